What follows belongs to an exercise in optimizing a design on an open flow for small area, a short achievable clock period and few clock cycles; a production flow would make more cautious choices. Where RTL was checked, it was by simulation tests only, not by an equivalence proof against the original. Runs are listed by start time; runs that overlapped did not see each other's results, and the first one shown may already differ from the original design. Not every run is shown, and edits may drop behaviour that the tests do not exercise. For runs 7 to 9, only the layout was checked, not whether the RTL still works.

## flow/design.v

```verilog
package mslcg_pkg;
	localparam int unsigned STATE_W    = 31;
	localparam int unsigned DIM_W      = 7;
	localparam int unsigned PATHS_W    = 16;
	localparam int unsigned CMD_W      = 2;
	localparam int unsigned JUMP_W     = PATHS_W + DIM_W;
	localparam int unsigned CFG_IDX_W  = 8;
	localparam int unsigned CFG_DATA_W = 31;
	localparam int unsigned CNT_W      = $clog2(STATE_W + 1);
	localparam int unsigned MAX_DIM_DEF = 64;
	localparam logic [STATE_W-1:0] LCG_MOD      = 31'h7FFF_FFFF;
	localparam logic [STATE_W-1:0] LCG_MUL      = 31'd16807;
	localparam int unsigned        LCG_MUL_BITS = 15;
	localparam logic [STATE_W-1:0] LCG_MUL_ALIGNED = LCG_MUL << (STATE_W - LCG_MUL_BITS);
	localparam logic [CNT_W-1:0]   MUL_CNT_STEP = CNT_W'(LCG_MUL_BITS);
	localparam logic [CNT_W-1:0]   MUL_CNT_FULL = CNT_W'(STATE_W);
	localparam logic [CMD_W-1:0] CMD_DRAW  = 2'd0;
	localparam logic [CMD_W-1:0] CMD_RESET = 2'd1;
	localparam logic [CMD_W-1:0] CMD_SKIP  = 2'd2;
	localparam logic [CFG_IDX_W-1:0] REG_SEED = 8'd0;
	localparam logic [CFG_IDX_W-1:0] REG_DIM  = 8'd1;
	typedef enum logic [2:0] {
		S_IDLE,
		S_STEP,
		S_EMIT,
		S_JCHK,
		S_JMUL,
		S_JSQR
	} state_t;
endpackage
module minimal_standard_lcg_stream #(
	parameter int unsigned MAX_DIM = mslcg_pkg::MAX_DIM_DEF
) (
	input  logic                              clk,
	input  logic                              arst_n,
	input  logic                              cfg_valid,
	output logic                              cfg_ready,
	input  logic [mslcg_pkg::CFG_IDX_W-1:0]   cfg_index,
	input  logic [mslcg_pkg::CFG_DATA_W-1:0]  cfg_data,
	input  logic                              req_valid,
	output logic                              req_ready,
	input  logic [mslcg_pkg::CMD_W-1:0]       req_cmd,
	input  logic [mslcg_pkg::PATHS_W-1:0]     req_skip_paths,
	output logic                              rsp_valid,
	input  logic                              rsp_ready,
	output logic [mslcg_pkg::STATE_W-1:0]     rsp_sample,
	output logic                              rsp_last
);
	localparam int unsigned STATE_W = mslcg_pkg::STATE_W;
	localparam int unsigned DIM_W   = mslcg_pkg::DIM_W;
	localparam int unsigned PATHS_W = mslcg_pkg::PATHS_W;
	function automatic logic [6:0] skip_digit(input logic [4:0] k, input logic [2:0] d);
		logic [34:0] c;
		case (k)
			5'd0: c = 35'h0000041a7;
			5'd1: c = 35'h010d63af1;
			5'd2: c = 35'h03ab50c2a;
			5'd3: c = 35'h056e509fe;
			5'd4: c = 35'h043cd3747;
			5'd5: c = 35'h0618fb492;
			5'd6: c = 35'h028d61248;
			5'd7: c = 35'h01eb565b2;
			5'd8: c = 35'h03577f881;
			5'd9: c = 35'h0797dfb3d;
			5'd10: c = 35'h06d735787;
			5'd11: c = 35'h014cde233;
			5'd12: c = 35'h008edb801;
			5'd13: c = 35'h046bae07d;
			5'd14: c = 35'h07d947367;
			5'd15: c = 35'h034525102;
			5'd16: c = 35'h0644d5ac5;
			5'd17: c = 35'h0714a282c;
			5'd18: c = 35'h07c02e174;
			5'd19: c = 35'h02482b172;
			5'd20: c = 35'h04d30e005;
			5'd21: c = 35'h07675a048;
			default: c = '0;
		endcase
		case (d)
			3'd0: skip_digit = c[34:28];
			3'd1: skip_digit = c[27:21];
			3'd2: skip_digit = c[20:14];
			3'd3: skip_digit = c[13:7];
			3'd4: skip_digit = c[6:0];
			default: skip_digit = '0;
		endcase
	endfunction
	function automatic logic [STATE_W-1:0] sanitize(input logic [STATE_W-1:0] s);
		sanitize = (s == '0 || s == mslcg_pkg::LCG_MOD) ? STATE_W'(1) : s;
	endfunction
	function automatic logic [STATE_W-1:0] rotl(input logic [STATE_W-1:0] v, input int unsigned r);
		rotl = (v << r) | (v >> (STATE_W - r));
	endfunction
	function automatic logic [2*STATE_W-1:0] csa(input logic [STATE_W-1:0] a, b, c);
		logic [STATE_W-1:0] cy;
		cy = (a & b) | (a & c) | (b & c);
		csa = {a ^ b ^ c, cy[STATE_W-2:0], cy[STATE_W-1]};
	endfunction
	logic [STATE_W-1:0] x_q, seed_q, acc_q;
	logic [DIM_W-1:0]   n_q;
	logic [5:0]         cnt_q;
	logic               valid_q;
	logic               pend_q;
	logic [1:0]         pcmd_q;
	logic [PATHS_W-1:0] paths_q;
	logic               skip_q;
	logic [5:0]         jacc_q;
	logic [4:0]         kscan_q;
	logic               mul_q;
	logic [4:0]         kidx_q;
	logic [2:0]         step_q;
	logic req_fire, cfg_fire, free, cmd_av, exec, advance;
	logic [1:0] cmd;
	logic [DIM_W-1:0] n_new;
	logic [STATE_W-1:0] cfg_clean;
	assign req_ready  = !pend_q && !skip_q && (!valid_q || cnt_q == '0);
	assign cfg_ready  = !pend_q && !skip_q && !valid_q;
	assign rsp_valid  = valid_q;
	assign rsp_sample = x_q;
	assign rsp_last   = (cnt_q == '0);
	assign req_fire = req_valid && req_ready;
	assign cfg_fire = cfg_valid && cfg_ready;
	assign free     = !valid_q || rsp_ready;
	assign cmd_av   = pend_q || req_fire;
	assign cmd      = pend_q ? pcmd_q : req_cmd;
	assign exec     = cmd_av && free;
	assign advance  = valid_q && rsp_ready && cnt_q != '0;
	assign cfg_clean = sanitize(cfg_data);
	always_comb begin
		if (cfg_data[DIM_W-1:0] == '0) begin
			n_new = DIM_W'(1);
		end else if (cfg_data[DIM_W-1:0] > DIM_W'(MAX_DIM)) begin
			n_new = DIM_W'(MAX_DIM);
		end else begin
			n_new = cfg_data[DIM_W-1:0];
		end
	end
	logic [DIM_W-1:0] jsum;
	logic jbit, scan_done, mul_last, mul_free, mul_start, scan_adv;
	assign jsum      = DIM_W'(jacc_q) + (paths_q[0] ? n_q : '0);
	assign jbit      = jsum[0];
	assign scan_done = (paths_q == '0) && (jacc_q == '0);
	assign mul_last  = mul_q && step_q == 3'd4;
	assign mul_free  = !mul_q || mul_last;
	assign mul_start = skip_q && !scan_done && jbit && mul_free;
	assign scan_adv  = skip_q && !scan_done && (!jbit || mul_free);
	logic [6:0] dig;
	logic [STATE_W-1:0] o0, o1, o2, o3, o4, o5, o6, oa, sum;
	logic [2*STATE_W-1:0] l1a, l1b, l2a, l2b, l3, l4;
	logic [STATE_W:0] cpa;
	always_comb begin
		dig = mul_q ? skip_digit(kidx_q, step_q) : 7'h7f;
		o0 = dig[0] ? x_q : '0;
		o1 = dig[1] ? rotl(x_q, 1) : '0;
		o2 = dig[2] ? rotl(x_q, 2) : '0;
		o3 = dig[5] ? rotl(x_q, 5) : '0;
		o4 = !mul_q ? rotl(x_q, 7)  : (dig[3] ? rotl(x_q, 3) : '0);
		o5 = !mul_q ? rotl(x_q, 8)  : (dig[4] ? rotl(x_q, 4) : '0);
		o6 = !mul_q ? rotl(x_q, 14) : (dig[6] ? rotl(x_q, 6) : '0);
		oa = (mul_q && step_q != '0) ? rotl(acc_q, 7) : '0;
		l1a = csa(o0, o1, o2);
		l1b = csa(o3, o4, o5);
		l2a = csa(l1a[2*STATE_W-1:STATE_W], l1a[STATE_W-1:0], l1b[2*STATE_W-1:STATE_W]);
		l2b = csa(l1b[STATE_W-1:0], o6, oa);
		l3  = csa(l2a[2*STATE_W-1:STATE_W], l2a[STATE_W-1:0], l2b[2*STATE_W-1:STATE_W]);
		l4  = csa(l3[2*STATE_W-1:STATE_W], l3[STATE_W-1:0], l2b[STATE_W-1:0]);
		cpa = {1'b0, l4[2*STATE_W-1:STATE_W]} + {1'b0, l4[STATE_W-1:0]};
		sum = cpa[STATE_W-1:0] + STATE_W'(cpa[STATE_W]);
	end
	always_ff @(posedge clk or negedge arst_n) begin
		if (!arst_n) begin
			x_q     <= STATE_W'(1);
			seed_q  <= STATE_W'(1);
			n_q     <= DIM_W'(1);
			valid_q <= 1'b0;
			pend_q  <= 1'b0;
			skip_q  <= 1'b0;
			mul_q   <= 1'b0;
		end else begin
			if (cfg_fire && cfg_index == mslcg_pkg::REG_SEED) begin
				seed_q <= cfg_clean;
				x_q    <= cfg_clean;
			end else if (cfg_fire && cfg_index == mslcg_pkg::REG_DIM) begin
				n_q <= n_new;
				x_q <= seed_q;
			end else if (exec && cmd == mslcg_pkg::CMD_RESET) begin
				x_q <= seed_q;
			end else if (advance || (exec && cmd == mslcg_pkg::CMD_DRAW) || mul_last) begin
				x_q <= sum;
			end
			if (exec) begin
				valid_q <= (cmd == mslcg_pkg::CMD_DRAW);
			end else if (rsp_ready && cnt_q == '0) begin
				valid_q <= 1'b0;
			end
			if (exec) begin
				pend_q <= 1'b0;
			end else if (req_fire) begin
				pend_q <= 1'b1;
			end
			if (exec && cmd == mslcg_pkg::CMD_SKIP) begin
				skip_q <= 1'b1;
			end else if (scan_done && mul_free) begin
				skip_q <= 1'b0;
			end
			if (mul_start) begin
				mul_q <= 1'b1;
			end else if (mul_last) begin
				mul_q <= 1'b0;
			end
		end
	end
	always_ff @(posedge clk) begin
		acc_q <= sum;
		if (exec && cmd == mslcg_pkg::CMD_DRAW) begin
			cnt_q <= 6'(n_q - DIM_W'(1));
		end else if (advance) begin
			cnt_q <= cnt_q - 6'd1;
		end
		if (req_fire) begin
			pcmd_q <= req_cmd;
		end
		if (req_fire) begin
			paths_q <= req_skip_paths;
		end else if (scan_adv) begin
			paths_q <= paths_q >> 1;
		end
		if (exec && cmd == mslcg_pkg::CMD_SKIP) begin
			jacc_q  <= '0;
			kscan_q <= '0;
		end else if (scan_adv) begin
			jacc_q  <= jsum[DIM_W-1:1];
			kscan_q <= kscan_q + 5'd1;
		end
		if (mul_start) begin
			kidx_q <= kscan_q;
			step_q <= '0;
		end else if (mul_q) begin
			step_q <= step_q + 3'd1;
		end
	end
endmodule
```

## flow/run.sh

```bash
#!/bin/bash
# synth_recipe.tcl (not shown) runs the flow's synth.tcl, then flattens the netlist and writes it again
# the make line also repeats each setting of config.mk as NAME=value (left out here)
make -C /OpenROAD-flow-scripts/flow DESIGN_CONFIG=/design/flow/config.mk WORK_HOME=/design/flow/orfs CLKGATE_MAP_FILE= SYNTH_SCRIPT=/design/flow/synth_recipe.tcl finish
```

## flow/config.mk

```make
export PLATFORM = sky130hd
export DESIGN_NAME = minimal_standard_lcg_stream
export DESIGN_NICKNAME = minimal_standard_lcg_stream
export VERILOG_FILES = /design/flow/design.v
export SDC_FILE = /design/flow/constraint.sdc
export NUM_CORES = 4
export LEC_CHECK = 0
export CAP_MARGIN = 20
export CORE_MARGIN = 2
export CORE_UTILIZATION = 40
export SLEW_MARGIN = 20
```

## flow/constraint.sdc

```tcl
create_clock -name core_clock -period 8.0 [get_ports {clk}]
set_input_delay 1.6000 -clock core_clock [delete_from_list [all_inputs] [get_ports {clk}]]
set_output_delay 1.6000 -clock core_clock [all_outputs]
set_load 0.01 [all_outputs]
```

==> summary.txt, run 1 <==
dominant cell type by area after synthesis: fa_1
ys flop type: dfxtp_1
drt initial violations: 1171
Layout area overhead: 16.93%
via count: 13773
post-synthesis xor/xnor area fraction: 0.04110
nets: 2238
H-Tree Level Count: 4
largest family of logic cells by synthesized area: adder cells
n_diodes: 0
most common cell in the synthesized netlist: nand2_1
DRT Pass-1 Iters: 8
grt ovf: 0
Placed Area: 18030 um^2
average size of a mapped cell: 8.783 um^2
largest net degree at the start of global routing: 74
vias in the first global route: 13682
die span in y: 205.6 um
multi-input logic area: 11340 um^2
initial antenna violation count: 0
Crit Path Max Fanout: 5
EDFF count, synth: 29
syn_nets: 2158
# fillers: 3818
async set-reset flop share out of synthesis: 0.4101
die width: 205.6 um
share of layout cells above drive strength 1: 0.1080
clock buffer depth: 2
Ys Warns: 1
CP top delay family: adder cells
critical path endpoint category: flop
WL final: 51120 um
fmax: 129.9 MHz
Worst Clk Skew: 0.01820 ns
post-synth top area share: 0.2315
# setup viols final: 0
Mapped Cells: 1851
status: complete, no violations
clock slew at reported path FFs: 0.07 ns
fin. max-slew vios: 0
CTS buffer count: 17
antenna-violating nets left: 0
Reg area: 4228 um^2
clk sinks: 178
CTS tree: done
Hold Path Class: reg -> reg
first-pass GRT wire length: 78280 um
CP most frequent cell: fa_1
Startpoint Class: flop
Final period util: 0.9624
Slowest-stage cell, CP: fa_1
detailed placer's ending HPWL: 39880 um
top cells by count, synth: 376 x nand2_1, 188 x fa_1, 139 x inv_1, 138 x a21oi_1, 116 x nor2_1
critical path class: reg -> reg
multiplexer share of the synthesized area: 0.01278
Largest stage delay, worst path: 0.56 ns
Die Footprint: 42270 um^2
Synth area leaders: fa_1 23%, dfrtp_1 11%, dfxtp_1 9.4%
Site Rows: 73
final hold vios: 0
core area: 39910 um^2
clock latency (worst-skew pair): 0.45 ns
r2r setup slk: 0.30 ns
final std cells w/o fill: 2469
cell area after layout: 19010 um^2
Final GP Congestion: 0.9502
Mapped Area: 16260 um^2
Yosys cell types: 96
CTS root buf: clkbuf_16
post-synthesis simple-gate area fraction: 0.2009
Least-Margin Pin Slew: 1.001 ns
compound-gate portion of the synthesized area: 0.1491
post-synthesis sequential area ratio: 0.2597
GRT Util Overall: 0.2439
Seq cells post-synth: 178
placed cells: 2422
I/O pins: 97
hold_buf cts: 0
CP Data Required Time: 8.34 ns
Via density: 5.578
max_cap viols: 0
post-placement setup slack: -0.1214 ns
I/O Buffers: 96
Worst Path Buf+Inv: 4
Critical Path AT: 8.04 ns
Final WS setup: 0.3009 ns
Routed WL per cell: 20.70 um
synthesized-area fraction occupied by adder cells: 0.2754
Remaining DRCs: 0
Final min period: 7.699 ns
Initial Util: 0.4073
Rel. slew slack: 0.3304
==> worst reg2reg max path: cells and delay by family (launching register included) <==
kind,cells,cell delay [ns]
adder cells (fa/ha/maj),7,2.66
AND/OR/NAND/NOR,13,2.12
flip-flops,1,0.36
AO/OA/AOI/OAI,10,2.00
buffers and inverters,4,0.46
==> cells by family after synthesis <==
kind of cell               Yosys count
DFF                                178
and+or+nand+nor                    708
xor gates and xnor gates            69
AOI/OAI and AO/OA                  373
muxes                               20
adders and majority gates          245
buffers and inverters              258
==> what timing repair did <==
item	in CTS	in global routing
resized for setup	4	54
setup buffers	0	14
endpoints found under the setup margin	8	38
cloned	0	3
pin swaps	2	32
==> routing by layer <==
metal,vias to the layer above,GRT usage,part of all wire
li1,6304,-,-
met1,6859,0.3596,0.46
met2,533,0.3767,0.44
met3,77,0.03421,0.069
met4,0,0.06038,0.023
met5,-,0,0
==> final timing paths <==
kind,end,cells after the start,start
setup reg to reg,x_q[27],34,step_q[0]
max in group asynchronous,x_q[28],1,arst_n
hold reg to reg,seed_q[29],2,seed_q[29]
hold / removal,seed_q[29],2,seed_q[29]
setup / recovery,x_q[27],34,step_q[0]
min in group asynchronous,x_q[6],1,arst_n
==> layout by cell type (no fill, tap or decap), drive strengths merged, types with 37 or more instances in the layout <==
cell type	instances
a21o	37
a21oi	139
buf	80
clkdlybuf4s50	95
dfrtp	70
dfxtp	76
fa	188
ha	57
inv	148
nand2	376
nor2	118
o21ai	66
xnor2	41
==> per-stage QoR <==
| stage | utilization | hold slack [ns] | TNS [ns] |
|---|---|---|---|
| 6_report | 0.4763 | 0.4594 | 0 |
| 5_1_grt | 0.4763 | 0.4847 | -0.08002 |
| 4_1_cts | 0.4660 | 0.4618 | 0 |
| 3_5_place_dp | 0.4516 | 0.4452 | -0.2540 |
| 3_3_place_gp | 0.4516 | 0.4382 | 0 |
| 2_1_floorplan | - | 0.4273 | 0 |
==> layout make-up <==
| class | instances | share of cell area |
|---|---|---|
| clock buffer | 18 | 0.02257 |
| inverter | 141 | 0.02784 |
| tap | 525 | 0.03455 |
| clock inverter | 14 | 0.007306 |
| sequential | 178 | 0.2224 |
| multi-input combinational | 1416 | 0.5966 |
| timing repair buffer | 177 | 0.08879 |
Testbench counts, summed over its fixed seeds: cycles 9,325.
Power of run 1 is left out: the tool's default activity adds up to more than one toggle a clock period on the data nets, which glitch-free logic cannot reach.
==> run 2: changes to the inputs <==
--- a/flow/design.v
+++ b/flow/design.v
@@ -98,2 +98,26 @@
 	endfunction
+	function automatic logic [STATE_W-1:0] add_eac(input logic [STATE_W-1:0] a, b);
+		logic [STATE_W-1:0] g, p, gg, pp, gn, pn, c;
+		g = a & b;
+		p = a ^ b;
+		gg = g;
+		pp = p;
+		for (int l = 0; (1 << l) < STATE_W; l++) begin
+			gn = gg;
+			pn = pp;
+			for (int i = 0; i < STATE_W; i++) begin
+				if ((i >> l) & 1) begin
+					gn[i] = gg[i] | (pp[i] & gg[((i >> l) << l) - 1]);
+					pn[i] = pp[i] & pp[((i >> l) << l) - 1];
+				end
+			end
+			gg = gn;
+			pp = pn;
+		end
+		c[0] = gg[STATE_W-1];
+		for (int i = 1; i < STATE_W; i++) begin
+			c[i] = gg[i-1] | (pp[i-1] & gg[STATE_W-1]);
+		end
+		add_eac = p ^ c;
+	endfunction
 	logic [STATE_W-1:0] x_q, seed_q, acc_q;
@@ -146,16 +170,24 @@
 	assign scan_adv  = skip_q && !scan_done && (!jbit || mul_free);
-	logic [6:0] dig;
+	logic [6:0] dig_q, dig_d;
+	logic       acc_en_q;
 	logic [STATE_W-1:0] o0, o1, o2, o3, o4, o5, o6, oa, sum;
 	logic [2*STATE_W-1:0] l1a, l1b, l2a, l2b, l3, l4;
-	logic [STATE_W:0] cpa;
 	always_comb begin
-		dig = mul_q ? skip_digit(kidx_q, step_q) : 7'h7f;
-		o0 = dig[0] ? x_q : '0;
-		o1 = dig[1] ? rotl(x_q, 1) : '0;
-		o2 = dig[2] ? rotl(x_q, 2) : '0;
-		o3 = dig[5] ? rotl(x_q, 5) : '0;
-		o4 = !mul_q ? rotl(x_q, 7)  : (dig[3] ? rotl(x_q, 3) : '0);
-		o5 = !mul_q ? rotl(x_q, 8)  : (dig[4] ? rotl(x_q, 4) : '0);
-		o6 = !mul_q ? rotl(x_q, 14) : (dig[6] ? rotl(x_q, 6) : '0);
-		oa = (mul_q && step_q != '0) ? rotl(acc_q, 7) : '0;
+		if (mul_start) begin
+			dig_d = skip_digit(kscan_q, 3'd0);
+		end else if (mul_q && !mul_last) begin
+			dig_d = skip_digit(kidx_q, step_q + 3'd1);
+		end else begin
+			dig_d = 7'h7f;
+		end
+	end
+	always_comb begin
+		o0 = dig_q[0] ? x_q : '0;
+		o1 = dig_q[1] ? rotl(x_q, 1) : '0;
+		o2 = dig_q[2] ? rotl(x_q, 2) : '0;
+		o3 = dig_q[5] ? rotl(x_q, 5) : '0;
+		o4 = !mul_q ? rotl(x_q, 7)  : (dig_q[3] ? rotl(x_q, 3) : '0);
+		o5 = !mul_q ? rotl(x_q, 8)  : (dig_q[4] ? rotl(x_q, 4) : '0);
+		o6 = !mul_q ? rotl(x_q, 14) : (dig_q[6] ? rotl(x_q, 6) : '0);
+		oa = acc_en_q ? rotl(acc_q, 7) : '0;
 		l1a = csa(o0, o1, o2);
@@ -166,4 +198,3 @@
 		l4  = csa(l3[2*STATE_W-1:STATE_W], l3[STATE_W-1:0], l2b[STATE_W-1:0]);
-		cpa = {1'b0, l4[2*STATE_W-1:STATE_W]} + {1'b0, l4[STATE_W-1:0]};
-		sum = cpa[STATE_W-1:0] + STATE_W'(cpa[STATE_W]);
+		sum = add_eac(l4[2*STATE_W-1:STATE_W], l4[STATE_W-1:0]);
 	end
@@ -178,3 +209,7 @@
 			mul_q   <= 1'b0;
+			dig_q    <= 7'h7f;
+			acc_en_q <= 1'b0;
 		end else begin
+			dig_q    <= dig_d;
+			acc_en_q <= mul_q && !mul_last;
 			if (cfg_fire && cfg_index == mslcg_pkg::REG_SEED) begin
==> summary.txt, run 2 <==
GRT Util Overall: 0.2369
Mapped Cells: 1855
top cells by count, synth: 310 x nand2_1, 188 x fa_1, 167 x inv_1, 105 x a21oi_1, 97 x nor2_1
Remaining DRCs: 0
Routed WL per cell: 20.59 um
Critical Path AT: 7.16 ns
WL final: 49760 um
Hold Path Class: reg -> reg
fmax: 147.4 MHz
Yosys cell types: 80
die span in y: 207.1 um
setup repair bufs after CTS: 0
Worst Clk Skew: 0.01521 ns
hold_buf cts: 0
H-Tree Level Count: 4
ys flop type: dfxtp_1
CP most frequent cell: fa_1
clk sinks: 189
Synth area leaders: fa_1 23%, dfrtp_1 11%, dfxtp_1 9.6%
# resized after CTS: 0
dominant cell type by area after synthesis: fa_1
Layout area overhead: 11.69%
post-synth top area share: 0.2280
CTS tree: done
status: complete, no violations
async set-reset flop share out of synthesis: 0.4286
Startpoint Class: flop
most common cell after layout, fill and taps aside: nand2_1
syn_nets: 2166
Ys Warns: 1
max_cap viols: 0
share of layout cells above drive strength 1: 0.04881
Slowest-stage cell, CP: dfrtp_1
Via density: 5.564
critical path class: reg -> reg
core area: 40740 um^2
CTS root buf: clkbuf_16
Crit Path Max Fanout: 19
CP top delay family: adder cells
most common cell in the synthesized netlist: nand2_1
setup TNS: 0 ns
Rel. slew slack: 0.3990
clock slew at reported path FFs: 0.07 ns
DRT Pass-1 Iters: 6
first-pass GRT wire length: 79510 um
r2r setup slk: 1.22 ns
post-synthesis sequential area ratio: 0.2721
clock buffer depth: 2
average size of a mapped cell: 8.899 um^2
Final GP Congestion: 0.9087
EDFF count, synth: 29
drt initial violations: 1066
fin. max-slew vios: 0
n_diodes: 0
Largest stage delay, worst path: 0.59 ns
detailed placer's ending HPWL: 38490 um
via count: 13448
Worst Path Buf+Inv: 4
Seq cells post-synth: 189
Site Rows: 74
I/O Buffers: 96
Initial Util: 0.4052
critical-path cell list: and2_1 -> buf_4 -> a21o_1 -> fa_1 -> inv_1 -> fa_1 -> fa_1 -> inv_1 -> fa_1 -> ha_1 -> a21oi_1 -> nand2_1 -> a221o_1 -> a221o_1 -> nor2_4 -> inv_2 -> fa_1 -> xor2_1 -> nor2_1 -> or3_1 -> a31oi_1
nets: 2183
I/O pins: 97
CP Data Required Time: 8.38 ns
Mapped Area: 16510 um^2
die width: 207.1 um
worst hold slack: 0.4574 ns
Die Footprint: 42910 um^2
Final min period: 6.784 ns
Least-Margin Pin Slew: 0.8967 ns
grt ovf: 0
antenna-violating nets left: 0
# setup viols final: 0
Final period util: 0.8480
final hold vios: 0
initial antenna violation count: 0
most frequent cells in the layout: 310 x nand2_1, 188 x fa_1, 167 x inv_1
largest net degree at the start of global routing: 46
RSZ-0062 raised after global routing: false
vias in the first global route: 13637
critical path endpoint category: flop
clock latency (worst-skew pair): 0.46 ns
CTS buffer count: 17
==> run 2: cell types whose count changed after synthesis, moves of 11 or more <==
cell      delta
a21o_1      +57
a21oi_1     -33
a31oi_1     -12
and2_1      +41
buf_1       -16
clkbuf_1    +13
inv_1       +28
nand2_1     -66
nor2_1      -19
o21ai_0     +26
or3_1       -13
xnor2_1     -11
==> run 2: metal layers <==
metal | track usage | vias up | wire [um]
met1 | 0.3223 | 6694 | 21560
met2 | 0.4003 | 520 | 24000
met4 | 0.05985 | 0 | 1003
li1 | - | 6177 | -
met3 | 0.03078 | 57 | 3199
met5 | 0 | - | 0
==> run 2: cell type report <==
| type | count | area, um^2 |
|---|---|---|
| fillers | 4001 | 22300 |
| multi-input cells | 1377 | 10920 |
| clock buffers | 17 | 425.4 |
| inverters | 170 | 638.1 |
| well taps | 532 | 665.6 |
| flip-flops and latches | 189 | 4492 |
| repair buffers | 117 | 1116 |
| clock inverters | 15 | 181.4 |
==> run 2: worst reg2reg max path, stage by stage (launching register included) <==
cell and delay (ns):
dfrtp_1 0.59, and2_1 0.56, buf_4 0.38, a21o_1 0.19
fa_1 0.41, inv_1 0.09, fa_1 0.41, fa_1 0.49
inv_1 0.05, fa_1 0.43, ha_1 0.39, a21oi_1 0.18
nand2_1 0.11, a221o_1 0.44, a221o_1 0.43, nor2_4 0.23
inv_2 0.12, fa_1 0.45, xor2_1 0.21, nor2_1 0.07
or3_1 0.30, a31oi_1 0.17
==> run 2: worst paths after layout <==
| check | startpoint | depth (start not counted) | end |
|---|---|---|---|
| worst max-delay path | mul_q | 21 | x_q[1] |
| worst min-delay path | seed_q[27] | 2 | seed_q[27] |
| min in group asynchronous | arst_n | 1 | pend_q |
| worst max register to register | mul_q | 21 | x_q[1] |
| worst min register to register | seed_q[27] | 2 | seed_q[27] |
| max in group asynchronous | arst_n | 2 | seed_q[18] |
==> run 2: cells by family (layout without fill, tap and decap cells) <==
kind of cell	Yosys count	in the layout	synth area share
flip-flops	189	189	0.2721
AND/OR/NAND/NOR	651	651	0.1840
multiplexers	32	32	0.01978
adder cells (fa/ha/maj)	249	249	0.2742
XOR/XNOR	43	43	0.02282
AO/OA/AOI/OAI	402	402	0.1593
buffers and inverters	289	319	0.06784
==> run 2: through the flow <==
stage                     area [um^2]  instances  setup WS (ns)  utilization
after global placement          17830       2385          1.440       0.4376
final                           18440       2417          1.216       0.4525
after CTS                       18440       2417          1.276       0.4525
after global routing            18440       2417         0.8599       0.4525
after detailed placement        17830       2385          1.304       0.4376
after floorplan                 16510       1855          1.973            -
Testbench counts for the RTL of run 2, summed over its fixed seeds: cycles 9,325.
Power of run 2 is left out for the same reason.
==> run 3: changes to the inputs <==
--- a/flow/design.v
+++ b/flow/design.v
@@ -51,35 +51,158 @@
 	localparam int unsigned PATHS_W = mslcg_pkg::PATHS_W;
-	function automatic logic [6:0] skip_digit(input logic [4:0] k, input logic [2:0] d);
-		logic [34:0] c;
-		case (k)
-			5'd0: c = 35'h0000041a7;
-			5'd1: c = 35'h010d63af1;
-			5'd2: c = 35'h03ab50c2a;
-			5'd3: c = 35'h056e509fe;
-			5'd4: c = 35'h043cd3747;
-			5'd5: c = 35'h0618fb492;
-			5'd6: c = 35'h028d61248;
-			5'd7: c = 35'h01eb565b2;
-			5'd8: c = 35'h03577f881;
-			5'd9: c = 35'h0797dfb3d;
-			5'd10: c = 35'h06d735787;
-			5'd11: c = 35'h014cde233;
-			5'd12: c = 35'h008edb801;
-			5'd13: c = 35'h046bae07d;
-			5'd14: c = 35'h07d947367;
-			5'd15: c = 35'h034525102;
-			5'd16: c = 35'h0644d5ac5;
-			5'd17: c = 35'h0714a282c;
-			5'd18: c = 35'h07c02e174;
-			5'd19: c = 35'h02482b172;
-			5'd20: c = 35'h04d30e005;
-			5'd21: c = 35'h07675a048;
-			default: c = '0;
-		endcase
-		case (d)
-			3'd0: skip_digit = c[34:28];
-			3'd1: skip_digit = c[27:21];
-			3'd2: skip_digit = c[20:14];
-			3'd3: skip_digit = c[13:7];
-			3'd4: skip_digit = c[6:0];
+	function automatic logic [4:0] skip_digit(input logic [4:0] k, input logic [2:0] d);
+		case ({k, d})
+			{5'd0, 3'd0}: skip_digit = 5'h00;
+			{5'd0, 3'd1}: skip_digit = 5'h00;
+			{5'd0, 3'd2}: skip_digit = 5'h00;
+			{5'd0, 3'd3}: skip_digit = 5'h00;
+			{5'd0, 3'd4}: skip_digit = 5'h10;
+			{5'd0, 3'd5}: skip_digit = 5'h0f;
+			{5'd0, 3'd6}: skip_digit = 5'h09;
+			{5'd1, 3'd0}: skip_digit = 5'h00;
+			{5'd1, 3'd1}: skip_digit = 5'h08;
+			{5'd1, 3'd2}: skip_digit = 5'h0f;
+			{5'd1, 3'd3}: skip_digit = 5'h0c;
+			{5'd1, 3'd4}: skip_digit = 5'h0e;
+			{5'd1, 3'd5}: skip_digit = 5'h19;
+			{5'd1, 3'd6}: skip_digit = 5'h13;
+			{5'd2, 3'd0}: skip_digit = 5'h00;
+			{5'd2, 3'd1}: skip_digit = 5'h1f;
+			{5'd2, 3'd2}: skip_digit = 5'h0d;
+			{5'd2, 3'd3}: skip_digit = 5'h0a;
+			{5'd2, 3'd4}: skip_digit = 5'h05;
+			{5'd2, 3'd5}: skip_digit = 5'h03;
+			{5'd2, 3'd6}: skip_digit = 5'h0a;
+			{5'd3, 3'd0}: skip_digit = 5'h03;
+			{5'd3, 3'd1}: skip_digit = 5'h0d;
+			{5'd3, 3'd2}: skip_digit = 5'h0e;
+			{5'd3, 3'd3}: skip_digit = 5'h0a;
+			{5'd3, 3'd4}: skip_digit = 5'h02;
+			{5'd3, 3'd5}: skip_digit = 5'h11;
+			{5'd3, 3'd6}: skip_digit = 5'h1e;
+			{5'd4, 3'd0}: skip_digit = 5'h03;
+			{5'd4, 3'd1}: skip_digit = 5'h03;
+			{5'd4, 3'd2}: skip_digit = 5'h1c;
+			{5'd4, 3'd3}: skip_digit = 5'h1a;
+			{5'd4, 3'd4}: skip_digit = 5'h0f;
+			{5'd4, 3'd5}: skip_digit = 5'h1a;
+			{5'd4, 3'd6}: skip_digit = 5'h09;
+			{5'd5, 3'd0}: skip_digit = 5'h03;
+			{5'd5, 3'd1}: skip_digit = 5'h10;
+			{5'd5, 3'd2}: skip_digit = 5'h1b;
+			{5'd5, 3'd3}: skip_digit = 5'h01;
+			{5'd5, 3'd4}: skip_digit = 5'h0f;
+			{5'd5, 3'd5}: skip_digit = 5'h04;
+			{5'd5, 3'd6}: skip_digit = 5'h12;
+			{5'd6, 3'd0}: skip_digit = 5'h00;
+			{5'd6, 3'd1}: skip_digit = 5'h14;
+			{5'd6, 3'd2}: skip_digit = 5'h0f;
+			{5'd6, 3'd3}: skip_digit = 5'h0c;
+			{5'd6, 3'd4}: skip_digit = 5'h04;
+			{5'd6, 3'd5}: skip_digit = 5'h12;
+			{5'd6, 3'd6}: skip_digit = 5'h08;
+			{5'd7, 3'd0}: skip_digit = 5'h00;
+			{5'd7, 3'd1}: skip_digit = 5'h11;
+			{5'd7, 3'd2}: skip_digit = 5'h0d;
+			{5'd7, 3'd3}: skip_digit = 5'h0a;
+			{5'd7, 3'd4}: skip_digit = 5'h1b;
+			{5'd7, 3'd5}: skip_digit = 5'h0f;
+			{5'd7, 3'd6}: skip_digit = 5'h12;
+			{5'd8, 3'd0}: skip_digit = 5'h00;
+			{5'd8, 3'd1}: skip_digit = 5'h1a;
+			{5'd8, 3'd2}: skip_digit = 5'h19;
+			{5'd8, 3'd3}: skip_digit = 5'h11;
+			{5'd8, 3'd4}: skip_digit = 5'h1e;
+			{5'd8, 3'd5}: skip_digit = 5'h04;
+			{5'd8, 3'd6}: skip_digit = 5'h03;
+			{5'd9, 3'd0}: skip_digit = 5'h03;
+			{5'd9, 3'd1}: skip_digit = 5'h1c;
+			{5'd9, 3'd2}: skip_digit = 5'h19;
+			{5'd9, 3'd3}: skip_digit = 5'h1d;
+			{5'd9, 3'd4}: skip_digit = 5'h1e;
+			{5'd9, 3'd5}: skip_digit = 5'h1b;
+			{5'd9, 3'd6}: skip_digit = 5'h1f;
+			{5'd10, 3'd0}: skip_digit = 5'h03;
+			{5'd10, 3'd1}: skip_digit = 5'h16;
+			{5'd10, 3'd2}: skip_digit = 5'h19;
+			{5'd10, 3'd3}: skip_digit = 5'h06;
+			{5'd10, 3'd4}: skip_digit = 5'h17;
+			{5'd10, 3'd5}: skip_digit = 5'h1c;
+			{5'd10, 3'd6}: skip_digit = 5'h09;
+			{5'd11, 3'd0}: skip_digit = 5'h00;
+			{5'd11, 3'd1}: skip_digit = 5'h0a;
+			{5'd11, 3'd2}: skip_digit = 5'h0c;
+			{5'd11, 3'd3}: skip_digit = 5'h1d;
+			{5'd11, 3'd4}: skip_digit = 5'h18;
+			{5'd11, 3'd5}: skip_digit = 5'h13;
+			{5'd11, 3'd6}: skip_digit = 5'h15;
+			{5'd12, 3'd0}: skip_digit = 5'h00;
+			{5'd12, 3'd1}: skip_digit = 5'h04;
+			{5'd12, 3'd2}: skip_digit = 5'h0e;
+			{5'd12, 3'd3}: skip_digit = 5'h1d;
+			{5'd12, 3'd4}: skip_digit = 5'h0e;
+			{5'd12, 3'd5}: skip_digit = 5'h00;
+			{5'd12, 3'd6}: skip_digit = 5'h03;
+			{5'd13, 3'd0}: skip_digit = 5'h03;
+			{5'd13, 3'd1}: skip_digit = 5'h05;
+			{5'd13, 3'd2}: skip_digit = 5'h0d;
+			{5'd13, 3'd3}: skip_digit = 5'h17;
+			{5'd13, 3'd4}: skip_digit = 5'h18;
+			{5'd13, 3'd5}: skip_digit = 5'h05;
+			{5'd13, 3'd6}: skip_digit = 5'h1f;
+			{5'd14, 3'd0}: skip_digit = 5'h03;
+			{5'd14, 3'd1}: skip_digit = 5'h1e;
+			{5'd14, 3'd2}: skip_digit = 5'h1b;
+			{5'd14, 3'd3}: skip_digit = 5'h08;
+			{5'd14, 3'd4}: skip_digit = 5'h1c;
+			{5'd14, 3'd5}: skip_digit = 5'h1d;
+			{5'd14, 3'd6}: skip_digit = 5'h09;
+			{5'd15, 3'd0}: skip_digit = 5'h00;
+			{5'd15, 3'd1}: skip_digit = 5'h1a;
+			{5'd15, 3'd2}: skip_digit = 5'h07;
+			{5'd15, 3'd3}: skip_digit = 5'h04;
+			{5'd15, 3'd4}: skip_digit = 5'h14;
+			{5'd15, 3'd5}: skip_digit = 5'h08;
+			{5'd15, 3'd6}: skip_digit = 5'h02;
+			{5'd16, 3'd0}: skip_digit = 5'h03;
+			{5'd16, 3'd1}: skip_digit = 5'h12;
+			{5'd16, 3'd2}: skip_digit = 5'h04;
+			{5'd16, 3'd3}: skip_digit = 5'h1a;
+			{5'd16, 3'd4}: skip_digit = 5'h16;
+			{5'd16, 3'd5}: skip_digit = 5'h16;
+			{5'd16, 3'd6}: skip_digit = 5'h07;
+			{5'd17, 3'd0}: skip_digit = 5'h03;
+			{5'd17, 3'd1}: skip_digit = 5'h18;
+			{5'd17, 3'd2}: skip_digit = 5'h14;
+			{5'd17, 3'd3}: skip_digit = 5'h14;
+			{5'd17, 3'd4}: skip_digit = 5'h0a;
+			{5'd17, 3'd5}: skip_digit = 5'h03;
+			{5'd17, 3'd6}: skip_digit = 5'h0c;
+			{5'd18, 3'd0}: skip_digit = 5'h03;
+			{5'd18, 3'd1}: skip_digit = 5'h1e;
+			{5'd18, 3'd2}: skip_digit = 5'h00;
+			{5'd18, 3'd3}: skip_digit = 5'h07;
+			{5'd18, 3'd4}: skip_digit = 5'h18;
+			{5'd18, 3'd5}: skip_digit = 5'h0d;
+			{5'd18, 3'd6}: skip_digit = 5'h14;
+			{5'd19, 3'd0}: skip_digit = 5'h00;
+			{5'd19, 3'd1}: skip_digit = 5'h12;
+			{5'd19, 3'd2}: skip_digit = 5'h08;
+			{5'd19, 3'd3}: skip_digit = 5'h07;
+			{5'd19, 3'd4}: skip_digit = 5'h0c;
+			{5'd19, 3'd5}: skip_digit = 5'h0d;
+			{5'd19, 3'd6}: skip_digit = 5'h12;
+			{5'd20, 3'd0}: skip_digit = 5'h03;
+			{5'd20, 3'd1}: skip_digit = 5'h06;
+			{5'd20, 3'd2}: skip_digit = 5'h15;
+			{5'd20, 3'd3}: skip_digit = 5'h03;
+			{5'd20, 3'd4}: skip_digit = 5'h18;
+			{5'd20, 3'd5}: skip_digit = 5'h00;
+			{5'd20, 3'd6}: skip_digit = 5'h07;
+			{5'd21, 3'd0}: skip_digit = 5'h03;
+			{5'd21, 3'd1}: skip_digit = 5'h1d;
+			{5'd21, 3'd2}: skip_digit = 5'h09;
+			{5'd21, 3'd3}: skip_digit = 5'h0d;
+			{5'd21, 3'd4}: skip_digit = 5'h08;
+			{5'd21, 3'd5}: skip_digit = 5'h02;
+			{5'd21, 3'd6}: skip_digit = 5'h08;
 			default: skip_digit = '0;
@@ -166,3 +289,3 @@
 	assign scan_done = (paths_q == '0) && (jacc_q == '0);
-	assign mul_last  = mul_q && step_q == 3'd4;
+	assign mul_last  = mul_q && step_q == 3'd6;
 	assign mul_free  = !mul_q || mul_last;
@@ -170,6 +293,6 @@
 	assign scan_adv  = skip_q && !scan_done && (!jbit || mul_free);
-	logic [6:0] dig_q, dig_d;
+	logic [4:0] dig_q, dig_d;
 	logic       acc_en_q;
-	logic [STATE_W-1:0] o0, o1, o2, o3, o4, o5, o6, oa, sum;
-	logic [2*STATE_W-1:0] l1a, l1b, l2a, l2b, l3, l4;
+	logic [STATE_W-1:0] o0, o1, o2, o3, o4, o5, sum;
+	logic [2*STATE_W-1:0] l1a, l1b, l2, l3;
 	always_comb begin
@@ -180,3 +303,3 @@
 		end else begin
-			dig_d = 7'h7f;
+			dig_d = 5'h1f;
 		end
@@ -184,17 +307,13 @@
 	always_comb begin
-		o0 = dig_q[0] ? x_q : '0;
-		o1 = dig_q[1] ? rotl(x_q, 1) : '0;
-		o2 = dig_q[2] ? rotl(x_q, 2) : '0;
-		o3 = dig_q[5] ? rotl(x_q, 5) : '0;
-		o4 = !mul_q ? rotl(x_q, 7)  : (dig_q[3] ? rotl(x_q, 3) : '0);
-		o5 = !mul_q ? rotl(x_q, 8)  : (dig_q[4] ? rotl(x_q, 4) : '0);
-		o6 = !mul_q ? rotl(x_q, 14) : (dig_q[6] ? rotl(x_q, 6) : '0);
-		oa = acc_en_q ? rotl(acc_q, 7) : '0;
+		o0 = ~(dig_q[0] ? x_q : '0);
+		o1 = dig_q[3] ? rotl(x_q, 3) : '0;
+		o2 = !mul_q ? rotl(x_q, 14) : (dig_q[1] ? rotl(x_q, 1) : '0);
+		o3 = !mul_q ? rotl(x_q, 9)  : (dig_q[2] ? rotl(x_q, 2) : '0);
+		o4 = !mul_q ? rotl(x_q, 5)  : (dig_q[4] ? rotl(x_q, 4) : '0);
+		o5 = !mul_q ? ~rotl(x_q, 7) : (acc_en_q ? rotl(acc_q, 5) : '0);
 		l1a = csa(o0, o1, o2);
 		l1b = csa(o3, o4, o5);
-		l2a = csa(l1a[2*STATE_W-1:STATE_W], l1a[STATE_W-1:0], l1b[2*STATE_W-1:STATE_W]);
-		l2b = csa(l1b[STATE_W-1:0], o6, oa);
-		l3  = csa(l2a[2*STATE_W-1:STATE_W], l2a[STATE_W-1:0], l2b[2*STATE_W-1:STATE_W]);
-		l4  = csa(l3[2*STATE_W-1:STATE_W], l3[STATE_W-1:0], l2b[STATE_W-1:0]);
-		sum = add_eac(l4[2*STATE_W-1:STATE_W], l4[STATE_W-1:0]);
+		l2  = csa(l1a[2*STATE_W-1:STATE_W], l1a[STATE_W-1:0], l1b[2*STATE_W-1:STATE_W]);
+		l3  = csa(l2[2*STATE_W-1:STATE_W], l2[STATE_W-1:0], l1b[STATE_W-1:0]);
+		sum = add_eac(l3[2*STATE_W-1:STATE_W], l3[STATE_W-1:0]);
 	end
@@ -209,3 +328,3 @@
 			mul_q   <= 1'b0;
-			dig_q    <= 7'h7f;
+			dig_q    <= 5'h1f;
 			acc_en_q <= 1'b0;
==> summary.txt, run 3 <==
I/O pins: 97
RSZ-0062 raised after global routing: false
hold_buf cts: 0
worst hold slack: 0.4714 ns
initial antenna violation count: 0
core area: 34370 um^2
CP top delay family: adder cells
H-Tree Level Count: 4
Ys Warns: 1
share of layout cells above drive strength 1: 0.05269
Rel. slew slack: 0.3854
post-synthesis sequential area ratio: 0.2706
ys flop type: dfrtp_1
Worst Clk Skew: 0.008847 ns
r2r setup slk: 1.45 ns
vias in the first global route: 12211
Mapped Area: 13890 um^2
nets: 1914
setup TNS: 0 ns
final hold vios: 0
# fillers: 3430
Site Rows: 68
post-synthesis simple-gate area fraction: 0.1830
first-pass GRT wire length: 71460 um
fmax: 152.6 MHz
Mapped Cells: 1644
Final GP Congestion: 0.9629
clock latency (worst-skew pair): 0.43 ns
Initial Util: 0.4041
Hold Path Class: reg -> reg
top cells by count, synth: 211 x a21oi_1, 201 x nand2_1, 145 x nor2_1, 133 x inv_1, 126 x fa_1
largest family of logic cells by synthesized area: adder cells
Via density: 5.836
# setup viols final: 0
fin. max-slew vios: 0
Top Registers: acc_q: 31 flops, seed_q: 31 flops, x_q: 31 flops
synthesized-area fraction occupied by adder cells: 0.2266
clock slew at reported path FFs: 0.06 ns
async set-reset flop share out of synthesis: 0.5163
critical-path cell list: and2_1 -> buf_4 -> a21oi_1 -> fa_1 -> fa_1 -> inv_1 -> fa_1 -> ha_1 -> a21oi_1 -> a21boi_1 -> or2_1 -> a221o_1 -> and2_2 -> o21ai_1 -> nand2_1 -> fa_1 -> xor2_1 -> mux2i_1 -> a2bb2oi_1 -> a21oi_1
syn_nets: 1882
Worst Path Buf+Inv: 2
Routed WL per cell: 21.10 um
post-synthesis xor/xnor area fraction: 0.02396
Final Core Density: 0.4584
most common cell in the synthesized netlist: a21oi_1
Seq cells post-synth: 153
die span in y: 190.3 um
Critical Path AT: 6.91 ns
EDFF count, synth: 29
most common cell after layout, fill and taps aside: a21oi_1
Die Footprint: 36230 um^2
grt ovf: 0
post-synth top area share: 0.1816
DRT Pass-1 Iters: 6
CTS root buf: clkbuf_16
CTS buffer count: 17
via count: 12513
WL final: 45250 um
multiplexer share of the synthesized area: 0.02144
CP Data Required Time: 8.36 ns
# resized after CTS: 0
Least-Margin Pin Slew: 0.9186 ns
detailed placer's ending HPWL: 34690 um
most frequent cells in the layout: 211 x a21oi_1, 201 x nand2_1, 145 x nor2_1
Final period util: 0.8191
clk sinks: 153
CTS tree: done
Yosys cell types: 84
Slowest-stage cell, CP: dfrtp_2
setup repair bufs after CTS: 0
n_diodes: 0
Final min period: 6.553 ns
compound-gate portion of the synthesized area: 0.2087
GRT Util Overall: 0.2550
dominant cell type by area after synthesis: fa_1
die width: 190.3 um
Layout area overhead: 13.44%
Largest stage delay, worst path: 0.71 ns
clock buffer depth: 2
largest net degree at the start of global routing: 56
average size of a mapped cell: 8.449 um^2
Synth area leaders: fa_1 18%, dfrtp_1 13%, a21oi_1 7.6%
drt initial violations: 1311
Remaining DRCs: 0
max_cap viols: 0
critical path endpoint category: flop
status: complete, no violations
Startpoint Class: flop
critical path class: reg -> reg
Crit Path Max Fanout: 32
CP most frequent cell: fa_1
I/O Buffers: 96
antenna-violating nets left: 0
[run 3: final timing paths]
check                                start  depth (start not counted)          to
worst max register to register       mul_q                         20      x_q[1]
worst min register to register  seed_q[28]                          2  seed_q[28]
worst max-delay path                 mul_q                         20      x_q[1]
max in group asynchronous           arst_n                          2       mul_q
worst min-delay path            seed_q[28]                          2  seed_q[28]
min in group asynchronous           arst_n                          1     x_q[15]
[run 3: final cells by class]
class | count | area [um^2] | area share
sequential | 153 | 3760 | 0.2386
timing repair buffer | 115 | 1101 | 0.06988
inverter | 135 | 506.7 | 0.03216
clock inverter | 8 | 52.55 | 0.003335
multi-input combinational | 1254 | 9233 | 0.5860
tap | 455 | 569.3 | 0.03613
clock buffer | 24 | 534.3 | 0.03391
[run 3: per-layer routing]
metal	share of wire	wire length [um]	track usage
met1	0.46	21010	0.3936
met4	0.014	655	0.06112
met2	0.44	19770	0.3762
met5	0	0	0
met3	0.084	3812	0.03257
[run 3: through the flow]
step,setup slack (ns),cell area (um^2),instances
final,1.448,15760,2144
after global routing,1.155,15760,2144
after CTS,1.565,15760,2144
after detailed placement,1.636,15170,2112
after global placement,1.729,15170,2112
after floorplan,2.063,13890,1644
[run 3: cell families after synthesis]
family	after synthesis
AO/OA/AOI/OAI	469
XOR/XNOR	38
adder cells (fa/ha/maj)	176
buffers and inverters	237
flip-flops	153
multiplexers	24
AND/OR/NAND/NOR	547
[run 3: worst reg2reg max path, stage by stage, from the launching register on]
cell	delay, ns
dfrtp_2	0.71
and2_1	0.66
buf_4	0.34
a21oi_1	0.13
fa_1	0.55
fa_1	0.51
inv_1	0.05
fa_1	0.43
ha_1	0.42
a21oi_1	0.26
a21boi_1	0.11
or2_1	0.24
a221o_1	0.39
and2_2	0.21
o21ai_1	0.25
nand2_1	0.15
fa_1	0.44
xor2_1	0.22
mux2i_1	0.10
a2bb2oi_1	0.14
a21oi_1	0.16
Testbench counts for the RTL of run 3, summed over its fixed seeds: cycles 10,098.
Power of run 3 is left out for the same reason.
==> run 4: changes to the inputs <==
--- a/flow/config.mk
+++ b/flow/config.mk
@@ -10,2 +10,3 @@
 export CORE_UTILIZATION = 40
+export SETUP_SLACK_MARGIN = 3.0
 export SLEW_MARGIN = 20
==> summary.txt, run 4 <==
clk sinks: 153
Rel. slew slack: 0.3624
setup TNS: 0 ns
Layout area overhead: 33.44%
Final min period: 5.515 ns
CTS tree: done
Largest stage delay, worst path: 0.78 ns
CP Data Required Time: 8.35 ns
Synth area leaders: fa_1 18%, dfrtp_1 13%, a21oi_1 7.6%
grt ovf: 0
fin. max-slew vios: 0
drt initial violations: 1371
dominant cell type by area after synthesis: fa_1
Ys Warns: 1
async set-reset flop share out of synthesis: 0.5163
most common cell after layout, fill and taps aside: nand2_1
WL final: 51830 um
Top Registers: acc_q: 31 flops, seed_q: 31 flops, x_q: 31 flops
CTS root buf: clkbuf_16
first-pass GRT wire length: 78000 um
Placed Area: 15250 um^2
Via density: 6.041
core area: 34370 um^2
status: complete, no violations
clock latency (worst-skew pair): 0.44 ns
via count: 13580
Mapped Cells: 1644
post-synth top area share: 0.1816
vias in the first global route: 13354
RSZ-0062 raised after global routing: true
Reg area: 3777 um^2
Slowest-stage cell, CP: dfrtp_1
Mapped Area: 13890 um^2
critical path class: reg -> reg
share of layout cells above drive strength 1: 0.2421
# setup viols final: 0
Initial Util: 0.4041
max_cap viols: 0
GRT Util Overall: 0.2811
largest net degree at the start of global routing: 79
most common cell in the synthesized netlist: a21oi_1
cell area after layout: 18530 um^2
average size of a mapped cell: 8.449 um^2
CP most frequent cell: fa_1
I/O pins: 97
Final GP Congestion: 0.9739
worst hold slack: 0.4646 ns
multi-input logic area: 10870 um^2
syn_nets: 1882
ys flop type: dfrtp_1
EDFF count, synth: 29
critical path endpoint category: flop
Least-Margin Pin Slew: 0.9563 ns
Worst Clk Skew: 0.009711 ns
top cells by count, synth: 211 x a21oi_1, 201 x nand2_1, 145 x nor2_1, 133 x inv_1, 126 x fa_1
fmax: 181.3 MHz
Final Core Density: 0.5392
Yosys cell types: 84
critical-path cell list: nor2b_2 -> a21oi_2 -> fa_1 -> fa_1 -> inv_1 -> fa_1 -> ha_4 -> a21oi_2 -> o21ai_2 -> a211o_1 -> a221o_1 -> and2_4 -> buf_4 -> buf_6 -> nor3_4 -> o21bai_2 -> a2111o_1 -> a31oi_1
Critical Path AT: 5.87 ns
most frequent cells in the layout: 195 x nand2_1, 138 x nor2_1, 128 x inv_1, 128 x a21oi_1, 115 x fa_1
n_diodes: 0
Startpoint Class: flop
final hold vios: 0
DRT Pass-1 Iters: 8
clock buffer depth: 2
Hold Path Class: reg -> reg
Die Footprint: 36230 um^2
# fillers: 3024
post-synthesis sequential area ratio: 0.2706
I/O Buffers: 96
die width: 190.3 um
CTS buffer count: 17
Remaining DRCs: 0
Final period util: 0.6894
Seq cells post-synth: 153
antenna-violating nets left: 0
Crit Path Max Fanout: 9
Routed WL per cell: 23.06 um
nets: 2018
die span in y: 190.3 um
detailed placer's ending HPWL: 35440 um
clock slew at reported path FFs: 0.07 ns
initial antenna violation count: 0
H-Tree Level Count: 4
Site Rows: 68
[run 4: logic make-up (layout without fill, tap and decap cells)]
logic type	count (synthesis)	after routing	synth area share
multiplexers	24	24	0.02144
AND/OR/NAND/NOR	547	548	0.1830
AO/OA/AOI/OAI	469	469	0.2087
flip-flops	153	153	0.2706
buffers and inverters	237	385	0.06567
XOR/XNOR	38	38	0.02396
adder cells (fa/ha/maj)	176	176	0.2266
[run 4: repair_timing]
item,4_1_cts,5_1_grt
gates resized for setup,295,84
setup endpoints to repair,62,58
setup buffers,64,35
hold buffers,0,0
gates cloned,7,2
pin swaps,75,75
[run 4: cell type report]
type,instances,area share
clock buffer,20,0.02356
clock inverter,12,0.009046
inverter,135,0.02734
multi-input combinational,1255,0.5865
sequential,153,0.2038
tap,455,0.03072
timing repair buffer,218,0.1190
[run 4: routing by layer]
layer	vias to the layer above	part of all wire	track usage
met5	-	0	0
met4	0	0.040	0.1076
met3	160	0.10	0.06146
met2	772	0.44	0.4144
met1	6713	0.42	0.4021
li1	5935	-	-
[run 4: final timing paths]
path	from	endpoint	slack, ns	cells after the start
setup / recovery	x_q[20]	x_q[26]	2.48	18
hold / removal	seed_q[23]	seed_q[23]	0.46	2
setup reg to reg	x_q[20]	x_q[26]	2.48	18
hold reg to reg	seed_q[23]	seed_q[23]	0.46	2
max in group asynchronous	arst_n	mul_q	6.05	2
min in group asynchronous	arst_n	x_q[15]	0.95	1
[run 4: stage by stage]
stage / setup slack (ns) / std cells
finish: 2.485 / 2248
global route: 2.411 / 2248
CTS: 2.692 / 2211
detailed placement: 1.684 / 2108
global placement: 1.777 / 2108
floorplan: 2.843 / 1644
[run 4: worst max-delay path: cells and delay by family, from the launching register on]
family	cells	cell delay [ns]
fa+ha+maj	4	1.82
compound gates	8	1.71
simple gates	3	0.82
buf+inv	3	0.31
flops	1	0.78
Power of run 4 is left out for the same reason.
==> run 5: changes to the inputs <==
--- a/flow/config.mk
+++ b/flow/config.mk
@@ -9,4 +9,4 @@
 export CORE_MARGIN = 2
-export CORE_UTILIZATION = 40
-export SETUP_SLACK_MARGIN = 3.0
+export CORE_UTILIZATION = 65
+export SETUP_SLACK_MARGIN = 2.0
 export SLEW_MARGIN = 20
==> summary.txt, run 5 <==
antenna-violating nets left: 0
end of the worst register-to-register path: x_q[1]
die width: 150.2 um
# fillers: 1602
# setup viols final: 0
top cells by count, synth: 211 x a21oi_1, 201 x nand2_1, 145 x nor2_1, 133 x inv_1, 126 x fa_1
GRT Util Overall: 0.3896
n_diodes: 0
syn_nets: 1882
Met2 Routed Length: 18560 um
nets: 1923
final hold vios: 0
Crit Path Max Fanout: 12
final std cells w/o fill: 1973
Final GP Congestion: 0.9859
share of layout cells above drive strength 1: 0.06655
most frequent cells in the layout: 211 x a21oi_1, 201 x nand2_1, 145 x nor2_1
fmax: 171.2 MHz
clock latency (worst-skew pair): 0.44 ns
Layout area overhead: 12.80%
Hold Startpoint: seed_q[23]
Critical Path AT: 6.14 ns
die span in y: 150.2 um
core area: 21020 um^2
r2r setup slk: 2.16 ns
Reg2Reg Depth: 20
setup TNS: 0 ns
grt ovf: 0
Min-Delay Endpoint: seed_q[23]
Die Footprint: 22550 um^2
ys flop type: dfrtp_1
WHS Path Cells: 2
clk sinks: 153
post-synthesis sequential area ratio: 0.2706
wl on met1: 17330 um
DRT Pass-1 Iters: 6
Routed WL per cell: 22.08 um
Initial Util: 0.6607
Rel. slew slack: 0.3373
Final min period: 5.840 ns
Startpoint Class: flop
EDFF count, synth: 29
Final period util: 0.7301
Seq cells post-synth: 153
critical path class: reg -> reg
via count: 12936
Top Registers: acc_q: 31 flops, seed_q: 31 flops, x_q: 31 flops
critical path endpoint category: flop
Mapped Area: 13890 um^2
fin. max-slew vios: 0
most common cell after layout, fill and taps aside: a21oi_1
post-synth top area share: 0.1816
Least-Margin Pin Slew: 0.9940 ns
Remaining DRCs: 0
RR Startpoint: mul_q
CTS tree: done
Yosys cell types: 84
Hold Path Class: reg -> reg
I/O Buffers: 96
placed cells: 1931
CTS buffer count: 17
first-pass GRT wire length: 67160 um
drt initial violations: 1382
most common cell in the synthesized netlist: a21oi_1
Worst Clk Skew: 0.01014 ns
met3 WL: 6325 um
Max Used Layer: met5
I/O pins: 97
WL final: 43570 um
async set-reset flop share out of synthesis: 0.5163
clock slew at reported path FFs: 0.07 ns
clock buffer depth: 2
dominant cell type by area after synthesis: fa_1
status: complete, no violations
multi-input logic area: 9284 um^2
Synth area leaders: fa_1 18%, dfrtp_1 13%, a21oi_1 7.6%
RSZ-0062 raised after global routing: false
Ys Warns: 1
CP Data Required Time: 8.30 ns
Mapped Cells: 1644
H-Tree Level Count: 4
max_cap viols: 0
largest net degree at the start of global routing: 77
initial antenna violation count: 0
average size of a mapped cell: 8.449 um^2
Reg area: 3764 um^2
detailed placer's ending HPWL: 31970 um
Site Rows: 53
Via density: 6.557
vias in the first global route: 12411
CTS root buf: clkbuf_16
run 5: cell counts after synthesis:
No cell type changed its count.
run 5: final cells by class:
type,instances,area share
Clock inverter,15,0.008625
Clock buffer,17,0.02715
Timing Repair Buffer,123,0.07714
Sequential cell,153,0.2402
Tap cell,275,0.02196
Inverter,135,0.03234
Multi-Input combinational cell,1255,0.5926
run 5: per-stage QoR:
step	hold slack (ns)	setup WS (ns)	instance area (um^2)	utilization
finish	0.4754	2.160	15670	0.7453
global route	0.5016	1.974	15670	0.7453
CTS	0.4780	2.000	15520	0.7381
detailed placement	0.4530	1.627	14940	0.7106
global placement	0.4467	1.764	14940	0.7106
floorplan	0.4344	2.063	13890	-
run 5: worst max-delay path by stage:
stage	from	to	slack, ns
finish	mul_q	x_q[1]	2.16
global route	mul_q	x_q[1]	1.97
CTS	mul_q	x_q[1]	2.00
detailed placement	mul_q	x_q[1]	1.63
global placement	mul_q	x_q[1]	1.76
floorplan	mul_q	x_q[1]	2.06
run 5: kinds of logic after synthesis:
group / Yosys count / synth area share
adders and majority gates: 176 / 0.2266
muxes: 24 / 0.02144
buffers and inverters: 237 / 0.06567
AOI/OAI and AO/OA: 469 / 0.2087
and+or+nand+nor: 547 / 0.1830
DFF: 153 / 0.2706
xor gates and xnor gates: 38 / 0.02396
run 5: what timing repair did:
action | 4_1_cts | 5_1_grt
endpoints found under the setup margin | 9 | 10
setup buffers | 0 | 8
gates cloned | 0 | 2
hold buffers | 0 | 0
gates resized for setup | 11 | 16
pin swaps | 0 | 4
run 5: per-layer routing:
metal  vias up  track usage
met4         2      0.09623
met3       129       0.1321
met1      6198       0.5657
li1       5727            -
met5         -      0.02727
met2       880       0.5614
run 5: critical path: stages (launching register included):
cell and delay, ns:
dfrtp_2 0.56, and2_4 0.33, buf_4 0.21, a21oi_1 0.11, fa_1 0.53, fa_1 0.56, inv_1 0.05, fa_1 0.54
ha_1 0.25, a21oi_1 0.14, o21ai_1 0.17, a211o_1 0.33, a221o_1 0.36, and2_2 0.21, o21ai_2 0.21, nand2_1 0.13
fa_1 0.44, xor2_1 0.17, mux2i_1 0.14, a2bb2oi_1 0.17, a21oi_1 0.08
Power of run 5 is left out for the same reason.
==> run 6: changes to the inputs <==
--- a/flow/design.v
+++ b/flow/design.v
@@ -284,11 +284,20 @@
 	end
+	logic skip_go;
+	logic [PATHS_W-1:0] sc_p;
+	logic [5:0] sc_jacc;
+	logic [4:0] sc_k;
 	logic [DIM_W-1:0] jsum;
-	logic jbit, scan_done, mul_last, mul_free, mul_start, scan_adv;
-	assign jsum      = DIM_W'(jacc_q) + (paths_q[0] ? n_q : '0);
+	logic jbit, scan_done, scan_on, mul_last, mul_free, mul_start, scan_adv;
+	assign skip_go   = exec && cmd == mslcg_pkg::CMD_SKIP;
+	assign sc_p      = skip_go ? (pend_q ? paths_q : req_skip_paths) : paths_q;
+	assign sc_jacc   = skip_go ? '0 : jacc_q;
+	assign sc_k      = skip_go ? '0 : kscan_q;
+	assign jsum      = DIM_W'(sc_jacc) + (sc_p[0] ? n_q : '0);
 	assign jbit      = jsum[0];
 	assign scan_done = (paths_q == '0) && (jacc_q == '0);
+	assign scan_on   = skip_go || (skip_q && !scan_done);
 	assign mul_last  = mul_q && step_q == 3'd6;
 	assign mul_free  = !mul_q || mul_last;
-	assign mul_start = skip_q && !scan_done && jbit && mul_free;
-	assign scan_adv  = skip_q && !scan_done && (!jbit || mul_free);
+	assign mul_start = scan_on && jbit && mul_free;
+	assign scan_adv  = scan_on && (!jbit || mul_free);
 	logic [4:0] dig_q, dig_d;
@@ -299,3 +308,3 @@
 		if (mul_start) begin
-			dig_d = skip_digit(kscan_q, 3'd0);
+			dig_d = skip_digit(sc_k, 3'd0);
 		end else if (mul_q && !mul_last) begin
@@ -354,3 +363,3 @@
 			end
-			if (exec && cmd == mslcg_pkg::CMD_SKIP) begin
+			if (skip_go) begin
 				skip_q <= 1'b1;
@@ -376,16 +385,13 @@
 		end
-		if (req_fire) begin
+		if (scan_adv) begin
+			paths_q <= sc_p >> 1;
+		end else if (req_fire) begin
 			paths_q <= req_skip_paths;
-		end else if (scan_adv) begin
-			paths_q <= paths_q >> 1;
 		end
-		if (exec && cmd == mslcg_pkg::CMD_SKIP) begin
-			jacc_q  <= '0;
-			kscan_q <= '0;
-		end else if (scan_adv) begin
+		if (scan_adv) begin
 			jacc_q  <= jsum[DIM_W-1:1];
-			kscan_q <= kscan_q + 5'd1;
+			kscan_q <= sc_k + 5'd1;
 		end
 		if (mul_start) begin
-			kidx_q <= kscan_q;
+			kidx_q <= sc_k;
 			step_q <= '0;
--- a/flow/config.mk
+++ b/flow/config.mk
@@ -9,4 +9,3 @@
 export CORE_MARGIN = 2
-export CORE_UTILIZATION = 65
-export SETUP_SLACK_MARGIN = 2.0
+export CORE_UTILIZATION = 40
 export SLEW_MARGIN = 20
==> summary.txt, run 6 <==
# fillers: 3409
average size of a mapped cell: 8.683 um^2
grt ovf: 0
WL final: 44580 um
post-placement setup slack: 1.419 ns
CTS tree: done
drt initial violations: 1234
clock buffer depth: 2
antenna-violating nets left: 0
dominant cell type by area after synthesis: fa_1
Final min period: 6.690 ns
Hold Path Class: reg -> reg
CTS root buf: clkbuf_16
hold_buf cts: 0
Final GP Congestion: 0.9442
largest net degree at the start of global routing: 72
GRT met3 Usage: 0.06365
die span in y: 192.3 um
Routed WL per cell: 20.85 um
Startpoint Class: flop
CP Data Required Time: 8.36 ns
Ys Warns: 1
clock slew at reported path FFs: 0.06 ns
Site Rows: 68
# setup viols final: 0
I/O Buffers: 96
Layout area overhead: 12.84%
setup repair bufs after CTS: 0
fmax: 149.5 MHz
most common cell after layout, fill and taps aside: a21oi_1
Seq cells post-synth: 153
Via density: 5.777
async set-reset flop share out of synthesis: 0.5163
Rel. slew slack: 0.3065
EDFF count, synth: 39
Final period util: 0.8363
Remaining DRCs: 0
grt met2 use: 0.3554
clock latency (worst-skew pair): 0.44 ns
vias in the first global route: 11842
first-pass GRT wire length: 69460 um
Top Registers: acc_q: 31 flops, seed_q: 31 flops, x_q: 31 flops
nets: 1907
Yosys cell types: 97
post-synthesis sequential area ratio: 0.2721
Worst Clk Skew: 0.005490 ns
most frequent cells in the layout: 208 x a21oi_1, 206 x nand2_1, 134 x inv_1
GRT Util Overall: 0.2482
Mapped Area: 14180 um^2
fin. max-slew vios: 0
Critical Path AT: 7.05 ns
H-Tree Level Count: 4
critical path class: reg -> reg
Least-Margin Pin Slew: 1.038 ns
Final WS setup: 1.310 ns
syn_nets: 1871
core area: 34710 um^2
CTS buffer count: 17
critical path endpoint category: flop
# resized after CTS: 0
setup TNS: 0 ns
I/O pins: 97
DRT Pass-1 Iters: 6
die width: 192.3 um
status: complete, no violations
top cells by count, synth: 209 x a21oi_1, 206 x nand2_1, 134 x inv_1, 126 x fa_1, 108 x nor2_1
share of layout cells above drive strength 1: 0.06361
most common cell in the synthesized netlist: a21oi_1
post-synth top area share: 0.1779
Top Usage Layer GRT: met1
Initial Util: 0.4085
Mapped Cells: 1633
via count: 12351
RSZ-0062 raised after global routing: false
final hold vios: 0
detailed placer's ending HPWL: 34460 um
clk sinks: 153
max_cap viols: 0
Synth area leaders: fa_1 18%, dfrtp_1 13%, edfxtp_1 8.3%
GRT met1 Usage: 0.3668
Crit Path Max Fanout: 42
initial antenna violation count: 5
Die Footprint: 36970 um^2
ys flop type: dfrtp_1
## run 6: cell families (layout without fill, tap and decap cells)
kind of cell / Yosys count / after routing / share of synthesized area
AO/OA/AOI/OAI: 465 / 465 / 0.2058
XOR/XNOR: 43 / 43 / 0.02656
buffers and inverters: 232 / 281 / 0.06485
multiplexers: 39 / 39 / 0.03300
AND/OR/NAND/NOR: 525 / 525 / 0.1757
flip-flops: 153 / 153 / 0.2721
adder cells (fa/ha/maj): 176 / 176 / 0.2220
other: 0 / 1 / 0
## run 6: through the flow
step,hold slack [ns],area [um^2],instances,utilization
floorplan,0.4344,14180,1633,-
CTS,0.4675,16000,2137,0.4609
finish,0.4641,16000,2138,0.4609
global route,0.4914,16000,2137,0.4609
global placement,0.4467,15440,2105,0.4447
detailed placement,0.4525,15440,2105,0.4447
## run 6: per-layer routing
metal | wire length [um] | vias up
met3 | 3867 | 80
met2 | 19140 | 513
met5 | 32 | -
li1 | - | 5705
met1 | 20590 | 6047
met4 | 947 | 6
## run 6: worst paths after layout
check / start / endpoint / slack [ns] / cells after the start
hold / removal: seed_q[23] / seed_q[23] / 0.46 / 2
setup / recovery: mul_q / x_q[1] / 1.31 / 20
setup reg to reg: mul_q / x_q[1] / 1.31 / 20
min in group asynchronous: arst_n / acc_en_q / 1.01 / 1
hold reg to reg: seed_q[23] / seed_q[23] / 0.46 / 2
max in group asynchronous: arst_n / n_q[1] / 5.84 / 2
## run 6: critical path, stage by stage, from the launching register on
cell and delay, ns:
dfrtp_2 0.75, buf_4 0.47, and2_1 0.19, buf_4 0.34, a21oi_1 0.17, fa_1 0.58
fa_1 0.51, inv_1 0.05, fa_1 0.45, ha_1 0.41, a21oi_1 0.32, o21ai_0 0.14
a31oi_1 0.29, nand2_2 0.19, a211oi_4 0.51, inv_4 0.09, fa_1 0.44, xor2_1 0.19
nor2_1 0.07, a211o_1 0.27, a31oi_1 0.15
## run 6: cell type report
| cell class | count | area (um^2) | area share |
|---|---|---|---|
| antenna | 1 | 2.502 | 0.0001564 |
| clock buffer | 23 | 499.2 | 0.03120 |
| clock inverter | 9 | 62.56 | 0.003910 |
| inverter | 136 | 513.0 | 0.03206 |
| multi-input combinational | 1248 | 9408 | 0.5880 |
| sequential | 153 | 3860 | 0.2412 |
| tap | 455 | 569.3 | 0.03558 |
| timing repair buffer | 113 | 1086 | 0.06788 |
Testbench counts for the RTL of run 6, summed over its fixed seeds: cycles 10,026.
Power of run 6 is left out for the same reason.
==> run 7: changes to the inputs <==
--- a/flow/design.v
+++ b/flow/design.v
@@ -228,9 +228,5 @@
 		for (int l = 0; (1 << l) < STATE_W; l++) begin
-			gn = gg;
-			pn = pp;
 			for (int i = 0; i < STATE_W; i++) begin
-				if ((i >> l) & 1) begin
-					gn[i] = gg[i] | (pp[i] & gg[((i >> l) << l) - 1]);
-					pn[i] = pp[i] & pp[((i >> l) << l) - 1];
-				end
+				gn[i] = gg[i] | (pp[i] & gg[(i + STATE_W - (1 << l)) % STATE_W]);
+				pn[i] = pp[i] & pp[(i + STATE_W - (1 << l)) % STATE_W];
 			end
@@ -239,5 +235,4 @@
 		end
-		c[0] = gg[STATE_W-1];
-		for (int i = 1; i < STATE_W; i++) begin
-			c[i] = gg[i-1] | (pp[i-1] & gg[STATE_W-1]);
+		for (int i = 0; i < STATE_W; i++) begin
+			c[i] = gg[(i + STATE_W - 1) % STATE_W];
 		end
--- a/flow/config.mk
+++ b/flow/config.mk
@@ -9,3 +9,4 @@
 export CORE_MARGIN = 2
-export CORE_UTILIZATION = 40
+export CORE_UTILIZATION = 65
+export SETUP_SLACK_MARGIN = 2.0
 export SLEW_MARGIN = 20
==> summary.txt, run 7 <==
average size of a mapped cell: 8.419 um^2
largest net degree at the start of global routing: 73
Seq cells post-synth: 153
most common cell after layout, fill and taps aside: a21oi_1
final std cells w/o fill: 2053
ys flop type: dfrtp_1
H-Tree Level Count: 4
share of layout cells above drive strength 1: 0.05471
Final GP Congestion: 1.240
vias in the first global route: 14073
most common cell in the synthesized netlist: a21oi_1
final hold vios: 0
Crit Path Max Fanout: 19
fmax: 168.2 MHz
Placed Area: 15650 um^2
Critical Path AT: 6.31 ns
drt initial violations: 1885
Startpoint Class: flop
fin. max-slew vios: 0
Reg area: 3860 um^2
post-synthesis sequential area ratio: 0.2633
Mapped Cells: 1741
Final WS setup: 2.056 ns
top cells by count, synth: 255 x a21oi_1, 213 x nand2_1, 141 x nor2_1, 131 x inv_1, 125 x fa_1
Final period util: 0.7430
die span in y: 154.2 um
CTS root buf: clkbuf_16
status: complete, no violations
syn_nets: 1980
first-pass GRT wire length: 79840 um
Synth area leaders: fa_1 17%, dfrtp_1 12%, a21oi_1 8.7%
cell area after layout: 16260 um^2
critical path class: reg -> reg
antenna-violating nets left: 0
DRT Pass-1 Iters: 8
Site Rows: 54
# setup viols final: 0
placed cells: 2021
I/O Buffers: 96
Final min period: 5.944 ns
initial antenna violation count: 4
Layout area overhead: 10.90%
GRT Util Overall: 0.4393
Mapped Area: 14660 um^2
Die Footprint: 23770 um^2
Initial Util: 0.6675
die width: 154.2 um
EDFF count, synth: 39
wl on met1: 19130 um
Via density: 7.004
Yosys cell types: 82
core area: 21960 um^2
Routed WL per cell: 25.04 um
met3 WL: 7636 um
detailed placer's ending HPWL: 39920 um
clk sinks: 153
CTS buffer count: 17
critical path endpoint category: flop
I/O pins: 97
Remaining DRCs: 0
RSZ-0062 raised after global routing: false
clock slew at reported path FFs: 0.08 ns
Least-Margin Pin Slew: 1.082 ns
post-placement setup slack: 1.945 ns
most frequent cells in the layout: 254 x a21oi_1, 213 x nand2_1, 141 x nor2_1
setup repair bufs after CTS: 0
via count: 14379
Worst Clk Skew: 0.01526 ns
setup TNS: 0 ns
dominant cell type by area after synthesis: fa_1
post-synth top area share: 0.1707
CP Data Required Time: 8.37 ns
clock buffer depth: 2
Ys Warns: 1
clock latency (worst-skew pair): 0.44 ns
# fillers: 1606
Max Used Layer: met5
grt ovf: 0
Hold Path Class: reg -> reg
WL final: 51400 um
Rel. slew slack: 0.2771
nets: 1999
async set-reset flop share out of synthesis: 0.5163
max_cap viols: 0
CTS tree: done
multi-input logic area: 9878 um^2
Top Registers: acc_q: 31 flops, seed_q: 31 flops, x_q: 31 flops
n_diodes: 0
Met2 Routed Length: 22200 um
## run 7: changes by cell type in the layout (fill, tap and decap cells not counted), sizes merged, moves of 9 or more
cell / previous run / this run
a21o: 15 / 6
a21oi: 218 / 255
nand4: 15 / 31
nor2: 110 / 144
nor3: 26 / 16
o21ai: 98 / 88
o21bai: 5 / 16
o22ai: 10 / 22
## run 7: worst paths after layout
kind | slack [ns] | depth (start not counted) | from | endpoint
hold / removal | 0.48 | 2 | seed_q[14] | seed_q[14]
hold reg to reg | 0.48 | 2 | seed_q[14] | seed_q[14]
setup reg to reg | 2.06 | 16 | mul_q | x_q[25]
setup / recovery | 2.06 | 16 | mul_q | x_q[25]
max in group asynchronous | 5.84 | 2 | arst_n | seed_q[29]
min in group asynchronous | 1.00 | 1 | arst_n | acc_en_q
## run 7: cells by family (layout without fill, tap and decap cells)
logic type,Yosys count,after routing,share of synthesized area
AOI/OAI and AO/OA,514,514,0.2095
xor gates and xnor gates,44,44,0.02629
muxes,41,41,0.03585
and+or+nand+nor,569,569,0.1859
DFF,153,153,0.2633
buffers and inverters,243,275,0.06411
adders and majority gates,177,177,0.2151
## run 7: area by class of cell
class                   instances  area share
clock buffers                  17     0.02617
well taps                     280     0.02155
repair buffers                111     0.06612
multi-input cells            1345      0.6077
clock inverters                15     0.01054
inverters                     132     0.03048
flip-flops and latches        153      0.2375
## run 7: critical path, cell delays in order, from the launching register on
cell	delay (ns)
dfrtp_2	0.48
and2_1	0.47
buf_4	0.34
a21oi_1	0.13
fa_1	0.52
fa_1	0.50
inv_1	0.05
fa_1	0.45
ha_1	0.61
nand2_1	0.29
nor2_1	0.45
a21oi_1	0.13
o31ai_1	0.41
a31oi_1	0.22
xnor2_1	0.61
a211oi_1	0.09
nor2_1	0.12
## run 7: metal layers
| layer | track usage | vias up |
|---|---|---|
| met1 | 0.5904 | 6853 |
| met4 | 0.1842 | 6 |
| li1 | - | 6109 |
| met3 | 0.1477 | 237 |
| met5 | 0 | - |
| met2 | 0.6573 | 1174 |
## run 7: what timing repair did
item / 4_1_cts / 5_1_grt
resized for setup: 1 / 7
gates cloned: 0 / 0
endpoints found under the setup margin: 1 / 26
hold endpoints to repair: 0 / 0
hold buffers: 0 / 0
## run 7: stage by stage
step,util,hold slack (ns)
2_1_floorplan,-,0.4349
3_3_place_gp,0.7128,0.4455
3_5_place_dp,0.7128,0.4589
4_1_cts,0.7400,0.4751
5_1_grt,0.7403,0.5091
6_report,0.7403,0.4771
Power of run 7 is left out for the same reason.
==> run 8: changes to the inputs <==
--- a/flow/design.v
+++ b/flow/design.v
@@ -210,2 +210,14 @@
 	endfunction
+	function automatic logic [2:0] skip_lead(input logic [4:0] k);
+		skip_lead[0] = (32'h000899c6 >> k) & 1'b1;
+		skip_lead[1] = (32'h00000000 >> k) & 1'b1;
+		skip_lead[2] = (32'h00000001 >> k) & 1'b1;
+	endfunction
+	function automatic logic [4:0] skip_first(input logic [4:0] k);
+		skip_first[0] = (32'h003766bc >> k) & 1'b1;
+		skip_first[1] = (32'h003fef3c >> k) & 1'b1;
+		skip_first[2] = (32'h00001044 >> k) & 1'b1;
+		skip_first[3] = (32'h00008906 >> k) & 1'b1;
+		skip_first[4] = (32'h000881c5 >> k) & 1'b1;
+	endfunction
 	function automatic logic [STATE_W-1:0] sanitize(input logic [STATE_W-1:0] s);
@@ -295,3 +307,3 @@
 	assign mul_free  = !mul_q || mul_last;
-	assign mul_start = scan_on && jbit && mul_free;
+	assign mul_start = skip_q && !scan_done && jbit && mul_free;
 	assign scan_adv  = scan_on && (!jbit || mul_free);
@@ -303,3 +315,3 @@
 		if (mul_start) begin
-			dig_d = skip_digit(sc_k, 3'd0);
+			dig_d = skip_first(kscan_q);
 		end else if (mul_q && !mul_last) begin
@@ -345,3 +357,3 @@
 				x_q <= seed_q;
-			end else if (advance || (exec && cmd == mslcg_pkg::CMD_DRAW) || mul_last) begin
+			end else if (advance || (exec && cmd == mslcg_pkg::CMD_DRAW) || mul_last || (skip_go && jbit)) begin
 				x_q <= sum;
@@ -390,4 +402,4 @@
 		if (mul_start) begin
-			kidx_q <= sc_k;
-			step_q <= '0;
+			kidx_q <= kscan_q;
+			step_q <= skip_lead(kscan_q);
 		end else if (mul_q) begin
==> summary.txt, run 8 <==
via count: 16533
clock latency (worst-skew pair): 0.44 ns
Site Rows: 56
post-synthesis sequential area ratio: 0.2470
grt ovf: 0
first-pass GRT wire length: 92470 um
WL final: 60970 um
Ys Warns: 1
core area: 23610 um^2
Synth area leaders: fa_1 16%, dfrtp_1 11%, edfxtp_1 8.0%
Mapped Cells: 1903
Crit. path cell count: 15
Worst Path Buf+Inv: 2
end of the worst register-to-register path: x_q[24]
Final min period: 5.982 ns
Hold Startpoint: seed_q[10]
share of layout cells above drive strength 1: 0.05683
CP Capture Point: x_q[24]
multi-input logic area: 10860 um^2
critical path class: reg -> reg
Hold Path Class: reg -> reg
# setup viols final: 0
Layout area overhead: 10.37%
Routed WL per cell: 27.24 um
die span in y: 159.6 um
post-synth top area share: 0.1590
H-Tree Level Count: 4
Die Footprint: 25480 um^2
ys flop type: dfrtp_1
most frequent cells in the layout: 224 x a21oi_1, 199 x nand2_1, 141 x inv_1
CTS buffer count: 17
Least-Margin Pin Slew: 0.9796 ns
CTS tree: done
Seq cells post-synth: 153
Via density: 7.387
average size of a mapped cell: 8.273 um^2
I/O pins: 97
CP Data Required Time: 8.31 ns
antenna-violating nets left: 0
clock buffer depth: 2
Initial Util: 0.6667
nets: 2147
Mapped Area: 15740 um^2
wl on met1: 21970 um
largest net degree at the start of global routing: 60
setup TNS: 0 ns
clk sinks: 153
Critical Path Source: mul_q
CTS root buf: clkbuf_16
top cells by count, synth: 229 x a21oi_1, 199 x nand2_1, 141 x inv_1, 134 x o21ai_0, 131 x nor2_1
status: complete, no violations
Critical Path AT: 6.29 ns
GRT Util Overall: 0.4729
Top Registers: acc_q: 31 flops, seed_q: 31 flops, x_q: 31 flops
I/O Buffers: 96
Largest stage delay, worst path: 0.64 ns
detailed placer's ending HPWL: 46000 um
Final GP Congestion: 1.103
Worst Clk Skew: 0.009860 ns
Rel. slew slack: 0.3401
RSZ-0062 raised after global routing: false
worst hold slack: 0.4810 ns
CP top delay family: compound AO/OA/AOI/OAI gates
Remaining DRCs: 0
r2r setup slk: 2.02 ns
die width: 159.6 um
met3 WL: 9561 um
Final period util: 0.7478
drt initial violations: 2724
syn_nets: 2145
DRT Pass-1 Iters: 19
final hold vios: 0
RR Startpoint: mul_q
Crit Path Max Fanout: 50
Yosys cell types: 80
Reg2Reg Depth: 15
most common cell after layout, fill and taps aside: a21oi_1
Slowest-stage cell, CP: a41oi_1
max_cap viols: 0
fin. max-slew vios: 0
dominant cell type by area after synthesis: fa_1
Startpoint Class: flop
async set-reset flop share out of synthesis: 0.5163
EDFF count, synth: 42
fmax: 167.2 MHz
initial antenna violation count: 3
vias in the first global route: 15887
critical-path cell list: buf_6 -> nor2b_1 -> a21oi_1 -> fa_1 -> fa_1 -> inv_1 -> fa_1 -> ha_1 -> a21oi_1 -> o21ai_0 -> a21oi_1 -> o21ai_1 -> a41oi_1 -> mux2i_1 -> o21ai_0
# fillers: 1715
critical path endpoint category: flop
clock slew at reported path FFs: 0.07 ns
most common cell in the synthesized netlist: a21oi_1
Met2 Routed Length: 25160 um
Max Used Layer: met5
Reg area: 3892 um^2
==> run 8: cell types whose count changed after synthesis, sizes merged, moves of 14 or more <==
cell,before,now
mux2i,30,49
a21oi,255,229
o21ai,88,135
nand2,213,199
nor3,16,39
nor2b,40,54
o221ai,0,14
buf,20,47
o2111ai,1,18
o211ai,3,21
==> run 8: worst min path at each step <==
| stage | to | slack [ns] | depth (start not counted) |
|---|---|---|---|
| after floorplan | seed_q[3] | 0.44 | 2 |
| after global placement | seed_q[3] | 0.45 | 2 |
| after detailed placement | seed_q[3] | 0.46 | 2 |
| after CTS | seed_q[3] | 0.47 | 2 |
| after global routing | seed_q[3] | 0.50 | 2 |
| final | seed_q[10] | 0.48 | 2 |
==> run 8: repair_timing <==
action                                  in CTS  in global routing
setup buffers                                0                  0
gates cloned                                 0                  0
endpoints found under the setup margin       7                 41
gates resized for setup                      6                 24
hold buffers                                 0                  0
==> run 8: area by class of cell <==
type / instances / area share
flip-flops and latches: 153 / 0.2240
well taps: 319 / 0.02297
inverters: 142 / 0.03068
multi-input cells: 1475 / 0.6251
repair buffers: 116 / 0.06402
clock buffers: 20 / 0.02693
diodes: 1 / 0.0001440
clock inverters: 12 / 0.006121
==> run 8: routing by layer <==
layer	vias to the layer above	global-route usage
met4	2	0.2335
met5	-	0
met3	399	0.1491
met2	1575	0.6897
li1	6756	-
met1	7801	0.6395
==> run 8: logic make-up after synthesis <==
group                    Yosys count  share of synthesized area
AO/OA/AOI/OAI                    586                     0.2296
XOR/XNOR                          43                    0.02392
adder cells (fa/ha/maj)          180                     0.2027
buffers and inverters            275                    0.06922
flip-flops                       153                     0.2470
multiplexers                      58                    0.04117
AND/OR/NAND/NOR                  608                     0.1864
==> run 8: stage by stage <==
stage	cell area, um^2	util	instances	setup WS, ns
after floorplan	15740	-	1903	2.828
after global placement	16710	0.7075	2205	1.607
after detailed placement	16710	0.7077	2205	1.622
after CTS	17290	0.7322	2237	1.970
after global routing	17370	0.7357	2237	1.975
final	17380	0.7359	2238	2.018
==> run 8: tightest hold or removal path, delay by kind of cell, from the launching register on <==
family	cells	cell delay, ns
DFF	1	0.35
and+or+nand+nor	2	0.11
Power of run 8 is left out for the same reason.
==> run 9: changes to the inputs <==
--- a/flow/config.mk
+++ b/flow/config.mk
@@ -9,4 +9,4 @@
 export CORE_MARGIN = 2
-export CORE_UTILIZATION = 65
-export SETUP_SLACK_MARGIN = 2.0
+export CORE_UTILIZATION = 55
+export SETUP_SLACK_MARGIN = 3.0
 export SLEW_MARGIN = 20
==> summary.txt, run 9 <==
status: complete, no violations
hold_buf cts: 0
critical path endpoint category: flop
Final period util: 0.6451
ys flop type: dfrtp_1
Seq cells post-synth: 153
Via density: 6.894
Crit Path Max Fanout: 9
Yosys cell types: 80
RSZ-0062 raised after global routing: true
Least-Margin Pin Slew: 1.037 ns
I/O Buffers: 96
grt ovf: 0
most frequent cells in the layout: 195 x nand2_1, 182 x a21oi_1, 141 x inv_1
fmax: 193.8 MHz
clock buffer depth: 2
nets: 2173
end of the worst register-to-register path: x_q[27]
clk sinks: 153
syn_nets: 2145
Critical Path Source: x_q[19]
CTS root buf: clkbuf_16
Critical Path AT: 5.47 ns
RR Startpoint: x_q[19]
GRT Util Overall: 0.3917
Hold Path Class: reg -> reg
via count: 16007
max_cap viols: 0
Synth area leaders: fa_1 16%, dfrtp_1 11%, edfxtp_1 8.0%
core area: 28010 um^2
Die Footprint: 29990 um^2
Reg2Reg Depth: 14
CTS tree: done
Routed WL per cell: 26.04 um
drt initial violations: 2338
Final Core Density: 0.6723
CP Capture Point: x_q[27]
clock latency (worst-skew pair): 0.44 ns
critical path class: reg -> reg
Mapped Cells: 1903
# setup viols final: 0
Top Registers: acc_q: 31 flops, seed_q: 31 flops, x_q: 31 flops
multi-input logic area: 12000 um^2
top cells by count, synth: 229 x a21oi_1, 199 x nand2_1, 141 x inv_1, 134 x o21ai_0, 131 x nor2_1
Worst Clk Skew: 0.008728 ns
post-placement setup slack: 1.729 ns
Reg area: 3902 um^2
clock slew at reported path FFs: 0.07 ns
n_diodes: 0
Remaining DRCs: 0
CP Data Required Time: 8.31 ns
async set-reset flop share out of synthesis: 0.5163
EDFF count, synth: 42
most common cell in the synthesized netlist: a21oi_1
detailed placer's ending HPWL: 44890 um
Startpoint Class: flop
I/O pins: 97
average size of a mapped cell: 8.273 um^2
final hold vios: 0
setup TNS: 0 ns
die span in y: 173.2 um
fin. max-slew vios: 0
final std cells w/o fill: 2322
Mapped Area: 15740 um^2
dominant cell type by area after synthesis: fa_1
Initial Util: 0.5620
Layout area overhead: 19.62%
Rel. slew slack: 0.3089
# fillers: 2348
largest net degree at the start of global routing: 68
Final WS setup: 2.840 ns
r2r setup slk: 2.84 ns
Ys Warns: 1
Site Rows: 61
WL final: 60470 um
WHS Path Cells: 2
vias in the first global route: 15063
first-pass GRT wire length: 90170 um
Final min period: 5.160 ns
initial antenna violation count: 0
antenna-violating nets left: 0
post-synthesis sequential area ratio: 0.2470
share of layout cells above drive strength 1: 0.1590
post-synth top area share: 0.1590
placed cells: 2264
Final GP Congestion: 1.093
CTS buffer count: 17
die width: 173.2 um
H-Tree Level Count: 4
most common cell after layout, fill and taps aside: nand2_1
DRT Pass-1 Iters: 6
[run 9: stage by stage]
stage | hold slack, ns | cell area [um^2]
after floorplan | 0.4356 | 15750
after global placement | 0.4503 | 16780
after detailed placement | 0.4582 | 16780
after CTS | 0.4749 | 18180
after global routing | 0.5021 | 18830
final | 0.4743 | 18830
[run 9: final cells by class]
class | instances | area share
Inverter | 142 | 0.02830
Tap cell | 378 | 0.02511
Sequential cell | 153 | 0.2072
Timing Repair Buffer | 141 | 0.07043
Multi-Input combinational cell | 1476 | 0.6372
Clock inverter | 12 | 0.006843
Clock buffer | 20 | 0.02485
[run 9: worst min-delay path by stage]
| stage | from | end | slack [ns] |
|---|---|---|---|
| 3_3_place_gp | seed_q[3] | seed_q[3] | 0.45 |
| 5_1_grt | seed_q[23] | seed_q[23] | 0.50 |
| 2_1_floorplan | seed_q[3] | seed_q[3] | 0.44 |
| 6_report | seed_q[25] | seed_q[25] | 0.47 |
| 4_1_cts | seed_q[25] | seed_q[25] | 0.47 |
| 3_5_place_dp | seed_q[25] | seed_q[25] | 0.46 |
[run 9: kinds of logic (layout without fill, tap and decap cells)]
| kind of cell | after synthesis | count (layout) | share of synthesized area |
|---|---|---|---|
| and+or+nand+nor | 608 | 609 | 0.1864 |
| muxes | 58 | 58 | 0.04117 |
| adders and majority gates | 180 | 180 | 0.2027 |
| AOI/OAI and AO/OA | 586 | 586 | 0.2296 |
| DFF | 153 | 153 | 0.2470 |
| xor gates and xnor gates | 43 | 43 | 0.02392 |
| buffers and inverters | 275 | 315 | 0.06922 |
[run 9: repair_timing]
action / CTS / global route
setup buffers: 9 / 16
setup endpoints to repair: 112 / 59
resized for setup: 188 / 111
pin swaps: 11 / 15
cloned: 0 / 1
[run 9: per-layer routing]
metal / share of wire / track usage / vias up
met3: 0.14 / 0.1062 / 233
met4: 0.046 / 0.1462 / 2
met2: 0.42 / 0.5677 / 1234
li1: - / - / 6803
met5: 0.00035 / 0 / -
met1: 0.40 / 0.5605 / 7735
[run 9: worst max-delay path, cell delays in order, from the launching register on]
cell and delay, ns:
dfrtp_1 0.74, nor2b_2 0.41, a21oi_2 0.09, fa_1 0.51, fa_1 0.55, inv_1 0.05
fa_1 0.48, ha_4 0.31, a21oi_1 0.34, o21ai_0 0.21, a21oi_1 0.29, nand2_1 0.21
a31oi_2 0.33, mux2i_2 0.36, o21ai_0 0.14
Power of run 9 is left out for the same reason.
==> run 10: changes to the inputs <==
--- a/flow/design.v
+++ b/flow/design.v
@@ -53,9 +53,2 @@
 		case ({k, d})
-			{5'd0, 3'd0}: skip_digit = 5'h00;
-			{5'd0, 3'd1}: skip_digit = 5'h00;
-			{5'd0, 3'd2}: skip_digit = 5'h00;
-			{5'd0, 3'd3}: skip_digit = 5'h00;
-			{5'd0, 3'd4}: skip_digit = 5'h10;
-			{5'd0, 3'd5}: skip_digit = 5'h0f;
-			{5'd0, 3'd6}: skip_digit = 5'h09;
 			{5'd1, 3'd0}: skip_digit = 5'h00;
@@ -213,3 +206,3 @@
 		skip_lead[1] = (32'h00000000 >> k) & 1'b1;
-		skip_lead[2] = (32'h00000001 >> k) & 1'b1;
+		skip_lead[2] = (32'h00000000 >> k) & 1'b1;
 	endfunction
@@ -220,3 +213,3 @@
 		skip_first[3] = (32'h00008906 >> k) & 1'b1;
-		skip_first[4] = (32'h000881c5 >> k) & 1'b1;
+		skip_first[4] = (32'h000881c4 >> k) & 1'b1;
 	endfunction
@@ -256,4 +249,3 @@
 	logic               valid_q;
-	logic               pend_q;
-	logic [1:0]         pcmd_q;
+	logic               load_q;
 	logic [PATHS_W-1:0] paths_q;
@@ -265,3 +257,3 @@
 	logic [2:0]         step_q;
-	logic req_fire, cfg_fire, free, cmd_av, exec, advance;
+	logic req_fire, cfg_fire, exec, advance;
 	logic [1:0] cmd;
@@ -269,4 +261,4 @@
 	logic [STATE_W-1:0] cfg_clean;
-	assign req_ready  = !pend_q && !skip_q && (!valid_q || cnt_q == '0);
-	assign cfg_ready  = !pend_q && !skip_q && !valid_q;
+	assign req_ready  = !load_q && !skip_q && (!valid_q || (cnt_q == '0 && rsp_ready));
+	assign cfg_ready  = !load_q && !skip_q && !valid_q;
 	assign rsp_valid  = valid_q;
@@ -276,6 +268,4 @@
 	assign cfg_fire = cfg_valid && cfg_ready;
-	assign free     = !valid_q || rsp_ready;
-	assign cmd_av   = pend_q || req_fire;
-	assign cmd      = pend_q ? pcmd_q : req_cmd;
-	assign exec     = cmd_av && free;
+	assign cmd      = req_cmd;
+	assign exec     = req_fire;
 	assign advance  = valid_q && rsp_ready && cnt_q != '0;
@@ -298,3 +288,3 @@
 	assign skip_go   = exec && cmd == mslcg_pkg::CMD_SKIP;
-	assign sc_p      = skip_go ? (pend_q ? paths_q : req_skip_paths) : paths_q;
+	assign sc_p      = skip_go ? req_skip_paths : paths_q;
 	assign sc_jacc   = skip_go ? '0 : jacc_q;
@@ -319,3 +309,3 @@
 		end else begin
-			dig_d = 5'h1f;
+			dig_d = 5'h09;
 		end
@@ -325,6 +315,6 @@
 		o1 = dig_q[3] ? rotl(x_q, 3) : '0;
-		o2 = !mul_q ? rotl(x_q, 14) : (dig_q[1] ? rotl(x_q, 1) : '0);
-		o3 = !mul_q ? rotl(x_q, 9)  : (dig_q[2] ? rotl(x_q, 2) : '0);
-		o4 = !mul_q ? rotl(x_q, 5)  : (dig_q[4] ? rotl(x_q, 4) : '0);
-		o5 = !mul_q ? ~rotl(x_q, 7) : (acc_en_q ? rotl(acc_q, 5) : '0);
+		o2 = (!mul_q ? rotl(x_q, 14) : '0)  | (dig_q[1] ? rotl(x_q, 1) : '0);
+		o3 = (!mul_q ? rotl(x_q, 9)  : '0)  | (dig_q[2] ? rotl(x_q, 2) : '0);
+		o4 = (!mul_q ? rotl(x_q, 5)  : '0)  | (dig_q[4] ? rotl(x_q, 4) : '0);
+		o5 = (!mul_q ? ~rotl(x_q, 7) : '0) | (acc_en_q ? rotl(acc_q, 5) : '0);
 		l1a = csa(o0, o1, o2);
@@ -341,6 +331,6 @@
 			valid_q <= 1'b0;
-			pend_q  <= 1'b0;
+			load_q  <= 1'b0;
 			skip_q  <= 1'b0;
 			mul_q   <= 1'b0;
-			dig_q    <= 5'h1f;
+			dig_q    <= 5'h09;
 			acc_en_q <= 1'b0;
@@ -351,3 +341,6 @@
 				seed_q <= cfg_clean;
-				x_q    <= cfg_clean;
+			end
+			load_q <= cfg_fire && cfg_index == mslcg_pkg::REG_SEED;
+			if (load_q) begin
+				x_q <= seed_q;
 			end else if (cfg_fire && cfg_index == mslcg_pkg::REG_DIM) begin
@@ -365,7 +358,2 @@
 			end
-			if (exec) begin
-				pend_q <= 1'b0;
-			end else if (req_fire) begin
-				pend_q <= 1'b1;
-			end
 			if (skip_go) begin
@@ -389,9 +377,4 @@
 		end
-		if (req_fire) begin
-			pcmd_q <= req_cmd;
-		end
 		if (scan_adv) begin
 			paths_q <= sc_p >> 1;
-		end else if (req_fire) begin
-			paths_q <= req_skip_paths;
 		end
--- a/flow/config.mk
+++ b/flow/config.mk
@@ -10,3 +10,3 @@
 export CORE_UTILIZATION = 55
-export SETUP_SLACK_MARGIN = 3.0
+export SETUP_SLACK_MARGIN = 2.5
 export SLEW_MARGIN = 20
==> summary.txt, run 10 <==
critical path endpoint category: flop
RSZ-0062 raised after global routing: true
Hold Path Class: reg -> reg
Routed WL per cell: 24.49 um
EDFF count, synth: 40
placed cells: 2046
fmax: 182.3 MHz
final std cells w/o fill: 2079
Synth area leaders: fa_1 17%, dfrtp_1 13%, edfxtp_1 8.3%
async set-reset flop share out of synthesis: 0.5267
average size of a mapped cell: 8.511 um^2
antenna-violating nets left: 0
vias in the first global route: 13203
initial antenna violation count: 1
RR Startpoint: mul_q
Min-Delay Endpoint: seed_q[6]
via count: 13561
clock buffer depth: 2
n_diodes: 0
Rel. slew slack: 0.3352
Ys Warns: 1
Critical Path Source: mul_q
max_cap viols: 0
critical path class: reg -> reg
CTS buffer count: 17
die width: 166.5 um
drt initial violations: 1967
GRT Util Overall: 0.3672
share of layout cells above drive strength 1: 0.06307
final hold vios: 0
CP Data Required Time: 8.32 ns
grt ovf: 0
Mapped Area: 14530 um^2
CP top delay family: adder cells
Hold Startpoint: seed_q[6]
I/O Buffers: 96
Site Rows: 59
clk sinks: 150
Layout area overhead: 12.12%
CTS root buf: clkbuf_16
hold_buf cts: 0
setup TNS: 0 ns
Worst Clk Skew: 0.02228 ns
# setup viols final: 0
Via density: 6.523
Initial Util: 0.5591
met3 WL: 5862 um
Worst Path Buf+Inv: 4
most frequent cells in the layout: 300 x nand2_1, 125 x fa_1, 123 x inv_1
syn_nets: 1950
WL final: 50920 um
DRT Pass-1 Iters: 6
post-synth top area share: 0.1722
largest net degree at the start of global routing: 80
Reg2Reg Depth: 17
I/O pins: 97
top cells by count, synth: 300 x nand2_1, 125 x fa_1, 123 x inv_1, 108 x nor2_1, 104 x a21oi_1
status: complete, no violations
WHS Path Cells: 2
wl on met1: 21130 um
ys flop type: dfrtp_1
detailed placer's ending HPWL: 39930 um
core area: 25980 um^2
Startpoint Class: flop
nets: 1974
most common cell in the synthesized netlist: nand2_1
most common cell after layout, fill and taps aside: nand2_1
Slowest-stage cell, CP: fa_1
Die Footprint: 27730 um^2
clock slew at reported path FFs: 0.07 ns
Remaining DRCs: 0
first-pass GRT wire length: 78420 um
Seq cells post-synth: 150
Crit Path Max Fanout: 16
Max Used Layer: met4
Largest stage delay, worst path: 0.54 ns
Least-Margin Pin Slew: 0.9972 ns
Mapped Cells: 1707
end of the worst register-to-register path: x_q[21]
CTS tree: done
dominant cell type by area after synthesis: fa_1
Final GP Congestion: 1.085
clock latency (worst-skew pair): 0.44 ns
post-synthesis sequential area ratio: 0.2619
fin. max-slew vios: 0
Yosys cell types: 87
critical-path cell list: buf_4 -> nor2b_1 -> a21oi_1 -> fa_1 -> inv_1 -> fa_1 -> inv_1 -> fa_1 -> inv_1 -> ha_1 -> a21oi_1 -> o21ai_1 -> a21oi_1 -> o21ai_2 -> a211oi_2 -> xnor2_1 -> a221o_1
die span in y: 166.5 um
H-Tree Level Count: 4
Final min period: 5.484 ns
Final period util: 0.6855
r2r setup slk: 2.52 ns
Critical Path AT: 5.81 ns
Met2 Routed Length: 21990 um
Top Registers: acc_q: 31 flops, seed_q: 31 flops, x_q: 31 flops
## run 10: how the worst max path moves through the flow
stage,depth (start not counted),slack [ns],end
2_1_floorplan,8,3.12,jacc_q[0]
3_3_place_gp,15,2.00,x_q[21]
3_5_place_dp,15,2.14,x_q[21]
4_1_cts,15,2.50,x_q[20]
5_1_grt,17,2.48,x_q[21]
6_report,17,2.52,x_q[21]
## run 10: cells by family (layout without fill, tap and decap cells)
group,Yosys count,after routing,synth area share
and+or+nand+nor,630,630,0.2004
AOI/OAI and AO/OA,438,438,0.2019
buffers and inverters,230,267,0.06286
adders and majority gates,181,181,0.2205
DFF,150,150,0.2619
xor gates and xnor gates,43,43,0.02592
muxes,35,35,0.02661
## run 10: worst register-to-register path: cells and delay by family (launching register included)
kind	cells	cell delay, ns
AO/OA/AOI/OAI	7	1.95
AND/OR/NAND/NOR	1	0.36
flip-flops	1	0.50
buffers and inverters	4	0.38
adder cells (fa/ha/maj)	4	1.98
XOR/XNOR	1	0.23
## run 10: metal layers
| metal | global-route usage | vias to the layer above |
|---|---|---|
| met2 | 0.5451 | 876 |
| met3 | 0.08840 | 147 |
| met1 | 0.5278 | 6566 |
| li1 | - | 5972 |
| met5 | 0 | - |
| met4 | 0.1286 | 0 |
## run 10: final cells by class
class	count	area [um^2]
clock buffers	17	425.4
inverters	124	465.4
fillers	2289	9696
flip-flops and latches	150	3815
well taps	335	419.2
repair buffers	111	1079
multi-input cells	1327	9907
clock inverters	15	178.9
## run 10: stage by stage
step / utilization / hold WS (ns) / instance area (um^2) / setup WS [ns]
3_3_place_gp: 0.5998 / 0.4685 / 15590 / 2.001
2_1_floorplan: - / 0.4244 / 14530 / 3.120
5_1_grt: 0.6269 / 0.5187 / 16290 / 2.481
4_1_cts: 0.6243 / 0.4867 / 16220 / 2.501
3_5_place_dp: 0.6000 / 0.4698 / 15590 / 2.139
6_report: 0.6269 / 0.4877 / 16290 / 2.516
## run 10: repair_timing
action	4_1_cts	5_1_grt
gates cloned	0	0
gates resized for setup	9	20
setup buffers	0	1
endpoints found under the setup margin	24	39
Testbench counts for the RTL of run 10, summed over its fixed seeds: cycles 9,787.
Power of run 10 is left out for the same reason.
==> run 11: changes to the inputs <==
--- a/flow/config.mk
+++ b/flow/config.mk
@@ -10,3 +10,3 @@
 export CORE_UTILIZATION = 55
-export SETUP_SLACK_MARGIN = 2.5
+export SETUP_SLACK_MARGIN = 3.0
 export SLEW_MARGIN = 20
==> summary.txt, run 11 <==
Final GP Congestion: 1.085
critical path class: reg -> reg
end of the worst register-to-register path: x_q[21]
worst hold slack: 0.4886 ns
Least-Margin Pin Slew: 0.9966 ns
placed cells: 2046
Ys Warns: 1
# fillers: 2206
RSZ-0062 raised after global routing: true
Slowest-stage cell, CP: dfrtp_1
Reg2Reg Depth: 17
Via density: 6.568
fmax: 199.9 MHz
Startpoint Class: flop
Remaining DRCs: 0
die span in y: 166.5 um
syn_nets: 1950
initial antenna violation count: 1
clock latency (worst-skew pair): 0.45 ns
Rel. slew slack: 0.3356
Critical Path AT: 5.33 ns
DRT Pass-1 Iters: 6
Seq cells post-synth: 150
Final period util: 0.6255
most common cell after layout, fill and taps aside: nand2_1
WL final: 51650 um
Mapped Cells: 1707
detailed placer's ending HPWL: 39930 um
CP Data Required Time: 8.32 ns
top cells by count, synth: 300 x nand2_1, 125 x fa_1, 123 x inv_1, 108 x nor2_1, 104 x a21oi_1
Die Footprint: 27730 um^2
grt ovf: 0
antenna-violating nets left: 0
Synth area leaders: fa_1 17%, dfrtp_1 13%, edfxtp_1 8.3%
Largest stage delay, worst path: 0.61 ns
Hold Path Class: reg -> reg
Layout area overhead: 16.66%
most common cell in the synthesized netlist: nand2_1
Mapped Area: 14530 um^2
ys flop type: dfrtp_1
I/O pins: 97
Worst Clk Skew: 0.02473 ns
status: complete, no violations
CTS root buf: clkbuf_16
nets: 1986
critical path endpoint category: flop
vias in the first global route: 13335
async set-reset flop share out of synthesis: 0.5267
share of layout cells above drive strength 1: 0.1355
Yosys cell types: 87
r2r setup slk: 3.00 ns
Top Registers: acc_q: 31 flops, seed_q: 31 flops, x_q: 31 flops
CP Capture Point: x_q[21]
Site Rows: 59
Initial Util: 0.5591
Final Core Density: 0.6523
EDFF count, synth: 40
via count: 13734
n_diodes: 0
most frequent cells in the layout: 298 x nand2_1, 125 x fa_1, 123 x inv_1
clk sinks: 150
final hold vios: 0
fin. max-slew vios: 0
RR Startpoint: x_q[18]
CTS tree: done
Crit. path cell count: 17
Final min period: 5.004 ns
core area: 25980 um^2
largest net degree at the start of global routing: 80
first-pass GRT wire length: 79090 um
Routed WL per cell: 24.70 um
clock buffer depth: 2
dominant cell type by area after synthesis: fa_1
drt initial violations: 1956
post-synth top area share: 0.1722
max_cap viols: 0
final std cells w/o fill: 2091
setup TNS: 0 ns
CTS buffer count: 17
hold_buf cts: 0
H-Tree Level Count: 4
# setup viols final: 0
Worst Path Buf+Inv: 4
GRT Util Overall: 0.3702
post-synthesis sequential area ratio: 0.2619
Crit Path Max Fanout: 9
I/O Buffers: 96
clock slew at reported path FFs: 0.07 ns
average size of a mapped cell: 8.511 um^2
CP top delay family: adder cells
Critical Path Source: x_q[18]
die width: 166.5 um
critical-path cell list: nor2b_2 -> a21oi_1 -> fa_1 -> inv_1 -> fa_1 -> inv_1 -> fa_1 -> inv_1 -> ha_2 -> a21oi_2 -> o21ai_2 -> a21oi_1 -> o21ai_2 -> buf_4 -> a211oi_4 -> xnor2_1 -> a221o_1
-- run 11: layer usage --
layer  vias to the layer above  part of all wire  global-route usage
met5                         -                 0                   0
met4                         0             0.041              0.1331
met3                       163              0.11             0.09221
met2                       849              0.43              0.5499
met1                      6715              0.41              0.5285
li1                       6007                 -                   -
-- run 11: worst reg2reg max path, stage by stage, from the launching register on --
cell and delay, ns:
dfrtp_1 0.61, nor2b_2 0.36, a21oi_1 0.10, fa_1 0.51, inv_1 0.05, fa_1 0.54, inv_1 0.05, fa_1 0.48
inv_1 0.05, ha_2 0.36, a21oi_2 0.29, o21ai_2 0.17, a21oi_1 0.24, o21ai_2 0.09, buf_4 0.17, a211oi_4 0.29
xnor2_1 0.19, a221o_1 0.35
-- run 11: stage by stage --
stage	area, um^2	worst slack, ns
floorplan	14530	3.120
global placement	15590	2.001
detailed placement	15590	2.139
CTS	16490	2.980
global route	16950	2.930
finish	16950	2.996
-- run 11: layout make-up --
type	count	area, um^2	share of cell area
Clock buffer	17	425.4	0.02510
Clock inverter	15	178.9	0.01056
Inverter	124	465.4	0.02746
Multi-Input combinational cell	1328	10450	0.6164
Sequential cell	150	3835	0.2263
Tap cell	335	419.2	0.02473
Timing Repair Buffer	122	1177	0.06947
-- run 11: cells by family after synthesis --
group	count (synthesis)	share of synthesized area
AOI/OAI and AO/OA	438	0.2019
xor gates and xnor gates	43	0.02592
muxes	35	0.02661
DFF	150	0.2619
adders and majority gates	181	0.2205
and+or+nand+nor	630	0.2004
buffers and inverters	230	0.06286
-- run 11: what timing repair did --
action                                  CTS  global route
resized for setup                        92           121
endpoints found under the hold margin     0             0
cloned                                    1             0
setup buffers                             4             8
endpoints found under the setup margin   62            81
pin swaps                                 4             4
-- run 11: how the worst min path moves through the flow --
| stage | startpoint | end | slack [ns] | cells after the start |
|---|---|---|---|---|
| floorplan | kscan_q[3] | kidx_q[3] | 0.42 | 0 |
| global route | seed_q[1] | seed_q[1] | 0.52 | 1 |
| global placement | seed_q[6] | seed_q[6] | 0.47 | 2 |
| CTS | seed_q[6] | seed_q[6] | 0.49 | 2 |
| detailed placement | seed_q[6] | seed_q[6] | 0.47 | 2 |
| finish | seed_q[6] | seed_q[6] | 0.49 | 2 |
Power of run 11 is left out for the same reason.
==> run 12: changes to the inputs <==
==> flow/flow/run.sh (new file) <==
#!/bin/bash
# The standard layout (standard.sh: the standard flow's synthesis and ORFS from floorplan to finish), with
# one change: the port buffers that global placement inserts are buf_1 cells instead of the
# cell buffer_ports picks by itself (clkdlybuf4s50_1, a delay cell of 10 um2).
set -e
export BUFFER_PORTS_ARGS="-buffer_cell sky130_fd_sc_hd__buf_1"
bash standard.sh > standard.log 2>&1
==> flow/standard.sh (new file) <==
#!/bin/bash
# synth_recipe.tcl (not shown) runs the flow's synth.tcl, then flattens the netlist and writes it again
# the make line also repeats each setting of config.mk as NAME=value (left out here)
make -C /OpenROAD-flow-scripts/flow DESIGN_CONFIG=/design/flow/config.mk WORK_HOME=/design/flow/orfs CLKGATE_MAP_FILE= SYNTH_SCRIPT=/design/flow/synth_recipe.tcl "${@:-finish}"
removed: flow/run.sh
==> summary.txt, run 12 <==
Remaining DRCs: 0
Crit Path Max Fanout: 31
Slowest-stage cell, CP: fa_1
Final period util: 0.6290
most common cell after layout, fill and taps aside: nand2_1
DRT Pass-1 Iters: 6
Rel. slew slack: 0.3246
end of the worst register-to-register path: x_q[24]
Layout area overhead: 14.49%
syn_nets: 1950
I/O pins: 97
fin. max-slew vios: 0
n_diodes: 0
CTS buffer count: 17
fmax: 198.7 MHz
I/O Buffers: 96
Final GP Congestion: 1.105
Min-Delay Endpoint: n_q[6]
Site Rows: 59
dominant cell type by area after synthesis: fa_1
clock slew at reported path FFs: 0.07 ns
average size of a mapped cell: 8.511 um^2
Reg2Reg Depth: 17
CP Data Required Time: 8.32 ns
via count: 13784
Synth area leaders: fa_1 17%, dfrtp_1 13%, edfxtp_1 8.3%
initial antenna violation count: 0
Worst Clk Skew: 0.01367 ns
clock latency (worst-skew pair): 0.44 ns
# fillers: 2246
Top Registers: acc_q: 31 flops, seed_q: 31 flops, x_q: 31 flops
Ys Warns: 1
Startpoint Class: flop
grt ovf: 0
r2r setup slk: 2.97 ns
RR Startpoint: mul_q
vias in the first global route: 13331
Critical Path AT: 5.35 ns
Mapped Cells: 1707
Hold Startpoint: n_q[6]
top cells by count, synth: 300 x nand2_1, 125 x fa_1, 123 x inv_1, 108 x nor2_1, 104 x a21oi_1
critical-path cell list: clkbuf_16 -> nand2b_1 -> a21boi_0 -> fa_1 -> inv_1 -> fa_1 -> inv_1 -> fa_1 -> inv_1 -> ha_4 -> nand2_1 -> nor2_1 -> a21oi_1 -> o21ai_1 -> a21oi_1 -> xnor2_1 -> a221o_1
nets: 1991
CTS root buf: clkbuf_16
share of layout cells above drive strength 1: 0.1425
antenna-violating nets left: 0
clk sinks: 150
H-Tree Level Count: 4
GRT Util Overall: 0.3724
async set-reset flop share out of synthesis: 0.5267
final hold vios: 0
Mapped Area: 14530 um^2
Hold Path Class: reg -> reg
placed cells: 2045
most frequent cells in the layout: 296 x nand2_1, 125 x fa_1, 123 x inv_1
status: complete, no violations
Least-Margin Pin Slew: 1.013 ns
worst hold slack: 0.5030 ns
drt initial violations: 1859
# setup viols final: 0
ys flop type: dfrtp_1
detailed placer's ending HPWL: 39830 um
final std cells w/o fill: 2096
largest net degree at the start of global routing: 76
Largest stage delay, worst path: 0.58 ns
Die Footprint: 27730 um^2
core area: 25980 um^2
most common cell in the synthesized netlist: nand2_1
clock buffer depth: 2
CTS tree: done
Yosys cell types: 87
critical path endpoint category: flop
first-pass GRT wire length: 79470 um
WHS Path Cells: 1
Final WS setup: 2.968 ns
critical path class: reg -> reg
WL final: 52350 um
setup TNS: 0 ns
post-placement setup slack: 2.263 ns
die span in y: 166.5 um
Routed WL per cell: 24.98 um
Final min period: 5.032 ns
Initial Util: 0.5591
die width: 166.5 um
RSZ-0062 raised after global routing: false
max_cap viols: 0
Seq cells post-synth: 150
post-synth top area share: 0.1722
Via density: 6.576
post-synthesis sequential area ratio: 0.2619
EDFF count, synth: 40
run 12: cell counts after synthesis:
No cell type changed its count.
run 12: how the worst max path moves through the flow:
stage,from,endpoint
3_5_place_dp,mul_q,x_q[11]
2_1_floorplan,req_cmd[0],jacc_q[0]
5_1_grt,mul_q,x_q[24]
3_3_place_gp,mul_q,x_q[11]
4_1_cts,acc_en_q,x_q[11]
6_report,mul_q,x_q[24]
run 12: timing repair:
action | in CTS | in global routing
endpoints found under the hold margin | 0 | 0
gates resized for setup | 85 | 149
pin swaps | 3 | 13
cloned | 0 | 1
setup buffers | 3 | 15
endpoints found under the setup margin | 62 | 51
hold buffers | 0 | 0
run 12: layout make-up:
class,count,area (um^2),share of cell area
timing repair buffer,128,650.6,0.03912
sequential,150,3820,0.2297
tap,335,419.2,0.02520
multi-input combinational,1327,10650,0.6400
inverter,124,465.4,0.02798
clock buffer,17,425.4,0.02558
clock inverter,15,207.7,0.01249
run 12: worst max-delay path, delay by kind of cell, from the launching register on:
kind                     cells  cell delay [ns]
adder cells (fa/ha/maj)      4             1.89
AO/OA/AOI/OAI                5             1.21
AND/OR/NAND/NOR              3             0.68
flip-flops                   1             0.48
buffers and inverters        4             0.40
XOR/XNOR                     1             0.25
run 12: stage by stage:
step / instance area (um^2) / utilization
floorplan: 14530 / -
global placement: 14980 / 0.5767
detailed placement: 14980 / 0.5767
CTS: 15870 / 0.6108
global route: 16630 / 0.6401
finish: 16630 / 0.6401
run 12: layer usage:
metal	part of all wire	up-vias	wire (um)	global-route usage
met3	0.11	141	6017	0.08413
met1	0.42	6791	22090	0.5526
met4	0.036	0	1883	0.1297
met2	0.43	846	22350	0.5375
li1	-	6006	-	-
met5	0	-	0	0
run 12: cells by family after synthesis:
kind of cell    count (synthesis)  share of synthesized area
flops                         150                     0.2619
simple gates                  630                     0.2004
fa+ha+maj                     181                     0.2205
compound gates                438                     0.2019
xor+xnor                       43                    0.02592
mux                            35                    0.02661
buf+inv                       230                    0.06286
Power of run 12 is left out for the same reason.
==> run 13: changes to the inputs <==
==> flow/run.sh (new file) <==
#!/bin/bash
# synth_recipe.tcl (not shown) runs the flow's synth.tcl, then flattens the netlist and writes it again
# the make line also repeats each setting of config.mk as NAME=value (left out here)
make -C /OpenROAD-flow-scripts/flow DESIGN_CONFIG=/design/flow/config.mk WORK_HOME=/design/flow/orfs CLKGATE_MAP_FILE= SYNTH_SCRIPT=/design/flow/synth_recipe.tcl finish
--- a/flow/config.mk
+++ b/flow/config.mk
@@ -10,3 +10,3 @@
 export CORE_UTILIZATION = 55
-export SETUP_SLACK_MARGIN = 3.0
+export SETUP_SLACK_MARGIN = 3.5
 export SLEW_MARGIN = 20
removed: flow/flow/run.sh
removed: flow/standard.sh
==> summary.txt, run 13 <==
status: complete, no violations
antenna-violating nets left: 0
max_cap viols: 0
post-synthesis sequential area ratio: 0.2619
vias in the first global route: 14233
GRT met1 Usage: 0.5335
Synth area leaders: fa_1 17%, dfrtp_1 13%, edfxtp_1 8.3%
largest net degree at the start of global routing: 80
setup TNS: 0 ns
r2r setup slk: 3.24 ns
post-synthesis simple-gate area fraction: 0.2004
Top Usage Layer GRT: met2
async set-reset flop share out of synthesis: 0.5267
critical path endpoint category: flop
Top Registers: acc_q: 31 flops, seed_q: 31 flops, x_q: 31 flops
Final period util: 0.5945
multiplexer share of the synthesized area: 0.02661
nets: 2073
average size of a mapped cell: 8.511 um^2
fmax: 210.3 MHz
via count: 14453
Critical Path Source: mul_q
ys flop type: dfrtp_1
Critical Path AT: 5.06 ns
Largest stage delay, worst path: 0.60 ns
Mapped Cells: 1707
post-synthesis xor/xnor area fraction: 0.02592
detailed placer's ending HPWL: 38940 um
# setup viols final: 0
grt met2 use: 0.5649
Remaining DRCs: 0
end of the worst register-to-register path: x_q[4]
RSZ-0062 raised after global routing: true
clock slew at reported path FFs: 0.07 ns
Least-Margin Pin Slew: 0.9890 ns
compound-gate portion of the synthesized area: 0.2019
CP most frequent cell: fa_1
CP Capture Point: x_q[4]
critical-path cell list: buf_12 -> nand2b_1 -> a21boi_1 -> fa_2 -> fa_1 -> inv_1 -> fa_1 -> ha_4 -> nand4_1 -> o41ai_4 -> buf_4 -> a41oi_2 -> xnor2_2 -> a221o_1
die width: 166.5 um
Crit. path cell count: 14
Mapped Area: 14530 um^2
clk sinks: 150
CTS tree: done
Rel. slew slack: 0.3407
most common cell after layout, fill and taps aside: nand2_1
H-Tree Level Count: 4
RR Startpoint: mul_q
most frequent cells in the layout: 277 x nand2_1, 122 x inv_1, 113 x fa_1
largest family of logic cells by synthesized area: adder cells
Hold Path Class: reg -> reg
fin. max-slew vios: 0
syn_nets: 1950
Ys Warns: 1
Final GP Congestion: 1.174
hold_buf cts: 0
Worst Clk Skew: 0.01661 ns
drt initial violations: 1941
share of layout cells above drive strength 1: 0.2794
most common cell in the synthesized netlist: nand2_1
Reg2Reg Depth: 14
core area: 25980 um^2
clock latency (worst-skew pair): 0.43 ns
dominant cell type by area after synthesis: fa_1
CP Data Required Time: 8.31 ns
EDFF count, synth: 40
grt ovf: 0
die span in y: 166.5 um
Startpoint Class: flop
Routed WL per cell: 24.81 um
Final min period: 4.756 ns
Yosys cell types: 87
I/O Buffers: 96
I/O pins: 97
WL final: 54030 um
final hold vios: 0
synthesized-area fraction occupied by adder cells: 0.2205
GRT met3 Usage: 0.1055
CP top delay family: adder cells
Die Footprint: 27730 um^2
CTS root buf: clkbuf_16
Via density: 6.636
n_diodes: 0
Site Rows: 59
Worst Path Buf+Inv: 3
CTS buffer count: 17
first-pass GRT wire length: 81990 um
critical path class: reg -> reg
post-synth top area share: 0.1722
Layout area overhead: 32.80%
DRT Pass-1 Iters: 9
top cells by count, synth: 300 x nand2_1, 125 x fa_1, 123 x inv_1, 108 x nor2_1, 104 x a21oi_1
Seq cells post-synth: 150
Slowest-stage cell, CP: fa_2
clock buffer depth: 2
GRT Util Overall: 0.3821
Crit Path Max Fanout: 20
initial antenna violation count: 0
Initial Util: 0.5591
[run 13: cell counts after synthesis]
Identical to the previous run, type by type.
[run 13: how the worst min path moves through the flow]
stage          startpoint        end  slack [ns]  depth (start not counted)
6_report        seed_q[6]  seed_q[6]        0.50                          2
5_1_grt         seed_q[6]  seed_q[6]        0.52                          2
4_1_cts         seed_q[6]  seed_q[6]        0.50                          2
3_5_place_dp    seed_q[6]  seed_q[6]        0.48                          2
3_3_place_gp    seed_q[6]  seed_q[6]        0.47                          2
2_1_floorplan  kscan_q[3]  kidx_q[3]        0.42                          0
[run 13: timing repair]
item,in CTS,in global routing
setup endpoints to repair,112,84
pin swaps,70,50
endpoints found under the hold margin,0,0
cloned,1,0
gates resized for setup,414,135
setup buffers,68,30
[run 13: kinds of logic (layout without fill, tap and decap cells)]
| group | count (synthesis) | count (layout) |
|---|---|---|
| DFF | 150 | 150 |
| muxes | 35 | 35 |
| AOI/OAI and AO/OA | 438 | 438 |
| and+or+nand+nor | 630 | 631 |
| xor gates and xnor gates | 43 | 43 |
| buffers and inverters | 230 | 365 |
| adders and majority gates | 181 | 181 |
[run 13: stage by stage]
stage | setup slack [ns] | cells | util | hold WS [ns] | cell area, um^2
global placement | 1.911 | 2047 | 0.6001 | 0.4667 | 15590
global route | 3.165 | 2178 | 0.7425 | 0.5173 | 19290
detailed placement | 2.147 | 2047 | 0.6003 | 0.4837 | 15600
finish | 3.244 | 2178 | 0.7425 | 0.4964 | 19290
floorplan | 3.500 | 1707 | - | 0.4244 | 14530
CTS | 3.391 | 2148 | 0.7108 | 0.4999 | 18470
[run 13: worst min-delay path: stages (launching register included)]
cell     delay (ns)
dfrtp_1        0.36
nand2_1        0.06
nand2_1        0.05
[run 13: layout make-up]
class	count	area, um^2
Tap cell	335	419.2
Inverter	124	465.4
Multi-Input combinational cell	1328	12030
Fill cell	1906	6690
Clock inverter	15	183.9
Clock buffer	17	425.4
Timing Repair Buffer	209	1917
Sequential cell	150	3850
[run 13: layer usage]
layer / vias up / wire length (um)
met5: - / 0
met4: 0 / 2797
met2: 947 / 23070
li1: 6182 / -
met1: 7083 / 21800
met3: 241 / 6360
Power of run 13 is left out for the same reason.
==> run 14: changes to the inputs <==
==> flow/flow/run.sh (new file) <==
#!/bin/bash
# The standard layout (standard.sh: the standard flow's synthesis and ORFS from floorplan to finish), with
# one change: the port buffers that global placement inserts are buf_1 cells instead of the
# cell buffer_ports picks by itself (clkdlybuf4s50_1, a delay cell of 10 um2).
set -e
export BUFFER_PORTS_ARGS="-buffer_cell sky130_fd_sc_hd__buf_1"
bash standard.sh > standard.log 2>&1
==> flow/standard.sh (new file) <==
#!/bin/bash
# synth_recipe.tcl (not shown) runs the flow's synth.tcl, then flattens the netlist and writes it again
# the make line also repeats each setting of config.mk as NAME=value (left out here)
make -C /OpenROAD-flow-scripts/flow DESIGN_CONFIG=/design/flow/config.mk WORK_HOME=/design/flow/orfs CLKGATE_MAP_FILE= SYNTH_SCRIPT=/design/flow/synth_recipe.tcl "${@:-finish}"
--- a/flow/config.mk
+++ b/flow/config.mk
@@ -10,3 +10,3 @@
 export CORE_UTILIZATION = 55
-export SETUP_SLACK_MARGIN = 3.5
+export SETUP_SLACK_MARGIN = 3.25
 export SLEW_MARGIN = 20
removed: flow/run.sh
==> summary.txt, run 14 <==
Crit Path Max Fanout: 20
grt ovf: 0
antenna-violating nets left: 0
final hold vios: 0
fmax: 210.2 MHz
first-pass GRT wire length: 79850 um
clk sinks: 150
Startpoint Class: flop
Synth area leaders: fa_1 17%, dfrtp_1 13%, edfxtp_1 8.3%
syn_nets: 1950
Via density: 6.560
Mapped Area: 14530 um^2
fin. max-slew vios: 0
I/O pins: 97
Site Rows: 59
DRT Pass-1 Iters: 7
Hold Path Class: reg -> reg
critical path endpoint category: flop
die span in y: 166.5 um
share of layout cells above drive strength 1: 0.2070
n_diodes: 0
CTS tree: done
clock buffer depth: 2
GRT Util Overall: 0.3730
Initial Util: 0.5591
hold_buf cts: 0
setup TNS: 0 ns
most common cell in the synthesized netlist: nand2_1
Routed WL per cell: 24.93 um
CTS root buf: clkbuf_16
Seq cells post-synth: 150
vias in the first global route: 13607
Final min period: 4.757 ns
Yosys cell types: 87
Mapped Cells: 1707
ys flop type: dfrtp_1
Least-Margin Pin Slew: 1.037 ns
multi-input logic area: 11410 um^2
RSZ-0062 raised after global routing: true
clock slew at reported path FFs: 0.07 ns
WHS Path Cells: 2
critical path class: reg -> reg
Ys Warns: 1
EDFF count, synth: 40
average size of a mapped cell: 8.511 um^2
H-Tree Level Count: 4
I/O Buffers: 96
largest net degree at the start of global routing: 75
Worst Clk Skew: 0.009679 ns
Remaining DRCs: 0
status: complete, no violations
post-synthesis sequential area ratio: 0.2619
Rel. slew slack: 0.3087
CTS buffer count: 17
Layout area overhead: 20.54%
Critical Path AT: 5.07 ns
Final period util: 0.5946
Die Footprint: 27730 um^2
via count: 13894
clock latency (worst-skew pair): 0.43 ns
nets: 2013
# fillers: 2156
drt initial violations: 1698
initial antenna violation count: 0
placed cells: 2046
top cells by count, synth: 300 x nand2_1, 125 x fa_1, 123 x inv_1, 108 x nor2_1, 104 x a21oi_1
Reg2Reg Depth: 14
post-synth top area share: 0.1722
Final GP Congestion: 1.082
die width: 166.5 um
Reg area: 3837 um^2
Final Core Density: 0.6740
WL final: 52790 um
# setup viols final: 0
dominant cell type by area after synthesis: fa_1
Top Registers: acc_q: 31 flops, seed_q: 31 flops, x_q: 31 flops
async set-reset flop share out of synthesis: 0.5267
most frequent cells in the layout: 283 x nand2_1, 123 x inv_1, 120 x fa_1
CP Data Required Time: 8.32 ns
most common cell after layout, fill and taps aside: nand2_1
core area: 25980 um^2
final std cells w/o fill: 2118
detailed placer's ending HPWL: 39370 um
max_cap viols: 0
[run 14: per-stage QoR]
step	instance area (um^2)	hold WS, ns	worst slack (ns)
after floorplan	14530	0.4244	3.500
after CTS	16580	0.5105	3.221
after global routing	17510	0.5246	3.164
final	17510	0.5087	3.243
after detailed placement	15000	0.4939	2.180
after global placement	14990	0.4917	2.174
[run 14: cell families after synthesis]
group,Yosys count,synth area share
simple gates,630,0.2004
buf+inv,230,0.06286
compound gates,438,0.2019
flops,150,0.2619
mux,35,0.02661
fa+ha+maj,181,0.2205
xor+xnor,43,0.02592
[run 14: path summary, 6_finish.rpt]
kind	startpoint	endpoint	slack, ns
setup / recovery	mul_q	x_q[21]	3.24
hold / removal	n_q[0]	n_q[0]	0.51
setup reg to reg	mul_q	x_q[21]	3.24
hold reg to reg	n_q[0]	n_q[0]	0.51
max in group asynchronous	arst_n	dig_q[1]	5.70
min in group asynchronous	arst_n	x_q[16]	1.00
[run 14: worst max-delay path, cell delays in order (launching register included)]
cell      delay (ns)
dfrtp_4         0.55
buf_8           0.19
nand2b_1        0.18
a21boi_2        0.20
fa_1            0.48
fa_1            0.53
inv_1           0.06
fa_1            0.49
ha_4            0.35
nand4_1         0.15
or3_4           0.41
nor3_1          0.33
a211oi_2        0.17
xnor2_2         0.21
a221o_1         0.34
[run 14: repair_timing]
item	in CTS	in global routing
gates cloned	1	0
pin swaps	25	44
setup buffers	17	22
endpoints found under the setup margin	62	73
gates resized for setup	236	168
[run 14: layer usage]
| metal | vias to the layer above | track usage | part of all wire |
|---|---|---|---|
| li1 | 6064 | - | - |
| met1 | 6774 | 0.5338 | 0.41 |
| met2 | 915 | 0.5401 | 0.43 |
| met3 | 141 | 0.1084 | 0.12 |
| met4 | 0 | 0.1361 | 0.033 |
| met5 | - | 0 | 0 |
[run 14: final cells by class]
class,count,area share
clock buffers,18,0.02508
clock inverters,14,0.007787
inverters,124,0.02658
multi-input cells,1328,0.6513
flip-flops and latches,150,0.2191
well taps,335,0.02393
repair buffers,149,0.04622
Power of run 14 is left out for the same reason.
==> run 15: changes to the inputs <==
--- a/flow/config.mk
+++ b/flow/config.mk
@@ -10,3 +10,4 @@
 export CORE_UTILIZATION = 55
-export SETUP_SLACK_MARGIN = 3.25
+export CTS_BUF_LIST = sky130_fd_sc_hd__clkbuf_4 sky130_fd_sc_hd__clkbuf_8
+export SETUP_SLACK_MARGIN = 3.0
 export SLEW_MARGIN = 20
==> summary.txt, run 15 <==
most common cell in the synthesized netlist: nand2_1
vias in the first global route: 13232
Initial Util: 0.5591
Die Footprint: 27730 um^2
Startpoint Class: flop
largest net degree at the start of global routing: 76
CP Data Required Time: 8.34 ns
dominant cell type by area after synthesis: fa_1
clock slew at reported path FFs: 0.10 ns
Hold Startpoint: n_q[6]
n_diodes: 0
Via density: 6.547
Slowest-stage cell, CP: dfrtp_1
Least-Margin Pin Slew: 1.015 ns
EDFF count, synth: 40
fmax: 198.7 MHz
most frequent cells in the layout: 297 x nand2_1, 125 x fa_1, 123 x inv_1
I/O pins: 97
Site Rows: 59
WL final: 51960 um
critical path class: reg -> reg
I/O Buffers: 96
async set-reset flop share out of synthesis: 0.5267
Rel. slew slack: 0.3231
Largest stage delay, worst path: 0.70 ns
critical-path cell list: nand2b_1 -> a21boi_0 -> fa_1 -> fa_1 -> inv_1 -> fa_1 -> ha_2 -> a21oi_2 -> o21ai_2 -> a21oi_1 -> o31ai_2 -> a31oi_1 -> xnor2_2 -> a221o_1
CTS tree: done
nets: 1990
CP most frequent cell: fa_1
# setup viols final: 0
Hold Path Class: reg -> reg
initial antenna violation count: 0
post-synth top area share: 0.1722
Mapped Area: 14530 um^2
average size of a mapped cell: 8.511 um^2
Critical Path AT: 5.38 ns
Reg2Reg Depth: 14
max_cap viols: 0
antenna-violating nets left: 0
Routed WL per cell: 24.80 um
RR Startpoint: x_q[5]
final hold vios: 0
most common cell after layout, fill and taps aside: nand2_1
Top Registers: acc_q: 31 flops, seed_q: 31 flops, x_q: 31 flops
end of the worst register-to-register path: x_q[11]
Yosys cell types: 87
ys flop type: dfrtp_1
status: complete, no violations
CTS buffer count: 17
die span in y: 166.5 um
Final period util: 0.6292
hold_buf cts: 0
clock buffer depth: 2
critical path endpoint category: flop
clock latency (worst-skew pair): 0.46 ns
WHS Path Cells: 1
Seq cells post-synth: 150
CTS root buf: clkbuf_8
via count: 13715
Worst Clk Skew: 0.01790 ns
Final min period: 5.033 ns
drt initial violations: 1840
clk sinks: 150
core area: 25980 um^2
die width: 166.5 um
Crit Path Max Fanout: 9
share of layout cells above drive strength 1: 0.1409
Final GP Congestion: 1.105
Remaining DRCs: 0
r2r setup slk: 2.97 ns
H-Tree Level Count: 4
setup TNS: 0 ns
RSZ-0062 raised after global routing: true
syn_nets: 1950
top cells by count, synth: 300 x nand2_1, 125 x fa_1, 123 x inv_1, 108 x nor2_1, 104 x a21oi_1
Mapped Cells: 1707
fin. max-slew vios: 0
GRT Util Overall: 0.3708
detailed placer's ending HPWL: 39830 um
grt ovf: 0
Ys Warns: 1
DRT Pass-1 Iters: 6
Layout area overhead: 12.50%
first-pass GRT wire length: 79160 um
post-synthesis sequential area ratio: 0.2619
Min-Delay Endpoint: n_q[6]
Synth area leaders: fa_1 17%, dfrtp_1 13%, edfxtp_1 8.3%
run 15: stage by stage:
stage | cells | cell area (um^2) | hold slack, ns | setup WS, ns | util
6_report | 2095 | 16350 | 0.5101 | 2.967 | 0.6290
5_1_grt | 2095 | 16350 | 0.5260 | 2.959 | 0.6290
4_1_cts | 2080 | 15680 | 0.5118 | 2.947 | 0.6035
3_5_place_dp | 2045 | 14980 | 0.4882 | 2.263 | 0.5767
3_3_place_gp | 2045 | 14980 | 0.4876 | 2.188 | 0.5767
2_1_floorplan | 1707 | 14530 | 0.4244 | 3.120 | -
run 15: logic make-up (layout without fill, tap and decap cells):
family,Yosys count,in the layout,synth area share
and+or+nand+nor,630,630,0.2004
AOI/OAI and AO/OA,438,438,0.2019
buffers and inverters,230,283,0.06286
adders and majority gates,181,181,0.2205
DFF,150,150,0.2619
xor gates and xnor gates,43,43,0.02592
muxes,35,35,0.02661
run 15: how the worst max path moves through the flow:
| stage | start | to | slack [ns] | depth (start not counted) |
|---|---|---|---|---|
| 2_1_floorplan | req_cmd[0] | jacc_q[0] | 3.12 | 8 |
| 5_1_grt | mul_q | x_q[11] | 2.96 | 15 |
| 3_3_place_gp | mul_q | x_q[11] | 2.19 | 15 |
| 3_5_place_dp | mul_q | x_q[11] | 2.26 | 15 |
| 6_report | x_q[5] | x_q[11] | 2.97 | 14 |
| 4_1_cts | x_q[1] | x_q[11] | 2.95 | 14 |
run 15: final cells by class:
type / count / area [um^2]
clock buffers: 17 / 234.0
multi-input cells: 1327 / 10570
fillers: 2278 / 9639
clock inverters: 15 / 207.7
flip-flops and latches: 150 / 3820
repair buffers: 127 / 630.6
inverters: 124 / 465.4
well taps: 335 / 419.2
run 15: timing repair:
action | 4_1_cts | 5_1_grt
pin swaps | 3 | 10
endpoints found under the setup margin | 62 | 48
setup buffers | 3 | 14
resized for setup | 89 | 134
cloned | 0 | 1
run 15: critical path: cells and delay by family, from the launching register on:
family                     cells  cell delay, ns
DFF                            1            0.70
AOI/OAI and AO/OA              7            1.82
xor gates and xnor gates       1            0.19
adders and majority gates      4            1.88
buffers and inverters          1            0.05
and+or+nand+nor                1            0.25
run 15: layer usage:
layer / GRT usage / part of all wire
met5: 0 / 0
met4: 0.1267 / 0.037
met3: 0.07581 / 0.12
met1: 0.5533 / 0.42
met2: 0.5390 / 0.42
Power of run 15 is left out for the same reason.
==> run 16: changes to the inputs <==
--- a/flow/config.mk
+++ b/flow/config.mk
@@ -11,3 +11,4 @@
 export CTS_BUF_LIST = sky130_fd_sc_hd__clkbuf_4 sky130_fd_sc_hd__clkbuf_8
-export SETUP_SLACK_MARGIN = 3.0
+export SETUP_SLACK_MARGIN = 3.25
 export SLEW_MARGIN = 20
+export TNS_END_PERCENT = 10
==> summary.txt, run 16 <==
Reg2Reg Depth: 15
Startpoint Class: flop
CTS buffer count: 17
Critical Path AT: 5.27 ns
grt ovf: 0
most frequent cells in the layout: 286 x nand2_1, 123 x inv_1, 118 x fa_1
async set-reset flop share out of synthesis: 0.5267
WL final: 52560 um
I/O Buffers: 96
Remaining DRCs: 0
hold_buf cts: 0
DRT Pass-1 Iters: 5
initial antenna violation count: 0
clock buffer depth: 2
detailed placer's ending HPWL: 39370 um
share of layout cells above drive strength 1: 0.1988
Placed Area: 15000 um^2
ys flop type: dfrtp_1
Mapped Cells: 1707
placed cells: 2046
Mapped Area: 14530 um^2
post-synthesis sequential area ratio: 0.2619
Site Rows: 59
GRT met3 Usage: 0.1096
Final GP Congestion: 1.082
Synth area leaders: fa_1 17%, dfrtp_1 13%, edfxtp_1 8.3%
Via density: 6.536
core area: 25980 um^2
die width: 166.5 um
setup TNS: 0 ns
antenna-violating nets left: 0
critical path class: reg -> reg
top cells by count, synth: 300 x nand2_1, 125 x fa_1, 123 x inv_1, 108 x nor2_1, 104 x a21oi_1
largest net degree at the start of global routing: 75
vias in the first global route: 13475
fin. max-slew vios: 0
drt initial violations: 1429
Final min period: 4.913 ns
status: complete, no violations
most common cell in the synthesized netlist: nand2_1
critical path endpoint category: flop
GRT Util Overall: 0.3699
Rel. slew slack: 0.3087
I/O pins: 97
Top Usage Layer GRT: met2
average size of a mapped cell: 8.511 um^2
nets: 2011
most common cell after layout, fill and taps aside: nand2_1
syn_nets: 1950
CTS root buf: clkbuf_8
final std cells w/o fill: 2116
Ys Warns: 1
Initial Util: 0.5591
max_cap viols: 0
multi-input logic area: 11200 um^2
Crit Path Max Fanout: 20
RSZ-0062 raised after global routing: true
Reg area: 3841 um^2
EDFF count, synth: 40
CP Data Required Time: 8.36 ns
fmax: 203.6 MHz
# setup viols final: 0
Yosys cell types: 87
Layout area overhead: 17.63%
die span in y: 166.5 um
Seq cells post-synth: 150
final hold vios: 0
H-Tree Level Count: 4
post-synth top area share: 0.1722
cell area after layout: 17090 um^2
r2r setup slk: 3.09 ns
GRT met1 Usage: 0.5310
Die Footprint: 27730 um^2
clock slew at reported path FFs: 0.10 ns
clk sinks: 150
clock latency (worst-skew pair): 0.47 ns
grt met2 use: 0.5374
n_diodes: 0
Least-Margin Pin Slew: 1.037 ns
# fillers: 2196
Worst Clk Skew: 0.01759 ns
WHS Path Cells: 1
Routed WL per cell: 24.84 um
first-pass GRT wire length: 79190 um
Hold Path Class: reg -> reg
via count: 13831
CTS tree: done
dominant cell type by area after synthesis: fa_1
Final period util: 0.6141
Top Registers: acc_q: 31 flops, seed_q: 31 flops, x_q: 31 flops
[run 16: cell counts after synthesis]
No cell type changed its count.
[run 16: cells by family (layout without fill, tap and decap cells)]
kind of cell    Yosys count  in the layout  synth area share
buf+inv                 230            303           0.06286
simple gates            630            631            0.2004
compound gates          438            438            0.2019
xor+xnor                 43             43           0.02592
flops                   150            150            0.2619
mux                      35             35           0.02661
fa+ha+maj               181            181            0.2205
[run 16: layout make-up]
type | instances | area share
Multi-Input combinational cell | 1328 | 0.6552
Sequential cell | 150 | 0.2248
Timing Repair Buffer | 147 | 0.04583
Inverter | 124 | 0.02723
Tap cell | 335 | 0.02453
Clock buffer | 18 | 0.01450
Clock inverter | 14 | 0.007980
[run 16: per-layer routing]
| metal | part of all wire | vias up |
|---|---|---|
| li1 | - | 6051 |
| met1 | 0.42 | 6815 |
| met2 | 0.43 | 837 |
| met3 | 0.12 | 128 |
| met4 | 0.031 | 0 |
| met5 | 0 | - |
[run 16: per-stage QoR]
| step | setup slack, ns | util | hold WS (ns) |
|---|---|---|---|
| 3_3_place_gp | 2.174 | 0.5769 | 0.4917 |
| 6_report | 3.087 | 0.6577 | 0.5149 |
| 3_5_place_dp | 2.180 | 0.5771 | 0.4939 |
| 5_1_grt | 3.072 | 0.6577 | 0.5287 |
| 4_1_cts | 3.195 | 0.6236 | 0.5144 |
| 2_1_floorplan | 3.500 | - | 0.4244 |
[run 16: final timing paths]
| check | to | start |
|---|---|---|
| worst max-delay path | x_q[21] | mul_q |
| worst min-delay path | seed_q[0] | seed_q[0] |
| worst max register to register | x_q[21] | mul_q |
| worst min register to register | seed_q[0] | seed_q[0] |
| max in group asynchronous | dig_q[1] | arst_n |
| min in group asynchronous | x_q[16] | arst_n |
[run 16: worst max-delay path, stage by stage (launching register included)]
cell and delay (ns):
dfrtp_4 0.56, buf_8 0.19, nand2b_1 0.20, a21boi_2 0.21, fa_2 0.43, fa_1 0.53, inv_1 0.07, fa_2 0.57
ha_4 0.24, a21oi_1 0.33, o21ai_1 0.25, nand3_1 0.21, a21oi_2 0.11, a211oi_2 0.37, xnor2_2 0.19, a221o_1 0.35
[run 16: what timing repair did]
item                                   4_1_cts  5_1_grt
gates resized for setup                    216      149
pin swaps                                   14       41
setup buffers                               10       27
setup endpoints to repair                   62       74
endpoints found under the hold margin        0        0
gates cloned                                 0        1
Power of run 16 is left out for the same reason.
==> run 17: changes to the inputs <==
--- a/flow/config.mk
+++ b/flow/config.mk
@@ -11,4 +11,3 @@
 export CTS_BUF_LIST = sky130_fd_sc_hd__clkbuf_4 sky130_fd_sc_hd__clkbuf_8
-export SETUP_SLACK_MARGIN = 3.25
+export SETUP_SLACK_MARGIN = 2.75
 export SLEW_MARGIN = 20
-export TNS_END_PERCENT = 10
==> summary.txt, run 17 <==
Hold Startpoint: n_q[6]
most frequent cells in the layout: 300 x nand2_1, 125 x fa_1, 123 x inv_1
die width: 166.5 um
Ys Warns: 1
Critical Path AT: 5.64 ns
Placed Area: 14980 um^2
Final GP Congestion: 1.105
CP most frequent cell: fa_1
EDFF count, synth: 40
syn_nets: 1950
WL final: 51020 um
RR Startpoint: x_q[18]
fin. max-slew vios: 0
post-placement setup slack: 2.263 ns
clk sinks: 150
Mapped Cells: 1707
Min-Delay Endpoint: n_q[6]
CP Data Required Time: 8.40 ns
Met2 Routed Length: 21480 um
Synth area leaders: fa_1 17%, dfrtp_1 13%, edfxtp_1 8.3%
critical-path cell list: nor2b_1 -> a21oi_1 -> fa_1 -> fa_1 -> inv_1 -> fa_1 -> ha_1 -> nand2_1 -> o21ai_0 -> a22oi_1 -> o21ai_1 -> a31oi_1 -> xnor2_1 -> a221o_1
final hold vios: 0
Initial Util: 0.5591
CTS root buf: clkbuf_8
Yosys cell types: 87
max_cap viols: 0
Remaining DRCs: 0
worst hold slack: 0.5101 ns
Die Footprint: 27730 um^2
clock latency (worst-skew pair): 0.47 ns
Least-Margin Pin Slew: 1.014 ns
DRT Pass-1 Iters: 6
Layout area overhead: 8.147%
# fillers: 2333
Via density: 6.540
initial antenna violation count: 0
via count: 13597
fmax: 191.0 MHz
largest net degree at the start of global routing: 76
most common cell after layout, fill and taps aside: nand2_1
setup TNS: 0 ns
core area: 25980 um^2
share of layout cells above drive strength 1: 0.08830
Crit Path Max Fanout: 9
Rel. slew slack: 0.3237
clock slew at reported path FFs: 0.10 ns
Final WS setup: 2.763 ns
hold_buf cts: 0
WHS Path Cells: 1
clock buffer depth: 2
ys flop type: dfrtp_1
die span in y: 166.5 um
Worst Clk Skew: 0.01844 ns
GRT Util Overall: 0.3691
post-synthesis sequential area ratio: 0.2619
I/O pins: 97
Top Registers: acc_q: 31 flops, seed_q: 31 flops, x_q: 31 flops
nets: 1974
# setup viols final: 0
most common cell in the synthesized netlist: nand2_1
RSZ-0062 raised after global routing: false
status: complete, no violations
CTS tree: done
first-pass GRT wire length: 78820 um
I/O Buffers: 96
vias in the first global route: 13211
Reg area: 3815 um^2
Mapped Area: 14530 um^2
end of the worst register-to-register path: x_q[30]
async set-reset flop share out of synthesis: 0.5267
multi-input logic area: 10080 um^2
CTS buffer count: 17
antenna-violating nets left: 0
cell area after layout: 15710 um^2
post-synth top area share: 0.1722
Site Rows: 59
Startpoint Class: flop
Hold Path Class: reg -> reg
Final min period: 5.237 ns
dominant cell type by area after synthesis: fa_1
Max Used Layer: met4
grt ovf: 0
top cells by count, synth: 300 x nand2_1, 125 x fa_1, 123 x inv_1, 108 x nor2_1, 104 x a21oi_1
Final period util: 0.6546
Seq cells post-synth: 150
Largest stage delay, worst path: 0.61 ns
critical path class: reg -> reg
H-Tree Level Count: 4
Routed WL per cell: 24.54 um
drt initial violations: 1990
Reg2Reg Depth: 14
met3 WL: 6153 um
r2r setup slk: 2.76 ns
n_diodes: 0
average size of a mapped cell: 8.511 um^2
Slowest-stage cell, CP: dfrtp_1
critical path endpoint category: flop
wl on met1: 21580 um
detailed placer's ending HPWL: 39830 um
run 17: cell count changes in the layout (fill, tap and decap cells not counted), sizes merged:
cell,delta
buf,-36
nor2,-1
clkbuf,-1
inv,+3
clkinv,-3
clkinvlp,-2
bufinv,+3
run 17: cells by family (layout without fill, tap and decap cells):
group	after synthesis	in the layout	synth area share
compound gates	438	438	0.2019
simple gates	630	630	0.2004
fa+ha+maj	181	181	0.2205
flops	150	150	0.2619
buf+inv	230	267	0.06286
mux	35	35	0.02661
xor+xnor	43	43	0.02592
run 17: worst max-delay path by stage:
stage	depth (start not counted)	to	slack, ns	from
3_5_place_dp	15	x_q[11]	2.26	mul_q
6_report	14	x_q[30]	2.76	x_q[18]
3_3_place_gp	15	x_q[11]	2.19	mul_q
2_1_floorplan	8	jacc_q[0]	3.12	req_cmd[0]
5_1_grt	15	x_q[5]	2.75	mul_q
4_1_cts	15	x_q[13]	2.74	mul_q
run 17: worst max-delay path, delay by kind of cell, from the launching register on:
| kind | cells | cell delay, ns |
|---|---|---|
| xor gates and xnor gates | 1 | 0.49 |
| adders and majority gates | 4 | 2.00 |
| DFF | 1 | 0.61 |
| buffers and inverters | 1 | 0.06 |
| AOI/OAI and AO/OA | 6 | 1.35 |
| and+or+nand+nor | 2 | 0.63 |
run 17: per-layer routing:
layer,up-vias,global-route usage
met5,-,0
met2,897,0.5325
met1,6604,0.5525
met3,138,0.07771
li1,5958,-
met4,0,0.1271
run 17: final cells by class:
type                       count  share of cell area
tap                          335             0.02668
clock buffer                  17             0.01489
clock inverter                15             0.01322
inverter                     124             0.02962
timing repair buffer         111             0.03114
multi-input combinational   1327              0.6417
sequential                   150              0.2428
run 17: what timing repair did:
action / CTS / global route
setup endpoints to repair: 44 / 49
setup buffers: 1 / 1
pin swaps: 1 / 2
hold endpoints to repair: 0 / 0
resized for setup: 28 / 72
run 17: through the flow:
stage,std cells,utilization
finish,2079,0.6047
global route,2079,0.6047
CTS,2078,0.5967
detailed placement,2045,0.5767
global placement,2045,0.5767
floorplan,1707,-
Power of run 17 is left out for the same reason.
==> run 18: changes to the inputs <==
--- a/flow/config.mk
+++ b/flow/config.mk
@@ -9,5 +9,6 @@
 export CORE_MARGIN = 2
-export CORE_UTILIZATION = 55
+export CORE_UTILIZATION = 45
 export CTS_BUF_LIST = sky130_fd_sc_hd__clkbuf_4 sky130_fd_sc_hd__clkbuf_8
-export SETUP_SLACK_MARGIN = 2.75
+export PLACE_DENSITY = 0.75
+export SETUP_SLACK_MARGIN = 3.0
 export SLEW_MARGIN = 20
==> summary.txt, run 18 <==
post-synthesis sequential area ratio: 0.2619
Worst Path Buf+Inv: 2
CP top delay family: adder cells
Routed WL per cell: 24.57 um
fmax: 198.6 MHz
CP Data Required Time: 8.34 ns
critical-path cell list: clkbuf_16 -> nand2b_1 -> a21boi_2 -> fa_1 -> fa_1 -> inv_1 -> fa_1 -> ha_4 -> a21oi_1 -> o21ai_2 -> a21oi_1 -> o21ai_1 -> a31oi_2 -> xnor2_1 -> a221o_1
clock slew at reported path FFs: 0.09 ns
Site Rows: 65
I/O pins: 97
RSZ-0062 raised after global routing: true
CTS root buf: clkbuf_8
Reg2Reg Depth: 15
DRT Pass-1 Iters: 6
Top Registers: acc_q: 31 flops, seed_q: 31 flops, x_q: 31 flops
H-Tree Level Count: 4
Largest stage delay, worst path: 0.56 ns
setup TNS: 0 ns
die span in y: 183.7 um
Least-Margin Pin Slew: 0.9524 ns
async set-reset flop share out of synthesis: 0.5267
Ys Warns: 1
WHS Path Cells: 2
vias in the first global route: 13459
Critical Path AT: 5.38 ns
CTS buffer count: 17
WL final: 53080 um
r2r setup slk: 2.96 ns
post-synth top area share: 0.1722
syn_nets: 1950
GRT Util Overall: 0.3092
grt ovf: 0
Die Footprint: 33740 um^2
initial antenna violation count: 0
Final period util: 0.6295
Final min period: 5.036 ns
ys flop type: dfrtp_1
largest net degree at the start of global routing: 80
clk sinks: 150
Crit Path Max Fanout: 15
Seq cells post-synth: 150
critical path class: reg -> reg
Placed Area: 15040 um^2
Mapped Cells: 1707
nets: 1988
Synth area leaders: fa_1 17%, dfrtp_1 13%, edfxtp_1 8.3%
Mapped Area: 14530 um^2
hold_buf cts: 0
Slowest-stage cell, CP: fa_1
fin. max-slew vios: 0
Crit. path cell count: 15
most frequent cells in the layout: 294 x nand2_1, 124 x fa_1, 123 x inv_1
clock latency (worst-skew pair): 0.46 ns
final hold vios: 0
Via density: 6.439
max_cap viols: 0
Rel. slew slack: 0.3650
n_diodes: 0
dominant cell type by area after synthesis: fa_1
# setup viols final: 0
critical path endpoint category: flop
most common cell in the synthesized netlist: nand2_1
cell area after layout: 16630 um^2
share of layout cells above drive strength 1: 0.1570
detailed placer's ending HPWL: 40400 um
drt initial violations: 1833
Initial Util: 0.4592
Final GP Congestion: 1.126
Hold Path Class: reg -> reg
antenna-violating nets left: 0
status: complete, no violations
top cells by count, synth: 300 x nand2_1, 125 x fa_1, 123 x inv_1, 108 x nor2_1, 104 x a21oi_1
Yosys cell types: 87
most common cell after layout, fill and taps aside: nand2_1
Remaining DRCs: 0
die width: 183.7 um
CP most frequent cell: fa_1
EDFF count, synth: 40
average size of a mapped cell: 8.511 um^2
Final Core Density: 0.5257
CTS tree: done
worst hold slack: 0.5100 ns
I/O Buffers: 96
Layout area overhead: 14.48%
clock buffer depth: 2
via count: 13908
Worst Clk Skew: 0.01769 ns
first-pass GRT wire length: 79270 um
core area: 31640 um^2
Startpoint Class: flop
[run 18: cell counts after synthesis]
Identical to the previous run, type by type.
[run 18: worst reg2reg max path, stage by stage, from the launching register on]
cell,delay (ns)
dfrtp_2,0.53
clkbuf_16,0.23
nand2b_1,0.23
a21boi_2,0.24
fa_1,0.53
fa_1,0.52
inv_1,0.06
fa_1,0.56
ha_4,0.26
a21oi_1,0.30
o21ai_2,0.17
a21oi_1,0.24
o21ai_1,0.16
a31oi_2,0.32
xnor2_1,0.22
a221o_1,0.37
[run 18: worst paths after layout]
| kind | from | endpoint |
|---|---|---|
| min in group asynchronous | arst_n | seed_q[15] |
| hold reg to reg | n_q[0] | n_q[0] |
| setup reg to reg | mul_q | x_q[8] |
| max in group asynchronous | arst_n | acc_en_q |
| setup / recovery | mul_q | x_q[8] |
| hold / removal | n_q[0] | n_q[0] |
[run 18: routing by layer]
layer | up-vias | track usage | part of all wire
met5 | - | 0 | 0
met4 | 0 | 0.1152 | 0.041
met3 | 181 | 0.08162 | 0.12
met2 | 963 | 0.4657 | 0.44
met1 | 6767 | 0.4275 | 0.40
li1 | 5997 | - | -
[run 18: timing repair]
item	4_1_cts	5_1_grt
gates resized for setup	110	153
cloned	0	4
pin swaps	4	16
setup endpoints to repair	61	47
setup buffers	4	12
[run 18: final cells by class]
type                       count  area (um^2)
clock buffer                  20        275.3
clock inverter                12        137.6
sequential                   150         3826
inverter                     124        465.4
fill                        2857        15000
tap                          402        503.0
multi-input combinational   1328        10780
timing repair buffer         124        645.6
[run 18: per-stage QoR]
| stage | worst slack (ns) | instances |
|---|---|---|
| after detailed placement | 2.284 | 2108 |
| after floorplan | 3.120 | 1707 |
| after global routing | 2.940 | 2160 |
| after global placement | 2.030 | 2108 |
| final | 2.964 | 2160 |
| after CTS | 2.936 | 2144 |
[run 18: cells by family (layout without fill, tap and decap cells)]
family | Yosys count | after routing | share of synthesized area
buffers and inverters | 230 | 280 | 0.06286
adders and majority gates | 181 | 181 | 0.2205
xor gates and xnor gates | 43 | 43 | 0.02592
DFF | 150 | 150 | 0.2619
AOI/OAI and AO/OA | 438 | 438 | 0.2019
muxes | 35 | 35 | 0.02661
and+or+nand+nor | 630 | 631 | 0.2004
Power of run 18 is left out for the same reason.
==> run 19: changes to the inputs <==
--- a/flow/config.mk
+++ b/flow/config.mk
@@ -11,3 +11,3 @@
 export CTS_BUF_LIST = sky130_fd_sc_hd__clkbuf_4 sky130_fd_sc_hd__clkbuf_8
-export PLACE_DENSITY = 0.75
+export PLACE_DENSITY = 0.45
 export SETUP_SLACK_MARGIN = 3.0
==> summary.txt, run 19 <==
Top Registers: acc_q: 31 flops, seed_q: 31 flops, x_q: 31 flops
Via density: 6.198
Layout area overhead: 14.14%
die width: 183.7 um
H-Tree Level Count: 4
fin. max-slew vios: 0
Hold Path Class: reg -> reg
placed cells: 2114
# fillers: 3100
max_cap viols: 0
I/O pins: 97
I/O Buffers: 96
clk sinks: 150
hold_buf cts: 0
Initial Util: 0.4592
first-pass GRT wire length: 81720 um
Final min period: 4.985 ns
Reg area: 3829 um^2
vias in the first global route: 13081
RSZ-0062 raised after global routing: true
multi-input logic area: 10720 um^2
Critical Path AT: 5.34 ns
clock latency (worst-skew pair): 0.49 ns
Least-Margin Pin Slew: 1.055 ns
die span in y: 183.7 um
Routed WL per cell: 25.06 um
most frequent cells in the layout: 292 x nand2_1, 125 x fa_1, 123 x inv_1
Crit Path Max Fanout: 9
share of layout cells above drive strength 1: 0.1555
drt initial violations: 1251
EDFF count, synth: 40
post-placement setup slack: 2.287 ns
top cells by count, synth: 300 x nand2_1, 125 x fa_1, 123 x inv_1, 108 x nor2_1, 104 x a21oi_1
post-synth top area share: 0.1722
Rel. slew slack: 0.2964
fmax: 200.6 MHz
grt ovf: 0
largest net degree at the start of global routing: 80
Ys Warns: 1
Seq cells post-synth: 150
post-synthesis sequential area ratio: 0.2619
Startpoint Class: flop
Final GP Congestion: 1.086
detailed placer's ending HPWL: 41450 um
DRT Pass-1 Iters: 8
ys flop type: dfrtp_1
Mapped Cells: 1707
CTS root buf: clkbuf_8
via count: 13375
antenna-violating nets left: 0
core area: 31640 um^2
average size of a mapped cell: 8.511 um^2
Yosys cell types: 87
clock buffer depth: 2
Synth area leaders: fa_1 17%, dfrtp_1 13%, edfxtp_1 8.3%
Final period util: 0.6231
most common cell after layout, fill and taps aside: nand2_1
most common cell in the synthesized netlist: nand2_1
dominant cell type by area after synthesis: fa_1
Placed Area: 15080 um^2
# setup viols final: 0
final std cells w/o fill: 2158
final hold vios: 0
setup TNS: 0 ns
initial antenna violation count: 0
syn_nets: 1950
CTS buffer count: 17
critical path class: reg -> reg
critical path endpoint category: flop
CP Data Required Time: 8.35 ns
Site Rows: 65
status: complete, no violations
Die Footprint: 33740 um^2
Mapped Area: 14530 um^2
clock slew at reported path FFs: 0.09 ns
GRT Util Overall: 0.3250
CTS tree: done
cell area after layout: 16580 um^2
WL final: 54080 um
Worst Clk Skew: 0.02837 ns
n_diodes: 0
Remaining DRCs: 0
Final WS setup: 3.015 ns
async set-reset flop share out of synthesis: 0.5267
nets: 1986
[run 19: worst paths after layout]
kind / startpoint / to / slack [ns] / cells past startpoint
worst max-delay path: x_q[9] / x_q[21] / 3.02 / 14
worst min-delay path: seed_q[9] / seed_q[9] / 0.51 / 1
worst max register to register: x_q[9] / x_q[21] / 3.02 / 14
worst min register to register: seed_q[9] / seed_q[9] / 0.51 / 1
max in group asynchronous: arst_n / dig_q[1] / 6.11 / 2
min in group asynchronous: arst_n / seed_q[15] / 1.27 / 2
[run 19: area by class of cell]
class                           instances  area share
Clock buffer                           18     0.01456
Clock inverter                         14     0.01335
Inverter                              124     0.02807
Multi-Input combinational cell       1327      0.6466
Sequential cell                       150      0.2309
Tap cell                              402     0.03033
Timing Repair Buffer                  123     0.03622
[run 19: routing by layer]
layer,up-vias,global-route usage,wire (um)
li1,5998,-,-
met1,6639,0.4740,24190
met2,639,0.4675,22960
met3,99,0.08597,5371
met4,0,0.1050,1561
met5,-,0,0
[run 19: timing repair]
item,CTS,global route
gates cloned,0,1
setup endpoints to repair,62,54
setup buffers,1,10
pin swaps,3,17
gates resized for setup,104,164
[run 19: kinds of logic (layout without fill, tap and decap cells)]
family	after synthesis	count (layout)	synth area share
XOR/XNOR	43	43	0.02592
AO/OA/AOI/OAI	438	438	0.2019
flip-flops	150	150	0.2619
multiplexers	35	35	0.02661
AND/OR/NAND/NOR	630	630	0.2004
buffers and inverters	230	279	0.06286
adder cells (fa/ha/maj)	181	181	0.2205
[run 19: critical path: stages (launching register included)]
cell	delay [ns]
dfrtp_1	0.72
nand2b_1	0.21
a21boi_2	0.23
fa_1	0.52
fa_1	0.50
inv_1	0.05
fa_1	0.47
ha_2	0.47
nand2_1	0.22
o21ai_2	0.27
a21oi_1	0.14
o21ai_2	0.31
a211oi_2	0.14
xnor2_1	0.24
a221o_1	0.36
[run 19: per-stage QoR]
step / hold WS, ns / utilization
2_1_floorplan: 0.4244 / -
3_3_place_gp: 0.4860 / 0.4768
3_5_place_dp: 0.4922 / 0.4768
4_1_cts: 0.5127 / 0.4994
5_1_grt: 0.5334 / 0.5242
6_report: 0.5109 / 0.5242
Power of run 19 is left out for the same reason.
==> run 20: changes to the inputs <==
--- a/flow/config.mk
+++ b/flow/config.mk
@@ -11,3 +11,2 @@
 export CTS_BUF_LIST = sky130_fd_sc_hd__clkbuf_4 sky130_fd_sc_hd__clkbuf_8
-export PLACE_DENSITY = 0.45
 export SETUP_SLACK_MARGIN = 3.0
==> summary.txt, run 20 <==
status: complete, no violations
dominant cell type by area after synthesis: fa_1
Reg2Reg Depth: 14
grt ovf: 0
drt initial violations: 1801
antenna-violating nets left: 0
most common cell after layout, fill and taps aside: nand2_1
Min-Delay Endpoint: n_q[6]
Critical Path AT: 5.35 ns
ys flop type: dfrtp_1
placed cells: 2113
syn_nets: 1950
Worst Path Buf+Inv: 1
detailed placer's ending HPWL: 41410 um
CP most frequent cell: fa_1
die width: 183.7 um
via count: 13601
most common cell in the synthesized netlist: nand2_1
WL final: 53670 um
Final GP Congestion: 1.068
CTS buffer count: 17
critical-path cell list: nand2b_1 -> a21boi_2 -> fa_1 -> fa_1 -> inv_1 -> fa_1 -> ha_2 -> nand2_1 -> nor2_1 -> a21oi_1 -> o21ai_0 -> a21oi_1 -> xnor2_1 -> a221o_1
Startpoint Class: flop
Final min period: 4.991 ns
Least-Margin Pin Slew: 1.097 ns
Crit Path Max Fanout: 9
share of layout cells above drive strength 1: 0.1456
core area: 31640 um^2
end of the worst register-to-register path: x_q[24]
initial antenna violation count: 1
die span in y: 183.7 um
multiplexer share of the synthesized area: 0.02661
fmax: 200.4 MHz
# fillers: 3033
Mapped Area: 14530 um^2
CTS root buf: clkbuf_8
Final period util: 0.6239
Remaining DRCs: 0
post-synthesis xor/xnor area fraction: 0.02592
GRT Util Overall: 0.3208
first-pass GRT wire length: 81030 um
largest family of logic cells by synthesized area: adder cells
r2r setup slk: 3.01 ns
Worst Clk Skew: 0.01538 ns
final std cells w/o fill: 2161
CP top delay family: adder cells
async set-reset flop share out of synthesis: 0.5267
fin. max-slew vios: 0
RR Startpoint: x_q[15]
Via density: 6.294
Slowest-stage cell, CP: dfrtp_1
I/O Buffers: 96
clock buffer depth: 2
CTS tree: done
synthesized-area fraction occupied by adder cells: 0.2205
Final Core Density: 0.5180
Mapped Cells: 1707
critical path endpoint category: flop
nets: 1988
Layout area overhead: 12.80%
setup TNS: 0 ns
post-synth top area share: 0.1722
compound-gate portion of the synthesized area: 0.2019
average size of a mapped cell: 8.511 um^2
hold_buf cts: 0
CP Data Required Time: 8.36 ns
Initial Util: 0.4592
DRT Pass-1 Iters: 7
EDFF count, synth: 40
clock slew at reported path FFs: 0.09 ns
WHS Path Cells: 1
most frequent cells in the layout: 297 x nand2_1, 125 x fa_1, 123 x inv_1
vias in the first global route: 13103
largest net degree at the start of global routing: 80
max_cap viols: 0
I/O pins: 97
Hold Startpoint: n_q[6]
Top Registers: acc_q: 31 flops, seed_q: 31 flops, x_q: 31 flops
Rel. slew slack: 0.2688
Synth area leaders: fa_1 17%, dfrtp_1 13%, edfxtp_1 8.3%
post-synthesis simple-gate area fraction: 0.2004
Ys Warns: 1
post-synthesis sequential area ratio: 0.2619
clock latency (worst-skew pair): 0.48 ns
RSZ-0062 raised after global routing: true
Largest stage delay, worst path: 0.74 ns
# setup viols final: 0
Site Rows: 65
Hold Path Class: reg -> reg
H-Tree Level Count: 4
top cells by count, synth: 300 x nand2_1, 125 x fa_1, 123 x inv_1, 108 x nor2_1, 104 x a21oi_1
clk sinks: 150
Die Footprint: 33740 um^2
Seq cells post-synth: 150
Routed WL per cell: 24.83 um
Yosys cell types: 87
final hold vios: 0
critical path class: reg -> reg
run 20: cell counts after synthesis:
No cell type changed its count.
run 20: routing by layer:
| layer | global-route usage | part of all wire |
|---|---|---|
| met5 | 0 | 0 |
| met1 | 0.4792 | 0.44 |
| met2 | 0.4691 | 0.43 |
| met4 | 0.1062 | 0.033 |
| met3 | 0.05567 | 0.097 |
run 20: area by class of cell:
| class | count | area, um^2 | share of cell area |
|---|---|---|---|
| multi-input combinational | 1327 | 10530 | 0.6428 |
| sequential | 150 | 3840 | 0.2343 |
| timing repair buffer | 125 | 631.9 | 0.03856 |
| tap | 402 | 503.0 | 0.03069 |
| inverter | 124 | 465.4 | 0.02840 |
| clock buffer | 18 | 247.7 | 0.01512 |
| clock inverter | 14 | 163.9 | 0.01000 |
| antenna | 1 | 2.502 | 0.0001527 |
run 20: logic make-up (layout without fill, tap and decap cells):
| family | count (synthesis) | after routing |
|---|---|---|
| other cells | 0 | 1 |
| compound gates | 438 | 438 |
| fa+ha+maj | 181 | 181 |
| simple gates | 630 | 630 |
| xor+xnor | 43 | 43 |
| buf+inv | 230 | 281 |
| flops | 150 | 150 |
| mux | 35 | 35 |
run 20: timing repair:
item                                    in CTS  in global routing
resized for setup                          111                125
pin swaps                                    5                  6
setup buffers                                6                  8
endpoints found under the setup margin      61                 49
cloned                                       0                  1
run 20: how the worst max path moves through the flow:
| stage | slack, ns | startpoint | cells after the start | endpoint |
|---|---|---|---|---|
| finish | 3.01 | x_q[15] | 14 | x_q[24] |
| global route | 2.94 | mul_q | 16 | x_q[23] |
| CTS | 2.98 | mul_q | 16 | x_q[4] |
| detailed placement | 2.12 | mul_q | 15 | x_q[28] |
| global placement | 1.89 | dig_q[1] | 13 | x_q[28] |
| floorplan | 3.12 | req_cmd[0] | 8 | jacc_q[0] |
run 20: metrics by stage:
| step | setup WS [ns] | hold slack, ns | area (um^2) |
|---|---|---|---|
| after floorplan | 3.120 | 0.4244 | 14530 |
| after global placement | 1.894 | 0.4919 | 15080 |
| after detailed placement | 2.117 | 0.4919 | 15080 |
| after CTS | 2.979 | 0.5114 | 15820 |
| after global routing | 2.936 | 0.5396 | 16390 |
| final | 3.009 | 0.5074 | 16390 |
Power of run 20 is left out for the same reason.
==> run 21: changes to the inputs <==
--- a/flow/config.mk
+++ b/flow/config.mk
@@ -11,3 +11,3 @@
 export CTS_BUF_LIST = sky130_fd_sc_hd__clkbuf_4 sky130_fd_sc_hd__clkbuf_8
-export SETUP_SLACK_MARGIN = 3.0
+export SETUP_SLACK_MARGIN = 2.75
 export SLEW_MARGIN = 20
==> summary.txt, run 21 <==
post-synth top area share: 0.1722
Yosys cell types: 87
Routed WL per cell: 24.59 um
WL final: 52910 um
Placed Area: 15080 um^2
via count: 13452
DRT Pass-1 Iters: 8
share of layout cells above drive strength 1: 0.09605
clock buffer depth: 2
RSZ-0062 raised after global routing: true
CTS tree: done
status: complete, no violations
Crit Path Max Fanout: 9
wl on met1: 23540 um
Startpoint Class: flop
Final GP Congestion: 1.068
Remaining DRCs: 0
# fillers: 3097
Die Footprint: 33740 um^2
top cells by count, synth: 300 x nand2_1, 125 x fa_1, 123 x inv_1, 108 x nor2_1, 104 x a21oi_1
die width: 183.7 um
CP most frequent cell: fa_1
async set-reset flop share out of synthesis: 0.5267
vias in the first global route: 13055
multiplexer share of the synthesized area: 0.02661
Ys Warns: 1
Top Registers: acc_q: 31 flops, seed_q: 31 flops, x_q: 31 flops
critical path endpoint category: flop
cell area after layout: 15860 um^2
initial antenna violation count: 0
Max Used Layer: met4
CTS root buf: clkbuf_8
Layout area overhead: 9.146%
clock latency (worst-skew pair): 0.48 ns
core area: 31640 um^2
Rel. slew slack: 0.2649
ys flop type: dfrtp_1
Hold Path Class: reg -> reg
I/O Buffers: 96
met3 WL: 5027 um
Slowest-stage cell, CP: dfrtp_1
Site Rows: 65
most frequent cells in the layout: 299 x nand2_1, 125 x fa_1, 123 x inv_1
Initial Util: 0.4592
grt ovf: 0
syn_nets: 1950
most common cell after layout, fill and taps aside: nand2_1
fmax: 189.8 MHz
most common cell in the synthesized netlist: nand2_1
setup TNS: 0 ns
largest net degree at the start of global routing: 80
synthesized-area fraction occupied by adder cells: 0.2205
die span in y: 183.7 um
post-synthesis xor/xnor area fraction: 0.02592
Seq cells post-synth: 150
final hold vios: 0
Via density: 6.251
largest family of logic cells by synthesized area: adder cells
detailed placer's ending HPWL: 41410 um
critical-path cell list: nand2b_1 -> a21boi_1 -> fa_1 -> fa_1 -> inv_1 -> fa_1 -> ha_2 -> nand2_1 -> o21ai_0 -> a31oi_2 -> o31ai_2 -> a31oi_1 -> xnor2_1 -> a221o_1
max_cap viols: 0
Final min period: 5.268 ns
Final period util: 0.6585
worst hold slack: 0.5075 ns
Least-Margin Pin Slew: 1.103 ns
Mapped Cells: 1707
clock slew at reported path FFs: 0.09 ns
CTS buffer count: 17
compound-gate portion of the synthesized area: 0.2019
nets: 1979
I/O pins: 97
Synth area leaders: fa_1 17%, dfrtp_1 13%, edfxtp_1 8.3%
first-pass GRT wire length: 80950 um
Met2 Routed Length: 22550 um
GRT Util Overall: 0.3200
Largest stage delay, worst path: 0.73 ns
Mapped Area: 14530 um^2
H-Tree Level Count: 4
Worst Clk Skew: 0.01944 ns
post-synthesis simple-gate area fraction: 0.2004
Critical Path AT: 5.63 ns
critical path class: reg -> reg
clk sinks: 150
antenna-violating nets left: 0
drt initial violations: 1568
fin. max-slew vios: 0
EDFF count, synth: 40
# setup viols final: 0
post-synthesis sequential area ratio: 0.2619
hold_buf cts: 0
dominant cell type by area after synthesis: fa_1
Final Core Density: 0.5012
CP Data Required Time: 8.36 ns
average size of a mapped cell: 8.511 um^2
run 21: cells by family (layout without fill, tap and decap cells):
family / count (synthesis) / count (layout)
and+or+nand+nor: 630 / 630
xor gates and xnor gates: 43 / 43
buffers and inverters: 230 / 272
DFF: 150 / 150
muxes: 35 / 35
adders and majority gates: 181 / 181
other: 0 / 1
AOI/OAI and AO/OA: 438 / 438
run 21: repair_timing:
item,CTS,global route
gates resized for setup,34,83
endpoints found under the hold margin,0,0
endpoints found under the setup margin,48,41
cloned,0,0
setup buffers,2,4
pin swaps,1,4
run 21: final timing paths:
path                       cells past startpoint        to  slack [ns]     from
max                                           14    x_q[5]        2.73  x_q[24]
min                                            1    n_q[6]        0.51   n_q[6]
max reg2reg                                   14    x_q[5]        2.73  x_q[24]
min reg2reg                                    1    n_q[6]        0.51   n_q[6]
max in group asynchronous                      2  acc_en_q        6.16   arst_n
min in group asynchronous                      2   x_q[15]        1.28   arst_n
run 21: worst max-delay path: cells and delay by family (launching register included):
kind	cells	cell delay, ns
AO/OA/AOI/OAI	6	1.67
XOR/XNOR	1	0.22
adder cells (fa/ha/maj)	4	2.01
buffers and inverters	1	0.05
flip-flops	1	0.73
AND/OR/NAND/NOR	2	0.48
run 21: per-stage QoR:
stage / std cells / setup WS, ns
3_3_place_gp: 2113 / 1.894
6_report: 2152 / 2.732
4_1_cts: 2147 / 2.722
3_5_place_dp: 2113 / 2.117
2_1_floorplan: 1707 / 3.120
5_1_grt: 2151 / 2.634
run 21: area by class of cell:
type / instances / area (um^2) / share of cell area
Multi-Input combinational cell: 1327 / 10130 / 0.6386
Sequential cell: 150 / 3817 / 0.2407
Timing Repair Buffer: 116 / 530.5 / 0.03345
Tap cell: 402 / 503.0 / 0.03172
Inverter: 124 / 465.4 / 0.02935
Clock buffer: 18 / 247.7 / 0.01562
Clock inverter: 14 / 163.9 / 0.01034
Antenna cell: 1 / 2.502 / 0.0001578
run 21: per-layer routing:
| metal | vias up | GRT usage |
|---|---|---|
| met5 | - | 0 |
| met4 | 0 | 0.1034 |
| met3 | 113 | 0.05765 |
| met1 | 6575 | 0.4773 |
| li1 | 5980 | - |
| met2 | 784 | 0.4684 |
Power of run 21 is left out for the same reason.
==> run 22: changes to the inputs <==
--- a/flow/config.mk
+++ b/flow/config.mk
@@ -11,3 +11,5 @@
 export CTS_BUF_LIST = sky130_fd_sc_hd__clkbuf_4 sky130_fd_sc_hd__clkbuf_8
-export SETUP_SLACK_MARGIN = 2.75
+export CTS_CLUSTER_DIAMETER = 100
+export CTS_CLUSTER_SIZE = 30
+export SETUP_SLACK_MARGIN = 3.0
 export SLEW_MARGIN = 20
==> summary.txt, run 22 <==
clk sinks: 150
# setup viols final: 0
WHS Path Cells: 1
ys flop type: dfrtp_1
Yosys cell types: 87
I/O Buffers: 96
grt ovf: 0
Via density: 6.294
Final GP Congestion: 1.068
antenna-violating nets left: 0
fin. max-slew vios: 0
DRT Pass-1 Iters: 7
Startpoint Class: flop
Least-Margin Pin Slew: 1.097 ns
CTS buffer count: 17
initial antenna violation count: 1
CTS tree: done
average size of a mapped cell: 8.511 um^2
CTS root buf: clkbuf_8
Worst Clk Skew: 0.01538 ns
post-synthesis sequential area ratio: 0.2619
RSZ-0062 raised after global routing: true
Hold Startpoint: n_q[6]
H-Tree Level Count: 4
nets: 1988
GRT Util Overall: 0.3208
clock buffer depth: 2
Site Rows: 65
via count: 13601
Top Registers: acc_q: 31 flops, seed_q: 31 flops, x_q: 31 flops
Initial Util: 0.4592
Final min period: 4.991 ns
die span in y: 183.7 um
Reg2Reg Depth: 14
clock latency (worst-skew pair): 0.48 ns
end of the worst register-to-register path: x_q[24]
most common cell in the synthesized netlist: nand2_1
Die Footprint: 33740 um^2
die width: 183.7 um
largest net degree at the start of global routing: 80
post-synth top area share: 0.1722
most common cell after layout, fill and taps aside: nand2_1
EDFF count, synth: 40
syn_nets: 1950
share of layout cells above drive strength 1: 0.1456
Mapped Cells: 1707
async set-reset flop share out of synthesis: 0.5267
drt initial violations: 1801
Min-Delay Endpoint: n_q[6]
setup TNS: 0 ns
final hold vios: 0
RR Startpoint: x_q[15]
r2r setup slk: 3.01 ns
Critical Path AT: 5.35 ns
Synth area leaders: fa_1 17%, dfrtp_1 13%, edfxtp_1 8.3%
# fillers: 3033
hold_buf cts: 0
Crit Path Max Fanout: 9
dominant cell type by area after synthesis: fa_1
WL final: 53670 um
first-pass GRT wire length: 81030 um
Layout area overhead: 12.80%
max_cap viols: 0
CP Data Required Time: 8.36 ns
Mapped Area: 14530 um^2
core area: 31640 um^2
Seq cells post-synth: 150
critical path endpoint category: flop
Ys Warns: 1
detailed placer's ending HPWL: 41410 um
Rel. slew slack: 0.2688
I/O pins: 97
status: complete, no violations
top cells by count, synth: 300 x nand2_1, 125 x fa_1, 123 x inv_1, 108 x nor2_1, 104 x a21oi_1
critical path class: reg -> reg
Routed WL per cell: 24.83 um
vias in the first global route: 13103
Remaining DRCs: 0
fmax: 200.4 MHz
clock slew at reported path FFs: 0.09 ns
Final period util: 0.6239
most frequent cells in the layout: 297 x nand2_1, 125 x fa_1, 123 x inv_1
Hold Path Class: reg -> reg
[run 22: cell counts after synthesis]
No cell type changed its count.
[run 22: worst max path at each step]
stage | startpoint | to | slack [ns] | cells after the start
global route | mul_q | x_q[23] | 2.94 | 16
CTS | mul_q | x_q[4] | 2.98 | 16
detailed placement | mul_q | x_q[28] | 2.12 | 15
floorplan | req_cmd[0] | jacc_q[0] | 3.12 | 8
finish | x_q[15] | x_q[24] | 3.01 | 14
global placement | dig_q[1] | x_q[28] | 1.89 | 13
[run 22: final cells by class]
type	count	area, um^2	share of cell area
sequential	150	3840	0.2343
inverter	124	465.4	0.02840
tap	402	503.0	0.03069
clock inverter	14	163.9	0.01000
clock buffer	18	247.7	0.01512
multi-input combinational	1327	10530	0.6428
timing repair buffer	125	631.9	0.03856
antenna	1	2.502	0.0001527
[run 22: logic make-up after synthesis]
logic type	share of synthesized area
compound gates	0.2019
mux	0.02661
xor+xnor	0.02592
simple gates	0.2004
buf+inv	0.06286
fa+ha+maj	0.2205
flops	0.2619
[run 22: timing repair]
| action | CTS | global route |
|---|---|---|
| setup endpoints to repair | 61 | 49 |
| setup buffers | 6 | 8 |
| pin swaps | 5 | 6 |
| gates cloned | 0 | 1 |
| gates resized for setup | 111 | 125 |
[run 22: per-stage QoR]
step                      setup slack (ns)  hold slack, ns  std cells    util  cell area [um^2]
after floorplan                      3.120          0.4244       1707       -             14530
after global placement               1.894          0.4919       2113  0.4765             15080
after detailed placement             2.117          0.4919       2113  0.4767             15080
after CTS                            2.979          0.5114       2151  0.5001             15820
after global routing                 2.936          0.5396       2160  0.5179             16390
final                                3.009          0.5074       2161  0.5180             16390
[run 22: per-layer routing]
layer,part of all wire,routed length [um],GRT usage,vias up
met2,0.43,23040,0.4691,779
met4,0.033,1769,0.1062,0
met5,0,0,0,-
li1,-,-,-,5996
met3,0.097,5202,0.05567,123
met1,0.44,23650,0.4792,6703
[run 22: worst max-delay path, cell delays in order, from the launching register on]
cell,delay [ns]
dfrtp_1,0.74
nand2b_1,0.19
a21boi_2,0.22
fa_1,0.54
fa_1,0.50
inv_1,0.05
fa_1,0.46
ha_2,0.47
nand2_1,0.19
nor2_1,0.29
a21oi_1,0.14
o21ai_0,0.34
a21oi_1,0.13
xnor2_1,0.24
a221o_1,0.36
Power of run 22 is left out for the same reason.
==> run 23: changes to the inputs <==
--- a/flow/config.mk
+++ b/flow/config.mk
@@ -11,4 +11,3 @@
 export CTS_BUF_LIST = sky130_fd_sc_hd__clkbuf_4 sky130_fd_sc_hd__clkbuf_8
-export CTS_CLUSTER_DIAMETER = 100
-export CTS_CLUSTER_SIZE = 30
+export GPL_ROUTABILITY_DRIVEN = 0
 export SETUP_SLACK_MARGIN = 3.0
==> summary.txt, run 23 <==
CTS buffer count: 17
vias in the first global route: 13068
synthesized-area fraction occupied by adder cells: 0.2205
post-synthesis xor/xnor area fraction: 0.02592
critical path class: reg -> reg
status: complete, no violations
critical path endpoint category: flop
fmax: 199.7 MHz
Reg2Reg Depth: 15
Hold Path Class: reg -> reg
Crit Path Max Fanout: 31
nets: 1981
syn_nets: 1950
die span in y: 183.7 um
dominant cell type by area after synthesis: fa_1
average size of a mapped cell: 8.511 um^2
clock slew at reported path FFs: 0.09 ns
die width: 183.7 um
# fillers: 3011
max_cap viols: 0
final hold vios: 0
WL final: 48620 um
share of layout cells above drive strength 1: 0.1136
EDFF count, synth: 40
grt ovf: 0
detailed placer's ending HPWL: 36800 um
RSZ-0062 raised after global routing: true
CP Data Required Time: 8.36 ns
most frequent cells in the layout: 299 x nand2_1, 125 x fa_1, 123 x inv_1
Least-Margin Pin Slew: 0.9679 ns
post-synthesis sequential area ratio: 0.2619
Rel. slew slack: 0.3547
Initial Util: 0.4592
n_diodes: 0
Layout area overhead: 11.14%
Seq cells post-synth: 150
Yosys cell types: 87
post-synth top area share: 0.1722
CTS root buf: clkbuf_8
Die Footprint: 33740 um^2
Mapped Area: 14530 um^2
Routed WL per cell: 22.58 um
Via density: 6.208
Startpoint Class: flop
Final period util: 0.6259
drt initial violations: 1684
compound-gate portion of the synthesized area: 0.2019
I/O pins: 97
setup TNS: 0 ns
via count: 13366
Critical Path AT: 5.36 ns
Mapped Cells: 1707
GRT Util Overall: 0.2884
async set-reset flop share out of synthesis: 0.5267
I/O Buffers: 96
Remaining DRCs: 0
fin. max-slew vios: 0
ys flop type: dfrtp_1
core area: 31640 um^2
Site Rows: 65
CTS tree: done
largest net degree at the start of global routing: 80
Worst Clk Skew: 0.02665 ns
# setup viols final: 0
most common cell in the synthesized netlist: nand2_1
initial antenna violation count: 0
Synth area leaders: fa_1 17%, dfrtp_1 13%, edfxtp_1 8.3%
WHS Path Cells: 2
Final min period: 5.007 ns
antenna-violating nets left: 0
first-pass GRT wire length: 74890 um
H-Tree Level Count: 4
clk sinks: 150
post-synthesis simple-gate area fraction: 0.2004
Top Registers: acc_q: 31 flops, seed_q: 31 flops, x_q: 31 flops
DRT Pass-1 Iters: 9
multiplexer share of the synthesized area: 0.02661
clock latency (worst-skew pair): 0.48 ns
Ys Warns: 1
most common cell after layout, fill and taps aside: nand2_1
largest family of logic cells by synthesized area: adder cells
top cells by count, synth: 300 x nand2_1, 125 x fa_1, 123 x inv_1, 108 x nor2_1, 104 x a21oi_1
clock buffer depth: 2
run 23: cell count changes in the layout (fill, tap and decap cells not counted), sizes merged:
cell      change
clkinvlp      +2
clkbuf        +1
diode         -1
bufinv        +2
inv           -2
clkinv        -3
buf           -7
run 23: path summary, 6_finish.rpt:
kind	from	endpoint	slack, ns
setup / recovery	mul_q	x_q[12]	2.99
hold / removal	seed_q[6]	seed_q[6]	0.51
setup reg to reg	mul_q	x_q[12]	2.99
hold reg to reg	seed_q[6]	seed_q[6]	0.51
max in group asynchronous	arst_n	n_q[0]	6.22
min in group asynchronous	arst_n	seed_q[14]	1.13
run 23: logic make-up (layout without fill, tap and decap cells):
group / count (synthesis) / count (layout)
multiplexers: 35 / 35
AND/OR/NAND/NOR: 630 / 630
AO/OA/AOI/OAI: 438 / 438
flip-flops: 150 / 150
adder cells (fa/ha/maj): 181 / 181
XOR/XNOR: 43 / 43
buffers and inverters: 230 / 274
run 23: stage by stage:
step | instance area, um^2 | std cells | hold slack, ns | setup slack (ns) | util
2_1_floorplan | 14530 | 1707 | 0.4244 | 3.120 | -
3_3_place_gp | 15070 | 2112 | 0.4841 | 2.310 | 0.4763
3_5_place_dp | 15070 | 2112 | 0.4895 | 2.509 | 0.4764
4_1_cts | 15610 | 2144 | 0.5093 | 2.916 | 0.4935
5_1_grt | 16150 | 2153 | 0.5414 | 2.891 | 0.5104
6_report | 16150 | 2153 | 0.5072 | 2.993 | 0.5104
run 23: worst max-delay path, stage by stage, from the launching register on:
cell and delay, ns:
dfrtp_2 0.49, buf_12 0.19, nand2b_1 0.25, a21boi_1 0.22, fa_1 0.60, fa_1 0.45, fa_1 0.51, inv_1 0.06
ha_1 0.47, nand2_2 0.18, nor2_4 0.24, nand2_1 0.10, o21ai_0 0.31, a31oi_1 0.20, xnor2_2 0.26, a221o_1 0.36
run 23: per-layer routing:
layer  vias to the layer above  share of wire  GRT usage
li1                       5991              -          -
met1                      6461           0.43     0.4163
met2                       778           0.42     0.4165
met3                       136           0.11    0.08241
met4                         0          0.036    0.09120
met5                         -              0          0
run 23: layout make-up:
type | instances | area [um^2] | area share
inverters | 124 | 465.4 | 0.02882
clock buffers | 19 | 255.2 | 0.01581
multi-input cells | 1327 | 10320 | 0.6389
repair buffers | 118 | 586.8 | 0.03634
clock inverters | 13 | 195.2 | 0.01209
well taps | 402 | 503.0 | 0.03115
flip-flops and latches | 150 | 3825 | 0.2369
run 23: repair_timing:
action                     in CTS  in global routing
hold buffers                    0                  0
setup endpoints to repair      58                 56
cloned                          0                  1
pin swaps                       0                  5
resized for setup              37                135
setup buffers                   0                  7
Power of run 23 is left out for the same reason.
==> run 24: changes to the inputs <==
--- a/flow/config.mk
+++ b/flow/config.mk
@@ -9,3 +9,3 @@
 export CORE_MARGIN = 2
-export CORE_UTILIZATION = 45
+export CORE_UTILIZATION = 50
 export CTS_BUF_LIST = sky130_fd_sc_hd__clkbuf_4 sky130_fd_sc_hd__clkbuf_8
==> summary.txt, run 24 <==
status: complete, no violations
die span in y: 174.5 um
Top Registers: acc_q: 31 flops, seed_q: 31 flops, x_q: 31 flops
drt initial violations: 1492
Mapped Cells: 1707
Routed WL per cell: 23.01 um
grt ovf: 0
CP Data Required Time: 8.36 ns
H-Tree Level Count: 4
top cells by count, synth: 300 x nand2_1, 125 x fa_1, 123 x inv_1, 108 x nor2_1, 104 x a21oi_1
final hold vios: 0
clk sinks: 150
Die Footprint: 30440 um^2
die width: 174.5 um
Hold Path Class: reg -> reg
most frequent cells in the layout: 299 x nand2_1, 125 x fa_1, 123 x inv_1
Crit Path Max Fanout: 17
Mapped Area: 14530 um^2
nets: 1979
# setup viols final: 0
detailed placer's ending HPWL: 37310 um
max_cap viols: 0
vias in the first global route: 12902
ys flop type: dfrtp_1
post-synthesis sequential area ratio: 0.2619
CP Capture Point: x_q[19]
fmax: 198.6 MHz
critical path class: reg -> reg
DRT Pass-1 Iters: 8
n_diodes: 0
syn_nets: 1950
Final period util: 0.6296
Ys Warns: 1
end of the worst register-to-register path: x_q[19]
RSZ-0062 raised after global routing: true
async set-reset flop share out of synthesis: 0.5267
Synth area leaders: fa_1 17%, dfrtp_1 13%, edfxtp_1 8.3%
average size of a mapped cell: 8.511 um^2
r2r setup slk: 2.96 ns
CTS tree: done
Critical Path Source: acc_en_q
clock buffer depth: 2
Rel. slew slack: 0.3484
Critical Path AT: 5.39 ns
critical path endpoint category: flop
Startpoint Class: flop
hold_buf cts: 0
Seq cells post-synth: 150
core area: 28630 um^2
Final min period: 5.036 ns
clock slew at reported path FFs: 0.08 ns
GRT Util Overall: 0.3248
clock latency (worst-skew pair): 0.48 ns
EDFF count, synth: 40
Layout area overhead: 10.02%
fin. max-slew vios: 0
dominant cell type by area after synthesis: fa_1
Worst Clk Skew: 0.01421 ns
first-pass GRT wire length: 75930 um
Reg2Reg Depth: 16
Site Rows: 62
I/O pins: 97
RR Startpoint: acc_en_q
antenna-violating nets left: 0
WL final: 49090 um
Yosys cell types: 87
CTS buffer count: 17
most common cell in the synthesized netlist: nand2_1
setup TNS: 0 ns
share of layout cells above drive strength 1: 0.1075
initial antenna violation count: 0
Remaining DRCs: 0
largest net degree at the start of global routing: 80
via count: 13398
Initial Util: 0.5076
Least-Margin Pin Slew: 0.9774 ns
CTS root buf: clkbuf_8
post-synth top area share: 0.1722
I/O Buffers: 96
Via density: 6.281
most common cell after layout, fill and taps aside: nand2_1
run 24: cell counts after synthesis:
No cell type changed its count.
run 24: per-stage QoR:
step | hold slack, ns | util | cells | setup slack [ns] | cell area, um^2
final | 0.5117 | 0.5584 | 2133 | 2.964 | 15980
after global routing | 0.5202 | 0.5584 | 2133 | 2.927 | 15980
after CTS | 0.5123 | 0.5436 | 2126 | 2.919 | 15560
after detailed placement | 0.4977 | 0.5258 | 2094 | 2.409 | 15050
after global placement | 0.4807 | 0.5256 | 2094 | 2.369 | 15050
after floorplan | 0.4244 | - | 1707 | 3.120 | 14530
run 24: kinds of logic (layout without fill, tap and decap cells):
| kind of cell | count (synthesis) | in the layout | synth area share |
|---|---|---|---|
| xor gates and xnor gates | 43 | 43 | 0.02592 |
| buffers and inverters | 230 | 272 | 0.06286 |
| and+or+nand+nor | 630 | 630 | 0.2004 |
| AOI/OAI and AO/OA | 438 | 438 | 0.2019 |
| muxes | 35 | 35 | 0.02661 |
| DFF | 150 | 150 | 0.2619 |
| adders and majority gates | 181 | 181 | 0.2205 |
run 24: critical path, stage by stage, from the launching register on:
cell and delay (ns):
dfrtp_4 0.58, buf_6 0.20, nand2_1 0.06, o21ai_0 0.18, fa_1 0.58, inv_1 0.05
fa_1 0.53, inv_1 0.05, fa_1 0.44, ha_2 0.48, nand2_1 0.18, o21ai_2 0.33
a21oi_1 0.18, o21ai_0 0.29, a41o_1 0.30, xor2_1 0.15, a221o_1 0.34
run 24: worst min-delay path by stage:
stage	depth (start not counted)	startpoint	slack [ns]	end
3_3_place_gp	2	seed_q[6]	0.48	seed_q[6]
2_1_floorplan	0	kscan_q[3]	0.42	kidx_q[3]
6_report	1	seed_q[0]	0.51	seed_q[0]
3_5_place_dp	1	seed_q[9]	0.50	seed_q[9]
4_1_cts	1	seed_q[0]	0.51	seed_q[0]
5_1_grt	1	seed_q[0]	0.52	seed_q[0]
run 24: cell type report:
cell class / instances / area (um^2)
clock buffer: 24 / 311.5
clock inverter: 8 / 97.59
fill: 2673 / 12640
inverter: 124 / 465.4
multi-input combinational: 1327 / 10260
sequential: 150 / 3821
tap: 384 / 480.5
timing repair buffer: 116 / 551.8
run 24: layer usage:
| layer | share of wire | wire length [um] | GRT usage | vias to the layer above |
|---|---|---|---|---|
| met5 | 0 | 0 | 0 | - |
| met4 | 0.035 | 1716 | 0.1120 | 0 |
| met3 | 0.12 | 5788 | 0.09558 | 131 |
| met2 | 0.41 | 20310 | 0.4577 | 793 |
| met1 | 0.43 | 21280 | 0.4740 | 6488 |
| li1 | - | - | - | 5986 |
run 24: timing repair:
item                       in CTS  in global routing
pin swaps                       0                  7
setup endpoints to repair      57                 48
gates resized for setup        46                113
cloned                          0                  1
setup buffers                   0                  6
hold endpoints to repair        0                  0
Power of run 24 is left out for the same reason.

==> separate check: timing with driven ports <==
Ports are ideal in the flow. The routed layouts listed here were re-timed in OpenROAD. Step 1 (the two cells are an assumption about what drives the block):
set clk [get_ports {clk}]
set_driving_cell -lib_cell sky130_fd_sc_hd__clkbuf_16 $clk
set_driving_cell -lib_cell sky130_fd_sc_hd__buf_2 [delete_from_list [all_inputs] $clk]
Step 2 adds t to the input delays and takes it off the output delays; t is the mean of the earliest and latest rising clock arrival at the registers after step 1. Input paths then give back, and output paths get back, about the clock's delay inside the block. Three values: no drivers, after step 1, after step 2; two values: the first two.
| run | shift t [ns] | slack for setup (ns) | latest minus earliest clock arrival (ns) | worst register clock-pin slew, ns |
|---|---|---|---|---|
| run 1 | 0.493 | 0.301 / 0.301 / 0.301 | 0.018 / 0.018 | 0.08 / 0.08 |
| run 2 | 0.504 | 1.216 / 1.216 / 1.216 | 0.015 / 0.015 | 0.08 / 0.08 |
| run 3 | 0.480 | 1.447 / 1.447 / 1.447 | 0.009 / 0.009 | 0.07 / 0.07 |
| run 4 | 0.483 | 2.485 / 2.485 / 2.485 | 0.011 / 0.011 | 0.07 / 0.07 |
| run 5 | 0.480 | 2.160 / 2.160 / 2.160 | 0.010 / 0.011 | 0.07 / 0.07 |
| run 6 | 0.480 | 1.310 / 1.310 / 1.310 | 0.007 / 0.007 | 0.06 / 0.06 |
| run 7 | 0.482 | 2.056 / 2.056 / 1.920 | 0.015 / 0.015 | 0.08 / 0.08 |
| run 8 | 0.479 | 2.018 / 2.018 / 1.678 | 0.011 / 0.011 | 0.07 / 0.07 |
| run 9 | 0.484 | 2.840 / 2.840 / 2.722 | 0.009 / 0.009 | 0.07 / 0.07 |
| run 10 | 0.479 | 2.516 / 2.516 / 2.504 | 0.023 / 0.022 | 0.08 / 0.08 |
| run 11 | 0.480 | 2.996 / 2.996 / 2.907 | 0.025 / 0.024 | 0.08 / 0.08 |
| run 12 | 0.477 | 2.968 / 2.968 / 2.922 | 0.014 / 0.014 | 0.07 / 0.07 |
| run 13 | 0.472 | 3.244 / 3.244 / 3.199 | 0.017 / 0.016 | 0.07 / 0.07 |
| run 14 | 0.473 | 3.243 / 3.243 / 3.152 | 0.010 / 0.010 | 0.07 / 0.07 |
| run 15 | 0.502 | 2.967 / 2.967 / 2.842 | 0.017 / 0.018 | 0.10 / 0.10 |
| run 16 | 0.501 | 3.087 / 3.087 / 3.087 | 0.018 / 0.018 | 0.10 / 0.10 |
| run 17 | 0.502 | 2.763 / 2.763 / 2.763 | 0.019 / 0.018 | 0.10 / 0.10 |
| run 18 | 0.495 | 2.964 / 2.964 / 2.790 | 0.018 / 0.018 | 0.10 / 0.10 |
| run 19 | 0.523 | 3.015 / 3.015 / 2.819 | 0.029 / 0.028 | 0.10 / 0.10 |
| run 20 | 0.511 | 3.009 / 3.009 / 2.825 | 0.020 / 0.020 | 0.10 / 0.10 |
| run 21 | 0.510 | 2.732 / 2.732 / 2.732 | 0.023 / 0.023 | 0.11 / 0.11 |
| run 22 | 0.511 | 3.009 / 3.009 / 2.825 | 0.020 / 0.020 | 0.10 / 0.10 |
| run 23 | 0.510 | 2.993 / 2.993 / 2.921 | 0.027 / 0.027 | 0.11 / 0.11 |
| run 24 | 0.513 | 2.964 / 2.964 / 2.839 | 0.014 / 0.014 | 0.09 / 0.09 |
After both steps setup and hold are still met in every run listed. The setup slack of run 8, which loses most, moves by 0.000 ns with the drivers and by -0.340 ns with both steps.
